What follows belongs to an exercise in optimizing a design on an open flow for small area, a short achievable clock period and few clock cycles per item; a production flow would make more cautious choices.
In this exercise RTL edits were held to simulation tests only and were not proved equivalent to the original.
The runs stand in the order in which they began. Some may have run side by side, so a run need not build on the results above it, and the first need not be the original design.
Some runs may be left out. An edit can pass the tests and still lose a function that they never use.
Power and IR drop assume default switching activity.

**config.mk**
```make
export PLATFORM = sky130hd
export DESIGN_NAME = encoder_accelerated_value
export DESIGN_NICKNAME = encoder_accelerated_value
export VERILOG_FILES = /design/flow/design.v
export SDC_FILE = /design/flow/constraint.sdc
export NUM_CORES = 4
export LEC_CHECK = 0
export CAP_MARGIN = 20
export CORE_MARGIN = 2
export CORE_UTILIZATION = 40
export SLEW_MARGIN = 20
```
**constraint.sdc**
```tcl
create_clock -name core_clock -period 10.0 [get_ports {aclk}]
set_input_delay 2.0000 -clock core_clock [delete_from_list [all_inputs] [get_ports {aclk}]]
set_output_delay 2.0000 -clock core_clock [all_outputs]
set_load 0.01 [all_outputs]
```
**design.v**
```verilog
package eav_pkg;
    localparam int VALUE_WIDTH = 32;
    localparam int DATA_W    = 32;               
    localparam int STEP_W    = 31;               
    localparam int RATIO_W   = 8;
    localparam int GAP_W     = 16;
    localparam int CFG_IDX_W = 2;
    localparam int MUL_A_W   = 16;               
    localparam int MUL_P_W   = MUL_A_W + STEP_W;
    localparam int CAP_W     = MUL_P_W + 1;
    localparam int MAG_W     = DATA_W + STEP_W;  
    localparam int PROD_W    = MAG_W + 1;        
    localparam int SUM_W     = PROD_W + 1;       
    localparam int DIV_STEPS = STEP_W;
    localparam int DIV_CNT_W = $clog2(DIV_STEPS);
    localparam int M_DATA_W  = 64;
    localparam logic signed [SUM_W-1:0] SAT_HI =
        {{(SUM_W-VALUE_WIDTH+1){1'b0}}, {(VALUE_WIDTH-1){1'b1}}};
    localparam logic signed [SUM_W-1:0] SAT_LO = ~SAT_HI;
    localparam logic signed [DATA_W-1:0] MIN_VALUE_RST   = '0;
    localparam logic signed [DATA_W-1:0] MAX_VALUE_RST   = DATA_W'(10000);
    localparam logic [RATIO_W-1:0]       ACCEL_RATIO_RST = RATIO_W'(5);
    localparam logic [GAP_W-1:0]         ACCEL_GAP_RST   = GAP_W'(10);
    localparam logic [RATIO_W-1:0]       RATIO_MIN_DIV   = RATIO_W'(2);
    typedef enum logic [CFG_IDX_W-1:0] {
        REG_MIN_VALUE,
        REG_MAX_VALUE,
        REG_ACCEL_RATIO,
        REG_ACCEL_GAP
    } cfg_reg_t;
    typedef enum logic {
        OP_POSITION,
        OP_TICK
    } opcode_t;
    typedef enum logic [1:0] {
        MUL_DIFF_LO,
        MUL_DIFF_HI,
        MUL_GAP,
        MUL_RATIO
    } mul_sel_t;
    typedef enum logic [3:0] {
        ST_IDLE,
        ST_POS_DIFF,
        ST_POS_MUL_LO,
        ST_POS_MUL_HI,
        ST_POS_ACC,
        ST_POS_SIGN,
        ST_POS_SUM,
        ST_POS_CLAMP,
        ST_TICK_MOVE,
        ST_TICK_GAP,
        ST_TICK_CAP,
        ST_TICK_LOW,
        ST_DIV,
        ST_DIV_END,
        ST_TICK_END,
        ST_OUT
    } state_t;
    typedef struct packed {
        logic     load_in;
        logic     load_diff;
        logic     mul_en;
        mul_sel_t mul_sel;
        logic     acc_lo;
        logic     acc_hi;
        logic     sign;
        logic     sum;
        logic     clamp;
        logic     move;
        logic     cap;
        logic     div_init;
        logic     div_step;
        logic     div_end;
        logic     tick_end;
        logic     load_out;
    } eav_cmd_t;
    typedef struct packed {
        logic same_pos;
        logic gap_exceeded;
        logic below_step;
        logic ratio_div;
        logic out_free;
    } eav_status_t;
endpackage
import eav_pkg::*;
module eav_ctrl (
    input  logic                 aclk,
    input  logic                 aresetn,
    input  logic                 s_tvalid,
    output logic                 s_tready,
    input  logic                 s_tuser,
    input  eav_pkg::eav_status_t status,
    output eav_pkg::eav_cmd_t    cmd
);
    eav_pkg::state_t               state_reg, state_next;
    logic [DIV_CNT_W-1:0] cnt_reg, cnt_next;
    always_ff @(posedge aclk) begin
        if (!aresetn) begin
            state_reg <= ST_IDLE;
            cnt_reg   <= '0;
        end else begin
            state_reg <= state_next;
            cnt_reg   <= cnt_next;
        end
    end
    always_comb begin
        state_next = state_reg;
        cnt_next   = cnt_reg;
        cmd        = '0;
        s_tready   = 1'b0;
        case (state_reg)
            ST_IDLE: begin
                s_tready = 1'b1;
                if (s_tvalid) begin
                    cmd.load_in = 1'b1;
                    state_next  = (s_tuser == OP_TICK) ? ST_TICK_MOVE
                                                                   : ST_POS_DIFF;
                end
            end
            ST_POS_DIFF: begin
                cmd.load_diff = 1'b1;
                state_next    = status.same_pos ? ST_OUT : ST_POS_MUL_LO;
            end
            ST_POS_MUL_LO: begin
                cmd.mul_en  = 1'b1;
                cmd.mul_sel = MUL_DIFF_LO;
                state_next  = ST_POS_MUL_HI;
            end
            ST_POS_MUL_HI: begin
                cmd.mul_en  = 1'b1;
                cmd.mul_sel = MUL_DIFF_HI;
                cmd.acc_lo  = 1'b1;
                state_next  = ST_POS_ACC;
            end
            ST_POS_ACC: begin
                cmd.acc_hi = 1'b1;
                state_next = ST_POS_SIGN;
            end
            ST_POS_SIGN: begin
                cmd.sign   = 1'b1;
                state_next = ST_POS_SUM;
            end
            ST_POS_SUM: begin
                cmd.sum    = 1'b1;
                state_next = ST_POS_CLAMP;
            end
            ST_POS_CLAMP: begin
                cmd.clamp  = 1'b1;
                state_next = ST_OUT;
            end
            ST_TICK_MOVE: begin
                cmd.move    = 1'b1;
                cmd.mul_en  = 1'b1;
                cmd.mul_sel = MUL_GAP;
                state_next  = ST_TICK_GAP;
            end
            ST_TICK_GAP: begin
                cmd.mul_en  = 1'b1;
                cmd.mul_sel = MUL_RATIO;
                state_next  = status.gap_exceeded ? ST_TICK_CAP : ST_TICK_LOW;
            end
            ST_TICK_CAP: begin
                cmd.cap    = 1'b1;
                state_next = ST_TICK_LOW;
            end
            ST_TICK_LOW: begin
                if (status.below_step && status.ratio_div) begin
                    cmd.div_init = 1'b1;
                    cnt_next     = DIV_CNT_W'(DIV_STEPS - 1);
                    state_next   = ST_DIV;
                end else begin
                    state_next = ST_TICK_END;
                end
            end
            ST_DIV: begin
                cmd.div_step = 1'b1;
                if (cnt_reg == '0) begin
                    state_next = ST_DIV_END;
                end else begin
                    cnt_next = cnt_reg - DIV_CNT_W'(1);
                end
            end
            ST_DIV_END: begin
                cmd.div_end = 1'b1;
                state_next  = ST_TICK_END;
            end
            ST_TICK_END: begin
                cmd.tick_end = 1'b1;
                state_next   = ST_OUT;
            end
            ST_OUT: begin
                if (status.out_free) begin
                    cmd.load_out = 1'b1;
                    state_next   = ST_IDLE;
                end
            end
            default: begin
                state_next = ST_IDLE;
            end
        endcase
    end
endmodule
import eav_pkg::*;
module eav_dp (
    input  logic                          aclk,
    input  logic                          aresetn,
    input  logic                          cfg_valid,
    input  logic [eav_pkg::CFG_IDX_W-1:0] cfg_index,
    input  logic [eav_pkg::DATA_W-1:0]    cfg_data,
    input  logic [eav_pkg::DATA_W-1:0]    s_tdata,
    output logic                          m_tvalid,
    input  logic                          m_tready,
    output logic [eav_pkg::M_DATA_W-1:0]  m_tdata,
    output logic                          m_tuser,
    input  eav_pkg::eav_cmd_t             cmd,
    output eav_pkg::eav_status_t          status
);
    logic signed [DATA_W-1:0] min_reg, min_next;
    logic signed [DATA_W-1:0] max_reg, max_next;
    logic [RATIO_W-1:0]       ratio_reg, ratio_next;
    logic [GAP_W-1:0]         gap_reg, gap_next;
    logic signed [DATA_W-1:0] last_pos_reg, last_pos_next;
    logic signed [DATA_W-1:0] acc_reg, acc_next;
    logic [STEP_W-1:0]        step_reg, step_next;
    logic signed [DATA_W-1:0] vac_reg, vac_next;
    logic signed [DATA_W-1:0] vat_reg, vat_next;
    logic                     m_tvalid_reg, m_tvalid_next;
    logic signed [DATA_W-1:0] pos_reg, pos_next;
    logic                     neg_reg, neg_next;
    logic [DATA_W-1:0]        dmag_reg, dmag_next;
    logic [MUL_P_W-1:0]       prod_reg, prod_next;
    logic [MAG_W-1:0]         mag_reg, mag_next;
    logic signed [PROD_W-1:0] sprod_reg, sprod_next;
    logic signed [SUM_W-1:0]  sat_reg, sat_next;
    logic [DATA_W-1:0]        moved_reg, moved_next;
    logic [RATIO_W-1:0]       rem_reg, rem_next;
    logic [STEP_W-1:0]        quo_reg, quo_next;
    logic                     clamped_reg, clamped_next;
    logic [M_DATA_W-1:0]      out_data_reg, out_data_next;
    logic                     out_user_reg, out_user_next;
    logic                     diff_neg;
    logic [MUL_A_W-1:0]       mul_a;
    logic signed [SUM_W-1:0]  sum_wide, min_ext, max_ext, lo_val, final_val;
    logic                     lo_hit, hi_hit;
    logic signed [CAP_W-1:0]  cap_prod, cap_max, cap_val;
    logic [RATIO_W:0]         div_trial;
    logic                     div_bit;
    assign diff_neg = pos_reg < last_pos_reg;
    assign min_ext  = {{(SUM_W-DATA_W){min_reg[DATA_W-1]}}, min_reg};
    assign max_ext  = {{(SUM_W-DATA_W){max_reg[DATA_W-1]}}, max_reg};
    assign lo_hit   = sat_reg < min_ext;
    assign lo_val   = lo_hit ? min_ext : sat_reg;
    assign hi_hit   = lo_val > max_ext;
    assign final_val = hi_hit ? max_ext : lo_val;
    assign sum_wide = {{(SUM_W-DATA_W){acc_reg[DATA_W-1]}}, acc_reg}
                    + {sprod_reg[PROD_W-1], sprod_reg};
    assign cap_prod = {1'b0, prod_reg};
    assign cap_max  = {{(CAP_W-DATA_W){max_reg[DATA_W-1]}}, max_reg};
    assign cap_val  = (cap_prod > cap_max) ? cap_max : cap_prod;
    assign div_trial = {rem_reg, quo_reg[STEP_W-1]} - {1'b0, ratio_reg};
    assign div_bit   = !div_trial[RATIO_W];
    always_comb begin
        case (cmd.mul_sel)
            MUL_DIFF_LO: mul_a = dmag_reg[MUL_A_W-1:0];
            MUL_DIFF_HI: mul_a = dmag_reg[DATA_W-1:MUL_A_W];
            MUL_GAP:     mul_a = gap_reg;
            MUL_RATIO:   mul_a = MUL_A_W'(ratio_reg);
            default:     mul_a = '0;
        endcase
    end
    assign status.same_pos     = pos_reg == last_pos_reg;
    assign status.gap_exceeded = MUL_P_W'(moved_reg) > prod_reg;
    assign status.below_step   = moved_reg < DATA_W'(step_reg);
    assign status.ratio_div    = ratio_reg >= RATIO_MIN_DIV;
    assign status.out_free     = !m_tvalid_reg || m_tready;
    always_comb begin
        min_next      = min_reg;
        max_next      = max_reg;
        ratio_next    = ratio_reg;
        gap_next      = gap_reg;
        last_pos_next = last_pos_reg;
        acc_next      = acc_reg;
        step_next     = step_reg;
        vac_next      = vac_reg;
        vat_next      = vat_reg;
        pos_next      = pos_reg;
        neg_next      = neg_reg;
        dmag_next     = dmag_reg;
        prod_next     = prod_reg;
        mag_next      = mag_reg;
        sprod_next    = sprod_reg;
        sat_next      = sat_reg;
        moved_next    = moved_reg;
        rem_next      = rem_reg;
        quo_next      = quo_reg;
        clamped_next  = clamped_reg;
        out_data_next = out_data_reg;
        out_user_next = out_user_reg;
        m_tvalid_next = m_tvalid_reg && !m_tready;
        if (cfg_valid) begin
            case (cfg_index)
                REG_MIN_VALUE:   min_next   = cfg_data;
                REG_MAX_VALUE:   max_next   = cfg_data;
                REG_ACCEL_RATIO: ratio_next = cfg_data[RATIO_W-1:0];
                REG_ACCEL_GAP:   gap_next   = cfg_data[GAP_W-1:0];
                default:         min_next   = min_reg;
            endcase
        end
        if (cmd.load_in) begin
            pos_next     = s_tdata;
            clamped_next = 1'b0;
        end
        if (cmd.load_diff) begin
            neg_next  = diff_neg;
            dmag_next = diff_neg ? DATA_W'(last_pos_reg - pos_reg)
                                 : DATA_W'(pos_reg - last_pos_reg);
        end
        if (cmd.mul_en) begin
            prod_next = MUL_P_W'(mul_a) * MUL_P_W'(step_reg);
        end
        if (cmd.acc_lo) begin
            mag_next = MAG_W'(prod_reg);
        end
        if (cmd.acc_hi) begin
            mag_next = mag_reg + {prod_reg, {MUL_A_W{1'b0}}};
        end
        if (cmd.sign) begin
            sprod_next = neg_reg ? -$signed({1'b0, mag_reg}) : $signed({1'b0, mag_reg});
        end
        if (cmd.sum) begin
            if (sum_wide > SAT_HI) begin
                sat_next = SAT_HI;
            end else if (sum_wide < SAT_LO) begin
                sat_next = SAT_LO;
            end else begin
                sat_next = sum_wide;
            end
        end
        if (cmd.clamp) begin
            acc_next      = final_val[DATA_W-1:0];
            vac_next      = final_val[DATA_W-1:0];
            last_pos_next = pos_reg;
            clamped_next  = lo_hit || hi_hit;
            if (lo_hit || hi_hit) begin
                step_next = STEP_W'(1);
            end
        end
        if (cmd.move) begin
            moved_next = (vac_reg >= vat_reg) ? DATA_W'(vac_reg - vat_reg)
                                              : DATA_W'(vat_reg - vac_reg);
        end
        if (cmd.cap) begin
            step_next = (cap_val < CAP_W'(1)) ? STEP_W'(1) : cap_val[STEP_W-1:0];
        end
        if (cmd.div_init) begin
            rem_next = '0;
            quo_next = step_reg;
        end
        if (cmd.div_step) begin
            rem_next = div_bit ? div_trial[RATIO_W-1:0]
                               : {rem_reg[RATIO_W-2:0], quo_reg[STEP_W-1]};
            quo_next = {quo_reg[STEP_W-2:0], div_bit};
        end
        if (cmd.div_end) begin
            step_next = (quo_reg == '0) ? STEP_W'(1) : quo_reg;
        end
        if (cmd.tick_end) begin
            vat_next = vac_reg;
        end
        if (cmd.load_out) begin
            m_tvalid_next = 1'b1;
            out_data_next = {1'b0, step_reg, acc_reg};
            out_user_next = clamped_reg;
        end
    end
    always_ff @(posedge aclk) begin
        if (!aresetn) begin
            min_reg      <= MIN_VALUE_RST;
            max_reg      <= MAX_VALUE_RST;
            ratio_reg    <= ACCEL_RATIO_RST;
            gap_reg      <= ACCEL_GAP_RST;
            last_pos_reg <= '1;
            acc_reg      <= '0;
            step_reg     <= STEP_W'(1);
            vac_reg      <= '1;
            vat_reg      <= '1;
            m_tvalid_reg <= 1'b0;
        end else begin
            min_reg      <= min_next;
            max_reg      <= max_next;
            ratio_reg    <= ratio_next;
            gap_reg      <= gap_next;
            last_pos_reg <= last_pos_next;
            acc_reg      <= acc_next;
            step_reg     <= step_next;
            vac_reg      <= vac_next;
            vat_reg      <= vat_next;
            m_tvalid_reg <= m_tvalid_next;
        end
    end
    always_ff @(posedge aclk) begin
        pos_reg      <= pos_next;
        neg_reg      <= neg_next;
        dmag_reg     <= dmag_next;
        prod_reg     <= prod_next;
        mag_reg      <= mag_next;
        sprod_reg    <= sprod_next;
        sat_reg      <= sat_next;
        moved_reg    <= moved_next;
        rem_reg      <= rem_next;
        quo_reg      <= quo_next;
        clamped_reg  <= clamped_next;
        out_data_reg <= out_data_next;
        out_user_reg <= out_user_next;
    end
    assign m_tvalid = m_tvalid_reg;
    assign m_tdata  = out_data_reg;
    assign m_tuser  = out_user_reg;
endmodule
import eav_pkg::*;
module encoder_accelerated_value (
    input  logic                          aclk,
    input  logic                          aresetn,
    input  logic                          cfg_valid,
    output logic                          cfg_ready,
    input  logic [eav_pkg::CFG_IDX_W-1:0] cfg_index,
    input  logic [eav_pkg::DATA_W-1:0]    cfg_data,
    input  logic                          s_tvalid,
    output logic                          s_tready,
    input  logic [eav_pkg::DATA_W-1:0]    s_tdata,   
    input  logic                          s_tuser,   
    output logic                          m_tvalid,
    input  logic                          m_tready,
    output logic [eav_pkg::M_DATA_W-1:0]  m_tdata,   
    output logic                          m_tuser    
);
    eav_pkg::eav_cmd_t    cmd;
    eav_pkg::eav_status_t status;
    assign cfg_ready = 1'b1;
    eav_ctrl u_ctrl (
        .aclk     (aclk),
        .aresetn  (aresetn),
        .s_tvalid (s_tvalid),
        .s_tready (s_tready),
        .s_tuser  (s_tuser),
        .status   (status),
        .cmd      (cmd)
    );
    eav_dp u_dp (
        .aclk      (aclk),
        .aresetn   (aresetn),
        .cfg_valid (cfg_valid),
        .cfg_index (cfg_index),
        .cfg_data  (cfg_data),
        .s_tdata   (s_tdata),
        .m_tvalid  (m_tvalid),
        .m_tready  (m_tready),
        .m_tdata   (m_tdata),
        .m_tuser   (m_tuser),
        .cmd       (cmd),
        .status    (status)
    );
endmodule
```
**run.sh**
```bash
#!/bin/bash
# synth_recipe.tcl (not shown) runs the flow's synth.tcl, then flattens the netlist and writes it again
# the make line also repeats each setting of config.mk as NAME=value (left out here)
make -C /OpenROAD-flow-scripts/flow DESIGN_CONFIG=/design/flow/config.mk WORK_HOME=/design/flow/orfs CLKGATE_MAP_FILE= SYNTH_SCRIPT=/design/flow/synth_recipe.tcl finish
```
==> results of run 1 <==
-- cells in the final DEF, fill, tap and decap left out, types with 24 or more instances in the layout --
cell	n
sky130_fd_sc_hd__a211oi_1	34
sky130_fd_sc_hd__a21o_1	262
sky130_fd_sc_hd__a21oi_1	620
sky130_fd_sc_hd__a31oi_1	69
sky130_fd_sc_hd__and2_1	43
sky130_fd_sc_hd__and3_1	29
sky130_fd_sc_hd__buf_4	133
sky130_fd_sc_hd__clkbuf_16	85
sky130_fd_sc_hd__clkdlybuf4s50_1	136
sky130_fd_sc_hd__clkinv_1	25
sky130_fd_sc_hd__dfxtp_1	257
sky130_fd_sc_hd__edfxtp_1	440
sky130_fd_sc_hd__fa_1	411
sky130_fd_sc_hd__ha_1	604
sky130_fd_sc_hd__inv_1	808
sky130_fd_sc_hd__mux2i_1	29
sky130_fd_sc_hd__nand2_1	879
sky130_fd_sc_hd__nand2b_1	45
sky130_fd_sc_hd__nand3_1	114
sky130_fd_sc_hd__nand4_1	112
sky130_fd_sc_hd__nor2_1	363
sky130_fd_sc_hd__nor2b_1	48
sky130_fd_sc_hd__nor3_1	63
sky130_fd_sc_hd__nor4_1	51
sky130_fd_sc_hd__o211ai_1	101
sky130_fd_sc_hd__o21a_1	53
sky130_fd_sc_hd__o21ai_0	368
sky130_fd_sc_hd__o21bai_1	61
sky130_fd_sc_hd__o221ai_1	65
sky130_fd_sc_hd__o31ai_1	39
sky130_fd_sc_hd__or2_2	24
sky130_fd_sc_hd__xnor2_1	185
sky130_fd_sc_hd__xor2_1	84
-- layer usage --
layer,up-vias,share of wire (%),track usage [%]
li1,23986,-,-
met1,25523,44,37.2
met2,1969,45,43.2
met3,449,7.1,4.29
met4,2,4.8,11.3
met5,-,0.0060,0
-- logic make-up after synthesis --
group,synth area share [%]
adder cells (fa/ha/maj),25.7
buffers and inverters,7.16
XOR/XNOR,3.85
AND/OR/NAND/NOR,13.7
flip-flops,29.9
AO/OA/AOI/OAI,19.0
multiplexers,0.673
other,0.0122
-- critical path: cells and delay by family, from the launching register on --
family,cells,cell delay (ps)
and+or+nand+nor,5,1500
buffers and inverters,5,740
DFF,1,660
adders and majority gates,7,3300
xor gates and xnor gates,1,140
AOI/OAI and AO/OA,12,2840
-- cell type report --
cell class	instances	area, sq um
fill	14892	84100
antenna	7	17.5
clock inverter	47	588
sequential	697	18400
tap	2030	2540
multi-input combinational	5031	38800
inverter	829	3110
timing repair buffer	271	2390
clock buffer	104	2260
-- through the flow --
step	instance area, sq um	utilization [%]	total power, mW
2_1_floorplan	61400	-	4.91
3_3_place_gp	65200	42.8	5.67
3_5_place_dp	65200	42.8	5.70
4_1_cts	68000	44.7	8.91
5_1_grt	68000	44.7	9.28
6_report	68000	44.7	8.90
-- worst paths after layout --
| kind | from | to | depth (start not counted) |
|---|---|---|---|
| setup / recovery | u_ctrl.state_reg[1]$_SDFFE_PN0P_ | u_dp.prod_reg[40]$_DFFE_PN_ | 30 |
| hold / removal | u_dp.min_reg[5]$_SDFFE_PN0P_ | u_dp.min_reg[5]$_SDFFE_PN0P_ | 2 |
| setup reg to reg | u_ctrl.state_reg[1]$_SDFFE_PN0P_ | u_dp.prod_reg[40]$_DFFE_PN_ | 30 |
| hold reg to reg | u_dp.min_reg[5]$_SDFFE_PN0P_ | u_dp.min_reg[5]$_SDFFE_PN0P_ | 2 |
-- power groups by stage --
stage          clock network, mW  logic (mW)  registers [mW]
6_report                    3.21        2.18            3.51
5_1_grt                     3.37        2.40            3.51
4_1_cts                     3.26        2.15            3.50
3_5_place_dp                   0        2.14            3.56
3_3_place_gp                   0        2.11            3.56
2_1_floorplan                  0        1.49            3.42
==> PnR_summary.wiki, run 1 <==
{| class="wikitable"
! Metric !! Value
|-
| Net Sw Frac || 33.7%
|-
| Total Die Area || 157000 sq um
|-
| Number of nets in the layout || 7998
|-
| RSZ-0062 raised after global routing || false
|-
| Worst relative slew slack || 21.9%
|-
| Total power divided by cell area || 131 nW/um^2
|-
| Flip-flop cell with the highest count after synthesis || sky130_fd_sc_hd__edfxtp_1
|-
| Area fraction of the dominant cell type after synthesis || 21.5%
|-
| Detail-routed net length per standard cell || 24.1 um
|-
| Number of warning messages in the yosys log || 2
|-
| Final critical delay including setup and external delays || 9450 ps
|-
| Number of antenna violations at the first check in global routing || 6
|-
| Ys async rst share || 0%
|-
| Startpoint-to-endpoint class of the critical path || reg -> reg
|-
| Critical Path RT || 10450 ps
|-
| Hold Violations, Final || 0
|-
| Std-Cell Rows || 143
|-
| Max stage delay cell, worst path || sky130_fd_sc_hd__a22oi_1
|-
| Detailed router's first-iteration violation count || approximately 4800
|-
| Syn Nets || 7967
|-
| Number of nets with antenna violations after routing || 0
|-
| Power share of the sequential group || 39.4%
|-
| Worst R2R Setup Slack || ~550 ps
|-
| Crit share post-route || 94.5%
|-
| Total CTS buffers || 81
|-
| P&R area growth vs syn || 10.8%
|-
| Floorplan die width || between 300 and 400 um
|-
| Most common cell type on the critical path || sky130_fd_sc_hd__fa_1
|-
| Vias in the first global route || 51156
|-
| Share of post-route cells with drive strength above 1 || 5.07%
|-
| CP Data Arrival Time || 9900 ps
|-
| Share of synthesized area occupied by flip-flops and latches || 29.9%
|-
| Average instance area after synthesis || 8.92 sq um
|-
| Setup TNS Final || 0 ps
|-
| Worst vdd rail ir drop || 0.140 mV
|-
| Internal portion of total power || about 5.9 mW
|-
| Post-CTS sizing || 0
|-
| Cell with the most instances after synthesis || sky130_fd_sc_hd__nand2_1
|-
| Pin count of the biggest net entering global routing || 85
|-
| Run status || complete, no violations
|-
| Leakage power || 29.4 nW
|-
| Count of input and output buffers || 137
|-
| Worst setup slack after placement || 748 ps
|-
| Initial Util || 40.4%
|-
| Setup crit start kind || register
|-
| Hold bufs inserted after CTS || 0
|-
| Distinct cell type count of the synthesized netlist || just under 100
|-
| Number of standard cells in the final layout excluding fillers || 9016
|-
| Global route total overflow || 0
|-
| Post-synth top area cell || sky130_fd_sc_hd__edfxtp_1
|-
| # IOs || between 100 and 150
|-
| Worst Skew || 39.9 ps
|-
| Number of setup buffers added after CTS || 0
|-
| Total of max-cap violations || 0
|-
| Worst Hold Slack || 456 ps
|-
| Worst stage delay on the critical path || 780 ps
|-
| HP Class || reg -> reg
|-
| Maximum frequency from static timing analysis || 0.106 GHz
|-
| Clock tree from TritonCTS || done
|-
| GRT Overall Usage || between 20% and 30%
|-
| Cell Area, Synth || about 61000 sq um
|-
| DRC Markers || 0
|-
| Count of flip-flops with a built-in enable after synthesis || between 400 and 500
|-
| Slew at the pin closest to its max-slew limit || roughly 1200 ps
|-
| Number of vias in the routed layout || 51929
|-
| HPWL Detailed || 169 mm
|-
| Net switching power of the design || between 3 and 4 mW
|-
| Total placed cells including tap cells || 8858
|-
| Combinational fraction of design power || between 20% and 30%
|-
| Count of H-tree levels built during CTS || 3
|-
| Fin. max-slew vios || 0
|-
| Number of flip-flops in the largest register || 65
|-
| Floorplan die height || just under 400 um
|-
| Type of element capturing the critical path || register
|-
| Insertion delay of the later-clocked pin in the worst-skew pair || 720 ps
|-
| Router iterations before antenna repair || 7
|-
| Clock transition at the register clock pins on the worst setup and hold paths after CTS || 70 ps
|-
| CP max FO || 16
|-
| Routability Congestion || 0.962
|-
| Final WS setup || between 500 and 600 ps
|-
| First-pass GRT wire length || 325 mm
|-
| Total routed wirelength || ~220 mm
|-
| DR vias/cell || approximately 5.8
|-
| Placeable core area || ~150000 sq um
|-
| Max Root-Sink Buffers || 3
|-
| #FFs+latches synth || around 700
|-
| Number of instances in the synthesized netlist || 6880
|-
| Top cells by instance count after synthesis || sky130_fd_sc_hd__nand2_1, sky130_fd_sc_hd__inv_1, sky130_fd_sc_hd__a21oi_1
|-
| Clock sink count || roughly 700
|-
| Leading cell types by total area after synthesis || sky130_fd_sc_hd__edfxtp_1, sky130_fd_sc_hd__fa_1, sky130_fd_sc_hd__ha_1
|-
| Clock tree root buffer cell || sky130_fd_sc_hd__clkbuf_16
|-
| Total of endpoints with negative setup slack in the final report || 0
|-
| Fraction of power consumed by the clock network || 36.1%
|}
Testbench counts, summed over its fixed seeds: cycles 57,534, items 4,800.
==> inputs of run 2 (changes only) <==
==> design.v (replaced) <==
package eav_pkg;
    localparam int DATA_W    = 32;               
    localparam int STEP_W    = 31;               
    localparam int RATIO_W   = 8;
    localparam int GAP_W     = 16;
    localparam int CFG_IDX_W = 2;
    localparam int M_DATA_W  = 64;
    localparam int MAC_W     = 42;               
    localparam logic signed [DATA_W-1:0] MIN_VALUE_RST   = '0;
    localparam logic signed [DATA_W-1:0] MAX_VALUE_RST   = DATA_W'(10000);
    localparam logic [RATIO_W-1:0]       ACCEL_RATIO_RST = RATIO_W'(5);
    localparam logic [GAP_W-1:0]         ACCEL_GAP_RST   = GAP_W'(10);
    localparam logic [1:0] TK_IDLE  = 2'd0;
    localparam logic [1:0] TK_GAPLO = 2'd1;      
    localparam logic [1:0] TK_GROW  = 2'd2;      
    localparam logic [1:0] TK_DIV   = 2'd3;      
endpackage
module eav_padd #(
    parameter int W = 32
) (
    input  logic [W-1:0] a,
    input  logic [W-1:0] b,
    input  logic         cin,
    output logic [W-1:0] sum
);
    localparam int L = $clog2(W);
    logic [W-1:0] g, p, gg, pp, gn, pn;
    always_comb begin
        p  = a ^ b;
        g  = a & b;
        gg = g;
        pp = p;
        gg[0] = g[0] | (p[0] & cin);
        for (int l = 0; l < L; l++) begin
            gn = gg;
            pn = pp;
            for (int i = 0; i < W; i++) begin
                if ((i >> l) & 1) begin
                    gn[i] = gg[i] | (pp[i] & gg[((i >> l) << l) - 1]);
                    pn[i] = pp[i] & pp[((i >> l) << l) - 1];
                end
            end
            gg = gn;
            pp = pn;
        end
        sum = p ^ {gg[W-2:0], cin};
    end
endmodule
module eav_csign #(
    parameter int W = 32
) (
    input  logic [W-1:0] a,
    input  logic [W-1:0] b,
    input  logic [W-1:0] c,
    input  logic         cin,
    output logic         sign
);
    logic [W-1:0] s, k, sum;
    assign s = a ^ b ^ c;
    assign k = {((a[W-2:0] & b[W-2:0]) | (a[W-2:0] & c[W-2:0]) | (b[W-2:0] & c[W-2:0])), 1'b0};
    eav_padd #(.W(W)) u_add (.a(s), .b(k), .cin(cin), .sum(sum));
    assign sign = sum[W-1];
endmodule
module eav_mac #(
    parameter int W  = 42,
    parameter int AW = 33,
    parameter int BW = 8
) (
    input  logic [AW-1:0] a,
    input  logic [BW-1:0] b,
    input  logic [W-1:0]  x,
    output logic [W-1:0]  s,
    output logic [W-1:0]  c
);
    localparam int N = BW + 1;
    logic [W-1:0] r [0:3*N-5];
    logic [W-1:0] ax;
    assign ax = W'($signed(a));
    for (genvar j = 0; j < BW; j++) begin : g_pp
        assign r[j] = (ax << j) & {W{b[j]}};
    end
    assign r[BW] = x;
    for (genvar k = 0; k < N - 2; k++) begin : g_csa
        assign r[N+2*k]   = r[3*k] ^ r[3*k+1] ^ r[3*k+2];
        assign r[N+2*k+1] = ((r[3*k] & r[3*k+1]) | (r[3*k] & r[3*k+2])
                           | (r[3*k+1] & r[3*k+2])) << 1;
    end
    assign s = r[3*N-6];
    assign c = r[3*N-5];
endmodule
module eav_div4 (
    input  logic [7:0]  ratio,
    input  logic [7:0]  rem_in,
    input  logic [31:0] quo_in,
    output logic [7:0]  rem_out,
    output logic [31:0] quo_out
);
    logic [7:0]  r [0:4];
    logic [31:0] q [0:4];
    assign r[0] = rem_in;
    assign q[0] = quo_in;
    for (genvar k = 0; k < 4; k++) begin : g_step
        logic [9:0] t;
        eav_padd #(.W(10)) u_sub (
            .a   ({1'b0, r[k], q[k][31]}),
            .b   (~{2'b00, ratio}),
            .cin (1'b1),
            .sum (t)
        );
        assign r[k+1] = t[9] ? {r[k][6:0], q[k][31]} : t[7:0];
        assign q[k+1] = {q[k][30:0], !t[9]};
    end
    assign rem_out = r[4];
    assign quo_out = q[4];
endmodule
import eav_pkg::*;
module eav_dp (
    input  logic                          aclk,
    input  logic                          aresetn,
    input  logic                          cfg_valid,
    input  logic [eav_pkg::CFG_IDX_W-1:0] cfg_index,
    input  logic [eav_pkg::DATA_W-1:0]    cfg_data,
    input  logic                          s_tvalid,
    output logic                          s_tready,
    input  logic [eav_pkg::DATA_W-1:0]    s_tdata,
    input  logic                          s_tuser,
    output logic                          m_tvalid,
    input  logic                          m_tready,
    output logic [eav_pkg::M_DATA_W-1:0]  m_tdata,
    output logic                          m_tuser
);
    localparam logic [31:0] HI = 32'h7FFF_FFFF;
    localparam logic [31:0] LO = 32'h8000_0000;
    logic [31:0]  min_r, max_r;
    logic [7:0]   ratio_r;
    logic [15:0]  gap_r;
    logic [31:0]  last_r;        
    logic [31:0]  acc_r;
    logic [30:0]  step_r;
    logic         vcf_r;         
    logic [31:0]  vt_r;
    logic         clamped_r;
    logic         mv_r;
    logic         ib_v, ib_t, ib_z;
    logic [32:0]  ib_d;          
    logic         dneg, dovf;
    logic [1:0]   pc;            
    logic [1:0]   tph;
    logic [31:0]  tq;            
    logic [7:0]   rem_r;
    logic [2:0]   cnt_r;
    logic         min_is_lo, max_is_hi, min_gt_max, max_lt1, ratio_ge2, ratio_z;
    logic [30:0]  maxc;          
    logic         mgt_sign;
    assign min_is_lo = (min_r == LO);
    assign max_is_hi = (max_r == HI);
    eav_csign #(.W(33)) u_mgt (
        .a   ({max_r[31], max_r}),
        .b   (~{min_r[31], min_r}),
        .c   (33'd0),
        .cin (1'b1),
        .sign(mgt_sign)
    );
    assign min_gt_max = mgt_sign;
    assign max_lt1    = max_r[31] || (max_r == 32'd0);
    assign maxc       = max_lt1 ? 31'd1 : max_r[30:0];
    assign ratio_ge2  = (ratio_r[7:1] != 7'd0);
    assign ratio_z    = (ratio_r == 8'd0);
    logic tbusy, go, tmode;
    assign tbusy = (tph != TK_IDLE);
    assign go    = ib_v && !tbusy && (!mv_r || m_tready);
    assign tmode = tbusy || ib_t;
    logic [7:0] chunk;
    always_comb begin
        case (pc)
            2'd0: chunk = step_r[7:0];
            2'd1: chunk = step_r[15:8];
            2'd2: chunk = step_r[23:16];
            default: chunk = {1'b0, step_r[30:24]};
        endcase
    end
    logic pos_last;
    always_comb begin
        case (pc)
            2'd0: pos_last = (step_r[30:8] == '0);
            2'd1: pos_last = (step_r[30:16] == '0);
            2'd2: pos_last = (step_r[30:24] == '0);
            default: pos_last = 1'b1;
        endcase
        pos_last = pos_last || ib_z;
    end
    logic gap_hi_nz;
    assign gap_hi_nz = (gap_r[15:8] != 8'd0);
    logic [32:0]  mac_a;
    logic [7:0]   mac_b;
    logic [41:0]  mac_x, mac_s, mac_c, v;
    assign mac_a = tmode ? {2'b00, step_r} : ib_d;
    always_comb begin
        if (!tmode)
            mac_b = chunk;
        else if (tph == TK_GROW)
            mac_b = ratio_r;
        else if (tph == TK_IDLE && gap_hi_nz)
            mac_b = gap_r[15:8];
        else
            mac_b = gap_r[7:0];
    end
    assign mac_x = !tmode            ? {{10{acc_r[31]}}, acc_r} :
                   (tph == TK_GAPLO) ? {9'd0, tq[24:0], 8'd0} : '0;
    eav_mac #(.W(42), .AW(33), .BW(8)) u_mac (
        .a(mac_a), .b(mac_b), .x(mac_x), .s(mac_s), .c(mac_c)
    );
    eav_padd #(.W(42)) u_vsum (.a(mac_s), .b(mac_c), .cin(1'b0), .sum(v));
    logic [31:0] vc, moved;
    logic [32:0] dvc, dtv;
    assign vc = acc_r | {32{vcf_r}};
    eav_padd #(.W(33)) u_dvc (.a({vc[31], vc}), .b(~{vt_r[31], vt_r}), .cin(1'b1), .sum(dvc));
    eav_padd #(.W(33)) u_dtv (.a({vt_r[31], vt_r}), .b(~{vc[31], vc}), .cin(1'b1), .sum(dtv));
    assign moved = dvc[32] ? dtv[31:0] : dvc[31:0];
    logic [41:0] cmp_y;
    logic        lo_neg, hi_neg;
    assign cmp_y = tmode ? {10'd0, moved} : {{10{min_r[31]}}, min_r};
    eav_csign #(.W(42)) u_lo (
        .a(mac_s), .b(mac_c), .c(~cmp_y), .cin(tph != TK_GROW), .sign(lo_neg)
    );
    eav_csign #(.W(42)) u_hi (
        .a(mac_s), .b(mac_c), .c(~{{10{max_r[31]}}, max_r}), .cin(1'b0), .sign(hi_neg)
    );
    logic [30:0] shz;
    logic [32:0] shd;
    logic        shrink;
    assign shz = (tph == TK_GROW) ? maxc : step_r;
    eav_padd #(.W(33)) u_shr (.a({1'b0, moved}), .b(~{2'b00, shz}), .cin(1'b1), .sum(shd));
    assign shrink = shd[32];
    logic        force_sat, over, under, lo_hit, hi_hit;
    logic [31:0] sat, fin;
    assign force_sat = dovf && (chunk != 8'd0);
    assign over  = force_sat ? !dneg : (!v[41] && (v[40:31] != '0));
    assign under = force_sat ?  dneg : ( v[41] && (v[40:31] != '1));
    assign sat   = over ? HI : under ? LO : v[31:0];
    assign lo_hit = under ? !min_is_lo : (over ? 1'b0 : lo_neg);
    assign hi_hit = lo_hit ? min_gt_max : (over ? !max_is_hi : (under ? 1'b0 : !hi_neg));
    assign fin   = hi_hit ? max_r : (lo_hit ? min_r : sat);
    logic [7:0]  rem_d;
    logic [31:0] quo_d;
    eav_div4 u_div (.ratio(ratio_r), .rem_in(rem_r), .quo_in(tq), .rem_out(rem_d), .quo_out(quo_d));
    logic        step_ge_ratio, maxc_ge_ratio;
    assign step_ge_ratio = (step_r[30:8] != '0) || (step_r[7:0] >= ratio_r);
    assign maxc_ge_ratio = (maxc[30:8] != '0) || (maxc[7:0] >= ratio_r);
    logic        tact, t_fin, t_div, t_step_we, t_load_hi;
    logic [1:0]  tph_cur, t_nph;
    logic [30:0] t_step, dvd;
    assign tact    = tbusy || (go && ib_t);
    assign tph_cur = tbusy ? tph : TK_IDLE;
    always_comb begin
        t_fin     = 1'b0;
        t_div     = 1'b0;
        t_step_we = 1'b0;
        t_step    = 31'd1;
        t_load_hi = 1'b0;
        t_nph     = tph_cur;
        dvd       = step_r;
        case (tph_cur)
            TK_IDLE, TK_GAPLO: begin
                if (tph_cur == TK_IDLE && gap_hi_nz) begin
                    t_load_hi = 1'b1;
                    t_nph     = TK_GAPLO;
                end else if (lo_neg) begin
                    t_nph = TK_GROW;
                end else if (shrink && ratio_ge2) begin
                    if (step_ge_ratio) begin
                        t_div = 1'b1;
                    end else begin
                        t_step_we = 1'b1;
                        t_fin     = 1'b1;
                    end
                end else begin
                    t_fin = 1'b1;
                end
            end
            TK_GROW: begin
                dvd = maxc;
                if (!hi_neg) begin
                    if (shrink && ratio_ge2) begin
                        if (maxc_ge_ratio) begin
                            t_div = 1'b1;
                        end else begin
                            t_step_we = 1'b1;
                            t_fin     = 1'b1;
                        end
                    end else begin
                        t_step_we = 1'b1;
                        t_step    = maxc;
                        t_fin     = 1'b1;
                    end
                end else begin
                    t_fin = 1'b1;
                    if (ratio_z) begin
                        t_step_we = 1'b1;
                    end else if (ratio_ge2 && lo_neg) begin
                        t_step_we = 1'b1;
                        t_step    = v[30:0];
                    end
                end
            end
            default: begin
                if (cnt_r == 3'd0) begin
                    t_fin     = 1'b1;
                    t_step_we = 1'b1;
                    t_step    = (quo_d == 32'd0) ? 31'd1 : quo_d[30:0];
                end
            end
        endcase
        if (t_fin)
            t_nph = TK_IDLE;
        if (t_div)
            t_nph = TK_DIV;
    end
    logic [1:0]  dvd_c;
    logic [31:0] dvd_sh;
    assign dvd_c = (dvd[30:24] != '0) ? 2'd3 :
                   (dvd[23:16] != '0) ? 2'd2 :
                   (dvd[15:8]  != '0) ? 2'd1 : 2'd0;
    always_comb begin
        case (dvd_c)
            2'd0: dvd_sh = {1'b0, dvd} << 24;
            2'd1: dvd_sh = {1'b0, dvd} << 16;
            2'd2: dvd_sh = {1'b0, dvd} << 8;
            default: dvd_sh = {1'b0, dvd};
        endcase
    end
    logic        leave, take;
    logic [32:0] d_in;
    assign leave    = go && (ib_t || pos_last);
    assign s_tready = !ib_v || leave;
    assign take     = s_tvalid && s_tready;
    eav_padd #(.W(33)) u_d (.a({s_tdata[31], s_tdata}), .b(~{last_r[31], last_r}), .cin(1'b1), .sum(d_in));
    always_ff @(posedge aclk) begin
        if (!aresetn) begin
            min_r     <= MIN_VALUE_RST;
            max_r     <= MAX_VALUE_RST;
            ratio_r   <= ACCEL_RATIO_RST;
            gap_r     <= ACCEL_GAP_RST;
            last_r    <= '1;
            acc_r     <= '0;
            step_r    <= 31'd1;
            vcf_r     <= 1'b1;
            vt_r      <= '1;
            clamped_r <= 1'b0;
            mv_r      <= 1'b0;
            ib_v      <= 1'b0;
            tph       <= TK_IDLE;
        end else begin
            if (cfg_valid) begin
                case (cfg_index)
                    2'd0: min_r   <= cfg_data;
                    2'd1: max_r   <= cfg_data;
                    2'd2: ratio_r <= cfg_data[7:0];
                    default: gap_r <= cfg_data[15:0];
                endcase
            end
            if (m_tready)
                mv_r <= 1'b0;
            if (take) begin
                ib_v <= 1'b1;
                ib_t <= s_tuser;
                if (!s_tuser) begin
                    last_r <= s_tdata;
                    ib_z   <= (s_tdata == last_r);
                    ib_d   <= d_in;
                    dneg   <= d_in[32];
                    dovf   <= 1'b0;
                    pc     <= 2'd0;
                end
            end else if (leave) begin
                ib_v <= 1'b0;
            end
            if (go && !ib_t) begin
                if (pos_last) begin
                    mv_r      <= 1'b1;
                    clamped_r <= 1'b0;
                    if (!ib_z) begin
                        acc_r     <= fin;
                        vcf_r     <= 1'b0;
                        clamped_r <= lo_hit || hi_hit;
                        if (lo_hit || hi_hit)
                            step_r <= 31'd1;
                    end
                end else begin
                    mv_r  <= 1'b0;
                    acc_r <= sat;
                    pc    <= pc + 2'd1;
                    if (ib_d[32:24] != {9{ib_d[32]}}) begin
                        ib_d <= '0;
                        dovf <= 1'b1;
                    end else begin
                        ib_d <= {ib_d[24:0], 8'd0};
                    end
                end
            end
            if (tact) begin
                tph <= t_nph;
                if (t_fin) begin
                    mv_r      <= 1'b1;
                    clamped_r <= 1'b0;
                    vt_r      <= vc;
                end else begin
                    mv_r <= 1'b0;
                end
                if (t_step_we)
                    step_r <= t_step;
                if (t_load_hi)
                    tq <= (v[41:24] != '0) ? 32'h0100_0000 : {8'd0, v[23:0]};
                if (t_div) begin
                    tq    <= dvd_sh;
                    rem_r <= 8'd0;
                    cnt_r <= {dvd_c, 1'b1};
                end else if (tph_cur == TK_DIV) begin
                    tq    <= quo_d;
                    rem_r <= rem_d;
                    cnt_r <= cnt_r - 3'd1;
                end
            end
        end
    end
    assign m_tvalid = mv_r;
    assign m_tdata  = {1'b0, step_r, acc_r};
    assign m_tuser  = clamped_r;
endmodule
import eav_pkg::*;
module encoder_accelerated_value (
    input  logic                          aclk,
    input  logic                          aresetn,
    input  logic                          cfg_valid,
    output logic                          cfg_ready,
    input  logic [eav_pkg::CFG_IDX_W-1:0] cfg_index,
    input  logic [eav_pkg::DATA_W-1:0]    cfg_data,
    input  logic                          s_tvalid,
    output logic                          s_tready,
    input  logic [eav_pkg::DATA_W-1:0]    s_tdata,   
    input  logic                          s_tuser,   
    output logic                          m_tvalid,
    input  logic                          m_tready,
    output logic [eav_pkg::M_DATA_W-1:0]  m_tdata,   
    output logic                          m_tuser    
);
    assign cfg_ready = 1'b1;
    eav_dp u_dp (
        .aclk      (aclk),
        .aresetn   (aresetn),
        .cfg_valid (cfg_valid),
        .cfg_index (cfg_index),
        .cfg_data  (cfg_data),
        .s_tvalid  (s_tvalid),
        .s_tready  (s_tready),
        .s_tdata   (s_tdata),
        .s_tuser   (s_tuser),
        .m_tvalid  (m_tvalid),
        .m_tready  (m_tready),
        .m_tdata   (m_tdata),
        .m_tuser   (m_tuser)
    );
endmodule
--- a/config.mk
+++ b/config.mk
@@ -9,3 +9,4 @@
 export CORE_MARGIN = 2
 export CORE_UTILIZATION = 40
+export SETUP_SLACK_MARGIN = 4
 export SLEW_MARGIN = 20
==> PnR_summary.wiki, run 2 <==
{| class="wikitable"
! Metric !! Value
|-
| Ys async rst share || 0%
|-
| Routability Congestion || 1.05
|-
| Crit-path leading delay family || compound AO/OA/AOI/OAI gates
|-
| DR vias/cell || 6.07
|-
| Average instance area after synthesis || roughly 8.3 sq um
|-
| Share of post-route cells with drive strength above 1 || between 10% and 20%
|-
| Number of instances in the synthesized netlist || about 4400
|-
| Area fraction of the dominant cell type after synthesis || around a fifth
|-
| CP Data Arrival Time || 9540 ps
|-
| Cell with the most instances after synthesis || sky130_fd_sc_hd__nand2_1
|-
| Pin count of the biggest net entering global routing || 75
|-
| Flip-flop cell with the highest count after synthesis || sky130_fd_sc_hd__dfxtp_1
|-
| Total of endpoints with negative setup slack in the final report || 0
|-
| Number of nets in the layout || 5535
|-
| Cell Area, Synth || 36500 sq um
|-
| Setup TNS Final || 0 ps
|-
| Count of input and output buffers || 137
|-
| Hold Violations, Final || 0
|-
| Floorplan die width || a little over 300 um
|-
| Maximum frequency from static timing analysis || 0.111 GHz
|-
| Std-Cell Rows || 110
|-
| Number of antenna violations at the first check in global routing || 3
|-
| Most common library cell in the layout ignoring fill and taps || sky130_fd_sc_hd__nand2_1
|-
| Number of warning messages in the yosys log || 9
|-
| Total routed wirelength || between 150 and 200 mm
|-
| HPWL Detailed || 121 mm
|-
| Vias in the first global route || 35495
|-
| Count of flip-flops with a built-in enable after synthesis || 82
|-
| Syn Nets || ~5200
|-
| Number of vias in the routed layout || 36176
|-
| Share of synthesized area occupied by flip-flops and latches || 18.8%
|-
| Worst Skew || approximately 58 ps
|-
| Floorplan die height || 306 um
|-
| HP Class || reg -> reg
|-
| Worst stage delay on the critical path || approximately 790 ps
|-
| Top cells by instance count after synthesis || sky130_fd_sc_hd__nand2_1, sky130_fd_sc_hd__inv_1, sky130_fd_sc_hd__ha_1
|-
| Insertion delay of the later-clocked pin in the worst-skew pair || 640 ps
|-
| Placeable core area || 90300 sq um
|-
| Final critical delay including setup and external delays || about 9000 ps
|-
| Slew at the pin closest to its max-slew limit || between 1000 and 1500 ps
|-
| Clock tree from TritonCTS || done
|-
| Fin. max-slew vios || 0
|-
| Type of element capturing the critical path || register
|-
| Leading cell types by total area after synthesis || sky130_fd_sc_hd__fa_1, sky130_fd_sc_hd__ha_1, sky130_fd_sc_hd__dfxtp_1
|-
| Clock tree root buffer cell || sky130_fd_sc_hd__clkbuf_16
|-
| First-pass GRT wire length || 234 mm
|-
| P&R area growth vs syn || 25.4%
|-
| Total CTS buffers || 41
|-
| Router iterations before antenna repair || 10
|-
| # IOs || 140
|-
| Hold bufs inserted after CTS || 0
|-
| Startpoint-to-endpoint class of the critical path || reg -> reg
|-
| GRT Overall Usage || between 30% and 40%
|-
| Most common cell type on the critical path || sky130_fd_sc_hd__buf_4
|-
| Worst relative slew slack || 17.7%
|-
| Clock sink count || 303
|-
| RSZ-0062 raised after global routing || true
|-
| Sum of buffers and inverters on the critical path || 10
|-
| Global route total overflow || 0
|-
| Distinct cell type count of the synthesized netlist || 90
|-
| Clock transition at the register clock pins on the worst setup and hold paths after CTS || ~60 ps
|-
| Post-synth top area cell || sky130_fd_sc_hd__fa_1
|-
| CP max FO || 9
|-
| Crit share post-route || 90.4%
|-
| #FFs+latches synth || 303
|-
| Number of nets with antenna violations after routing || 0
|-
| Detail-routed net length per standard cell || 26.8 um
|-
| Top library cells by usage in the layout, fill and taps aside || sky130_fd_sc_hd__nand2_1, sky130_fd_sc_hd__inv_1, sky130_fd_sc_hd__ha_1
|-
| Detailed router's first-iteration violation count || 4447
|-
| Initial Util || 40.5%
|-
| Max stage delay cell, worst path || sky130_fd_sc_hd__a311oi_1
|-
| Count of H-tree levels built during CTS || 2
|-
| DRC Markers || 0
|-
| Run status || complete, no violations
|-
| Total of max-cap violations || 0
|-
| Number of flip-flops in the largest register || 33
|-
| Critical Path RT || 10500 ps
|-
| Total Die Area || 93800 sq um
|-
| Max Root-Sink Buffers || 3
|-
| Setup crit start kind || register
|}
run 2: changes by cell type in the layout (fill, tap and decap cells not counted), moves of 141 or more:
cell and delta:
sky130_fd_sc_hd__a21o_1 -171, sky130_fd_sc_hd__a21oi_1 -387, sky130_fd_sc_hd__buf_4 +141, sky130_fd_sc_hd__edfxtp_1 -358, sky130_fd_sc_hd__ha_1 -265, sky130_fd_sc_hd__inv_1 -300
sky130_fd_sc_hd__nand2_1 -190, sky130_fd_sc_hd__o21ai_0 -281
run 2: metal layers:
metal	GRT usage [%]	routed length (um)	up-vias
met2	50.0	67400	2090
met3	9.52	18600	574
met1	42.9	61500	17534
li1	-	-	15978
met4	20.7	12300	0
met5	0	0	-
run 2: timing repair:
item,CTS,global route
endpoints found under the setup margin,192,192
cloned,23,2
pin swaps,132,47
setup buffers,140,26
gates resized for setup,303,92
run 2: logic make-up (layout without fill, tap and decap cells):
kind of cell	count (synthesis)	in the layout	synth area share [%]
AOI/OAI and AO/OA	1026	1030	19.1
xor gates and xnor gates	90	90	2.18
adders and majority gates	721	721	31.9
buffers and inverters	735	1095	7.61
DFF	303	303	18.8
muxes	112	112	3.13
other	2	8	0.0206
and+or+nand+nor	1420	1422	17.2
run 2: layout make-up:
class | count | area [sq um]
multi-input cells | 3377 | 29200
repair buffers | 488 | 4870
diodes | 6 | 15.0
inverters | 531 | 2010
fillers | 8589 | 44500
clock inverters | 22 | 234
flip-flops and latches | 303 | 6900
well taps | 1176 | 1470
clock buffers | 54 | 1150
run 2: worst paths after layout:
| kind | from | endpoint | slack (ps) | depth (start not counted) |
|---|---|---|---|---|
| min reg2reg | u_dp.gap_r[0]$_SDFFE_PN0P_ | u_dp.gap_r[0]$_SDFFE_PN0P_ | 470 | 2 |
| max | u_dp.pc[1]$_DFFE_PP_ | u_dp.acc_r[13]$_SDFFE_PN0P_ | 960 | 32 |
| max reg2reg | u_dp.pc[1]$_DFFE_PP_ | u_dp.acc_r[13]$_SDFFE_PN0P_ | 960 | 32 |
| min | u_dp.gap_r[0]$_SDFFE_PN0P_ | u_dp.gap_r[0]$_SDFFE_PN0P_ | 470 | 2 |
run 2: metrics by stage:
step / area (sq um) / setup WS (ps) / util, % / cells / hold WS (ps)
after floorplan: 37600 / 2000 / - / 4409 / 436
after global placement: 40800 / 312 / 45.2 / 5684 / 455
after detailed placement: 40800 / 209 / 45.2 / 5684 / 467
after CTS: 45200 / 1400 / 50.1 / 5923 / 474
after global routing: 45800 / 800 / 50.7 / 5952 / 500
final: 45800 / 961 / 50.8 / 5957 / 475
run 2: worst reg2reg max path: cells and delay by family (launching register included):
kind            cells  cell delay (ps)
flops               1              450
mux                 1              160
fa+ha+maj           6             2430
simple gates        5              690
compound gates     10             3650
buf+inv            10             1550
Testbench counts for the RTL of run 2, summed over its fixed seeds: cycles 6,081, items 4,800.
Power of run 2 is left out: the tool's default activity adds up to more than one toggle a clock period on the data nets, which glitch-free logic cannot reach.
==> inputs of run 3 (changes only) <==
==> design.v (replaced) <==
package eav_pkg;
    localparam int DATA_W    = 32;               
    localparam int STEP_W    = 31;               
    localparam int RATIO_W   = 8;
    localparam int GAP_W     = 16;
    localparam int CFG_IDX_W = 2;
    localparam int M_DATA_W  = 64;
    localparam logic signed [DATA_W-1:0] MIN_VALUE_RST   = '0;
    localparam logic signed [DATA_W-1:0] MAX_VALUE_RST   = DATA_W'(10000);
    localparam logic [RATIO_W-1:0]       ACCEL_RATIO_RST = RATIO_W'(5);
    localparam logic [GAP_W-1:0]         ACCEL_GAP_RST   = GAP_W'(10);
    localparam logic [1:0] PH_FIRST = 2'd0;      
    localparam logic [1:0] PH_CH    = 2'd1;      
    localparam logic [1:0] PH_GROW  = 2'd2;      
    localparam logic [1:0] PH_DIV   = 2'd3;      
endpackage
module eav_padd #(
    parameter int W = 32
) (
    input  logic [W-1:0] a,
    input  logic [W-1:0] b,
    input  logic         cin,
    output logic [W-1:0] sum
);
    localparam int L = $clog2(W);
    logic [W-1:0] g, p, gg, pp, gn, pn;
    always_comb begin
        p  = a ^ b;
        g  = a & b;
        gg = g;
        pp = p;
        gg[0] = g[0] | (p[0] & cin);
        for (int l = 0; l < L; l++) begin
            gn = gg;
            pn = pp;
            for (int i = 0; i < W; i++) begin
                if ((i >> l) & 1) begin
                    gn[i] = gg[i] | (pp[i] & gg[((i >> l) << l) - 1]);
                    pn[i] = pp[i] & pp[((i >> l) << l) - 1];
                end
            end
            gg = gn;
            pp = pn;
        end
        sum = p ^ {gg[W-2:0], cin};
    end
endmodule
module eav_csign #(
    parameter int W = 32
) (
    input  logic [W-1:0] a,
    input  logic [W-1:0] b,
    input  logic [W-1:0] c,
    input  logic         cin,
    output logic         sign
);
    logic [W-1:0] s, k, sum;
    assign s = a ^ b ^ c;
    assign k = {((a[W-2:0] & b[W-2:0]) | (a[W-2:0] & c[W-2:0]) | (b[W-2:0] & c[W-2:0])), 1'b0};
    eav_padd #(.W(W)) u_add (.a(s), .b(k), .cin(cin), .sum(sum));
    assign sign = sum[W-1];
endmodule
module eav_benc (
    input  logic [7:0] b,
    output logic [3:0] one,
    output logic [3:0] two,
    output logic [3:0] neg,
    output logic       top,
    output logic       nz
);
    logic [8:0] bx;
    assign bx = {b, 1'b0};
    for (genvar k = 0; k < 4; k++) begin : g_dig
        assign one[k] = bx[2*k+1] ^ bx[2*k];
        assign two[k] = (bx[2*k+2] & !bx[2*k+1] & !bx[2*k]) | (!bx[2*k+2] & bx[2*k+1] & bx[2*k]);
        assign neg[k] = bx[2*k+2];
    end
    assign top = b[7];
    assign nz  = (b != 8'd0);
endmodule
module eav_mac #(
    parameter int W = 42
) (
    input  logic [32:0]  a,
    input  logic [3:0]   one,
    input  logic [3:0]   two,
    input  logic [3:0]   neg,
    input  logic         top,
    input  logic [W-1:0] x,
    output logic [W-1:0] s,
    output logic [W-1:0] c
);
    logic [W-1:0] r [0:13];
    logic [W-1:0] a1, a2;
    assign a1 = W'($signed(a));
    assign a2 = a1 << 1;
    for (genvar k = 0; k < 4; k++) begin : g_booth
        logic [W-1:0] m;
        assign m = ((a1 & {W{one[k]}}) | (a2 & {W{two[k]}})) ^ {W{neg[k]}};
        if (k == 0) begin : g_first
            assign r[k] = m;
        end else begin : g_rest
            assign r[k] = (m << (2*k)) | (W'(neg[k-1]) << (2*k-2));
        end
    end
    assign r[4] = ((a1 & {W{top}}) << 8) | (W'(neg[3]) << 6);
    assign r[5] = x;
    for (genvar k = 0; k < 4; k++) begin : g_csa
        assign r[6+2*k] = r[3*k] ^ r[3*k+1] ^ r[3*k+2];
        assign r[7+2*k] = ((r[3*k] & r[3*k+1]) | (r[3*k] & r[3*k+2])
                         | (r[3*k+1] & r[3*k+2])) << 1;
    end
    assign s = r[12];
    assign c = r[13];
endmodule
module eav_divk #(
    parameter int K = 2
) (
    input  logic [7:0]  ratio,
    input  logic [7:0]  rem_in,
    input  logic [31:0] quo_in,
    output logic [7:0]  rem_out,
    output logic [31:0] quo_out
);
    logic [7:0]  r [0:K];
    logic [31:0] q [0:K];
    assign r[0] = rem_in;
    assign q[0] = quo_in;
    for (genvar k = 0; k < K; k++) begin : g_step
        logic [9:0] t;
        eav_padd #(.W(10)) u_sub (
            .a   ({1'b0, r[k], q[k][31]}),
            .b   (~{2'b00, ratio}),
            .cin (1'b1),
            .sum (t)
        );
        assign r[k+1] = t[9] ? {r[k][6:0], q[k][31]} : t[7:0];
        assign q[k+1] = {q[k][30:0], !t[9]};
    end
    assign rem_out = r[K];
    assign quo_out = q[K];
endmodule
import eav_pkg::*;
module eav_dp (
    input  logic                          aclk,
    input  logic                          aresetn,
    input  logic                          cfg_valid,
    input  logic [eav_pkg::CFG_IDX_W-1:0] cfg_index,
    input  logic [eav_pkg::DATA_W-1:0]    cfg_data,
    input  logic                          s_tvalid,
    output logic                          s_tready,
    input  logic [eav_pkg::DATA_W-1:0]    s_tdata,
    input  logic                          s_tuser,
    output logic                          m_tvalid,
    input  logic                          m_tready,
    output logic [eav_pkg::M_DATA_W-1:0]  m_tdata,
    output logic                          m_tuser
);
    localparam logic [31:0] HI = 32'h7FFF_FFFF;
    localparam logic [31:0] LO = 32'h8000_0000;
    logic [31:0]  min_r, max_r;
    logic [7:0]   ratio_r;
    logic [15:0]  gap_r;
    logic [31:0]  last_r;        
    logic [31:0]  acc_r;
    logic [30:0]  step_r;
    logic         vcf_r;         
    logic [31:0]  vt_r;
    logic         clamped_r;
    logic         mv_r;
    logic         b2_v, b2_t, b2_z;
    logic [32:0]  b2_d;
    logic         ib_v, ib_t, ib_z;
    logic [32:0]  ib_d;          
    logic         dneg, dovf;    
    logic [1:0]   pc;            
    logic [1:0]   ph;
    logic [32:0]  tacc;          
    logic [7:0]   rem_r;
    logic [3:0]   cnt_r;
    logic         f_pos, f_tk1, f_gch, f_grow, f_div;
    logic [3:0]   b_one, b_two, b_neg;
    logic         b_top, b_nz;
    logic         min_is_lo, max_is_hi, min_gt_max, max_lt1, ratio_ge2, ratio_z;
    logic [30:0]  maxc;          
    assign min_is_lo = (min_r == LO);
    assign max_is_hi = (max_r == HI);
    eav_csign #(.W(33)) u_mgt (
        .a({max_r[31], max_r}), .b(~{min_r[31], min_r}), .c(33'd0), .cin(1'b1), .sign(min_gt_max)
    );
    assign max_lt1    = max_r[31] || (max_r == 32'd0);
    assign maxc       = max_lt1 ? 31'd1 : max_r[30:0];
    assign ratio_ge2  = (ratio_r[7:1] != 7'd0);
    assign ratio_z    = (ratio_r == 8'd0);
    logic [41:0]  mac_x, mac_s, mac_c, v;
    assign mac_x = ({42{f_pos}} & {{10{acc_r[31]}}, acc_r})
                 | ({42{f_gch}} & {9'd0, tacc});
    eav_mac #(.W(42)) u_mac (
        .a(ib_d), .one(b_one), .two(b_two), .neg(b_neg), .top(b_top),
        .x(mac_x), .s(mac_s), .c(mac_c)
    );
    eav_padd #(.W(42)) u_vsum (.a(mac_s), .b(mac_c), .cin(1'b0), .sum(v));
    logic [31:0] vc, moved;
    logic [32:0] dvc, dtv;
    assign vc = acc_r | {32{vcf_r}};
    eav_padd #(.W(33)) u_dvc (.a({vc[31], vc}), .b(~{vt_r[31], vt_r}), .cin(1'b1), .sum(dvc));
    eav_padd #(.W(33)) u_dtv (.a({vt_r[31], vt_r}), .b(~{vc[31], vc}), .cin(1'b1), .sum(dtv));
    assign moved = dvc[32] ? dtv[31:0] : dvc[31:0];
    logic [41:0] cmp_y;
    logic        lo_neg, hi_neg, tk_lt;
    assign cmp_y = f_pos ? {{10{min_r[31]}}, min_r} : {10'd0, moved};
    eav_csign #(.W(42)) u_lo (
        .a(mac_s), .b(mac_c), .c(~cmp_y), .cin(!f_grow), .sign(lo_neg)
    );
    assign tk_lt = lo_neg;
    eav_csign #(.W(42)) u_hi (
        .a(mac_s), .b(mac_c), .c(~{{10{max_r[31]}}, max_r}), .cin(1'b0), .sign(hi_neg)
    );
    logic [30:0] shz;
    logic [32:0] shd;
    logic        shrink;
    assign shz = f_grow ? maxc : step_r;
    eav_padd #(.W(33)) u_shr (.a({1'b0, moved}), .b(~{2'b00, shz}), .cin(1'b1), .sum(shd));
    assign shrink = shd[32];
    logic        last_ch, force_sat;
    always_comb begin
        case (pc)
            2'd0: last_ch = (step_r[30:8] == '0);
            2'd1: last_ch = (step_r[30:16] == '0);
            2'd2: last_ch = (step_r[30:24] == '0);
            default: last_ch = 1'b1;
        endcase
    end
    assign force_sat = dovf && b_nz;
    logic        over, under, lo_hit, hi_hit, pos_last;
    logic [31:0] sat, fin;
    assign pos_last = last_ch || ib_z;
    assign over  = force_sat ? !dneg : (!v[41] && (v[40:31] != '0));
    assign under = force_sat ?  dneg : ( v[41] && (v[40:31] != '1));
    assign sat   = over ? HI : under ? LO : v[31:0];
    assign lo_hit = under ? !min_is_lo : (over ? 1'b0 : lo_neg);
    assign hi_hit = lo_hit ? min_gt_max : (over ? !max_is_hi : (under ? 1'b0 : !hi_neg));
    assign fin   = hi_hit ? max_r : (lo_hit ? min_r : sat);
    logic [7:0]  rem_d;
    logic [31:0] quo_d;
    eav_divk #(.K(2)) u_div (.ratio(ratio_r), .rem_in(rem_r), .quo_in(tacc[31:0]), .rem_out(rem_d), .quo_out(quo_d));
    logic        step_ge_ratio, maxc_ge_ratio;
    assign step_ge_ratio = (step_r[30:9] != '0) || (step_r[8:0] >= {ratio_r, 1'b0});
    assign maxc_ge_ratio = (maxc[30:9] != '0) || (maxc[8:0] >= {ratio_r, 1'b0});
    logic        go, t_fin, t_div, t_grow, t_chunk;
    logic        s_one, s_maxc, s_v, s_quo;
    logic [30:0] dvd;
    assign go = ib_v && (!mv_r || m_tready);
    always_comb begin
        t_fin   = 1'b0;
        t_div   = 1'b0;
        t_grow  = 1'b0;
        t_chunk = 1'b0;
        s_one   = 1'b0;
        s_maxc  = 1'b0;
        s_v     = 1'b0;
        s_quo   = 1'b0;
        dvd     = step_r;
        if (!ib_t) begin
            if (pos_last && !ib_z && (lo_hit || hi_hit))
                s_one = 1'b1;
        end else if (f_tk1 || f_gch) begin
            if (!last_ch) begin
                t_chunk = 1'b1;
            end else if (tk_lt && !force_sat) begin
                t_grow = 1'b1;
            end else if (shrink && ratio_ge2) begin
                if (step_ge_ratio) begin
                    t_div = 1'b1;
                end else begin
                    s_one = 1'b1;
                    t_fin = 1'b1;
                end
            end else begin
                t_fin = 1'b1;
            end
        end else if (f_grow) begin
            dvd = maxc;
            if (!hi_neg) begin
                if (shrink && ratio_ge2) begin
                    if (maxc_ge_ratio) begin
                        t_div = 1'b1;
                    end else begin
                        s_one = 1'b1;
                        t_fin = 1'b1;
                    end
                end else begin
                    s_maxc = 1'b1;
                    t_fin  = 1'b1;
                end
            end else begin
                t_fin = 1'b1;
                if (ratio_z)
                    s_one = 1'b1;
                else if (ratio_ge2 && tk_lt)
                    s_v = 1'b1;
            end
        end else begin
            if (cnt_r == 4'd0) begin
                t_fin = 1'b1;
                if (quo_d == 32'd0)
                    s_one = 1'b1;
                else
                    s_quo = 1'b1;
            end
        end
        if (!go) begin
            s_one  = 1'b0;
            s_maxc = 1'b0;
            s_v    = 1'b0;
            s_quo  = 1'b0;
        end
    end
    logic [2:0]  dvd_c;
    logic [31:0] dvd_w, dvd_sh;
    assign dvd_w = {1'b0, dvd};
    always_comb begin
        dvd_c = 3'd0;
        for (int k = 1; k < 8; k++)
            if (dvd_w[4*k +: 4] != 4'd0)
                dvd_c = 3'(k);
        dvd_sh = dvd_w << (4 * (7 - dvd_c));
    end
    logic        fin_item, leave, take, ib_load, load_b2;
    logic [32:0] d_in, new_d;
    logic        new_z;
    assign fin_item = ib_t ? t_fin : pos_last;
    assign leave    = go && fin_item;
    assign s_tready = !b2_v;
    assign take     = s_tvalid && !b2_v;
    eav_padd #(.W(33)) u_d (.a({s_tdata[31], s_tdata}), .b(~{last_r[31], last_r}), .cin(1'b1), .sum(d_in));
    assign new_d = s_tuser ? {17'd0, gap_r} : d_in;
    assign new_z = (s_tdata == last_r);
    assign ib_load = !ib_v || leave;
    logic        ib_v_n, ib_t_n;
    logic [1:0]  pc_n, ph_n;
    logic [30:0] step_n;
    always_comb begin
        ib_v_n = ib_v;
        ib_t_n = ib_t;
        pc_n   = pc;
        ph_n   = ph;
        if (ib_load) begin
            ib_v_n = b2_v || take;
            ib_t_n = b2_v ? b2_t : s_tuser;
            pc_n   = 2'd0;
            ph_n   = PH_FIRST;
        end else if (go) begin
            if (!ib_t || t_chunk) begin
                pc_n = pc + 2'd1;
                ph_n = PH_CH;
            end else if (t_grow) begin
                pc_n = 2'd0;
                ph_n = PH_GROW;
            end else if (t_div) begin
                ph_n = PH_DIV;
            end
        end
        step_n = ({31{s_one}} & 31'd1) | ({31{s_maxc}} & maxc)
               | ({31{s_v}} & v[30:0]) | ({31{s_quo}} & quo_d[30:0])
               | ({31{!(s_one || s_maxc || s_v || s_quo)}} & step_r);
    end
    logic [3:0] e_one [0:7], e_two [0:7], e_neg [0:7];
    logic       e_top [0:7], e_nz [0:7];
    logic [7:0] e_val [0:7];
    assign e_val[0] = step_r[7:0];
    assign e_val[1] = step_r[15:8];
    assign e_val[2] = step_r[23:16];
    assign e_val[3] = {1'b0, step_r[30:24]};
    assign e_val[4] = ratio_r;
    assign e_val[5] = maxc[7:0];
    assign e_val[6] = v[7:0];
    assign e_val[7] = quo_d[7:0];
    for (genvar k = 0; k < 8; k++) begin : g_enc
        eav_benc u_enc (
            .b(e_val[k]), .one(e_one[k]), .two(e_two[k]), .neg(e_neg[k]),
            .top(e_top[k]), .nz(e_nz[k])
        );
    end
    logic [7:0] esel;
    always_comb begin
        esel = 8'd0;
        if (ph_n == PH_GROW)
            esel[4] = 1'b1;
        else if (pc_n != 2'd0)
            esel[pc_n] = 1'b1;
        else if (!(s_one || s_maxc || s_v || s_quo))
            esel[0] = 1'b1;
        else begin
            esel[5] = s_maxc;
            esel[6] = s_v;
            esel[7] = s_quo;
        end
    end
    logic [3:0] nb_one, nb_two, nb_neg;
    logic       nb_top, nb_nz;
    always_comb begin
        nb_one = {3'd0, s_one && (ph_n != PH_GROW) && (pc_n == 2'd0)};
        nb_two = '0;
        nb_neg = '0;
        nb_top = 1'b0;
        nb_nz  = s_one && (ph_n != PH_GROW) && (pc_n == 2'd0);
        for (int k = 0; k < 8; k++) begin
            nb_one = nb_one | ({4{esel[k]}} & e_one[k]);
            nb_two = nb_two | ({4{esel[k]}} & e_two[k]);
            nb_neg = nb_neg | ({4{esel[k]}} & e_neg[k]);
            nb_top = nb_top | (esel[k] & e_top[k]);
            nb_nz  = nb_nz  | (esel[k] & e_nz[k]);
        end
    end
    always_ff @(posedge aclk) begin
        if (!aresetn) begin
            min_r     <= MIN_VALUE_RST;
            max_r     <= MAX_VALUE_RST;
            ratio_r   <= ACCEL_RATIO_RST;
            gap_r     <= ACCEL_GAP_RST;
            last_r    <= '1;
            acc_r     <= '0;
            step_r    <= 31'd1;
            vcf_r     <= 1'b1;
            vt_r      <= '1;
            clamped_r <= 1'b0;
            mv_r      <= 1'b0;
            b2_v      <= 1'b0;
            ib_v      <= 1'b0;
            ph        <= PH_FIRST;
            pc        <= 2'd0;
            f_pos     <= 1'b0;
            f_tk1     <= 1'b0;
            f_gch     <= 1'b0;
            f_grow    <= 1'b0;
            f_div     <= 1'b0;
            b_one     <= 4'b0001;
            b_two     <= 4'd0;
            b_neg     <= 4'd0;
            b_top     <= 1'b0;
            b_nz      <= 1'b1;
        end else begin
            if (cfg_valid) begin
                case (cfg_index)
                    2'd0: min_r   <= cfg_data;
                    2'd1: max_r   <= cfg_data;
                    2'd2: ratio_r <= cfg_data[7:0];
                    default: gap_r <= cfg_data[15:0];
                endcase
            end
            ib_v   <= ib_v_n;
            ib_t   <= ib_t_n;
            pc     <= pc_n;
            ph     <= ph_n;
            step_r <= step_n;
            f_pos  <= ib_v_n && !ib_t_n;
            f_tk1  <= ib_v_n &&  ib_t_n && (ph_n == PH_FIRST);
            f_gch  <= ib_v_n &&  ib_t_n && (ph_n == PH_CH);
            f_grow <= ib_v_n && (ph_n == PH_GROW);
            f_div  <= ib_v_n && (ph_n == PH_DIV);
            b_one  <= nb_one;
            b_two  <= nb_two;
            b_neg  <= nb_neg;
            b_top  <= nb_top;
            b_nz   <= nb_nz;
            if (m_tready)
                mv_r <= 1'b0;
            if (take && !s_tuser)
                last_r <= s_tdata;
            if (take) begin
                b2_t <= s_tuser;
                b2_z <= new_z;
                b2_d <= new_d;
            end
            b2_v <= (b2_v || take) && !ib_load;
            if (ib_load) begin
                ib_z <= b2_v ? b2_z : new_z;
                ib_d <= b2_v ? b2_d : new_d;
                dneg <= b2_v ? b2_d[32] : new_d[32];
                dovf <= 1'b0;
            end
            if (go) begin
                if (fin_item)
                    mv_r <= 1'b1;
                else
                    mv_r <= 1'b0;
            end
            if (go && !ib_t) begin
                if (pos_last) begin
                    clamped_r <= 1'b0;
                    if (!ib_z) begin
                        acc_r     <= fin;
                        vcf_r     <= 1'b0;
                        clamped_r <= lo_hit || hi_hit;
                    end
                end else begin
                    acc_r <= sat;
                end
            end
            if (go && !ib_load && (!ib_t || t_chunk)) begin
                if (ib_d[32:24] != {9{ib_d[32]}}) begin
                    ib_d <= '0;
                    dovf <= 1'b1;
                end else begin
                    ib_d <= {ib_d[24:0], 8'd0};
                end
            end
            if (go && ib_t) begin
                if (t_fin) begin
                    clamped_r <= 1'b0;
                    vt_r      <= vc;
                end
                if (t_chunk)
                    tacc <= (v[41:32] != '0) ? 33'h1_0000_0000 : {1'b0, v[31:0]};
                if (t_grow)
                    ib_d <= {2'b00, step_r};
                if (t_div) begin
                    tacc  <= {1'b0, dvd_sh};
                    rem_r <= 8'd0;
                    cnt_r <= {dvd_c, 1'b1};
                end else if (f_div && !t_fin) begin
                    tacc  <= {1'b0, quo_d};
                    rem_r <= rem_d;
                    cnt_r <= cnt_r - 4'd1;
                end
            end
        end
    end
    assign m_tvalid = mv_r;
    assign m_tdata  = {1'b0, step_r, acc_r};
    assign m_tuser  = clamped_r;
endmodule
import eav_pkg::*;
module encoder_accelerated_value (
    input  logic                          aclk,
    input  logic                          aresetn,
    input  logic                          cfg_valid,
    output logic                          cfg_ready,
    input  logic [eav_pkg::CFG_IDX_W-1:0] cfg_index,
    input  logic [eav_pkg::DATA_W-1:0]    cfg_data,
    input  logic                          s_tvalid,
    output logic                          s_tready,
    input  logic [eav_pkg::DATA_W-1:0]    s_tdata,   
    input  logic                          s_tuser,   
    output logic                          m_tvalid,
    input  logic                          m_tready,
    output logic [eav_pkg::M_DATA_W-1:0]  m_tdata,   
    output logic                          m_tuser    
);
    assign cfg_ready = 1'b1;
    eav_dp u_dp (
        .aclk      (aclk),
        .aresetn   (aresetn),
        .cfg_valid (cfg_valid),
        .cfg_index (cfg_index),
        .cfg_data  (cfg_data),
        .s_tvalid  (s_tvalid),
        .s_tready  (s_tready),
        .s_tdata   (s_tdata),
        .s_tuser   (s_tuser),
        .m_tvalid  (m_tvalid),
        .m_tready  (m_tready),
        .m_tdata   (m_tdata),
        .m_tuser   (m_tuser)
    );
endmodule
--- a/config.mk
+++ b/config.mk
@@ -6,4 +6,5 @@
 export NUM_CORES = 4
 export LEC_CHECK = 0
+export ABC_AREA = 1
 export CAP_MARGIN = 20
 export CORE_MARGIN = 2
==> PnR_summary.wiki, run 3 <==
{| class="wikitable"
! Metric !! Value
|-
| Run status || complete, no violations
|-
| Pin count of the biggest net entering global routing || 84
|-
| # IOs || 140
|-
| Worst setup slack after placement || 1430 ps
|-
| Clock sink count || ~360
|-
| DRC Markers || 0
|-
| Worst Skew || 52.1 ps
|-
| Number of nets with antenna violations after routing || 0
|-
| First-pass GRT wire length || 257 mm
|-
| Area fraction of the dominant cell type after synthesis || between 10% and 20%
|-
| CP max FO || 4
|-
| Share of synthesized area occupied by flip-flops and latches || 21.7%
|-
| Post-route core utilization || between 50% and 60%
|-
| Clock transition at the register clock pins on the worst setup and hold paths after CTS || 60 ps
|-
| Total of endpoints with negative setup slack in the final report || 0
|-
| Hold Path Stages || 2
|-
| Destination of the worst hold path || u_dp.gap_r[12]$_SDFFE_PN0P_
|-
| Most common cell type on the critical path || sky130_fd_sc_hd__nand2_1
|-
| Placeable core area || 95300 sq um
|-
| Post-route cell area || between 50000 and 60000 sq um
|-
| Clock tree root buffer cell || sky130_fd_sc_hd__clkbuf_16
|-
| Post-synth top area cell || sky130_fd_sc_hd__dfxtp_1
|-
| Distinct cell type count of the synthesized netlist || 60
|-
| Hold bufs inserted after CTS || 0
|-
| Share of post-route cells with drive strength above 1 || 21.9%
|-
| Initial Util || 40.5%
|-
| Insertion delay of the later-clocked pin in the worst-skew pair || 660 ps
|-
| Top library cells by usage in the layout, fill and taps aside || sky130_fd_sc_hd__nand2_1, sky130_fd_sc_hd__inv_1, sky130_fd_sc_hd__o21ai_0
|-
| Post-layout total power || around 9.9 mW
|-
| Count of flip-flops with a built-in enable after synthesis || 117
|-
| Most common library cell in the layout ignoring fill and taps || sky130_fd_sc_hd__nand2_1
|-
| Maximum frequency from static timing analysis || 0.138 GHz
|-
| Average instance area after synthesis || 7.32 sq um
|-
| Ys async rst share || 0%
|-
| HP Class || reg -> reg
|-
| Hold Violations, Final || 0
|-
| Number of nets in the layout || roughly 6300
|-
| Max Root-Sink Buffers || 3
|-
| Max stage delay cell, worst path || sky130_fd_sc_hd__fa_2
|-
| Detailed router's first-iteration violation count || around 5000
|-
| Router iterations before antenna repair || 8
|-
| Type of element capturing the critical path || register
|-
| Cell with the most instances after synthesis || sky130_fd_sc_hd__nand2_1
|-
| Floorplan die width || 315 um
|-
| Clock tree from TritonCTS || done
|-
| Total CTS buffers || 46
|-
| Area after DPL || 41400 sq um
|-
| Worst vdd rail ir drop || around 0.11 mV
|-
| Number of antenna violations at the first check in global routing || 8
|-
| Worst R2R Setup Slack || 2780 ps
|-
| Syn Nets || 5955
|-
| Final WS setup || 2780 ps
|-
| Routability Congestion || approximately 1.1
|-
| Launch point of the worst reg-to-reg path || u_dp.b_one[3]$_SDFF_PN0_
|-
| Worst flop-to-flop path endpoint || u_dp.b_two[2]$_SDFF_PN0_
|-
| Crit share post-route || 72.2%
|-
| Total of max-cap violations || 0
|-
| Detail-routed net length per standard cell || 26.0 um
|-
| Setup TNS Final || 0 ps
|-
| Total Die Area || 99000 sq um
|-
| Total placed cells including tap cells || around 6500
|-
| RSZ-0062 raised after global routing || true
|-
| Leading cell types by total area after synthesis || sky130_fd_sc_hd__dfxtp_1, sky130_fd_sc_hd__fa_1, sky130_fd_sc_hd__ha_1
|-
| Number of standard cells in the final layout excluding fillers || 6952
|-
| #FFs+latches synth || 359
|-
| Total routed wirelength || between 150 and 200 mm
|-
| Critical Path RT || 10580 ps
|-
| HPWL Detailed || 130 mm
|-
| Vias in the first global route || about 38000
|-
| Total power divided by cell area || 193 nW/um^2
|-
| Slew at the pin closest to its max-slew limit || 1100 ps
|-
| Number of instances in the synthesized netlist || 5272
|-
| Number of vias in the routed layout || about 41000
|-
| Hold_sp || u_dp.gap_r[12]$_SDFFE_PN0P_
|-
| Cell count of the worst reg-to-reg path || 40
|-
| GRT Overall Usage || 35.0%
|-
| Worst stage delay on the critical path || between 600 and 700 ps
|-
| Setup crit start kind || register
|-
| Floorplan die height || 315 um
|-
| Fin. max-slew vios || 0
|-
| Flip-flop cell with the highest count after synthesis || sky130_fd_sc_hd__dfxtp_1
|-
| P&R area growth vs syn || 32.7%
|-
| Std-Cell Rows || 113
|-
| Cell Area, Synth || between 30000 and 40000 sq um
|-
| CP Data Arrival Time || 7800 ps
|-
| Worst Hold Slack || 447 ps
|-
| Startpoint-to-endpoint class of the critical path || reg -> reg
|-
| Final critical delay including setup and external delays || 7220 ps
|-
| Count of input and output buffers || 137
|-
| Number of warning messages in the yosys log || 16
|-
| DR vias/cell || 5.96
|-
| Count of H-tree levels built during CTS || 2
|-
| Worst relative slew slack || 26.7%
|-
| Leakage power || 23.2 nW
|-
| Top cells by instance count after synthesis || sky130_fd_sc_hd__nand2_1, sky130_fd_sc_hd__inv_1, sky130_fd_sc_hd__o21ai_0
|-
| Global route total overflow || 0
|}
## run 3: critical path, delay by kind of cell (launching register included)
family	cells	cell delay [ps]
AOI/OAI and AO/OA	3	370
xor gates and xnor gates	1	120
adders and majority gates	6	2730
buffers and inverters	11	1300
DFF	1	410
and+or+nand+nor	19	2240
## run 3: logic make-up after synthesis
| logic type | synth area share (%) |
|---|---|
| AO/OA/AOI/OAI | 19.5 |
| other | 0.0195 |
| flip-flops | 21.7 |
| multiplexers | 0.104 |
| XOR/XNOR | 4.65 |
| AND/OR/NAND/NOR | 19.1 |
| buffers and inverters | 10.4 |
| adder cells (fa/ha/maj) | 24.5 |
## run 3: area by class of cell
cell class                 count  area, sq um
fill                        8967        44100
multi-input combinational   3874        30100
sequential                   359         8400
timing repair buffer         559         6420
inverter                     802         3150
tap                         1265         1580
clock buffer                  67         1390
clock inverter                18          121
timing repair inverter         6         48.8
antenna                        2         5.00
## run 3: where the power goes
group | internal, mW | switching, mW | total (mW)
Combinational | 2.68 | 3.75 | 6.43
Clock | 0.986 | 0.748 | 1.73
Sequential | 1.60 | 0.121 | 1.73
## run 3: worst max-delay path by stage
stage / end / slack (ps) / cells past startpoint / from
after floorplan: u_dp.b_one[2]$_SDFF_PN0_ / 3700 / 56 / u_dp.vcf_r$_SDFFE_PN1P_
after global placement: u_dp.f_gch$_SDFF_PN0_ / 1230 / 26 / u_dp.b_neg[2]$_SDFF_PN0_
after detailed placement: u_dp.b_one[1]$_SDFF_PN0_ / 1430 / 49 / u_dp.vcf_r$_SDFFE_PN1P_
after CTS: u_dp.b_neg[0]$_SDFF_PN0_ / 3090 / 47 / u_dp.vcf_r$_SDFFE_PN1P_
after global routing: u_dp.b_neg[2]$_SDFF_PN0_ / 2560 / 52 / u_dp.vcf_r$_SDFFE_PN1P_
final: u_dp.b_two[2]$_SDFF_PN0_ / 2780 / 40 / u_dp.b_one[3]$_SDFF_PN0_
## run 3: metal layers
layer  track usage [%]  vias to the layer above  wire length (um)
li1                  -                    18453                 -
met2              50.8                     2565             74300
met3              8.17                      628             20600
met4              22.7                       10             14700
met1              46.7                    19744             70900
met5            0.0484                        -                71
## run 3: what timing repair did
item,4_1_cts,5_1_grt
pin swaps,204,228
resized for setup,727,416
setup buffers,195,105
gates cloned,38,13
endpoints found under the setup margin,248,248
Testbench counts for the RTL of run 3, summed over its fixed seeds: cycles 6,037, items 4,800.
==> inputs of run 4 (changes only) <==
--- a/design.v
+++ b/design.v
@@ -182,4 +182,5 @@
     logic [3:0]   b_one, b_two, b_neg;
     logic         b_top, b_nz;
+    logic [7:0]   b_raw;         
     logic         min_is_lo, max_is_hi, min_gt_max, max_lt1, ratio_ge2, ratio_z;
     logic [30:0]  maxc;          
@@ -193,12 +194,12 @@
     assign ratio_ge2  = (ratio_r[7:1] != 7'd0);
     assign ratio_z    = (ratio_r == 8'd0);
-    logic [41:0]  mac_x, mac_s, mac_c, v;
-    assign mac_x = ({42{f_pos}} & {{10{acc_r[31]}}, acc_r})
-                 | ({42{f_gch}} & {9'd0, tacc});
-    eav_mac #(.W(42)) u_mac (
+    logic [35:0]  mac_x, mac_s, mac_c, v;
+    assign mac_x = ({36{f_pos}} & {{4{acc_r[31]}}, acc_r})
+                 | ({36{f_gch}} & {3'd0, tacc});
+    eav_mac #(.W(36)) u_mac (
         .a(ib_d), .one(b_one), .two(b_two), .neg(b_neg), .top(b_top),
         .x(mac_x), .s(mac_s), .c(mac_c)
     );
-    eav_padd #(.W(42)) u_vsum (.a(mac_s), .b(mac_c), .cin(1'b0), .sum(v));
+    eav_padd #(.W(36)) u_vsum (.a(mac_s), .b(mac_c), .cin(1'b0), .sum(v));
     logic [31:0] vc, moved;
     logic [32:0] dvc, dtv;
@@ -207,13 +208,13 @@
     eav_padd #(.W(33)) u_dtv (.a({vt_r[31], vt_r}), .b(~{vc[31], vc}), .cin(1'b1), .sum(dtv));
     assign moved = dvc[32] ? dtv[31:0] : dvc[31:0];
-    logic [41:0] cmp_y;
+    logic [35:0] cmp_y;
     logic        lo_neg, hi_neg, tk_lt;
-    assign cmp_y = f_pos ? {{10{min_r[31]}}, min_r} : {10'd0, moved};
-    eav_csign #(.W(42)) u_lo (
+    assign cmp_y = f_pos ? {{4{min_r[31]}}, min_r} : {4'd0, moved};
+    eav_csign #(.W(36)) u_lo (
         .a(mac_s), .b(mac_c), .c(~cmp_y), .cin(!f_grow), .sign(lo_neg)
     );
     assign tk_lt = lo_neg;
-    eav_csign #(.W(42)) u_hi (
-        .a(mac_s), .b(mac_c), .c(~{{10{max_r[31]}}, max_r}), .cin(1'b0), .sign(hi_neg)
+    eav_csign #(.W(36)) u_hi (
+        .a(mac_s), .b(mac_c), .c(~{{4{max_r[31]}}, max_r}), .cin(1'b0), .sign(hi_neg)
     );
     logic [30:0] shz;
@@ -232,10 +233,20 @@
         endcase
     end
-    assign force_sat = dovf && b_nz;
+    logic        big;
+    logic [31:0] anz;            
+    always_comb begin
+        anz[31] = ib_d[31] ^ ib_d[32];
+        for (int k = 30; k >= 0; k--)
+            anz[k] = anz[k+1] | (ib_d[k] ^ ib_d[32]);
+        big = 1'b0;
+        for (int j = 1; j < 8; j++)
+            big = big | (b_raw[j] & anz[32-j]);
+    end
+    assign force_sat = (dovf && b_nz) || big;
     logic        over, under, lo_hit, hi_hit, pos_last;
     logic [31:0] sat, fin;
     assign pos_last = last_ch || ib_z;
-    assign over  = force_sat ? !dneg : (!v[41] && (v[40:31] != '0));
-    assign under = force_sat ?  dneg : ( v[41] && (v[40:31] != '1));
+    assign over  = force_sat ? !dneg : (!v[35] && (v[34:31] != '0));
+    assign under = force_sat ?  dneg : ( v[35] && (v[34:31] != '1));
     assign sat   = over ? HI : under ? LO : v[31:0];
     assign lo_hit = under ? !min_is_lo : (over ? 1'b0 : lo_neg);
@@ -282,5 +293,5 @@
         end else if (f_grow) begin
             dvd = maxc;
-            if (!hi_neg) begin
+            if (!hi_neg || big) begin
                 if (shrink && ratio_ge2) begin
                     if (maxc_ge_ratio) begin
@@ -400,4 +411,5 @@
     logic [3:0] nb_one, nb_two, nb_neg;
     logic       nb_top, nb_nz;
+    logic [7:0] nb_raw;
     always_comb begin
         nb_one = {3'd0, s_one && (ph_n != PH_GROW) && (pc_n == 2'd0)};
@@ -406,4 +418,5 @@
         nb_top = 1'b0;
         nb_nz  = s_one && (ph_n != PH_GROW) && (pc_n == 2'd0);
+        nb_raw = {7'd0, nb_nz};
         for (int k = 0; k < 8; k++) begin
             nb_one = nb_one | ({4{esel[k]}} & e_one[k]);
@@ -412,4 +425,5 @@
             nb_top = nb_top | (esel[k] & e_top[k]);
             nb_nz  = nb_nz  | (esel[k] & e_nz[k]);
+            nb_raw = nb_raw | ({8{esel[k]}} & e_val[k]);
         end
     end
@@ -441,4 +455,5 @@
             b_top     <= 1'b0;
             b_nz      <= 1'b1;
+            b_raw     <= 8'd1;
         end else begin
             if (cfg_valid) begin
@@ -465,4 +480,5 @@
             b_top  <= nb_top;
             b_nz   <= nb_nz;
+            b_raw  <= nb_raw;
             if (m_tready)
                 mv_r <= 1'b0;
@@ -513,5 +529,5 @@
                 end
                 if (t_chunk)
-                    tacc <= (v[41:32] != '0) ? 33'h1_0000_0000 : {1'b0, v[31:0]};
+                    tacc <= (force_sat || v[35:32] != '0) ? 33'h1_0000_0000 : {1'b0, v[31:0]};
                 if (t_grow)
                     ib_d <= {2'b00, step_r};
==> PnR_summary.wiki, run 4 <==
{| class="wikitable"
! Metric !! Value
|-
| Run status || complete, no violations
|-
| Number of warning messages in the yosys log || 16
|-
| Distinct cell type count of the synthesized netlist || 69
|-
| Total routed wirelength || about 190 mm
|-
| Total CTS buffers || 49
|-
| CP Data Arrival Time || 7560 ps
|-
| Number of antenna violations at the first check in global routing || 10
|-
| Number of instances in the synthesized netlist || a little over 5000
|-
| Routability Congestion || 1.06
|-
| Count of input and output buffers || 137
|-
| Net Sw Frac || 47.6%
|-
| Sequential cell area || ~8400 sq um
|-
| Initial Util || 40.3%
|-
| First-pass GRT wire length || approximately 260 mm
|-
| RSZ-0062 raised after global routing || true
|-
| Area fraction of the dominant cell type after synthesis || 13.0%
|-
| Placeable core area || a little over 90000 sq um
|-
| Worst Skew || around 33 ps
|-
| Count of flip-flops with a built-in enable after synthesis || between 100 and 150
|-
| Met2 WL post-DR || 75.3 mm
|-
| Floorplan die height || 311 um
|-
| Number of nets with antenna violations after routing || 0
|-
| Max stage delay cell, worst path || sky130_fd_sc_hd__fa_1
|-
| Std-Cell Rows || about 110
|-
| Router iterations before antenna repair || 8
|-
| Wire length on met3 || 22.4 mm
|-
| Internal portion of total power || 5.43 mW
|-
| Total of endpoints with negative setup slack in the final report || 0
|-
| Top cells by instance count after synthesis || sky130_fd_sc_hd__nand2_1, sky130_fd_sc_hd__inv_1, sky130_fd_sc_hd__o21ai_0
|-
| Clock tree from TritonCTS || done
|-
| Floorplan die width || between 300 and 400 um
|-
| GRT Overall Usage || 36.6%
|-
| Detail-routed net length per standard cell || 27.3 um
|-
| Fin. max-slew vios || 0
|-
| Leakage power || 22.6 nW
|-
| Average instance area after synthesis || 7.30 sq um
|-
| Worst vdd rail ir drop || roughly 0.16 mV
|-
| Final critical delay including setup and external delays || 7030 ps
|-
| Worst stage delay on the critical path || 520 ps
|-
| Worst relative slew slack || 16.8%
|-
| DRC Markers || 0
|-
| Setup crit start kind || register
|-
| Type of element capturing the critical path || register
|-
| Most common library cell in the layout ignoring fill and taps || sky130_fd_sc_hd__nand2_1
|-
| Global route total overflow || 0
|-
| HP Class || reg -> reg
|-
| Combinational fraction of design power || between 60% and 70%
|-
| Hold bufs inserted after CTS || 0
|-
| Vias in the first global route || 38451
|-
| Worst R2R Setup Slack || 2970 ps
|-
| Count of H-tree levels built during CTS || 2
|-
| Detailed router's first-iteration violation count || 5551
|-
| Share of synthesized area occupied by flip-flops and latches || around 22%
|-
| Total power divided by cell area || 208 nW/um^2
|-
| Post-layout total power || 10.4 mW
|-
| Cell with the most instances after synthesis || sky130_fd_sc_hd__nand2_1
|-
| Flip-flop cell with the highest count after synthesis || sky130_fd_sc_hd__dfxtp_1
|-
| Clock transition at the register clock pins on the worst setup and hold paths after CTS || 70 ps
|-
| Startpoint-to-endpoint class of the critical path || reg -> reg
|-
| P&R area growth vs syn || 32.6%
|-
| Top library cells by usage in the layout, fill and taps aside || sky130_fd_sc_hd__nand2_1, sky130_fd_sc_hd__inv_1, sky130_fd_sc_hd__o21ai_0
|-
| Maximum frequency from static timing analysis || 0.142 GHz
|-
| Setup TNS Final || 0 ps
|-
| Total of max-cap violations || 0
|-
| Top layer in use || met5
|-
| Slew at the pin closest to its max-slew limit || 1240 ps
|-
| Clock sink count || 362
|-
| Critical Path RT || 10520 ps
|-
| CP max FO || 15
|-
| Crit share post-route || a little over two thirds
|-
| Number of nets in the layout || 6127
|-
| Fraction of power consumed by the clock network || between 15 and 20%
|-
| Ys async rst share || 0%
|-
| Number of vias in the routed layout || 41025
|-
| #FFs+latches synth || 362
|-
| Total Die Area || 96600 sq um
|-
| Syn Nets || roughly 5800
|-
| Most common cell type on the critical path || sky130_fd_sc_hd__inv_1
|-
| Max Root-Sink Buffers || 3
|-
| # IOs || 140
|-
| Clock tree root buffer cell || sky130_fd_sc_hd__clkbuf_16
|-
| HPWL Detailed || 132 mm
|-
| Power share of the sequential group || 17.0%
|-
| Net switching power of the design || 4.93 mW
|-
| Pin count of the biggest net entering global routing || 84
|-
| Share of post-route cells with drive strength above 1 || 21.3%
|-
| Hold Violations, Final || 0
|-
| Cell Area, Synth || 37600 sq um
|-
| Met1 Routed Length || 72.4 mm
|-
| DR vias/cell || 6.04
|-
| Area of the multi-input gates || around 29000 sq um
|-
| Post-synth top area cell || sky130_fd_sc_hd__dfxtp_1
|-
| Number of inserted filler cells in the final layout || 8893
|-
| Insertion delay of the later-clocked pin in the worst-skew pair || 650 ps
|-
| Leading cell types by total area after synthesis || sky130_fd_sc_hd__dfxtp_1, sky130_fd_sc_hd__ha_1, sky130_fd_sc_hd__fa_1
|}
-- run 4: cell types whose count changed after synthesis, moves of 11 or more --
cell,before,now
sky130_fd_sc_hd__nand4_1,70,58
sky130_fd_sc_hd__a41oi_1,17,3
sky130_fd_sc_hd__o21ai_0,440,464
sky130_fd_sc_hd__fa_1,242,209
sky130_fd_sc_hd__ha_1,369,351
sky130_fd_sc_hd__buf_2,22,33
sky130_fd_sc_hd__nand3_1,204,179
sky130_fd_sc_hd__o221ai_1,16,29
sky130_fd_sc_hd__a221oi_1,13,24
sky130_fd_sc_hd__a31oi_1,39,22
sky130_fd_sc_hd__clkbuf_1,180,158
sky130_fd_sc_hd__inv_2,12,34
sky130_fd_sc_hd__inv_1,770,700
-- run 4: timing repair --
action | CTS | global route
setup buffers | 186 | 68
setup endpoints to repair | 251 | 251
gates cloned | 53 | 14
pin swaps | 160 | 183
resized for setup | 737 | 358
-- run 4: path summary, 6_finish.rpt --
path | from | to | cells past startpoint
worst max-delay path | u_dp.f_gch$_SDFF_PN0_ | u_dp.b_one[2]$_SDFF_PN0_ | 37
worst min-delay path | u_dp.gap_r[13]$_SDFFE_PN0P_ | u_dp.gap_r[13]$_SDFFE_PN0P_ | 2
worst max register to register | u_dp.f_gch$_SDFF_PN0_ | u_dp.b_one[2]$_SDFF_PN0_ | 37
worst min register to register | u_dp.gap_r[13]$_SDFFE_PN0P_ | u_dp.gap_r[13]$_SDFFE_PN0P_ | 2
-- run 4: power by group through the flow --
| stage | sequential (mW) | clock, mW | combinational [mW] |
|---|---|---|---|
| global placement | 1.78 | 0 | 4.49 |
| floorplan | 1.72 | 0 | 3.14 |
| CTS | 1.75 | 2.00 | 5.86 |
| finish | 1.76 | 2.00 | 6.60 |
| global route | 1.76 | 2.05 | 7.05 |
| detailed placement | 1.78 | 0 | 4.53 |
-- run 4: layer usage --
layer / up-vias / global-route usage [%]
li1: 18086 / -
met1: 19454 / 48.9
met2: 2761 / 52.8
met3: 708 / 8.21
met4: 16 / 24.2
met5: - / 0
-- run 4: kinds of logic (layout without fill, tap and decap cells) --
kind of cell | count (synthesis) | after routing | synth area share [%]
xor+xnor | 195 | 195 | 4.56
mux | 6 | 6 | 0.163
buf+inv | 983 | 1355 | 10.2
flops | 362 | 362 | 22.4
simple gates | 1754 | 1765 | 19.8
other cells | 2 | 6 | 0.0200
compound gates | 1291 | 1291 | 20.1
fa+ha+maj | 560 | 560 | 22.8
-- run 4: final cells by class --
| class | count | share of cell area, % |
|---|---|---|
| antenna | 4 | 0.0201 |
| clock buffer | 63 | 2.83 |
| clock inverter | 29 | 0.770 |
| inverter | 745 | 5.96 |
| multi-input combinational | 3819 | 57.9 |
| sequential | 362 | 16.9 |
| tap | 1254 | 3.14 |
| timing repair buffer | 507 | 12.2 |
| timing repair inverter | 11 | 0.313 |
-- run 4: worst max-delay path: cells and delay by family, from the launching register on --
| kind | cells | cell delay [ps] |
|---|---|---|
| AOI/OAI and AO/OA | 6 | 1550 |
| adders and majority gates | 6 | 2510 |
| buffers and inverters | 10 | 960 |
| DFF | 1 | 340 |
| and+or+nand+nor | 15 | 1530 |
-- run 4: per-stage QoR --
| stage | setup WS (ps) | cell area, sq um | hold slack, ps | util, % | std cells |
|---|---|---|---|---|---|
| 5_1_grt | 2700 | 49900 | 467 | 53.5 | 6790 |
| 2_1_floorplan | 3850 | 38200 | 425 | - | 5153 |
| 4_1_cts | 3130 | 47600 | 455 | 51.1 | 6707 |
| 6_report | 2970 | 49900 | 452 | 53.5 | 6794 |
| 3_5_place_dp | 1140 | 40500 | 446 | 43.4 | 6376 |
| 3_3_place_gp | 1080 | 40500 | 439 | 43.4 | 6376 |
Testbench counts for the RTL of run 4, summed over its fixed seeds: cycles 6,037, items 4,800.
==> inputs of run 5 (changes only) <==
--- a/config.mk
+++ b/config.mk
@@ -10,4 +10,4 @@
 export CORE_MARGIN = 2
 export CORE_UTILIZATION = 40
-export SETUP_SLACK_MARGIN = 4
+export SETUP_SLACK_MARGIN = 2
 export SLEW_MARGIN = 20
==> PnR_summary.wiki, run 5 <==
{| class="wikitable"
! Metric !! Value
|-
| Fin. max-slew vios || 0
|-
| DR vias/cell || 5.83
|-
| Leading cell types by total area after synthesis || sky130_fd_sc_hd__dfxtp_1, sky130_fd_sc_hd__ha_1, sky130_fd_sc_hd__fa_1
|-
| Share of synthesized area occupied by flip-flops and latches || 22.4%
|-
| Post-synth top area cell || sky130_fd_sc_hd__dfxtp_1
|-
| Number of nets in the layout || 5868
|-
| Top library cells by usage in the layout, fill and taps aside || sky130_fd_sc_hd__nand2_1, sky130_fd_sc_hd__inv_1, sky130_fd_sc_hd__o21ai_0
|-
| Cell Area, Synth || approximately 38000 sq um
|-
| First-pass GRT wire length || around 240 mm
|-
| Number of nets with antenna violations after routing || 0
|-
| Total routed wirelength || 169 mm
|-
| Detail-routed net length per standard cell || between 20 and 30 um
|-
| Worst Skew || 89.5 ps
|-
| Vias in the first global route || 36280
|-
| Max Root-Sink Buffers || 3
|-
| Maximum frequency from static timing analysis || 0.129 GHz
|-
| Count of input and output buffers || 137
|-
| Hold bufs inserted after CTS || 0
|-
| GRT Overall Usage || 33.9%
|-
| Setup TNS Final || 0 ps
|-
| Launch point of the worst reg-to-reg path || u_dp.vcf_r$_SDFFE_PN1P_
|-
| Top cells by instance count after synthesis || sky130_fd_sc_hd__nand2_1, sky130_fd_sc_hd__inv_1, sky130_fd_sc_hd__o21ai_0
|-
| Cell count of the worst reg-to-reg path || 42
|-
| Detailed router's first-iteration violation count || 4234
|-
| Most common cell type on the critical path || sky130_fd_sc_hd__nand2_1
|-
| Insertion delay of the later-clocked pin in the worst-skew pair || roughly 660 ps
|-
| Total of endpoints with negative setup slack in the final report || 0
|-
| Worst flop-to-flop path endpoint || u_dp.tacc[26]$_DFFE_PP_
|-
| #FFs+latches synth || roughly 360
|-
| Router iterations before antenna repair || 8
|-
| RSZ-0062 raised after global routing || true
|-
| Total CTS buffers || 47
|-
| Clock tree root buffer cell || sky130_fd_sc_hd__clkbuf_16
|-
| Pin count of the biggest net entering global routing || 67
|-
| Post-route core utilization || between 40% and 50%
|-
| Floorplan die width || 311 um
|-
| Number of warning messages in the yosys log || 16
|-
| # IOs || 140
|-
| Final critical delay including setup and external delays || 7730 ps
|-
| P&R area growth vs syn || 13.6%
|-
| Routability Congestion || 1.02
|-
| Startpoint-to-endpoint class of the critical path || reg -> reg
|-
| Max stage delay cell, worst path || sky130_fd_sc_hd__fa_1
|-
| Most common library cell in the layout ignoring fill and taps || sky130_fd_sc_hd__nand2_1
|-
| Hold_sp || u_dp.gap_r[13]$_SDFFE_PN0P_
|-
| Worst R2R Setup Slack || 2270 ps
|-
| Std-Cell Rows || roughly 110
|-
| HP Class || reg -> reg
|-
| Critical Path RT || 10340 ps
|-
| Setup crit start kind || register
|-
| Worst vdd rail ir drop || ~0.13 mV
|-
| Hold Violations, Final || 0
|-
| Number of instances in the synthesized netlist || 5153
|-
| Clock tree from TritonCTS || done
|-
| Distinct cell type count of the synthesized netlist || 69
|-
| Clock transition at the register clock pins on the worst setup and hold paths after CTS || 60 ps
|-
| Crit share post-route || 77.3%
|-
| Timing startpoint of the critical path || u_dp.vcf_r$_SDFFE_PN1P_
|-
| Total Die Area || 96600 sq um
|-
| Floorplan die height || 311 um
|-
| Count of flip-flops with a built-in enable after synthesis || 117
|-
| Slew at the pin closest to its max-slew limit || 1190 ps
|-
| Run status || complete, no violations
|-
| Total power divided by cell area || 199 nW/um^2
|-
| Initial Util || 40.3%
|-
| Number of vias in the routed layout || 38063
|-
| Syn Nets || 5785
|-
| Global route total overflow || 0
|-
| Cell with the most instances after synthesis || sky130_fd_sc_hd__nand2_1
|-
| DRC Markers || 0
|-
| Placeable core area || about 93000 sq um
|-
| End point of the critical path || u_dp.tacc[26]$_DFFE_PP_
|-
| Worst Hold Slack || between 400 and 500 ps
|-
| CP Data Arrival Time || 8080 ps
|-
| Worst relative slew slack || between 10% and 20%
|-
| Area fraction of the dominant cell type after synthesis || 13.0%
|-
| Average instance area after synthesis || 7.30 sq um
|-
| Number of inserted filler cells in the final layout || 9678
|-
| Share of post-route cells with drive strength above 1 || 8.15%
|-
| Flip-flop cell with the highest count after synthesis || sky130_fd_sc_hd__dfxtp_1
|-
| Type of element capturing the critical path || register
|-
| Total of max-cap violations || 0
|-
| Post-route cell area || approximately 43000 sq um
|-
| Area after DPL || 40300 sq um
|-
| HPWL Detailed || 135 mm
|-
| Leakage power || 19.9 nW
|-
| Number of antenna violations at the first check in global routing || 3
|-
| Count of H-tree levels built during CTS || 2
|-
| CP max FO || 36
|-
| Worst stage delay on the critical path || 440 ps
|-
| Clock sink count || 362
|-
| Ys async rst share || 0%
|}
run 5: cell count changes in the layout (fill, tap and decap cells not counted), moves of 55 or more:
cell and change:
sky130_fd_sc_hd__nand2_2 -67, sky130_fd_sc_hd__buf_4 -76, sky130_fd_sc_hd__buf_6 -60, sky130_fd_sc_hd__o21ai_1 -68, sky130_fd_sc_hd__o21ai_0 +112, sky130_fd_sc_hd__nand2_1 +113, sky130_fd_sc_hd__a21oi_2 -57, sky130_fd_sc_hd__inv_1 +55
sky130_fd_sc_hd__a21oi_1 +64
run 5: power breakdown:
part	internal (mW)	leakage [nW]	switching [mW]	total, mW
combinational	1.69	16.0	3.22	4.90
clock	1.05	0.793	0.784	1.84
sequential	1.63	3.12	0.125	1.75
run 5: cells by family after synthesis:
family,synth area share (%)
AO/OA/AOI/OAI,20.1
adder cells (fa/ha/maj),22.8
multiplexers,0.163
XOR/XNOR,4.56
AND/OR/NAND/NOR,19.8
flip-flops,22.4
buffers and inverters,10.2
other,0.0200
run 5: worst min-delay path by stage:
stage	end	slack, ps	cells after the start
global placement	u_dp.gap_r[13]$_SDFFE_PN0P_	440	2
finish	u_dp.gap_r[13]$_SDFFE_PN0P_	450	2
global route	u_dp.gap_r[10]$_SDFFE_PN0P_	490	2
CTS	u_dp.gap_r[13]$_SDFFE_PN0P_	450	2
detailed placement	u_dp.gap_r[13]$_SDFFE_PN0P_	440	2
floorplan	u_dp.gap_r[10]$_SDFFE_PN0P_	420	2
run 5: final cells by class:
cell class,instances,area (sq um),share of cell area [%]
Multi-Input combinational cell,3811,25800,60.4
Sequential cell,362,8430,19.7
Inverter,745,2840,6.65
Timing Repair Buffer,269,2450,5.72
Tap cell,1254,1570,3.67
Clock buffer,61,1300,3.04
Clock inverter,27,328,0.767
Antenna cell,1,2.50,0.00585
run 5: what timing repair did:
action | 4_1_cts | 5_1_grt
setup buffers | 8 | 34
pin swaps | 1 | 20
cloned | 0 | 3
setup endpoints to repair | 202 | 212
resized for setup | 26 | 117
run 5: metal layers:
layer  vias to the layer above  part of all wire [%]  routed length, um  global-route usage, %
met5                         -                 0.026                 44                      0
met4                         6                   6.8              11600                   20.0
met3                       449                   9.1              15400                   6.34
met2                      1860                    43              72600                   51.4
met1                     18255                    41              69400                   45.1
li1                      17493                     -                  -                      -
run 5: critical path, delay by kind of cell (launching register included):
| kind | cells | cell delay, ps |
|---|---|---|
| AO/OA/AOI/OAI | 5 | 1130 |
| XOR/XNOR | 1 | 310 |
| adder cells (fa/ha/maj) | 3 | 1080 |
| buffers and inverters | 9 | 1430 |
| flip-flops | 1 | 380 |
| AND/OR/NAND/NOR | 24 | 3040 |
run 5: stage by stage:
step	instances	power [mW]	setup slack [ps]
2_1_floorplan	5153	4.79	2530
3_3_place_gp	6396	6.23	1280
3_5_place_dp	6396	6.27	1230
4_1_cts	6492	8.18	2000
5_1_grt	6529	9.07	1960
6_report	6530	8.50	2270
==> inputs of run 6 (changes only) <==
--- a/config.mk
+++ b/config.mk
@@ -10,4 +10,5 @@
 export CORE_MARGIN = 2
 export CORE_UTILIZATION = 40
-export SETUP_SLACK_MARGIN = 2
+export SETUP_SLACK_MARGIN = 4
 export SLEW_MARGIN = 20
+export TNS_END_PERCENT = 10
==> PnR_summary.wiki, run 6 <==
{| class="wikitable"
! Metric !! Value
|-
| Run status || complete, no violations
|-
| Total of endpoints with negative setup slack in the final report || 0
|-
| Total power divided by cell area || between 200 and 250 nW/um^2
|-
| Top library cells by usage in the layout, fill and taps aside || sky130_fd_sc_hd__nand2_1, sky130_fd_sc_hd__inv_1, sky130_fd_sc_hd__o21ai_0
|-
| Total routed wirelength || 172 mm
|-
| Final critical delay including setup and external delays || 7070 ps
|-
| Initial Util || 40.3%
|-
| Post-synth top area cell || sky130_fd_sc_hd__dfxtp_1
|-
| Share of post-route cells with drive strength above 1 || 15.9%
|-
| Sum of buffers and inverters on the critical path || 7
|-
| Routability Congestion || 1.09
|-
| Count of H-tree levels built during CTS || 2
|-
| Detail-routed net length per standard cell || between 20 and 30 um
|-
| Number of inserted filler cells in the final layout || roughly 9300
|-
| Startpoint-to-endpoint class of the critical path || reg -> reg
|-
| DRC Markers || 0
|-
| Floorplan die height || 311 um
|-
| CP Data Arrival Time || 7560 ps
|-
| Clock sink count || 362
|-
| Flip-flop cell with the highest count after synthesis || sky130_fd_sc_hd__dfxtp_1
|-
| Cell with the most instances after synthesis || sky130_fd_sc_hd__nand2_1
|-
| Area fraction of the dominant cell type after synthesis || between 10% and 20%
|-
| Type of element capturing the critical path || register
|-
| Number of warning messages in the yosys log || 16
|-
| Simple logic cell fraction of the synthesized area || 19.8%
|-
| Number of instances in the synthesized netlist || 5153
|-
| #FFs+latches synth || 362
|-
| Leading cell types by total area after synthesis || sky130_fd_sc_hd__dfxtp_1, sky130_fd_sc_hd__ha_1, sky130_fd_sc_hd__fa_1
|-
| DR vias/cell || slightly below 6
|-
| Crit-path leading delay family || adder cells
|-
| Share of synthesized cell area in full adder, half adder and majority cells || 22.8%
|-
| Ys async rst share || 0%
|-
| Top cells by instance count after synthesis || sky130_fd_sc_hd__nand2_1, sky130_fd_sc_hd__inv_1, sky130_fd_sc_hd__o21ai_0
|-
| Total Die Area || 96600 sq um
|-
| Xor and xnor area share after synthesis || 4.56%
|-
| Global route total overflow || 0
|-
| Insertion delay of the later-clocked pin in the worst-skew pair || 630 ps
|-
| Worst stage delay on the critical path || 670 ps
|-
| Number of antenna violations at the first check in global routing || 7
|-
| Vias in the first global route || between 30000 and 40000
|-
| Setup TNS Final || 0 ps
|-
| Total CTS buffers || just under 50
|-
| Count of input and output buffers || 137
|-
| Synthesized-area fraction occupied by ao, oa, aoi and oai cells || 20.1%
|-
| Setup crit start kind || register
|-
| RSZ-0062 raised after global routing || true
|-
| Share of synthesized area occupied by flip-flops and latches || 22.4%
|-
| Total of max-cap violations || 0
|-
| Multiplexer share of the synthesized area || 0.163%
|-
| Count of flip-flops with a built-in enable after synthesis || 117
|-
| Placeable core area || 93300 sq um
|-
| CP max FO || 12
|-
| # IOs || 140
|-
| Slew at the pin closest to its max-slew limit || 1290 ps
|-
| Hold Violations, Final || 0
|-
| Worst relative slew slack || 13.1%
|-
| Router iterations before antenna repair || 6
|-
| Max Root-Sink Buffers || 3
|-
| Worst Skew || 43.8 ps
|-
| Average instance area after synthesis || 7.30 sq um
|-
| Max stage delay cell, worst path || sky130_fd_sc_hd__fa_2
|-
| Floorplan die width || 311 um
|-
| HP Class || reg -> reg
|-
| Clock tree from TritonCTS || done
|-
| Detailed router's first-iteration violation count || 4833
|-
| Clock tree root buffer cell || sky130_fd_sc_hd__clkbuf_16
|-
| Pin count of the biggest net entering global routing || 85
|-
| HPWL Detailed || around 130 mm
|-
| Fin. max-slew vios || 0
|-
| GRT Overall Usage || about a third
|-
| Worst vdd rail ir drop || 0.146 mV
|-
| Area of the multi-input gates || 27500 sq um
|-
| Syn Nets || 5785
|-
| Leakage power || 21.0 nW
|-
| Hold bufs inserted after CTS || 0
|-
| Sequential cell area || around 8400 sq um
|-
| Number of nets in the layout || 6014
|-
| Number of vias in the routed layout || 39552
|-
| Crit share post-route || 70.7%
|-
| Most common library cell in the layout ignoring fill and taps || sky130_fd_sc_hd__nand2_1
|-
| Std-Cell Rows || 112
|-
| P&R area growth vs syn || 22.3%
|-
| Maximum frequency from static timing analysis || between 0.1 and 0.15 GHz
|-
| Cell Area, Synth || 37600 sq um
|-
| Worst Hold Slack || 447 ps
|-
| Critical Path RT || about 10000 ps
|-
| Distinct cell type count of the synthesized netlist || 69
|-
| First-pass GRT wire length || 248 mm
|-
| Number of nets with antenna violations after routing || 0
|-
| Combinational family with the most area after synthesis || adder cells
|-
| Clock transition at the register clock pins on the worst setup and hold paths after CTS || 60 ps
|}
-- run 6: cell count changes in the layout (fill, tap and decap cells not counted), moves of 25 or more --
cell,delta
sky130_fd_sc_hd__ha_1,-31
sky130_fd_sc_hd__o21ai_0,-25
sky130_fd_sc_hd__nand2_2,+48
sky130_fd_sc_hd__nand2_1,-62
sky130_fd_sc_hd__inv_2,+41
sky130_fd_sc_hd__inv_1,-54
sky130_fd_sc_hd__buf_4,+84
sky130_fd_sc_hd__nor2_4,+29
sky130_fd_sc_hd__ha_4,+37
sky130_fd_sc_hd__o22ai_1,-30
-- run 6: through the flow --
step | util [%] | std cells | instance area (sq um) | setup WS [ps] | power, mW
final | 49.3 | 6677 | 46000 | 2930 | 9.20
after global routing | 49.3 | 6677 | 46000 | 2700 | 9.74
after CTS | 48.1 | 6623 | 44900 | 3120 | 8.74
after detailed placement | 43.3 | 6379 | 40400 | 1280 | 6.27
after global placement | 43.3 | 6379 | 40400 | 1260 | 6.24
after floorplan | - | 5153 | 38100 | 3810 | 4.85
-- run 6: worst paths after layout --
path | cells after the start | end | slack, ps | startpoint
max | 33 | u_dp.b_nz$_SDFF_PN1_ | 2930 | u_dp.b_one[1]$_SDFF_PN0_
min | 2 | u_dp.gap_r[10]$_SDFFE_PN0P_ | 450 | u_dp.gap_r[10]$_SDFFE_PN0P_
max reg2reg | 33 | u_dp.b_nz$_SDFF_PN1_ | 2930 | u_dp.b_one[1]$_SDFF_PN0_
min reg2reg | 2 | u_dp.gap_r[10]$_SDFFE_PN0P_ | 450 | u_dp.gap_r[10]$_SDFFE_PN0P_
-- run 6: worst register-to-register path: cells and delay by family (launching register included) --
family          cells  cell delay, ps
compound gates      5            1030
xor+xnor            1             110
fa+ha+maj           5            2470
buf+inv             7            1030
flops               1             380
simple gates       15            1940
-- run 6: timing repair --
action,in CTS,in global routing
cloned,16,2
setup buffers,137,51
setup endpoints to repair,251,251
pin swaps,80,111
endpoints found under the hold margin,0,0
resized for setup,391,170
-- run 6: power breakdown --
group          switching [mW]  internal [mW]
clock network           0.762          0.961
logic                    3.57           2.16
registers               0.125           1.63
-- run 6: per-layer routing --
layer / vias to the layer above / share of wire (%) / GRT usage, % / routed length [um]
met5: - / 0.034 / 0 / 59
met4: 8 / 7.9 / 22.8 / 13600
met3: 523 / 10 / 6.00 / 17900
met2: 2344 / 42 / 50.3 / 71700
met1: 18861 / 40 / 46.0 / 68700
li1: 17816 / - / - / -
-- run 6: layout make-up --
class / instances / area share [%]
tap: 1254 / 3.41
clock buffer: 72 / 3.00
inverter: 745 / 6.29
timing repair buffer: 408 / 8.72
timing repair inverter: 4 / 0.0707
sequential: 362 / 18.4
multi-input combinational: 3812 / 59.8
clock inverter: 19 / 0.299
antenna: 1 / 0.00544
-- run 6: cells by family (layout without fill, tap and decap cells) --
logic type / count (synthesis) / after routing
and+or+nand+nor: 1754 / 1758
AOI/OAI and AO/OA: 1291 / 1291
buffers and inverters: 983 / 1248
adders and majority gates: 560 / 560
DFF: 362 / 362
xor gates and xnor gates: 195 / 195
muxes: 6 / 6
other: 2 / 3
==> inputs of run 7 (changes only) <==
--- a/design.v
+++ b/design.v
@@ -10,8 +10,7 @@
     localparam logic [RATIO_W-1:0]       ACCEL_RATIO_RST = RATIO_W'(5);
     localparam logic [GAP_W-1:0]         ACCEL_GAP_RST   = GAP_W'(10);
-    localparam logic [1:0] PH_FIRST = 2'd0;      
-    localparam logic [1:0] PH_CH    = 2'd1;      
-    localparam logic [1:0] PH_GROW  = 2'd2;      
-    localparam logic [1:0] PH_DIV   = 2'd3;      
+    localparam logic [1:0] TK_IDLE  = 2'd0;      
+    localparam logic [1:0] TK_GROW  = 2'd2;      
+    localparam logic [1:0] TK_DIV   = 2'd3;      
 endpackage
 module eav_padd #(
@@ -169,12 +168,9 @@
     logic         clamped_r;
     logic         mv_r;
-    logic         b2_v, b2_t, b2_z;
-    logic [32:0]  b2_d;
     logic         ib_v, ib_t, ib_z;
     logic [32:0]  ib_d;          
     logic         dneg, dovf;    
     logic [1:0]   pc;            
-    logic [1:0]   ph;
-    logic [32:0]  tacc;          
+    logic [1:0]   tph;           
     logic [7:0]   rem_r;
     logic [3:0]   cnt_r;
@@ -183,4 +179,5 @@
     logic         b_top, b_nz;
     logic [7:0]   b_raw;         
+    eav_benc u_benc (.b(b_raw), .one(b_one), .two(b_two), .neg(b_neg), .top(b_top), .nz(b_nz));
     logic         min_is_lo, max_is_hi, min_gt_max, max_lt1, ratio_ge2, ratio_z;
     logic [30:0]  maxc;          
@@ -194,9 +191,15 @@
     assign ratio_ge2  = (ratio_r[7:1] != 7'd0);
     assign ratio_z    = (ratio_r == 8'd0);
+    logic gap_hi_nz;
+    assign gap_hi_nz  = (gap_r[15:8] != 8'd0);
     logic [35:0]  mac_x, mac_s, mac_c, v;
+    logic [32:0]  mac_a;
+    logic         tbig;
+    assign tbig  = (step_r[30:8] != '0);
+    assign mac_a = (f_grow || (f_gch && tbig)) ? {2'b00, step_r} : ib_d;
     assign mac_x = ({36{f_pos}} & {{4{acc_r[31]}}, acc_r})
-                 | ({36{f_gch}} & {3'd0, tacc});
+                 | ({36{f_gch && pc == 2'd2}} & {3'd0, ib_d[24:0], 8'd0});
     eav_mac #(.W(36)) u_mac (
-        .a(ib_d), .one(b_one), .two(b_two), .neg(b_neg), .top(b_top),
+        .a(mac_a), .one(b_one), .two(b_two), .neg(b_neg), .top(b_top),
         .x(mac_x), .s(mac_s), .c(mac_c)
     );
@@ -236,7 +239,7 @@
     logic [31:0] anz;            
     always_comb begin
-        anz[31] = ib_d[31] ^ ib_d[32];
+        anz[31] = mac_a[31] ^ mac_a[32];
         for (int k = 30; k >= 0; k--)
-            anz[k] = anz[k+1] | (ib_d[k] ^ ib_d[32]);
+            anz[k] = anz[k+1] | (mac_a[k] ^ mac_a[32]);
         big = 1'b0;
         for (int j = 1; j < 8; j++)
@@ -247,4 +250,6 @@
     logic [31:0] sat, fin;
     assign pos_last = last_ch || ib_z;
+    logic        tk_last;
+    assign tk_last = tbig ? (pc == 2'd2) : 1'b1;
     assign over  = force_sat ? !dneg : (!v[35] && (v[34:31] != '0));
     assign under = force_sat ?  dneg : ( v[35] && (v[34:31] != '1));
@@ -255,5 +260,5 @@
     logic [7:0]  rem_d;
     logic [31:0] quo_d;
-    eav_divk #(.K(2)) u_div (.ratio(ratio_r), .rem_in(rem_r), .quo_in(tacc[31:0]), .rem_out(rem_d), .quo_out(quo_d));
+    eav_divk #(.K(2)) u_div (.ratio(ratio_r), .rem_in(rem_r), .quo_in(vt_r), .rem_out(rem_d), .quo_out(quo_d));
     logic        step_ge_ratio, maxc_ge_ratio;
     assign step_ge_ratio = (step_r[30:9] != '0) || (step_r[8:0] >= {ratio_r, 1'b0});
@@ -262,5 +267,7 @@
     logic        s_one, s_maxc, s_v, s_quo;
     logic [30:0] dvd;
-    assign go = ib_v && (!mv_r || m_tready);
+    logic        tbusy;
+    assign tbusy = f_grow || f_div;
+    assign go = ib_v && !tbusy && (!mv_r || m_tready);
     always_comb begin
         t_fin   = 1'b0;
@@ -273,9 +280,9 @@
         s_quo   = 1'b0;
         dvd     = step_r;
-        if (!ib_t) begin
+        if (f_pos) begin
             if (pos_last && !ib_z && (lo_hit || hi_hit))
                 s_one = 1'b1;
         end else if (f_tk1 || f_gch) begin
-            if (!last_ch) begin
+            if (!tk_last) begin
                 t_chunk = 1'b1;
             end else if (tk_lt && !force_sat) begin
@@ -312,5 +319,5 @@
                     s_v = 1'b1;
             end
-        end else begin
+        end else if (f_div) begin
             if (cnt_r == 4'd0) begin
                 t_fin = 1'b1;
@@ -321,5 +328,5 @@
             end
         end
-        if (!go) begin
+        if (!go && !tbusy) begin
             s_one  = 1'b0;
             s_maxc = 1'b0;
@@ -338,38 +345,30 @@
         dvd_sh = dvd_w << (4 * (7 - dvd_c));
     end
-    logic        fin_item, leave, take, ib_load, load_b2;
+    logic        fin_item, leave, take, ib_load;
     logic [32:0] d_in, new_d;
     logic        new_z;
-    assign fin_item = ib_t ? t_fin : pos_last;
-    assign leave    = go && fin_item;
-    assign s_tready = !b2_v;
-    assign take     = s_tvalid && !b2_v;
+    assign fin_item = (f_pos && pos_last) || ((f_tk1 || f_gch || tbusy) && t_fin);
+    assign leave    = go && (ib_t ? tk_last : pos_last);
+    assign s_tready = !ib_v || leave;
+    assign take     = s_tvalid && s_tready;
     eav_padd #(.W(33)) u_d (.a({s_tdata[31], s_tdata}), .b(~{last_r[31], last_r}), .cin(1'b1), .sum(d_in));
     assign new_d = s_tuser ? {17'd0, gap_r} : d_in;
     assign new_z = (s_tdata == last_r);
-    assign ib_load = !ib_v || leave;
+    assign ib_load = take;
     logic        ib_v_n, ib_t_n;
-    logic [1:0]  pc_n, ph_n;
+    logic [1:0]  pc_n, tph_n;
     logic [30:0] step_n;
     always_comb begin
-        ib_v_n = ib_v;
-        ib_t_n = ib_t;
-        pc_n   = pc;
-        ph_n   = ph;
-        if (ib_load) begin
-            ib_v_n = b2_v || take;
-            ib_t_n = b2_v ? b2_t : s_tuser;
-            pc_n   = 2'd0;
-            ph_n   = PH_FIRST;
-        end else if (go) begin
-            if (!ib_t || t_chunk) begin
-                pc_n = pc + 2'd1;
-                ph_n = PH_CH;
-            end else if (t_grow) begin
-                pc_n = 2'd0;
-                ph_n = PH_GROW;
-            end else if (t_div) begin
-                ph_n = PH_DIV;
-            end
+        ib_v_n = take || (ib_v && !leave);
+        ib_t_n = take ? s_tuser : ib_t;
+        pc_n   = take ? 2'd0 : ((go && !leave) ? ((ib_t && pc == 2'd0 && !gap_hi_nz) ? 2'd2 : pc + 2'd1) : pc);
+        tph_n  = tph;
+        if (go && ib_t && t_grow)
+            tph_n = TK_GROW;
+        if ((go && ib_t) || tbusy) begin
+            if (t_div)
+                tph_n = TK_DIV;
+            else if (t_fin)
+                tph_n = TK_IDLE;
         end
         step_n = ({31{s_one}} & 31'd1) | ({31{s_maxc}} & maxc)
@@ -377,7 +376,5 @@
                | ({31{!(s_one || s_maxc || s_v || s_quo)}} & step_r);
     end
-    logic [3:0] e_one [0:7], e_two [0:7], e_neg [0:7];
-    logic       e_top [0:7], e_nz [0:7];
-    logic [7:0] e_val [0:7];
+    logic [7:0] e_val [0:9];
     assign e_val[0] = step_r[7:0];
     assign e_val[1] = step_r[15:8];
@@ -388,15 +385,15 @@
     assign e_val[6] = v[7:0];
     assign e_val[7] = quo_d[7:0];
-    for (genvar k = 0; k < 8; k++) begin : g_enc
-        eav_benc u_enc (
-            .b(e_val[k]), .one(e_one[k]), .two(e_two[k]), .neg(e_neg[k]),
-            .top(e_top[k]), .nz(e_nz[k])
-        );
-    end
-    logic [7:0] esel;
+    assign e_val[8] = gap_r[15:8];
+    assign e_val[9] = gap_r[7:0];
+    logic [9:0] esel;
     always_comb begin
-        esel = 8'd0;
-        if (ph_n == PH_GROW)
+        esel = 10'd0;
+        if (tph_n == TK_GROW)
             esel[4] = 1'b1;
+        else if (ib_t_n && pc_n == 2'd1)
+            esel[8] = 1'b1;
+        else if (ib_t_n && pc_n == 2'd2)
+            esel[9] = 1'b1;
         else if (pc_n != 2'd0)
             esel[pc_n] = 1'b1;
@@ -409,20 +406,8 @@
         end
     end
-    logic [3:0] nb_one, nb_two, nb_neg;
-    logic       nb_top, nb_nz;
     logic [7:0] nb_raw;
     always_comb begin
-        nb_one = {3'd0, s_one && (ph_n != PH_GROW) && (pc_n == 2'd0)};
-        nb_two = '0;
-        nb_neg = '0;
-        nb_top = 1'b0;
-        nb_nz  = s_one && (ph_n != PH_GROW) && (pc_n == 2'd0);
-        nb_raw = {7'd0, nb_nz};
-        for (int k = 0; k < 8; k++) begin
-            nb_one = nb_one | ({4{esel[k]}} & e_one[k]);
-            nb_two = nb_two | ({4{esel[k]}} & e_two[k]);
-            nb_neg = nb_neg | ({4{esel[k]}} & e_neg[k]);
-            nb_top = nb_top | (esel[k] & e_top[k]);
-            nb_nz  = nb_nz  | (esel[k] & e_nz[k]);
+        nb_raw = {7'd0, s_one && (tph_n != TK_GROW) && (pc_n == 2'd0)};
+        for (int k = 0; k < 10; k++) begin
             nb_raw = nb_raw | ({8{esel[k]}} & e_val[k]);
         end
@@ -441,7 +426,6 @@
             clamped_r <= 1'b0;
             mv_r      <= 1'b0;
-            b2_v      <= 1'b0;
             ib_v      <= 1'b0;
-            ph        <= PH_FIRST;
+            tph       <= TK_IDLE;
             pc        <= 2'd0;
             f_pos     <= 1'b0;
@@ -450,9 +434,4 @@
             f_grow    <= 1'b0;
             f_div     <= 1'b0;
-            b_one     <= 4'b0001;
-            b_two     <= 4'd0;
-            b_neg     <= 4'd0;
-            b_top     <= 1'b0;
-            b_nz      <= 1'b1;
             b_raw     <= 8'd1;
         end else begin
@@ -468,16 +447,11 @@
             ib_t   <= ib_t_n;
             pc     <= pc_n;
-            ph     <= ph_n;
+            tph    <= tph_n;
             step_r <= step_n;
-            f_pos  <= ib_v_n && !ib_t_n;
-            f_tk1  <= ib_v_n &&  ib_t_n && (ph_n == PH_FIRST);
-            f_gch  <= ib_v_n &&  ib_t_n && (ph_n == PH_CH);
-            f_grow <= ib_v_n && (ph_n == PH_GROW);
-            f_div  <= ib_v_n && (ph_n == PH_DIV);
-            b_one  <= nb_one;
-            b_two  <= nb_two;
-            b_neg  <= nb_neg;
-            b_top  <= nb_top;
-            b_nz   <= nb_nz;
+            f_pos  <= ib_v_n && !ib_t_n && (tph_n == TK_IDLE);
+            f_tk1  <= ib_v_n &&  ib_t_n && (tph_n == TK_IDLE) && (pc_n == 2'd0);
+            f_gch  <= ib_v_n &&  ib_t_n && (tph_n == TK_IDLE) && (pc_n != 2'd0);
+            f_grow <= (tph_n == TK_GROW);
+            f_div  <= (tph_n == TK_DIV);
             b_raw  <= nb_raw;
             if (m_tready)
@@ -485,23 +459,13 @@
             if (take && !s_tuser)
                 last_r <= s_tdata;
-            if (take) begin
-                b2_t <= s_tuser;
-                b2_z <= new_z;
-                b2_d <= new_d;
-            end
-            b2_v <= (b2_v || take) && !ib_load;
             if (ib_load) begin
-                ib_z <= b2_v ? b2_z : new_z;
-                ib_d <= b2_v ? b2_d : new_d;
-                dneg <= b2_v ? b2_d[32] : new_d[32];
+                ib_z <= new_z;
+                ib_d <= new_d;
+                dneg <= new_d[32];
                 dovf <= 1'b0;
             end
-            if (go) begin
-                if (fin_item)
-                    mv_r <= 1'b1;
-                else
-                    mv_r <= 1'b0;
-            end
-            if (go && !ib_t) begin
+            if (go || tbusy)
+                mv_r <= fin_item;
+            if (go && f_pos) begin
                 if (pos_last) begin
                     clamped_r <= 1'b0;
@@ -515,5 +479,5 @@
                 end
             end
-            if (go && !ib_load && (!ib_t || t_chunk)) begin
+            if (go && !leave && !ib_t) begin
                 if (ib_d[32:24] != {9{ib_d[32]}}) begin
                     ib_d <= '0;
@@ -523,19 +487,19 @@
                 end
             end
-            if (go && ib_t) begin
+            if ((go && ib_t) || tbusy) begin
                 if (t_fin) begin
                     clamped_r <= 1'b0;
                     vt_r      <= vc;
                 end
-                if (t_chunk)
-                    tacc <= (force_sat || v[35:32] != '0) ? 33'h1_0000_0000 : {1'b0, v[31:0]};
-                if (t_grow)
-                    ib_d <= {2'b00, step_r};
+                if (t_chunk && pc == 2'd0)
+                    ib_d <= '0;
+                if (t_chunk && pc == 2'd1)
+                    ib_d <= (force_sat || v[35:24] != '0) ? 33'h0_0100_0000 : {9'd0, v[23:0]};
                 if (t_div) begin
-                    tacc  <= {1'b0, dvd_sh};
+                    vt_r  <= dvd_sh;
                     rem_r <= 8'd0;
                     cnt_r <= {dvd_c, 1'b1};
                 end else if (f_div && !t_fin) begin
-                    tacc  <= {1'b0, quo_d};
+                    vt_r  <= quo_d;
                     rem_r <= rem_d;
                     cnt_r <= cnt_r - 4'd1;
==> PnR_summary.wiki, run 7 <==
{| class="wikitable"
! Metric !! Value
|-
| Floorplan die width || 298 um
|-
| Type of element capturing the critical path || register
|-
| Number of antenna violations at the first check in global routing || 8
|-
| Worst setup slack after placement || 1150 ps
|-
| Final WS setup || 2710 ps
|-
| Router iterations before antenna repair || 8
|-
| Worst Skew || 56.1 ps
|-
| Number of flip-flops in the largest register || 33
|-
| Vias in the first global route || 34823
|-
| HP Class || reg -> reg
|-
| Distinct cell type count of the synthesized netlist || 69
|-
| Hold_sp || u_dp.last_r[0]$_SDFFE_PN1P_
|-
| Worst R2R Setup Slack || 2710 ps
|-
| Post-synth top area cell || sky130_fd_sc_hd__dfxtp_1
|-
| Run status || complete, no violations
|-
| RSZ-0062 raised after global routing || true
|-
| Ys async rst share || 0%
|-
| Detailed router's first-iteration violation count || 5163
|-
| Number of instances in the synthesized netlist || 4884
|-
| Worst flop-to-flop path endpoint || u_dp.acc_r[0]$_SDFFE_PN0P_
|-
| Number of warning messages in the yosys log || 10
|-
| Worst stage delay on the critical path || 570 ps
|-
| Most common cell type on the critical path || sky130_fd_sc_hd__nand2_4
|-
| Cell Area, Synth || between 30000 and 40000 sq um
|-
| Routability Congestion || 1.03
|-
| Syn Nets || 5510
|-
| Setup crit start kind || register
|-
| Count of flip-flops with a built-in enable after synthesis || roughly 50
|-
| Final critical delay including setup and external delays || 7290 ps
|-
| # IOs || 140
|-
| Slew at the pin closest to its max-slew limit || 1220 ps
|-
| Fin. max-slew vios || 0
|-
| Area after DPL || around 37000 sq um
|-
| Max Root-Sink Buffers || 3
|-
| Placeable core area || approximately 85000 sq um
|-
| Clock tree root buffer cell || sky130_fd_sc_hd__clkbuf_16
|-
| Flip-flop cell with the highest count after synthesis || sky130_fd_sc_hd__dfxtp_1
|-
| DRC Markers || 0
|-
| Number of vias in the routed layout || ~38000
|-
| Area fraction of the dominant cell type after synthesis || 13.7%
|-
| Top library cells by usage in the layout, fill and taps aside || sky130_fd_sc_hd__nand2_1, sky130_fd_sc_hd__inv_1, sky130_fd_sc_hd__o21ai_0
|-
| Clock transition at the register clock pins on the worst setup and hold paths after CTS || 60 ps
|-
| Std-Cell Rows || ~110
|-
| Cell with the most instances after synthesis || sky130_fd_sc_hd__nand2_1
|-
| Share of synthesized area occupied by flip-flops and latches || 18.0%
|-
| Hold bufs inserted after CTS || 0
|-
| Startpoint-to-endpoint class of the critical path || reg -> reg
|-
| HPWL Detailed || 124 mm
|-
| Hold Violations, Final || 0
|-
| Total routed wirelength || 166 mm
|-
| Count of H-tree levels built during CTS || 2
|-
| Detail-routed net length per standard cell || 26.3 um
|-
| Maximum frequency from static timing analysis || 0.137 GHz
|-
| Global route total overflow || 0
|-
| Count of input and output buffers || between 100 and 150
|-
| Average instance area after synthesis || 7.06 sq um
|-
| Hold Path Stages || 2
|-
| CP Data Arrival Time || 7790 ps
|-
| Worst relative slew slack || 18.4%
|-
| Leading cell types by total area after synthesis || sky130_fd_sc_hd__dfxtp_1, sky130_fd_sc_hd__ha_1, sky130_fd_sc_hd__fa_1
|-
| Number of nets in the layout || 5765
|-
| Clock sink count || between 200 and 300
|-
| P&R area growth vs syn || 25.0%
|-
| Crit share post-route || 72.9%
|-
| Setup TNS Final || 0 ps
|-
| CP max FO || 8
|-
| First-pass GRT wire length || approximately 240 mm
|-
| Destination of the worst hold path || u_dp.last_r[0]$_SDFFE_PN1P_
|-
| Clock tree from TritonCTS || done
|-
| GRT Overall Usage || 35.7%
|-
| Most common library cell in the layout ignoring fill and taps || sky130_fd_sc_hd__nand2_1
|-
| Share of post-route cells with drive strength above 1 || 16.4%
|-
| DR vias/cell || 5.98
|-
| Total of endpoints with negative setup slack in the final report || 0
|-
| Total CTS buffers || 40
|-
| Insertion delay of the later-clocked pin in the worst-skew pair || 620 ps
|-
| #FFs+latches synth || 285
|-
| Total Die Area || a little under 90000 sq um
|-
| Critical Path RT || 10500 ps
|-
| Top cells by instance count after synthesis || sky130_fd_sc_hd__nand2_1, sky130_fd_sc_hd__inv_1, sky130_fd_sc_hd__o21ai_0
|-
| Post-route cell area || between 40000 and 50000 sq um
|-
| Total of max-cap violations || 0
|-
| Initial Util || 40.5%
|-
| Floorplan die height || 298 um
|-
| Max stage delay cell, worst path || sky130_fd_sc_hd__fa_1
|-
| Pin count of the biggest net entering global routing || 91
|-
| Launch point of the worst reg-to-reg path || u_dp.step_r[30]$_SDFF_PN0_
|-
| Cell count of the worst reg-to-reg path || 43
|-
| Number of nets with antenna violations after routing || 0
|}
run 7: cell types whose count changed after synthesis, moves of 21 or more:
cell                       before  now
sky130_fd_sc_hd__a21oi_1      341  424
sky130_fd_sc_hd__a221oi_1      24    3
sky130_fd_sc_hd__edfxtp_1     117   49
sky130_fd_sc_hd__inv_1        700  678
sky130_fd_sc_hd__inv_2         34   13
sky130_fd_sc_hd__nand2_1     1001  848
sky130_fd_sc_hd__nand3_1      179  203
sky130_fd_sc_hd__nor2_1       365  283
sky130_fd_sc_hd__o211ai_1     122   85
sky130_fd_sc_hd__o21ai_0      464  499
sky130_fd_sc_hd__o22ai_1      144  168
sky130_fd_sc_hd__xor2_1       173  203
run 7: how the worst max path moves through the flow:
stage                               startpoint                           to  slack (ps)
detailed placement  u_dp.step_r[26]$_SDFF_PN0_   u_dp.acc_r[7]$_SDFFE_PN0P_        1150
global route        u_dp.step_r[30]$_SDFF_PN0_   u_dp.acc_r[3]$_SDFFE_PN0P_        2410
CTS                 u_dp.step_r[13]$_SDFF_PN0_     u_dp.b_raw[4]$_SDFF_PN0_        2930
global placement    u_dp.step_r[10]$_SDFF_PN0_     u_dp.b_raw[5]$_SDFF_PN0_        1190
finish              u_dp.step_r[30]$_SDFF_PN0_   u_dp.acc_r[0]$_SDFFE_PN0P_        2710
floorplan           u_dp.step_r[27]$_SDFF_PN0_  u_dp.cnt_r[0]$_SDFFCE_PP1P_        3460
run 7: logic make-up (layout without fill, tap and decap cells):
group	count (synthesis)	in the layout	synth area share, %
AND/OR/NAND/NOR	1537	1549	19.1
AO/OA/AOI/OAI	1342	1350	21.9
buffers and inverters	934	1196	10.5
adder cells (fa/ha/maj)	554	554	24.7
flip-flops	285	285	18.0
XOR/XNOR	226	226	5.74
multiplexers	4	4	0.116
other	2	5	0.0218
run 7: area by class of cell:
cell class / instances / area, sq um
Tap cell: 1144 / 1430
Sequential cell: 285 / 6270
Antenna cell: 3 / 7.51
Clock buffer: 57 / 1200
Clock inverter: 12 / 179
Fill cell: 8371 / 42200
Multi-Input combinational cell: 3685 / 27200
Timing Repair inverter: 2 / 12.5
Timing Repair Buffer: 426 / 4180
Inverter: 699 / 2680
run 7: stage by stage:
stage	hold slack (ps)	cells	utilization (%)
floorplan	450	4884	-
global placement	463	5991	43.6
detailed placement	473	5991	43.7
CTS	487	6239	48.8
global route	516	6310	50.6
finish	481	6313	50.6
run 7: what timing repair did:
action | in CTS | in global routing
gates cloned | 23 | 11
endpoints found under the setup margin | 161 | 198
setup buffers | 156 | 60
resized for setup | 356 | 176
pin swaps | 156 | 151
run 7: critical path, delay by kind of cell, from the launching register on:
family                   cells  cell delay (ps)
AO/OA/AOI/OAI                7              720
XOR/XNOR                     1              180
adder cells (fa/ha/maj)      5             2250
buffers and inverters        9             1270
flip-flops                   1              370
AND/OR/NAND/NOR             21             2390
run 7: layer usage:
layer	GRT usage (%)	part of all wire, %	vias to the layer above
met4	23.9	8.4	6
li1	-	-	16918
met3	9.60	12	545
met2	51.0	40	2477
met1	46.9	39	17779
met5	0	0.022	-
Testbench counts for the RTL of run 7, summed over its fixed seeds: cycles 6,045, items 4,800.
Power of run 7 is left out: the tool's default activity adds up to more than one toggle a clock period on the data nets, which glitch-free logic cannot reach.
==> inputs of run 8 (changes only) <==
--- a/design.v
+++ b/design.v
@@ -206,9 +206,18 @@
     eav_padd #(.W(36)) u_vsum (.a(mac_s), .b(mac_c), .cin(1'b0), .sum(v));
     logic [31:0] vc, moved;
-    logic [32:0] dvc, dtv;
+    logic [32:0] dvc;
     assign vc = acc_r | {32{vcf_r}};
     eav_padd #(.W(33)) u_dvc (.a({vc[31], vc}), .b(~{vt_r[31], vt_r}), .cin(1'b1), .sum(dvc));
-    eav_padd #(.W(33)) u_dtv (.a({vt_r[31], vt_r}), .b(~{vc[31], vc}), .cin(1'b1), .sum(dtv));
-    assign moved = dvc[32] ? dtv[31:0] : dvc[31:0];
+    logic [31:0] dlo;            
+    logic [31:0] dor;
+    always_comb begin
+        dor = dvc[31:0];
+        for (int l = 0; l < 5; l++)
+            for (int i = 0; i < 32; i++)
+                if ((i >> l) & 1)
+                    dor[i] = dor[i] | dor[((i >> l) << l) - 1];
+        dlo = {dor[30:0], 1'b0};
+    end
+    assign moved = dvc[31:0] ^ ({32{dvc[32]}} & dlo);
     logic [35:0] cmp_y;
     logic        lo_neg, hi_neg, tk_lt;
==> PnR_summary.wiki, run 8 <==
{| class="wikitable"
! Metric !! Value
|-
| Run status || complete, no violations
|-
| CP Data Arrival Time || just over 8000 ps
|-
| Area after DPL || 36600 sq um
|-
| First-pass GRT wire length || 226 mm
|-
| Total CTS buffers || 39
|-
| Most common cell type on the critical path || sky130_fd_sc_hd__nand2_2
|-
| Number of antenna violations at the first check in global routing || 8
|-
| Max Root-Sink Buffers || 3
|-
| Hold Violations, Final || 0
|-
| Pin count of the biggest net entering global routing || 76
|-
| Startpoint-to-endpoint class of the critical path || reg -> reg
|-
| Maximum frequency from static timing analysis || 0.129 GHz
|-
| Destination of the worst hold path || u_dp.vt_r[18]$_SDFFE_PN1P_
|-
| Share of synthesized area occupied by flip-flops and latches || 18.3%
|-
| Worst setup slack after placement || 758 ps
|-
| Total of endpoints with negative setup slack in the final report || 0
|-
| HPWL Detailed || about 120 mm
|-
| Insertion delay of the later-clocked pin in the worst-skew pair || 590 ps
|-
| Share of post-route cells with drive strength above 1 || 14.4%
|-
| HP Class || reg -> reg
|-
| Flip-flop cell with the highest count after synthesis || sky130_fd_sc_hd__dfxtp_1
|-
| Worst relative slew slack || 18.9%
|-
| Setup crit start kind || register
|-
| Launch point of the worst reg-to-reg path || u_dp.step_r[27]$_SDFF_PN0_
|-
| Cell Area, Synth || 33800 sq um
|-
| Floorplan die width || 295 um
|-
| Global route total overflow || 0
|-
| Routability Congestion || a little over 1
|-
| Clock tree from TritonCTS || done
|-
| Initial Util || about 40%
|-
| Number of warning messages in the yosys log || 10
|-
| Worst R2R Setup Slack || 2220 ps
|-
| Detail-routed net length per standard cell || 26.5 um
|-
| Placeable core area || between 80000 and 90000 sq um
|-
| #FFs+latches synth || about 290
|-
| Fin. max-slew vios || 0
|-
| Floorplan die height || 295 um
|-
| Std-Cell Rows || 106
|-
| Total of max-cap violations || 0
|-
| Clock tree root buffer cell || sky130_fd_sc_hd__clkbuf_16
|-
| Number of vias in the routed layout || 36275
|-
| CP max FO || 8
|-
| Clock transition at the register clock pins on the worst setup and hold paths after CTS || 60 ps
|-
| Detailed router's first-iteration violation count || 4805
|-
| RSZ-0062 raised after global routing || true
|-
| Distinct cell type count of the synthesized netlist || 73
|-
| Cell with the most instances after synthesis || sky130_fd_sc_hd__nand2_1
|-
| Vias in the first global route || between 30000 and 40000
|-
| Hold bufs inserted after CTS || 0
|-
| Number of nets in the layout || 5455
|-
| Clock sink count || 285
|-
| Post-synth top area cell || sky130_fd_sc_hd__dfxtp_1
|-
| Setup TNS Final || 0 ps
|-
| P&R area growth vs syn || 20.4%
|-
| Hold_sp || u_dp.vt_r[18]$_SDFFE_PN1P_
|-
| Total Die Area || 86800 sq um
|-
| Cell count of the worst reg-to-reg path || 44
|-
| Worst stage delay on the critical path || between 600 and 700 ps
|-
| Total routed wirelength || 160 mm
|-
| Slew at the pin closest to its max-slew limit || about 1200 ps
|-
| Count of H-tree levels built during CTS || 2
|-
| Number of nets with antenna violations after routing || 0
|-
| Count of flip-flops with a built-in enable after synthesis || 49
|-
| DRC Markers || 0
|-
| Number of flip-flops in the largest register || 33
|-
| Top cells by instance count after synthesis || sky130_fd_sc_hd__nand2_1, sky130_fd_sc_hd__inv_1, sky130_fd_sc_hd__o21ai_0
|-
| Area fraction of the dominant cell type after synthesis || 14.0%
|-
| GRT Overall Usage || 35.4%
|-
| Final WS setup || 2220 ps
|-
| Hold Path Stages || 2
|-
| Most common library cell in the layout ignoring fill and taps || sky130_fd_sc_hd__nand2_1
|-
| Type of element capturing the critical path || register
|-
| Sequential cell area || 6260 sq um
|-
| Syn Nets || between 5000 and 6000
|-
| Crit share post-route || 77.8%
|-
| Worst Skew || 26.2 ps
|-
| Max stage delay cell, worst path || sky130_fd_sc_hd__fa_2
|-
| Final critical delay including setup and external delays || 7780 ps
|-
| Critical Path RT || 10420 ps
|-
| DR vias/cell || 6.01
|-
| Router iterations before antenna repair || 6
|-
| Count of input and output buffers || 137
|-
| Leading cell types by total area after synthesis || sky130_fd_sc_hd__dfxtp_1, sky130_fd_sc_hd__fa_1, sky130_fd_sc_hd__ha_1
|-
| Post-route cell area || just over 40000 sq um
|-
| Top library cells by usage in the layout, fill and taps aside || sky130_fd_sc_hd__nand2_1, sky130_fd_sc_hd__inv_1, sky130_fd_sc_hd__o21ai_0
|-
| Average instance area after synthesis || 7.18 sq um
|-
| Area of the multi-input gates || 25700 sq um
|-
| Number of instances in the synthesized netlist || 4706
|-
| Number of inserted filler cells in the final layout || 8447
|-
| Worst flop-to-flop path endpoint || u_dp.b_raw[6]$_SDFF_PN0_
|-
| # IOs || between 100 and 150
|-
| Ys async rst share || 0%
|}
-- run 8: cell type report --
cell class	instances	area share (%)
Sequential cell	285	15.4
Multi-Input combinational cell	3506	63.1
Antenna cell	3	0.0184
Timing Repair Buffer	333	8.03
Clock inverter	18	0.501
Clock buffer	53	2.83
Inverter	696	6.58
Timing Repair inverter	3	0.0492
Tap cell	1134	3.49
-- run 8: critical path: cells and delay by family (launching register included) --
family	cells	cell delay [ps]
flip-flops	1	350
buffers and inverters	12	1340
AO/OA/AOI/OAI	4	430
adder cells (fa/ha/maj)	5	2410
AND/OR/NAND/NOR	23	3040
-- run 8: stage by stage --
stage / cells / hold slack (ps) / util (%)
3_5_place_dp: 5817 / 451 / 43.7
2_1_floorplan: 4706 / 437 / -
5_1_grt: 6028 / 490 / 48.6
4_1_cts: 5946 / 467 / 46.7
6_report: 6031 / 465 / 48.6
3_3_place_gp: 5817 / 448 / 43.7
-- run 8: logic make-up after synthesis --
logic type,count (synthesis),share of synthesized area (%)
AND/OR/NAND/NOR,1529,19.3
buffers and inverters,925,10.9
adder cells (fa/ha/maj),519,23.8
AO/OA/AOI/OAI,1228,22.0
other,2,0.0222
flip-flops,285,18.3
XOR/XNOR,217,5.65
multiplexers,1,0.0296
-- run 8: worst max path at each step --
stage,start,to,slack (ps)
5_1_grt,u_dp.vcf_r$_SDFFE_PN1P_,u_dp.b_raw[1]$_SDFF_PN0_,1980
3_5_place_dp,u_dp.step_r[29]$_SDFF_PN0_,u_dp.acc_r[1]$_SDFFE_PN0P_,760
6_report,u_dp.step_r[27]$_SDFF_PN0_,u_dp.b_raw[6]$_SDFF_PN0_,2220
4_1_cts,u_dp.vcf_r$_SDFFE_PN1P_,u_dp.acc_r[1]$_SDFFE_PN0P_,2230
2_1_floorplan,u_dp.step_r[26]$_SDFF_PN0_,u_dp.acc_r[31]$_SDFFE_PN0P_,3380
3_3_place_gp,u_dp.step_r[19]$_SDFF_PN0_,u_dp.acc_r[1]$_SDFFE_PN0P_,700
-- run 8: routing by layer --
| metal | wire (um) | vias to the layer above | GRT usage, % |
|---|---|---|---|
| li1 | - | 16198 | - |
| met1 | 63700 | 17469 | 47.4 |
| met2 | 66900 | 2146 | 52.2 |
| met3 | 18900 | 452 | 9.20 |
| met4 | 10300 | 10 | 18.5 |
| met5 | 73 | - | 0 |
-- run 8: repair_timing --
action                                  CTS  global route
pin swaps                                56           117
endpoints found under the setup margin  161           163
setup buffers                            49            69
gates resized for setup                 152           229
gates cloned                              9            12
Testbench counts for the RTL of run 8, summed over its fixed seeds: cycles 6,045, items 4,800.
Power of run 8 is left out for the same reason.
==> inputs of run 9 (changes only) <==
--- a/config.mk
+++ b/config.mk
@@ -10,5 +10,5 @@
 export CORE_MARGIN = 2
 export CORE_UTILIZATION = 40
-export SETUP_SLACK_MARGIN = 4
+export SETUP_SLACK_MARGIN = 5
 export SLEW_MARGIN = 20
-export TNS_END_PERCENT = 10
+export TNS_END_PERCENT = 5
==> PnR_summary.wiki, run 9 <==
{| class="wikitable"
! Metric !! Value
|-
| Post-route core utilization || 49.1%
|-
| Area of the multi-input gates || 25700 sq um
|-
| Area after DPL || 36500 sq um
|-
| Number of nets in the layout || between 5000 and 6000
|-
| Hold Violations, Final || 0
|-
| Count of input and output buffers || between 100 and 150
|-
| Max stage delay cell, worst path || sky130_fd_sc_hd__fa_2
|-
| Total routed wirelength || 162 mm
|-
| Hold bufs inserted after CTS || 0
|-
| Ys async rst share || 0%
|-
| Std-Cell Rows || 106
|-
| Hold_sp || u_dp.vt_r[20]$_SDFFE_PN1P_
|-
| Setup crit start kind || register
|-
| Number of antenna violations at the first check in global routing || 7
|-
| Initial Util || ~40%
|-
| Number of nets with antenna violations after routing || 0
|-
| Most common cell type on the critical path || sky130_fd_sc_hd__nand2_2
|-
| GRT Overall Usage || 36.3%
|-
| Setup TNS Final || 0 ps
|-
| Count of H-tree levels built during CTS || 2
|-
| Worst relative slew slack || around 20%
|-
| Final critical delay including setup and external delays || 7800 ps
|-
| Total of max-cap violations || 0
|-
| Total CTS buffers || 38
|-
| Flip-flop cell with the highest count after synthesis || sky130_fd_sc_hd__dfxtp_1
|-
| Number of instances in the synthesized netlist || 4706
|-
| Vias in the first global route || ~34000
|-
| Insertion delay of the later-clocked pin in the worst-skew pair || around 600 ps
|-
| Number of vias in the routed layout || 36658
|-
| Worst Skew || 31.6 ps
|-
| Total of endpoints with negative setup slack in the final report || 0
|-
| Cell with the most instances after synthesis || sky130_fd_sc_hd__nand2_1
|-
| #FFs+latches synth || 285
|-
| DR vias/cell || 6.05
|-
| Number of inserted filler cells in the final layout || 8437
|-
| Timing startpoint of the critical path || u_dp.step_r[20]$_SDFF_PN0_
|-
| Fin. max-slew vios || 0
|-
| Detailed router's first-iteration violation count || 4974
|-
| Post-synth top area cell || sky130_fd_sc_hd__dfxtp_1
|-
| Maximum frequency from static timing analysis || 0.128 GHz
|-
| Number of flip-flops in the largest register || 33
|-
| Leading cell types by total area after synthesis || sky130_fd_sc_hd__dfxtp_1, sky130_fd_sc_hd__fa_1, sky130_fd_sc_hd__ha_1
|-
| Detail-routed net length per standard cell || around 27 um
|-
| CP max FO || 8
|-
| Global route total overflow || 0
|-
| Slew at the pin closest to its max-slew limit || 1180 ps
|-
| Placeable core area || 83700 sq um
|-
| Top library cells by usage in the layout, fill and taps aside || sky130_fd_sc_hd__nand2_1, sky130_fd_sc_hd__inv_1, sky130_fd_sc_hd__o21ai_0
|-
| Most common library cell in the layout ignoring fill and taps || sky130_fd_sc_hd__nand2_1
|-
| Critical Path RT || roughly 10000 ps
|-
| Share of post-route cells with drive strength above 1 || 14.7%
|-
| Count of flip-flops with a built-in enable after synthesis || between 40 and 50
|-
| Share of synthesized area occupied by flip-flops and latches || 18.3%
|-
| Router iterations before antenna repair || 7
|-
| First-pass GRT wire length || 231 mm
|-
| HP Class || reg -> reg
|-
| HPWL Detailed || 125 mm
|-
| Top cells by instance count after synthesis || sky130_fd_sc_hd__nand2_1, sky130_fd_sc_hd__inv_1, sky130_fd_sc_hd__o21ai_0
|-
| DRC Markers || 0
|-
| Startpoint-to-endpoint class of the critical path || reg -> reg
|-
| Sum of buffers and inverters on the critical path || 7
|-
| Area fraction of the dominant cell type after synthesis || 14.0%
|-
| Launch point of the worst reg-to-reg path || u_dp.step_r[20]$_SDFF_PN0_
|-
| Syn Nets || approximately 5300
|-
| Cell Area, Synth || 33800 sq um
|-
| Routability Congestion || 1.05
|-
| Post-route cell area || 41100 sq um
|-
| Run status || complete, no violations
|-
| Distinct cell type count of the synthesized netlist || between 70 and 80
|-
| # IOs || 140
|-
| Average instance area after synthesis || 7.18 sq um
|-
| Sequential cell area || 6250 sq um
|-
| Max Root-Sink Buffers || 3
|-
| Total Die Area || 86800 sq um
|-
| Clock tree root buffer cell || sky130_fd_sc_hd__clkbuf_16
|-
| Floorplan die height || a little under 300 um
|-
| Clock transition at the register clock pins on the worst setup and hold paths after CTS || 70 ps
|-
| Worst Hold Slack || 463 ps
|-
| CP Data Arrival Time || 8250 ps
|-
| Crit-path leading delay family || simple AND/OR/NAND/NOR gates
|-
| Type of element capturing the critical path || register
|-
| Clock sink count || 285
|-
| Pin count of the biggest net entering global routing || 77
|-
| Number of warning messages in the yosys log || 10
|-
| Worst stage delay on the critical path || 620 ps
|-
| Clock tree from TritonCTS || done
|-
| Crit share post-route || between 70% and 80%
|-
| Floorplan die width || about 290 um
|-
| P&R area growth vs syn || 21.6%
|-
| RSZ-0062 raised after global routing || true
|}
[run 9: worst register-to-register path, delay by kind of cell, from the launching register on]
family,cells,cell delay [ps]
compound gates,5,980
fa+ha+maj,5,2400
buf+inv,7,1100
simple gates,26,2710
xor+xnor,1,190
flops,1,300
[run 9: area by class of cell]
type | count | share of cell area (%)
antenna | 3 | 0.0183
clock buffer | 53 | 2.69
clock inverter | 16 | 0.457
inverter | 696 | 6.49
multi-input combinational | 3508 | 62.6
sequential | 285 | 15.2
tap | 1134 | 3.45
timing repair buffer | 365 | 9.05
timing repair inverter | 4 | 0.0579
[run 9: final timing paths]
check / to / slack [ps] / cells after the start
max: u_dp.b_raw[2]$_SDFF_PN0_ / 2200 / 44
max reg2reg: u_dp.b_raw[2]$_SDFF_PN0_ / 2200 / 44
min reg2reg: u_dp.vt_r[20]$_SDFFE_PN1P_ / 460 / 2
min: u_dp.vt_r[20]$_SDFFE_PN1P_ / 460 / 2
[run 9: logic make-up after synthesis]
logic type / share of synthesized area [%]
other: 0.0222
buffers and inverters: 10.9
multiplexers: 0.0296
adder cells (fa/ha/maj): 23.8
XOR/XNOR: 5.65
AND/OR/NAND/NOR: 19.3
AO/OA/AOI/OAI: 22.0
flip-flops: 18.3
[run 9: stage by stage]
| stage | worst slack, ps | std cells |
|---|---|---|
| after detailed placement | 1160 | 5817 |
| after CTS | 2380 | 6013 |
| final | 2200 | 6064 |
| after global routing | 1950 | 6063 |
| after global placement | 1070 | 5816 |
| after floorplan | 3330 | 4706 |
[run 9: per-layer routing]
layer	vias to the layer above	routed length [um]	GRT usage [%]
li1	16277	-	-
met1	17515	62500	47.8
met2	2347	66800	52.9
met3	513	20500	9.84
met4	6	12300	21.6
met5	-	31	0
[run 9: repair_timing]
action | 4_1_cts | 5_1_grt
gates cloned | 23 | 11
endpoints found under the hold margin | 0 | 0
setup buffers | 104 | 36
gates resized for setup | 190 | 169
setup endpoints to repair | 169 | 209
pin swaps | 67 | 59
Power of run 9 is left out for the same reason.
==> inputs of run 10 (changes only) <==
--- a/config.mk
+++ b/config.mk
@@ -9,6 +9,6 @@
 export CAP_MARGIN = 20
 export CORE_MARGIN = 2
-export CORE_UTILIZATION = 40
-export SETUP_SLACK_MARGIN = 5
+export CORE_UTILIZATION = 55
+export SETUP_SLACK_MARGIN = 4
 export SLEW_MARGIN = 20
-export TNS_END_PERCENT = 5
+export TNS_END_PERCENT = 10
==> PnR_summary.wiki, run 10 <==
{| class="wikitable"
! Metric !! Value
|-
| Max Root-Sink Buffers || 3
|-
| Initial Util || 55.8%
|-
| Clock tree root buffer cell || sky130_fd_sc_hd__clkbuf_16
|-
| Std-Cell Rows || 90
|-
| Detailed router's first-iteration violation count || 5260
|-
| Crit share post-route || 81.5%
|-
| Floorplan die height || approximately 250 um
|-
| Number of instances in the synthesized netlist || 4706
|-
| Slew at the pin closest to its max-slew limit || 1260 ps
|-
| DRC Markers || 0
|-
| Placeable core area || 60600 sq um
|-
| RSZ-0062 raised after global routing || true
|-
| Share of post-route cells with drive strength above 1 || approximately 13%
|-
| Startpoint-to-endpoint class of the critical path || reg -> reg
|-
| Clock tree from TritonCTS || done
|-
| Type of element capturing the critical path || register
|-
| HP Class || reg -> reg
|-
| Count of H-tree levels built during CTS || 2
|-
| Post-synth top area cell || sky130_fd_sc_hd__dfxtp_1
|-
| Number of nets in the layout || 5420
|-
| Router iterations before antenna repair || 8
|-
| Number of nets with antenna violations after routing || 0
|-
| Final WS setup || 1850 ps
|-
| Count of input and output buffers || 137
|-
| Worst setup slack after placement || about 760 ps
|-
| Total CTS buffers || 39
|-
| Top library cells by usage in the layout, fill and taps aside || sky130_fd_sc_hd__nand2_1, sky130_fd_sc_hd__inv_1, sky130_fd_sc_hd__o21ai_0
|-
| First-pass GRT wire length || 217 mm
|-
| Combinational family with the most area after synthesis || adder cells
|-
| Total of max-cap violations || 0
|-
| Total of endpoints with negative setup slack in the final report || 0
|-
| Leading cell types by total area after synthesis || sky130_fd_sc_hd__dfxtp_1, sky130_fd_sc_hd__fa_1, sky130_fd_sc_hd__ha_1
|-
| Xor and xnor area share after synthesis || 5.65%
|-
| Final critical delay including setup and external delays || 8150 ps
|-
| Area fraction of the dominant cell type after synthesis || between 10 and 15%
|-
| Cell Area, Synth || between 30000 and 40000 sq um
|-
| Clock transition at the register clock pins on the worst setup and hold paths after CTS || 60 ps
|-
| Multiplexer share of the synthesized area || 0.0296%
|-
| Hold Violations, Final || 0
|-
| Vias in the first global route || ~34000
|-
| Number of antenna violations at the first check in global routing || 12
|-
| Synthesized-area fraction occupied by ao, oa, aoi and oai cells || 22.0%
|-
| Share of synthesized area occupied by flip-flops and latches || 18.3%
|-
| Ys async rst share || 0%
|-
| Maximum frequency from static timing analysis || between 0.1 and 0.15 GHz
|-
| Hold bufs inserted after CTS || 0
|-
| Fin. max-slew vios || 0
|-
| HPWL Detailed || 117 mm
|-
| Most common library cell in the layout ignoring fill and taps || sky130_fd_sc_hd__nand2_1
|-
| Setup TNS Final || 0 ps
|-
| Clock sink count || about 290
|-
| Number of flip-flops in the largest register || 33
|-
| Total Die Area || 63400 sq um
|-
| CP max FO || 24
|-
| DR vias/cell || 6.50
|-
| Worst stage delay on the critical path || 970 ps
|-
| Insertion delay of the later-clocked pin in the worst-skew pair || 600 ps
|-
| # IOs || 140
|-
| Number of warning messages in the yosys log || 10
|-
| Simple logic cell fraction of the synthesized area || 19.3%
|-
| Syn Nets || 5297
|-
| Critical Path RT || 10400 ps
|-
| Cell with the most instances after synthesis || sky130_fd_sc_hd__nand2_1
|-
| Pin count of the biggest net entering global routing || 150
|-
| CP Data Arrival Time || 8550 ps
|-
| Max stage delay cell, worst path || sky130_fd_sc_hd__xnor2_1
|-
| Count of flip-flops with a built-in enable after synthesis || 49
|-
| Top cells by instance count after synthesis || sky130_fd_sc_hd__nand2_1, sky130_fd_sc_hd__inv_1, sky130_fd_sc_hd__o21ai_0
|-
| Number of vias in the routed layout || around 37000
|-
| Share of synthesized cell area in full adder, half adder and majority cells || 23.8%
|-
| Global route total overflow || 0
|-
| Run status || complete, no violations
|-
| #FFs+latches synth || 285
|-
| Worst relative slew slack || 15.2%
|-
| Total routed wirelength || 153 mm
|-
| GRT Overall Usage || roughly 46%
|-
| Detail-routed net length per standard cell || approximately 27 um
|-
| Setup crit start kind || register
|-
| Routability Congestion || roughly 1.1
|-
| Average instance area after synthesis || approximately 7.2 sq um
|-
| P&R area growth vs syn || 17.9%
|-
| Worst Skew || ~32 ps
|-
| Floorplan die width || 252 um
|-
| Flip-flop cell with the highest count after synthesis || sky130_fd_sc_hd__dfxtp_1
|-
| Distinct cell type count of the synthesized netlist || 73
|}
## run 10: critical path, delay by kind of cell (launching register included)
family | cells | cell delay, ps
buf+inv | 3 | 620
simple gates | 13 | 2330
compound gates | 7 | 1520
fa+ha+maj | 4 | 1900
xor+xnor | 2 | 1160
flops | 1 | 370
## run 10: cells by family (layout without fill, tap and decap cells)
| logic type | count (synthesis) | count (layout) |
|---|---|---|
| AO/OA/AOI/OAI | 1228 | 1234 |
| XOR/XNOR | 217 | 217 |
| adder cells (fa/ha/maj) | 519 | 519 |
| buffers and inverters | 925 | 1065 |
| flip-flops | 285 | 285 |
| multiplexers | 1 | 1 |
| other | 2 | 6 |
| AND/OR/NAND/NOR | 1529 | 1535 |
## run 10: cell type report
class | instances | area (sq um)
Timing Repair Buffer | 295 | 3050
Clock inverter | 16 | 275
Fill cell | 5486 | 20700
Antenna cell | 4 | 10.0
Tap cell | 782 | 978
Sequential cell | 285 | 6240
Clock buffer | 54 | 1150
Timing Repair inverter | 4 | 27.5
Inverter | 696 | 2660
Multi-Input combinational cell | 3508 | 25500
## run 10: routing by layer
| metal | vias to the layer above | global-route usage, % | routed length (um) |
|---|---|---|---|
| li1 | 16154 | - | - |
| met1 | 17243 | 60.4 | 56800 |
| met2 | 2599 | 67.6 | 62000 |
| met3 | 685 | 13.3 | 20600 |
| met4 | 10 | 30.1 | 13100 |
| met5 | - | 0 | 60 |
## run 10: through the flow
| stage | util, % | hold WS (ps) | instances | cell area [sq um] |
|---|---|---|---|---|
| floorplan | - | 437 | 4706 | 34300 |
| global placement | 59.5 | 447 | 5450 | 36000 |
| detailed placement | 59.5 | 451 | 5450 | 36000 |
| CTS | 63.8 | 466 | 5583 | 38600 |
| global route | 65.8 | 501 | 5640 | 39800 |
| finish | 65.8 | 472 | 5644 | 39900 |
## run 10: final timing paths
| check | start | depth (start not counted) | endpoint | slack [ps] |
|---|---|---|---|---|
| setup reg to reg | u_dp.step_r[18]$_SDFF_PN0_ | 29 | u_dp.ib_d[20]$_DFFE_PP_ | 1850 |
| hold / removal | u_dp.vt_r[19]$_SDFFE_PN1P_ | 2 | u_dp.vt_r[19]$_SDFFE_PN1P_ | 470 |
| setup / recovery | u_dp.step_r[18]$_SDFF_PN0_ | 29 | u_dp.ib_d[20]$_DFFE_PP_ | 1850 |
| hold reg to reg | u_dp.vt_r[19]$_SDFFE_PN1P_ | 2 | u_dp.vt_r[19]$_SDFFE_PN1P_ | 470 |
## run 10: what timing repair did
item	in CTS	in global routing
resized for setup	141	146
endpoints found under the setup margin	162	162
setup buffers	49	41
pin swaps	57	79
cloned	14	15
Power of run 10 is left out for the same reason.
==> inputs of run 11 (changes only) <==
--- a/design.v
+++ b/design.v
@@ -176,4 +176,5 @@
     logic [3:0]   cnt_r;
     logic         f_pos, f_tk1, f_gch, f_grow, f_div;
+    logic         f_astep;       
     logic [3:0]   b_one, b_two, b_neg;
     logic         b_top, b_nz;
@@ -197,5 +198,5 @@
     logic         tbig;
     assign tbig  = (step_r[30:8] != '0);
-    assign mac_a = (f_grow || (f_gch && tbig)) ? {2'b00, step_r} : ib_d;
+    assign mac_a = f_astep ? {2'b00, step_r} : ib_d;
     assign mac_x = ({36{f_pos}} & {{4{acc_r[31]}}, acc_r})
                  | ({36{f_gch && pc == 2'd2}} & {3'd0, ib_d[24:0], 8'd0});
@@ -443,4 +444,5 @@
             f_grow    <= 1'b0;
             f_div     <= 1'b0;
+            f_astep   <= 1'b0;
             b_raw     <= 8'd1;
         end else begin
@@ -463,4 +465,6 @@
             f_grow <= (tph_n == TK_GROW);
             f_div  <= (tph_n == TK_DIV);
+            f_astep <= (tph_n == TK_GROW)
+                    || (ib_v_n && ib_t_n && (tph_n == TK_IDLE) && (pc_n != 2'd0) && tbig);
             b_raw  <= nb_raw;
             if (m_tready)
--- a/config.mk
+++ b/config.mk
@@ -9,5 +9,5 @@
 export CAP_MARGIN = 20
 export CORE_MARGIN = 2
-export CORE_UTILIZATION = 55
+export CORE_UTILIZATION = 40
 export SETUP_SLACK_MARGIN = 4
 export SLEW_MARGIN = 20
==> PnR_summary.wiki, run 11 <==
{| class="wikitable"
! Metric !! Value
|-
| Worst flop-to-flop path endpoint || u_dp.b_raw[1]$_SDFF_PN0_
|-
| Cell Area, Synth || 33700 sq um
|-
| Run status || complete, no violations
|-
| DR vias/cell || between 6 and 7
|-
| Count of flip-flops with a built-in enable after synthesis || between 40 and 50
|-
| Clock transition at the register clock pins on the worst setup and hold paths after CTS || 60 ps
|-
| Clock tree root buffer cell || sky130_fd_sc_hd__clkbuf_16
|-
| Area fraction of the dominant cell type after synthesis || 14.1%
|-
| Worst R2R Setup Slack || 2030 ps
|-
| Setup TNS Final || 0 ps
|-
| Top cells by instance count after synthesis || sky130_fd_sc_hd__nand2_1, sky130_fd_sc_hd__inv_1, sky130_fd_sc_hd__o21ai_0
|-
| Ys async rst share || 0%
|-
| Type of element capturing the critical path || register
|-
| Insertion delay of the later-clocked pin in the worst-skew pair || 620 ps
|-
| Clock tree from TritonCTS || done
|-
| Setup crit start kind || register
|-
| Count of input and output buffers || 137
|-
| Worst Skew || about 41 ps
|-
| Area of the multi-input gates || ~25000 sq um
|-
| P&R area growth vs syn || 16.3%
|-
| Syn Nets || 5285
|-
| Final critical delay including setup and external delays || between 7000 and 8000 ps
|-
| Number of inserted filler cells in the final layout || 8421
|-
| Share of post-route cells with drive strength above 1 || between 10 and 15%
|-
| Total routed wirelength || 162 mm
|-
| Number of antenna violations at the first check in global routing || 7
|-
| Global route total overflow || 0
|-
| Floorplan die width || between 200 and 300 um
|-
| Number of flip-flops in the largest register || 33
|-
| HP Class || reg -> reg
|-
| Multiplexer share of the synthesized area || 0.0297%
|-
| Most common library cell in the layout ignoring fill and taps || sky130_fd_sc_hd__nand2_1
|-
| Share of synthesized area occupied by flip-flops and latches || 18.5%
|-
| RSZ-0062 raised after global routing || true
|-
| Total Die Area || 86500 sq um
|-
| Post-synth top area cell || sky130_fd_sc_hd__dfxtp_1
|-
| Crit share post-route || about 80%
|-
| Detail-routed net length per standard cell || approximately 27 um
|-
| Number of nets with antenna violations after routing || 0
|-
| Total of endpoints with negative setup slack in the final report || 0
|-
| Worst relative slew slack || between 20% and 30%
|-
| Total CTS buffers || 40
|-
| Number of warning messages in the yosys log || 10
|-
| Vias in the first global route || 33776
|-
| Placeable core area || 83400 sq um
|-
| #FFs+latches synth || 286
|-
| Startpoint-to-endpoint class of the critical path || reg -> reg
|-
| Max stage delay cell, worst path || sky130_fd_sc_hd__fa_1
|-
| Sequential cell area || 6250 sq um
|-
| Router iterations before antenna repair || 8
|-
| Simple logic cell fraction of the synthesized area || between 10% and 20%
|-
| Initial Util || 40.3%
|-
| Number of vias in the routed layout || 35660
|-
| Hold Violations, Final || 0
|-
| Hold_sp || u_dp.vt_r[28]$_SDFFE_PN1P_
|-
| Synthesized-area fraction occupied by ao, oa, aoi and oai cells || 22.0%
|-
| Share of synthesized cell area in full adder, half adder and majority cells || 23.9%
|-
| CP Data Arrival Time || 8460 ps
|-
| CP max FO || 8
|-
| Std-Cell Rows || 106
|-
| Worst stage delay on the critical path || 500 ps
|-
| Pin count of the biggest net entering global routing || 73
|-
| Detailed router's first-iteration violation count || 4976
|-
| Fin. max-slew vios || 0
|-
| Number of nets in the layout || 5400
|-
| Sum of buffers and inverters on the critical path || 6
|-
| Hold bufs inserted after CTS || 0
|-
| Cell count of the worst reg-to-reg path || 46
|-
| DRC Markers || 0
|-
| Total of max-cap violations || 0
|-
| # IOs || 140
|-
| Crit-path leading delay family || simple AND/OR/NAND/NOR gates
|-
| Count of H-tree levels built during CTS || 2
|-
| Hold Path Stages || 2
|-
| Flip-flop cell with the highest count after synthesis || sky130_fd_sc_hd__dfxtp_1
|-
| Average instance area after synthesis || 7.17 sq um
|-
| Distinct cell type count of the synthesized netlist || 77
|-
| Leading cell types by total area after synthesis || sky130_fd_sc_hd__dfxtp_1, sky130_fd_sc_hd__fa_1, sky130_fd_sc_hd__ha_1
|-
| Maximum frequency from static timing analysis || 0.125 GHz
|-
| Cell with the most instances after synthesis || sky130_fd_sc_hd__nand2_1
|-
| Number of instances in the synthesized netlist || 4694
|-
| Clock sink count || 286
|-
| Routability Congestion || just over 1
|-
| Destination of the worst hold path || u_dp.vt_r[28]$_SDFFE_PN1P_
|-
| Slew at the pin closest to its max-slew limit || between 1000 and 1500 ps
|-
| GRT Overall Usage || 36.7%
|-
| Floorplan die height || 294 um
|-
| Max Root-Sink Buffers || 3
|-
| Xor and xnor area share after synthesis || 5.98%
|-
| Launch point of the worst reg-to-reg path || u_dp.vcf_r$_SDFFE_PN1P_
|-
| First-pass GRT wire length || approximately 230 mm
|-
| Combinational family with the most area after synthesis || adder cells
|-
| Critical Path RT || 10490 ps
|-
| Top library cells by usage in the layout, fill and taps aside || sky130_fd_sc_hd__nand2_1, sky130_fd_sc_hd__inv_1, sky130_fd_sc_hd__o21ai_0
|-
| HPWL Detailed || 126 mm
|}
run 11: area by class of cell:
cell class	instances	share of cell area, %
antenna	6	0.0384
multi-input combinational	3488	62.6
clock buffer	51	2.79
sequential	286	16.0
clock inverter	21	0.608
timing repair buffer	300	7.70
inverter	692	6.76
tap	1080	3.45
timing repair inverter	1	0.0192
run 11: metrics by stage:
stage               area, sq um  std cells  utilization [%]  hold slack [ps]  setup slack, ps
global route              39100       5919             46.9              484             1700
floorplan                 33800       4694                -              434             3110
CTS                       38700       5905             46.4              463             2350
global placement          36100       5762             43.3              450              960
detailed placement        36100       5762             43.3              448              728
finish                    39100       5925             46.9              459             2030
run 11: routing by layer:
| layer | global-route usage [%] | wire [um] | vias to the layer above |
|---|---|---|---|
| met5 | 0.170 | 28 | - |
| met4 | 28.7 | 15100 | 4 |
| met3 | 8.35 | 16900 | 591 |
| met2 | 54.7 | 67500 | 2293 |
| met1 | 45.7 | 62300 | 16729 |
| li1 | - | - | 16043 |
run 11: tightest hold or removal path: cells and delay by family, from the launching register on:
kind               cells  cell delay, ps
and+or+nand+nor        1              40
AOI/OAI and AO/OA      1              70
DFF                    1             320
run 11: logic make-up after synthesis:
logic type / after synthesis
and+or+nand+nor: 1476
muxes: 1
adders and majority gates: 519
buffers and inverters: 920
other: 2
DFF: 286
xor gates and xnor gates: 229
AOI/OAI and AO/OA: 1261
run 11: what timing repair did:
action	CTS	global route
setup endpoints to repair	163	163
resized for setup	140	53
pin swaps	46	29
cloned	10	2
setup buffers	61	12
run 11: worst max-delay path by stage:
stage                                  endpoint  depth (start not counted)  slack (ps)                  startpoint
floorplan           u_dp.cnt_r[0]$_SDFFCE_PN1P_                         45        3110     u_dp.vcf_r$_SDFFE_PN1P_
global placement       u_dp.b_raw[1]$_SDFF_PN0_                         49         960  u_dp.acc_r[1]$_SDFFE_PN0P_
detailed placement     u_dp.b_raw[1]$_SDFF_PN0_                         47         730     u_dp.vcf_r$_SDFFE_PN1P_
CTS                  u_dp.vt_r[25]$_SDFFE_PN1P_                         48        2350     u_dp.vcf_r$_SDFFE_PN1P_
global route           u_dp.b_raw[3]$_SDFF_PN0_                         49        1700     u_dp.vcf_r$_SDFFE_PN1P_
finish                 u_dp.b_raw[1]$_SDFF_PN0_                         46        2030     u_dp.vcf_r$_SDFFE_PN1P_
Testbench counts for the RTL of run 11, summed over its fixed seeds: cycles 6,045, items 4,800.
Power of run 11 is not shown: the default activity estimate is doubtful for this run.
==> inputs of run 12 (changes only) <==
--- a/config.mk
+++ b/config.mk
@@ -9,5 +9,5 @@
 export CAP_MARGIN = 20
 export CORE_MARGIN = 2
-export CORE_UTILIZATION = 40
+export CORE_UTILIZATION = 30
 export SETUP_SLACK_MARGIN = 4
 export SLEW_MARGIN = 20
==> PnR_summary.wiki, run 12 <==
{| class="wikitable"
! Metric !! Value
|-
| Run status || complete, no violations
|-
| # IOs || 140
|-
| Setup crit start kind || register
|-
| Top layer in use || met5
|-
| Post-synth top area cell || sky130_fd_sc_hd__dfxtp_1
|-
| DRC Markers || 0
|-
| Share of post-route cells with drive strength above 1 || 11.0%
|-
| Total of endpoints with negative setup slack in the final report || 0
|-
| Worst stage delay on the critical path || 510 ps
|-
| Global route total overflow || 0
|-
| Type of element capturing the critical path || register
|-
| Distinct cell type count of the synthesized netlist || 77
|-
| Met1 Routed Length || 61.6 mm
|-
| Cell with the most instances after synthesis || sky130_fd_sc_hd__nand2_1
|-
| #FFs+latches synth || about 290
|-
| HP Class || reg -> reg
|-
| Number of warning messages in the yosys log || 10
|-
| Clock sink count || approximately 290
|-
| Total Die Area || 115000 sq um
|-
| Worst Skew || 47.1 ps
|-
| GRT Overall Usage || approximately 28%
|-
| Slew at the pin closest to its max-slew limit || 1170 ps
|-
| Crit-path leading delay family || simple AND/OR/NAND/NOR gates
|-
| Number of instances in the synthesized netlist || between 4000 and 5000
|-
| RSZ-0062 raised after global routing || true
|-
| Number of flip-flops in the largest register || 33
|-
| First-pass GRT wire length || 239 mm
|-
| Share of synthesized area occupied by flip-flops and latches || between 10% and 20%
|-
| Insertion delay of the later-clocked pin in the worst-skew pair || 630 ps
|-
| Count of flip-flops with a built-in enable after synthesis || 49
|-
| Std-Cell Rows || 122
|-
| Total CTS buffers || 41
|-
| Syn Nets || 5285
|-
| Initial Util || 30.3%
|-
| Count of input and output buffers || 137
|-
| Total of max-cap violations || 0
|-
| Critical Path RT || 10560 ps
|-
| Startpoint-to-endpoint class of the critical path || reg -> reg
|-
| Most common library cell in the layout ignoring fill and taps || sky130_fd_sc_hd__nand2_1
|-
| CP max FO || 8
|-
| Area fraction of the dominant cell type after synthesis || 14.1%
|-
| Floorplan die width || around 340 um
|-
| Clock tree from TritonCTS || done
|-
| Detail-routed net length per standard cell || 26.0 um
|-
| HPWL Detailed || 127 mm
|-
| Cell Area, Synth || 33700 sq um
|-
| Top cells by instance count after synthesis || sky130_fd_sc_hd__nand2_1, sky130_fd_sc_hd__inv_1, sky130_fd_sc_hd__o21ai_0
|-
| Detailed router's first-iteration violation count || 4658
|-
| Floorplan die height || 339 um
|-
| Pin count of the biggest net entering global routing || 81
|-
| Number of antenna violations at the first check in global routing || 13
|-
| Router iterations before antenna repair || 9
|-
| Count of H-tree levels built during CTS || 2
|-
| DR vias/cell || 5.70
|-
| Number of vias in the routed layout || approximately 36000
|-
| Hold Violations, Final || 0
|-
| Routability Congestion || 1.10
|-
| Clock transition at the register clock pins on the worst setup and hold paths after CTS || 60 ps
|-
| P&R area growth vs syn || 19.3%
|-
| Most common cell type on the critical path || sky130_fd_sc_hd__nand2_2
|-
| Met2 WL post-DR || 68.0 mm
|-
| Total routed wirelength || approximately 170 mm
|-
| Ys async rst share || 0%
|-
| Max Root-Sink Buffers || 3
|-
| Flip-flop cell with the highest count after synthesis || sky130_fd_sc_hd__dfxtp_1
|-
| CP Data Arrival Time || roughly 8900 ps
|-
| Placeable core area || roughly 110000 sq um
|-
| Max stage delay cell, worst path || sky130_fd_sc_hd__fa_1
|-
| Maximum frequency from static timing analysis || 0.120 GHz
|-
| Top library cells by usage in the layout, fill and taps aside || sky130_fd_sc_hd__nand2_1, sky130_fd_sc_hd__inv_1, sky130_fd_sc_hd__o21ai_0
|-
| Sum of buffers and inverters on the critical path || 7
|-
| Number of nets in the layout || 5447
|-
| Crit share post-route || a little over four fifths
|-
| Leading cell types by total area after synthesis || sky130_fd_sc_hd__dfxtp_1, sky130_fd_sc_hd__fa_1, sky130_fd_sc_hd__ha_1
|-
| Number of nets with antenna violations after routing || 0
|-
| Vias in the first global route || 34606
|-
| Final critical delay including setup and external delays || 8330 ps
|-
| Wire length on met3 || 19.7 mm
|-
| Fin. max-slew vios || 0
|-
| Clock tree root buffer cell || sky130_fd_sc_hd__clkbuf_16
|-
| Worst relative slew slack || 21.7%
|-
| Setup TNS Final || 0 ps
|-
| Average instance area after synthesis || between 7 and 8 sq um
|}
## run 12: cell counts after synthesis
Identical to the previous run, type by type.
## run 12: timing repair
| item | CTS | global route |
|---|---|---|
| setup buffers | 103 | 12 |
| hold buffers | 0 | 0 |
| pin swaps | 51 | 26 |
| gates cloned | 21 | 2 |
| endpoints found under the hold margin | 0 | 0 |
| resized for setup | 155 | 51 |
| endpoints found under the setup margin | 163 | 163 |
## run 12: worst paths after layout
kind | startpoint | end | slack, ps | cells past startpoint
min reg2reg | u_dp.vt_r[23]$_SDFFE_PN1P_ | u_dp.vt_r[23]$_SDFFE_PN1P_ | 470 | 2
max reg2reg | u_dp.vcf_r$_SDFFE_PN1P_ | u_dp.b_raw[2]$_SDFF_PN0_ | 1670 | 45
min | u_dp.vt_r[23]$_SDFFE_PN1P_ | u_dp.vt_r[23]$_SDFFE_PN1P_ | 470 | 2
max | u_dp.vcf_r$_SDFFE_PN1P_ | u_dp.b_raw[2]$_SDFF_PN0_ | 1670 | 45
## run 12: metal layers
metal / vias up / global-route usage, %
met1: 17156 / 33.6
met4: 12 / 21.8
met5: - / 1.33
met2: 2354 / 41.3
met3: 683 / 8.87
li1: 16142 / -
## run 12: logic make-up (layout without fill, tap and decap cells)
| logic type | Yosys count | after routing | share of synthesized area, % |
|---|---|---|---|
| flops | 286 | 286 | 18.5 |
| other cells | 2 | 8 | 0.0223 |
| buf+inv | 920 | 1103 | 10.6 |
| fa+ha+maj | 519 | 519 | 23.9 |
| mux | 1 | 1 | 0.0297 |
| simple gates | 1476 | 1486 | 19.0 |
| xor+xnor | 229 | 229 | 5.98 |
| compound gates | 1261 | 1261 | 22.0 |
## run 12: metrics by stage
stage	instances	utilization, %	worst slack [ps]	area [sq um]	hold slack (ps)
3_3_place_gp	6163	33.0	267	36600	452
4_1_cts	6361	35.9	2140	39800	467
2_1_floorplan	4694	-	3110	33800	434
3_5_place_dp	6163	33.0	128	36600	453
5_1_grt	6375	36.2	1290	40100	487
6_report	6381	36.2	1670	40200	466
## run 12: area by class of cell
class                      instances  area (sq um)
timing repair inverter             3          16.3
multi-input combinational       3498         24700
antenna                            6          15.0
tap                             1488          1860
timing repair buffer             334          3200
sequential                       286          6240
fill                           11713         70800
clock buffer                      53          1190
inverter                         692          2630
clock inverter                    21           236
## run 12: worst min-delay path: cells and delay by family (launching register included)
family | cells | cell delay (ps)
DFF | 1 | 330
and+or+nand+nor | 1 | 40
AOI/OAI and AO/OA | 1 | 70
Power of run 12 is not shown: the default activity estimate is doubtful for this run.
==> inputs of run 13 (changes only) <==
--- a/config.mk
+++ b/config.mk
@@ -9,6 +9,6 @@
 export CAP_MARGIN = 20
 export CORE_MARGIN = 2
-export CORE_UTILIZATION = 30
+export CORE_UTILIZATION = 40
 export SETUP_SLACK_MARGIN = 4
 export SLEW_MARGIN = 20
-export TNS_END_PERCENT = 10
+export TNS_END_PERCENT = 25
==> PnR_summary.wiki, run 13 <==
{| class="wikitable"
! Metric !! Value
|-
| Setup crit start kind || register
|-
| Detailed router's first-iteration violation count || 4712
|-
| Clock sink count || about 290
|-
| Max Root-Sink Buffers || 3
|-
| Floorplan die width || 294 um
|-
| Distinct cell type count of the synthesized netlist || 77
|-
| Share of post-route cells with drive strength above 1 || 11.4%
|-
| DR vias/cell || roughly 6.1
|-
| Run status || complete, no violations
|-
| Std-Cell Rows || 106
|-
| Initial Util || 40.3%
|-
| Count of input and output buffers || 137
|-
| # IOs || between 100 and 150
|-
| Met2 layer usage reported by global route || a little over half
|-
| Worst relative slew slack || 19.0%
|-
| Hold_sp || u_dp.vt_r[28]$_SDFFE_PN1P_
|-
| Most common cell type on the critical path || sky130_fd_sc_hd__buf_4
|-
| Met3 capacity usage during global routing || approximately 8.6%
|-
| Cell Area, Synth || 33700 sq um
|-
| Floorplan die height || ~290 um
|-
| Setup TNS Final || 0 ps
|-
| Final critical delay including setup and external delays || 8040 ps
|-
| Final WS setup || ~2000 ps
|-
| First-pass GRT wire length || 236 mm
|-
| Flip-flop cell with the highest count after synthesis || sky130_fd_sc_hd__dfxtp_1
|-
| Fin. max-slew vios || 0
|-
| Total routed wirelength || ~170 mm
|-
| Pin count of the biggest net entering global routing || 82
|-
| Clock transition at the register clock pins on the worst setup and hold paths after CTS || around 60 ps
|-
| Clock tree from TritonCTS || done
|-
| Launch point of the worst reg-to-reg path || u_dp.vt_r[0]$_SDFFE_PN1P_
|-
| #FFs+latches synth || 286
|-
| Clock tree root buffer cell || sky130_fd_sc_hd__clkbuf_16
|-
| Hold bufs inserted after CTS || 0
|-
| HPWL Detailed || ~130 mm
|-
| Type of element capturing the critical path || register
|-
| Worst Hold Slack || around 470 ps
|-
| Max stage delay cell, worst path || sky130_fd_sc_hd__fa_1
|-
| Ys async rst share || 0%
|-
| RSZ-0062 raised after global routing || true
|-
| Placeable core area || 83400 sq um
|-
| Number of flip-flops in the largest register || 33
|-
| Area fraction of the dominant cell type after synthesis || 14.1%
|-
| Average instance area after synthesis || 7.17 sq um
|-
| Number of nets with antenna violations after routing || 0
|-
| CP Data Arrival Time || approximately 8300 ps
|-
| Detail-routed net length per standard cell || approximately 28 um
|-
| Number of nets in the layout || 5453
|-
| Global route total overflow || 0
|-
| Top cells by instance count after synthesis || sky130_fd_sc_hd__nand2_1, sky130_fd_sc_hd__inv_1, sky130_fd_sc_hd__o21ai_0
|-
| Total of endpoints with negative setup slack in the final report || 0
|-
| Number of vias in the routed layout || 36335
|-
| Total CTS buffers || 41
|-
| Maximum frequency from static timing analysis || 0.124 GHz
|-
| Total Die Area || 86500 sq um
|-
| Post-synth top area cell || sky130_fd_sc_hd__dfxtp_1
|-
| Startpoint-to-endpoint class of the critical path || reg -> reg
|-
| Leading cell types by total area after synthesis || sky130_fd_sc_hd__dfxtp_1, sky130_fd_sc_hd__fa_1, sky130_fd_sc_hd__ha_1
|-
| Vias in the first global route || about 34000
|-
| Worst stage delay on the critical path || 580 ps
|-
| Insertion delay of the later-clocked pin in the worst-skew pair || about 620 ps
|-
| Critical Path RT || approximately 10000 ps
|-
| Hold Violations, Final || 0
|-
| HP Class || reg -> reg
|-
| Most common library cell in the layout ignoring fill and taps || sky130_fd_sc_hd__nand2_1
|-
| Top library cells by usage in the layout, fill and taps aside || sky130_fd_sc_hd__nand2_1, sky130_fd_sc_hd__inv_1, sky130_fd_sc_hd__o21ai_0
|-
| Routing usage on met1 || 46.8%
|-
| Timing startpoint of the critical path || u_dp.vt_r[0]$_SDFFE_PN1P_
|-
| Number of instances in the synthesized netlist || 4694
|-
| Routability Congestion || 1.06
|-
| CP max FO || 12
|-
| Total of max-cap violations || 0
|-
| DRC Markers || 0
|-
| Syn Nets || between 5000 and 6000
|-
| Worst Skew || ~40 ps
|-
| Slew at the pin closest to its max-slew limit || between 1000 and 1500 ps
|-
| Worst setup slack after placement || 507 ps
|-
| Count of flip-flops with a built-in enable after synthesis || 49
|-
| GRT Overall Usage || 37.4%
|-
| Router iterations before antenna repair || 7
|-
| Cell with the most instances after synthesis || sky130_fd_sc_hd__nand2_1
|-
| P&R area growth vs syn || 19.5%
|-
| Number of warning messages in the yosys log || 10
|-
| Crit share post-route || approximately four fifths
|-
| Share of synthesized area occupied by flip-flops and latches || 18.5%
|-
| Layer with the highest usage || met2
|-
| Number of antenna violations at the first check in global routing || 3
|-
| Count of H-tree levels built during CTS || 2
|}
-- run 13: kinds of logic after synthesis --
kind of cell	count (synthesis)	synth area share (%)
other	2	0.0223
adders and majority gates	519	23.9
AOI/OAI and AO/OA	1261	22.0
and+or+nand+nor	1476	19.0
DFF	286	18.5
muxes	1	0.0297
buffers and inverters	920	10.6
xor gates and xnor gates	229	5.98
-- run 13: layout make-up --
type                            count  area (sq um)
Fill cell                        8399         43200
Multi-Input combinational cell   3494         24800
Sequential cell                   286          6240
Timing Repair Buffer              344          3740
Inverter                          692          2660
Tap cell                         1080          1350
Clock buffer                       57          1220
Clock inverter                     17           225
Timing Repair inverter              3          23.8
Antenna cell                        1          2.50
-- run 13: per-stage QoR --
stage	instances	cell area (sq um)	utilization, %
finish	5974	40200	48.2
global route	5973	40200	48.2
CTS	5936	39300	47.2
detailed placement	5762	36200	43.4
global placement	5762	36200	43.4
floorplan	4694	33800	-
-- run 13: worst paths after layout --
| path | endpoint | slack (ps) | depth (start not counted) |
|---|---|---|---|
| max | u_dp.rem_r[2]$_SDFFCE_PN0P_ | 1960 | 46 |
| max reg2reg | u_dp.rem_r[2]$_SDFFCE_PN0P_ | 1960 | 46 |
| min reg2reg | u_dp.vt_r[28]$_SDFFE_PN1P_ | 470 | 2 |
| min | u_dp.vt_r[28]$_SDFFE_PN1P_ | 470 | 2 |
-- run 13: critical path: cells and delay by family (launching register included) --
| kind | cells | cell delay, ps |
|---|---|---|
| simple gates | 14 | 1280 |
| xor+xnor | 1 | 360 |
| fa+ha+maj | 5 | 1930 |
| buf+inv | 19 | 2220 |
| flops | 1 | 420 |
| compound gates | 7 | 1440 |
-- run 13: repair_timing --
item	4_1_cts	5_1_grt
setup endpoints to repair	163	166
setup buffers	80	25
resized for setup	165	100
pin swaps	51	36
cloned	20	12
-- run 13: layer usage --
layer	vias to the layer above	routed length, um
li1	16204	-
met1	17089	63000
met2	2412	68500
met3	628	18600
met4	2	16300
met5	-	12
Power of run 13 is not shown: the default activity estimate is doubtful for this run.
==> inputs of run 14 (changes only) <==
--- a/config.mk
+++ b/config.mk
@@ -10,5 +10,5 @@
 export CORE_MARGIN = 2
 export CORE_UTILIZATION = 40
-export SETUP_SLACK_MARGIN = 4
+export SETUP_SLACK_MARGIN = 3
 export SLEW_MARGIN = 20
-export TNS_END_PERCENT = 25
+export TNS_END_PERCENT = 10
==> PnR_summary.wiki, run 14 <==
{| class="wikitable"
! Metric !! Value
|-
| Initial Util || 40.3%
|-
| Share of post-route cells with drive strength above 1 || 10.8%
|-
| Total Die Area || 86500 sq um
|-
| Average instance area after synthesis || 7.17 sq um
|-
| Count of H-tree levels built during CTS || 2
|-
| GRT Overall Usage || 36.5%
|-
| Total of endpoints with negative setup slack in the final report || 0
|-
| Number of instances in the synthesized netlist || 4694
|-
| Crit share post-route || 79.3%
|-
| Clock sink count || 286
|-
| Area of the multi-input gates || roughly 25000 sq um
|-
| Hold Path Stages || 2
|-
| Maximum frequency from static timing analysis || 0.126 GHz
|-
| Insertion delay of the later-clocked pin in the worst-skew pair || 610 ps
|-
| Worst stage delay on the critical path || 530 ps
|-
| Clock tree root buffer cell || sky130_fd_sc_hd__clkbuf_16
|-
| Ys async rst share || 0%
|-
| Clock transition at the register clock pins on the worst setup and hold paths after CTS || 70 ps
|-
| First-pass GRT wire length || 229 mm
|-
| Top cells by instance count after synthesis || sky130_fd_sc_hd__nand2_1, sky130_fd_sc_hd__inv_1, sky130_fd_sc_hd__o21ai_0
|-
| Worst relative slew slack || between 20 and 25%
|-
| Startpoint-to-endpoint class of the critical path || reg -> reg
|-
| Leading cell types by total area after synthesis || sky130_fd_sc_hd__dfxtp_1, sky130_fd_sc_hd__fa_1, sky130_fd_sc_hd__ha_1
|-
| Detail-routed net length per standard cell || ~27 um
|-
| Pin count of the biggest net entering global routing || 147
|-
| Hold Violations, Final || 0
|-
| Placeable core area || 83400 sq um
|-
| Slew at the pin closest to its max-slew limit || 1190 ps
|-
| RSZ-0062 raised after global routing || true
|-
| Number of nets with antenna violations after routing || 0
|-
| Count of input and output buffers || 137
|-
| HPWL Detailed || 126 mm
|-
| Cell with the most instances after synthesis || sky130_fd_sc_hd__nand2_1
|-
| Fin. max-slew vios || 0
|-
| Top library cells by usage in the layout, fill and taps aside || sky130_fd_sc_hd__nand2_1, sky130_fd_sc_hd__inv_1, sky130_fd_sc_hd__o21ai_0
|-
| Area fraction of the dominant cell type after synthesis || 14.1%
|-
| Final critical delay including setup and external delays || 7930 ps
|-
| CP Data Arrival Time || 8410 ps
|-
| Max stage delay cell, worst path || sky130_fd_sc_hd__fa_1
|-
| HP Class || reg -> reg
|-
| Sequential cell area || about 6200 sq um
|-
| Share of synthesized area occupied by flip-flops and latches || 18.5%
|-
| DR vias/cell || 6.02
|-
| Floorplan die height || around 300 um
|-
| CP max FO || 8
|-
| Floorplan die width || 294 um
|-
| Total of max-cap violations || 0
|-
| #FFs+latches synth || 286
|-
| Global route total overflow || 0
|-
| Std-Cell Rows || 106
|-
| Setup crit start kind || register
|-
| Worst Skew || 32.7 ps
|-
| Number of nets in the layout || approximately 5400
|-
| Cell Area, Synth || approximately 34000 sq um
|-
| Number of antenna violations at the first check in global routing || 10
|-
| P&R area growth vs syn || 17.6%
|-
| # IOs || 140
|-
| Vias in the first global route || 32875
|-
| Most common library cell in the layout ignoring fill and taps || sky130_fd_sc_hd__nand2_1
|-
| Max Root-Sink Buffers || 3
|-
| Total routed wirelength || 163 mm
|-
| Critical Path RT || approximately 10000 ps
|-
| Clock tree from TritonCTS || done
|-
| Count of flip-flops with a built-in enable after synthesis || 49
|-
| Hold bufs inserted after CTS || 0
|-
| Router iterations before antenna repair || 7
|-
| Flip-flop cell with the highest count after synthesis || sky130_fd_sc_hd__dfxtp_1
|-
| Number of vias in the routed layout || 35913
|-
| Distinct cell type count of the synthesized netlist || 77
|-
| Number of warning messages in the yosys log || 10
|-
| Total CTS buffers || 40
|-
| Cell count of the worst reg-to-reg path || 47
|-
| Post-synth top area cell || sky130_fd_sc_hd__dfxtp_1
|-
| Setup TNS Final || 0 ps
|-
| Number of inserted filler cells in the final layout || 8413
|-
| DRC Markers || 0
|-
| Syn Nets || 5285
|-
| Routability Congestion || 1.03
|-
| Run status || complete, no violations
|-
| Number of flip-flops in the largest register || 33
|-
| Type of element capturing the critical path || register
|-
| Detailed router's first-iteration violation count || 5137
|}
-- run 14: cell counts after synthesis --
No cell type changed its count.
-- run 14: per-stage QoR --
stage | setup slack [ps] | instances | cell area, sq um | hold slack (ps) | util, %
after global routing | 1770 | 5963 | 39600 | 486 | 47.4
after CTS | 2330 | 5921 | 38700 | 467 | 46.4
final | 2070 | 5969 | 39600 | 462 | 47.4
after global placement | 1020 | 5778 | 36200 | 446 | 43.4
after floorplan | 3040 | 4694 | 33700 | 437 | -
after detailed placement | 1040 | 5778 | 36200 | 454 | 43.4
-- run 14: area by class of cell --
class | instances | area share [%]
multi-input combinational | 3494 | 62.3
sequential | 286 | 15.8
timing repair buffer | 331 | 8.23
inverter | 692 | 6.71
tap | 1080 | 3.41
clock buffer | 52 | 2.88
clock inverter | 21 | 0.493
timing repair inverter | 5 | 0.0854
antenna | 8 | 0.0506
-- run 14: critical path, delay by kind of cell (launching register included) --
kind / cells / cell delay [ps]
and+or+nand+nor: 24 / 3490
DFF: 1 / 520
xor gates and xnor gates: 2 / 460
buffers and inverters: 11 / 1190
AOI/OAI and AO/OA: 6 / 540
adders and majority gates: 4 / 1570
-- run 14: metal layers --
metal  vias to the layer above  track usage, %  wire length [um]
li1                      16157               -                 -
met1                     16828            46.1             61900
met2                      2319            54.5             68300
met3                       603            8.33             18400
met4                         6            26.3             14700
met5                         -               0                28
-- run 14: kinds of logic (layout without fill, tap and decap cells) --
logic type	count (synthesis)	count (layout)	synth area share, %
mux	1	1	0.0297
compound gates	1261	1261	22.0
xor+xnor	229	229	5.98
fa+ha+maj	519	519	23.9
buf+inv	920	1101	10.6
simple gates	1476	1482	19.0
other cells	2	10	0.0223
flops	286	286	18.5
-- run 14: repair_timing --
item / 4_1_cts / 5_1_grt
gates cloned: 10 / 9
endpoints found under the setup margin: 162 / 162
setup buffers: 60 / 31
pin swaps: 41 / 33
gates resized for setup: 133 / 96
-- run 14: final timing paths --
kind                                            startpoint                         end  slack (ps)
worst min-delay path            u_dp.vt_r[25]$_SDFFE_PN1P_  u_dp.vt_r[25]$_SDFFE_PN1P_         460
worst max register to register  u_dp.acc_r[6]$_SDFFE_PN0P_  u_dp.vt_r[20]$_SDFFE_PN1P_        2070
worst max-delay path            u_dp.acc_r[6]$_SDFFE_PN0P_  u_dp.vt_r[20]$_SDFFE_PN1P_        2070
worst min register to register  u_dp.vt_r[25]$_SDFFE_PN1P_  u_dp.vt_r[25]$_SDFFE_PN1P_         460
Power of run 14 is not shown: the default activity estimate is doubtful for this run.

static timing again, ports no longer ideal:
No port has a modelled driver above. Below, the same layouts with a new extraction and two added sets of constraints. Step 1: set_driving_cell puts a clkbuf_16 on aclk and a buf_2 on each other input, an assumption about the parent block. Step 2 also shifts input and output timing later by t, the mid clock arrival at the registers, as if the neighbouring blocks saw the same clock. Slacks: ideal ports / drivers / drivers and shift; pairs: ideal ports / drivers.
| run | t (ns) | setup WS [ns] | hold WS [ns] | worst setup path after step 2 | slew at the worst register clock pin (ns) |
|---|---|---|---|---|---|
| run 1 | 0.770 | 0.549 / 0.549 / 0.549 | 0.456 / 0.456 / 0.456 | register to register | 0.07 / 0.07 |
| run 2 | 0.677 | 0.961 / 0.961 / 0.961 | 0.475 / 0.475 / 0.475 | register to register | 0.07 / 0.07 |
| run 3 | 0.703 | 2.779 / 2.779 / 2.779 | 0.447 / 0.447 / 0.447 | register to register | 0.07 / 0.07 |
| run 4 | 0.709 | 2.969 / 2.969 / 2.969 | 0.452 / 0.452 / 0.452 | register to register | 0.07 / 0.07 |
| run 5 | 0.690 | 2.269 / 2.269 / 2.269 | 0.448 / 0.448 / 0.448 | register to register | 0.07 / 0.07 |
| run 6 | 0.682 | 2.925 / 2.925 / 2.925 | 0.447 / 0.447 / 0.447 | register to register | 0.07 / 0.07 |
| run 7 | 0.661 | 2.706 / 2.706 / 2.706 | 0.481 / 0.481 / 0.481 | register to register | 0.06 / 0.06 |
| run 8 | 0.643 | 2.224 / 2.224 / 2.224 | 0.465 / 0.465 / 0.465 | register to register | 0.07 / 0.07 |
| run 9 | 0.654 | 2.202 / 2.202 / 2.202 | 0.463 / 0.463 / 0.463 | register to register | 0.07 / 0.07 |
| run 10 | 0.657 | 1.849 / 1.849 / 1.849 | 0.472 / 0.472 / 0.472 | register to register | 0.06 / 0.06 |
| run 11 | 0.675 | 2.027 / 2.027 / 2.027 | 0.459 / 0.459 / 0.459 | register to register | 0.08 / 0.08 |
| run 12 | 0.677 | 1.671 / 1.671 / 1.671 | 0.466 / 0.466 / 0.466 | register to register | 0.07 / 0.07 |
| run 13 | 0.672 | 1.964 / 1.964 / 1.964 | 0.467 / 0.467 / 0.467 | register to register | 0.07 / 0.07 |
| run 14 | 0.669 | 2.069 / 2.069 / 2.069 | 0.462 / 0.462 / 0.462 | register to register | 0.07 / 0.07 |
After both steps every run listed still meets setup and hold.
